From an optimization exercise on the open Yosys and OpenROAD flow, aimed at small area, a short achievable clock period and few clock cycles per item; shortcuts taken in it are not production practice. At most, simulation tests tie the RTL to the original design; equivalence was not proved. Runs are listed by start time; runs that overlapped did not see each other's results, and the first one shown may already differ from the original design. The series may have gaps, and a smaller design here may also do less where the tests do not look. For runs 2 to 12 and 17, only the layout was checked, not whether the RTL still works. No activity file was given, so power comes from the tool's default toggle rates.

`flow/design.v`:
```
`timescale 1ns/1ps
package wide_add_pkg;
  localparam logic ADD = 1'b0;
  localparam logic SUB = 1'b1;
  function automatic int num_stages(input int width, input int lane_w);
    if (lane_w > 0) num_stages = width / lane_w;
    else num_stages = 1;
  endfunction
  function automatic bit cfg_ok(input int width, input int lane_w);
    cfg_ok = (lane_w > 0) && ((width % lane_w) == 0) && ((width / lane_w) >= 1);
  endfunction
endpackage
`timescale 1ns/1ps
module wide_add_lane #(
  parameter int WIDTH  = 256,
  parameter int LANE_W = 64,
  parameter int IDX    = 0
) (
  input  logic             clk,
  input  logic             rst,
  input  logic             advance,
  input  logic             up_valid,
  input  logic             up_carry,
  input  logic [WIDTH-1:0] up_op1,
  input  logic [WIDTH-1:0] up_op2,
  input  logic [WIDTH-1:0] up_res,
  output logic             valid,
  output logic             carry,
  output logic [WIDTH-1:0] op1,
  output logic [WIDTH-1:0] op2,
  output logic [WIDTH-1:0] res
);
  localparam int LO = IDX * LANE_W;
  localparam logic [WIDTH-1:0] UPPER_MASK = {WIDTH{1'b1}} << ((IDX + 1) * LANE_W);
  logic [LANE_W:0]  lane_sum;
  logic [WIDTH-1:0] res_next;
  assign lane_sum = {1'b0, up_op1[LO +: LANE_W]}
                  + {1'b0, up_op2[LO +: LANE_W]}
                  + {{LANE_W{1'b0}}, up_carry};
  always_comb begin
    res_next = up_res;
    res_next[LO +: LANE_W] = lane_sum[LANE_W-1:0];
  end
  always_ff @(posedge clk) begin
    if (rst) begin
      valid <= 1'b0;
      carry <= 1'b0;
      op1   <= '0;
      op2   <= '0;
      res   <= '0;
    end else if (advance) begin
      valid <= up_valid;
      carry <= lane_sum[LANE_W];
      op1   <= up_op1 & UPPER_MASK;
      op2   <= up_op2 & UPPER_MASK;
      res   <= res_next;
    end
  end
endmodule
`timescale 1ns/1ps
module wide_add_pipe #(
  parameter int WIDTH  = 256,
  parameter int LANE_W = 64,
  parameter int EN_W   = 8,
  parameter int CNT_W  = 16
) (
  input  logic             clk,
  input  logic             rst,
  input  logic             in_valid,
  output logic             in_ready,
  input  logic [WIDTH-1:0] op1,
  input  logic [WIDTH-1:0] op2,
  input  logic             sub,
  input  logic [EN_W-1:0]  en1,
  input  logic [EN_W-1:0]  en2,
  output logic             out_valid,
  input  logic             out_ready,
  output logic [WIDTH-1:0] res,
  output logic             carry_out,
  output logic [CNT_W-1:0] drop_cnt
);
  localparam int S = wide_add_pkg::num_stages(WIDTH, LANE_W);
  if (!wide_add_pkg::cfg_ok(WIDTH, LANE_W)) begin : g_bad_cfg
    $error("wide_add_pipe: WIDTH must be a positive multiple of LANE_W");
  end
  logic            advance;
  logic            gate;
  logic [EN_W-1:0] en_sum;
  logic             valid_bus [S+1];
  logic             carry_bus [S+1];
  logic [WIDTH-1:0] op1_bus   [S+1];
  logic [WIDTH-1:0] op2_bus   [S+1];
  logic [WIDTH-1:0] res_bus   [S+1];
  assign en_sum = en1 + en2;
  assign gate   = &en_sum;
  assign advance  = !out_valid || out_ready;
  assign in_ready = advance;
  assign valid_bus[0] = in_valid && gate;
  assign carry_bus[0] = (sub == wide_add_pkg::SUB);
  assign op1_bus[0]   = op1;
  assign op2_bus[0]   = (sub == wide_add_pkg::SUB) ? ~op2 : op2;
  assign res_bus[0]   = '0;
  for (genvar k = 0; k < S; k++) begin : g_lane
    wide_add_lane #(
      .WIDTH  (WIDTH),
      .LANE_W (LANE_W),
      .IDX    (k)
    ) u_lane (
      .clk      (clk),
      .rst      (rst),
      .advance  (advance),
      .up_valid (valid_bus[k]),
      .up_carry (carry_bus[k]),
      .up_op1   (op1_bus[k]),
      .up_op2   (op2_bus[k]),
      .up_res   (res_bus[k]),
      .valid    (valid_bus[k+1]),
      .carry    (carry_bus[k+1]),
      .op1      (op1_bus[k+1]),
      .op2      (op2_bus[k+1]),
      .res      (res_bus[k+1])
    );
  end
  assign out_valid = valid_bus[S];
  assign carry_out = carry_bus[S];
  assign res       = res_bus[S];
  logic unused_tail;
  assign unused_tail = &{1'b0, op1_bus[S], op2_bus[S]};
  always_ff @(posedge clk) begin
    if (rst) begin
      drop_cnt <= '0;
    end else if (in_valid && in_ready && !gate && (drop_cnt != '1)) begin
      drop_cnt <= drop_cnt + 1'b1;
    end
  end
endmodule
```
`flow/run.sh`:
```
#!/bin/bash
# synth_recipe.tcl (not shown) runs the flow's synth.tcl, then flattens the netlist and writes it again
# the make line also repeats each setting of config.mk as NAME=value (left out here)
make -C /OpenROAD-flow-scripts/flow DESIGN_CONFIG=/design/flow/config.mk WORK_HOME=/design/flow/orfs CLKGATE_MAP_FILE= SYNTH_SCRIPT=/design/flow/synth_recipe.tcl finish
```
`flow/config.mk`:
```
export PLATFORM = sky130hd
export DESIGN_NAME = wide_add_pipe
export DESIGN_NICKNAME = wide_add_pipe
export VERILOG_FILES = /design/flow/design.v
export SDC_FILE = /design/flow/constraint.sdc
export NUM_CORES = 4
export LEC_CHECK = 0
export CAP_MARGIN = 20
export CORE_AREA = 10 10 370 370
export DIE_AREA = 0 0 380 380
export SLEW_MARGIN = 20
```
`flow/constraint.sdc`:
```
create_clock -name core_clock -period 4.2 [get_ports {clk}]
set_input_delay 0.8400 -clock core_clock [delete_from_list [all_inputs] [get_ports {clk}]]
set_output_delay 0.8400 -clock core_clock [all_outputs]
set_load 0.01 [all_outputs]
```
==> run notes, run 1 <==
CORE AREA=0.1292 sq mm; Sink Count=1432; R2R cell count=13; Tot Pwr=~33000 uW; DIE AREA=around 0.14 sq mm; largest cells by area after synthesis=dfxtp_1 44%, nand2_1 14%, a21oi_1 11%, ha_1 5.0%, xnor2_1 4.2%; Arrival @ worst endpoint=4620 ps; initial antenna violation count=23; end of the worst register-to-register path=g_lane[3].u_lane.res[254]; final std cells w/o fill=~11000; Ports=808; final hold violation count=0; slowest CP cell=fa_1; Syn Std Cell Area=0.06550 sq mm; Antenna Nets Post-Route=0; wire per inst=between 15 and 20 microns; share of layout cells above drive strength 1=0.05302; clk latency of the worst-skew pair=780 ps; Worst R2R Start=g_lane[2].u_lane.carry; r2r setup slk=about 210 ps; H-tree depth=4; Vias=around 60000; Post-Route WL=211.0 mm; peak supply drop=343.1 uV; placed insts=10540; clock skew=34.60 ps; max cap viols=0; Synth Instances=roughly 8400; clock-pin transition on the worst setup and hold timing paths=60 ps; crit path max fanout=5; Power Density=a little over 400 mW/mm^2; CTS tree=done; num rows=132; pre-CTS setup slack=-554.1 ps; Seq cells post-synth=1432; post-synthesis sequential area ratio=0.4377; Detailed Routing Iterations Pass 1=6; top-area cell type share of the netlist area=0.4377; fin crit period=3988 ps; drt via density=5.483; Worst-Margin Slew=1180 ps; ys async rst share=0; critical path type=reg -> reg; Post-CTS Setup Inserts=0; Residual DRC=0; Die Span X=roughly 380 microns; RSZ-0062 raised after global routing=no; area leader, netlist=dfxtp_1; DR iter-0 viols=4822; Layout area overhead=22.85%; Setup crit end=g_lane[3].u_lane.res[254]; aggregate global routing overflow=0; number of enable flip-flop cells after synthesis=0; CTS root buf=clkbuf_16; Bufs on Longest Clock Path=3; CTS Buf Count=150; Slew Limit Fails=0; Max Clk Rate=0.2508 GHz; final-stage net count=9754; Top delay family on crit path=compound AO/OA/AOI/OAI gates; Critical Path Source=g_lane[2].u_lane.carry; Final Cycle Share=0.9494; status=finished clean; dpl hpwl=155.4 mm; CP Depth=13; routability cong.=between 0.9 and 1; Mapped Nets=around 9200; Synth cell types=90; initial core utilization=0.5071; HP Class=reg -> reg; post-route cell area=0.08046 sq mm; worst path required time=4830 ps; Avg Cell Area, Syn=7.805 sq um; top_reg_cell synth=dfxtp_1; vias in the first global route=55470; crit-path max cell delay=a little under 500 ps; static leakage=between 0.03 and 0.04 uW; port buffer count=807; setup violators final=0; total track usage=0.2768; Die Span Y=around 380 microns; final worst setup slack=212.4 ps; Worst Path Buf+Inv=1; largest net degree at the start of global routing=240; slew margin rel.=0.2136; Startpoint Class=register; first-pass GRT wire length=324.3 mm; CP Capture Type=register; Post-DP Area=0.07534 sq mm; CP cell instances=fa_1, fa_1, a21oi_1, o21a_1, o211ai_1, a21bo_1, o2111a_1, o31ai_2, buf_4, o22ai_1, o31ai_1, mux2i_1, a21oi_1; Yosys warnings=15
## through the flow
step | hold WS (ps) | utilization | setup TNS, ps
floorplan | 424.9 | - | 0
global placement | 434.2 | 0.5833 | -6344
detailed placement | 439.0 | 0.5833 | -6394
CTS | 431.6 | 0.6226 | 0
global route | 449.1 | 0.6229 | 0
finish | 434.4 | 0.6230 | 0
## layout make-up
type / instances / area, sq um
fillers: 11730 / 48690
multi-input cells: 6300 / 34400
flip-flops and latches: 1432 / 28670
repair buffers: 989 / 9804
clock buffers: 210 / 4282
well taps: 1742 / 2180
clock inverters: 61 / 795.8
inverters: 80 / 307.8
diodes: 10 / 25.02
## worst register-to-register path: stages, from the launching register on
cell      delay (ps)
dfxtp_1          330
fa_1             490
fa_1             450
a21oi_1          220
o21a_1           220
o211ai_1         190
a21bo_1          290
o2111a_1         360
o31ai_2          360
buf_4            200
o22ai_1          100
o31ai_1          330
mux2i_1          230
a21oi_1           80
## metal layers
metal	share of wire	global-route usage	vias to the layer above	routed length [microns]
met3	0.066	0.05600	304	13890
li1	-	-	29650	-
met1	0.45	0.3811	27800	95660
met2	0.45	0.4360	1597	95250
met4	0.029	0.08166	4	6211
met5	0.00011	0	-	23
## power by group
| part | total [uW] | internal, uW | leakage (uW) | switching (uW) |
|---|---|---|---|---|
| clock network | 13600 | 7980 | 0.00251 | 5640 |
| logic | 4650 | 2150 | 0.0177 | 2500 |
| registers | 15000 | 14500 | 0.0118 | 519 |
## flip-flops by register name, summed over array words and instances (netlist names)
signal               count
g_lane.u_lane.valid      4
g_lane.u_lane.res      640
drop_cnt                16
g_lane.u_lane.op1      384
g_lane.u_lane.carry      4
g_lane.u_lane.op2      384
## cells in the mapped netlist, types with 8 or more instances
library cell / instances
nand2_1: 2429
dfxtp_1: 1432
a21oi_1: 1398
clkbuf_1: 563
nor2_1: 410
xnor2_1: 314
ha_1: 260
a211oi_1: 250
o21ai_0: 192
xor2_1: 168
a21o_1: 155
nand4_1: 81
inv_1: 80
nand3_1: 66
o21bai_1: 47
nor3_1: 45
o21ai_1: 41
and3_1: 30
a31oi_1: 28
or3_1: 28
o21a_1: 26
nor2b_1: 21
o211ai_1: 19
o31ai_1: 19
or2_2: 19
nand2b_1: 14
nor4_1: 14
and2_1: 13
and4_1: 13
buf_1: 13
a221oi_1: 11
a21boi_0: 9
o2111ai_1: 9
a211o_1: 8
a221o_1: 8
a41oi_1: 8
fa_1: 8
## cell usage in the layout (no fill, tap or decap), types with 28 or more instances in the layout
cell type        synthesis  layout
ha_1                   260     260
clkdlybuf4s50_1          0     805
nand2_1               2429    2428
a211oi_1               250     250
nor3_1                  45      45
o21bai_1                47      47
xnor2_1                314     314
nand3_1                 66      66
or3_1                   28      28
and3_1                  30      30
inv_1                   80      78
clkbuf_1               563      32
o21ai_0                192     192
xor2_1                 168     168
dfxtp_1               1432    1432
buf_12                   0      28
o21ai_1                 41      41
a21o_1                 155     155
buf_4                    0     154
a21oi_1               1398    1398
a31oi_1                 28      28
clkbuf_16                0     152
nor2_1                 410     408
nand4_1                 81      81
clkinv_2                 0      28
## worst min-delay path by stage
stage                                          from                        end  slack [ps]  depth (start not counted)
after floorplan            g_lane[0].u_lane.res[25]   g_lane[0].u_lane.res[25]         420                          2
after global placement    g_lane[2].u_lane.res[185]  g_lane[2].u_lane.res[185]         430                          2
after detailed placement  g_lane[1].u_lane.res[125]  g_lane[1].u_lane.res[125]         440                          2
after CTS                 g_lane[2].u_lane.res[118]  g_lane[3].u_lane.res[118]         430                          2
after global routing                            rst   g_lane[3].u_lane.res[56]         450                          2
final                     g_lane[2].u_lane.res[118]  g_lane[3].u_lane.res[118]         430                          2
## what timing repair did
action,in CTS,in global routing
setup endpoints to repair,0,2
hold buffers,0,0
gates resized for setup,0,3
endpoints found under the hold margin,0,0
## kinds of logic (layout without fill, tap and decap cells)
family / count (synthesis) / after routing / synth area share
XOR/XNOR: 482 / 482 / 0.06446
multiplexers: 7 / 7 / 0.001089
flip-flops: 1432 / 1432 / 0.4377
AND/OR/NAND/NOR: 3206 / 3206 / 0.1971
AO/OA/AOI/OAI: 2337 / 2337 / 0.2098
adder cells (fa/ha/maj): 268 / 268 / 0.05211
buffers and inverters: 659 / 1340 / 0.03783
other: 0 / 10 / 0
Testbench counts, summed over its fixed seeds: cycles 2,415, items 2,400.
==> run 2: changes to the inputs <==
==> flow/design.v (replaced) <==
`timescale 1ns/1ps
package wide_add_pkg;
  localparam logic ADD = 1'b0;
  localparam logic SUB = 1'b1;
endpackage
`timescale 1ns/1ps
module wide_add_lane #(
  parameter int WIDTH = 256
) (
  input  logic [WIDTH-1:0] a,
  input  logic [WIDTH-1:0] b,
  input  logic             cin,
  output logic [WIDTH-1:0] sum,
  output logic             cout
);
  assign {cout, sum} = {1'b0, a} + {1'b0, b} + {{WIDTH{1'b0}}, cin};
endmodule
`timescale 1ns/1ps
module wide_add_pipe #(
  parameter int WIDTH  = 256,
  parameter int LANE_W = 64,
  parameter int EN_W   = 8,
  parameter int CNT_W  = 16
) (
  input  logic             clk,
  input  logic             rst,
  input  logic             in_valid,
  output logic             in_ready,
  input  logic [WIDTH-1:0] op1,
  input  logic [WIDTH-1:0] op2,
  input  logic             sub,
  input  logic [EN_W-1:0]  en1,
  input  logic [EN_W-1:0]  en2,
  output logic             out_valid,
  input  logic             out_ready,
  output logic [WIDTH-1:0] res,
  output logic             carry_out,
  output logic [CNT_W-1:0] drop_cnt
);
  logic             advance;
  logic             gate;
  logic             is_sub;
  logic [WIDTH-1:0] b_in;
  logic [WIDTH-1:0] sum;
  logic             cout;
  assign gate = &(en1 ^ en2);
  assign advance  = !out_valid || out_ready;
  assign in_ready = advance;
  assign is_sub = (sub == wide_add_pkg::SUB);
  assign b_in   = op2 ^ {WIDTH{is_sub}};
  wide_add_lane #(.WIDTH(WIDTH)) u_add (
    .a    (op1),
    .b    (b_in),
    .cin  (is_sub),
    .sum  (sum),
    .cout (cout)
  );
  always_ff @(posedge clk) begin
    if (rst) begin
      out_valid <= 1'b0;
    end else if (advance) begin
      out_valid <= in_valid && gate;
    end
  end
  always_ff @(posedge clk) begin
    if (advance) begin
      res       <= sum;
      carry_out <= cout;
    end
  end
  logic             drop_inc;
  logic [CNT_W-1:0] cnt_ones;
  assign drop_inc    = in_valid && in_ready && !gate && !(&drop_cnt);
  assign cnt_ones[0] = 1'b1;
  for (genvar i = 1; i < CNT_W; i++) begin : g_ones
    assign cnt_ones[i] = &drop_cnt[i-1:0];
  end
  always_ff @(posedge clk) begin
    if (rst) begin
      drop_cnt <= '0;
    end else if (drop_inc) begin
      drop_cnt <= drop_cnt ^ cnt_ones;
    end
  end
endmodule
--- a/flow/config.mk
+++ b/flow/config.mk
@@ -6,6 +6,6 @@
 export NUM_CORES = 4
 export LEC_CHECK = 0
 export CAP_MARGIN = 20
-export CORE_AREA = 10 10 370 370
-export DIE_AREA = 0 0 380 380
+export CORE_MARGIN = 2
+export CORE_UTILIZATION = 50
 export SLEW_MARGIN = 20
==> run notes, run 2 <==
area leader, netlist=edfxtp_1; Bufs on Longest Clock Path=3; Post-DP Area=between 0.05 and 0.06 sq mm; Sink Count=274; initial core utilization=0.5039; Failed at=global routing; error msg=[ERROR GRT-0116] Global routing finished with congestion. Check the congestion regions in the DRC Viewer.; status=did not finish; dpl hpwl=136.4 mm; Synth cell types=90; Ports=roughly 810; CTS root buf=clkbuf_16; hold bufs inserted after CTS=0; Die Span Y=250.2 microns; Avg Cell Area, Syn=between 8 and 9 sq um; most common cell in the netlist=a21oi_1; largest net degree at the start of global routing=108; Seq cells post-synth=274; first-pass GRT wire length=302.9 mm; ys async rst share=0; Syn Std Cell Area=0.03030 sq mm; Synth Instances=3762; top-area cell type share of the netlist area=0.2547; total track usage=0.6479; number of enable flip-flop cells after synthesis=between 200 and 300; H-tree depth=2; post-synthesis sequential area ratio=0.2659; top_reg_cell synth=edfxtp_1; CTS Buf Count=36; Die Span X=250.2 microns; largest cells by area after synthesis=edfxtp_1 25%, ha_1 12%, xor2_1 10%, a21oi_1 8.4%, nand2_1 5.0%; num rows=90; Synth top cells by count=509 x a21oi_1, 404 x nand2_1, 360 x xor2_1; port buffer count=807; aggregate global routing overflow=44; Mapped Nets=around 4600; Yosys warnings=1; routability cong.=between 1 and 1.5; vias in the first global route=48110; pre-CTS setup slack=-997.2 ps
[run 2: changes by cell type after synthesis, moves of 103 or more]
cell	previous run	this run
dfxtp_1	1432	17
clkbuf_1	563	81
a21oi_1	1398	509
o21ai_0	192	295
nand2_1	2429	404
a211oi_1	250	16
xor2_1	168	360
xnor2_1	314	168
edfxtp_1	0	257
[run 2: per-layer routing]
layer,overflow,GRT usage
met5,0,0.2147
met4,21,0.6111
met3,3,0.4168
met2,19,0.8763
met1,1,0.6560
[run 2: how the worst max path moves through the flow]
stage            start         to  slack [ps]  depth (start not counted)
2_1_floorplan      sub  carry_out        -160                         17
3_3_place_gp   op2[12]   res[209]        -910                         17
3_5_place_dp    op2[1]   res[225]       -1000                         20
4_1_cts        op2[72]   res[243]         -30                         17
[run 2: power groups by stage]
stage / combinational (uW) / sequential, uW / clock, uW
after CTS: 11400 / 4590 / 3100
after detailed placement: 10900 / 4610 / 0
after floorplan: 3870 / 4880 / 0
after global placement: 10700 / 4560 / 0
[run 2: kinds of logic after synthesis]
logic type                 after synthesis  synth area share
AOI/OAI and AO/OA                     1277            0.2536
and+or+nand+nor                       1145            0.1744
xor gates and xnor gates               528            0.1526
adders and majority gates              290            0.1200
DFF                                    274            0.2659
buffers and inverters                  243           0.03183
muxes                                    5          0.001652
[run 2: timing repair]
| action | in CTS |
|---|---|
| endpoints found under the setup margin | 99 |
| cloned | 4 |
| resized for setup | 296 |
| pin swaps | 111 |
| setup buffers | 84 |
[run 2: stage by stage]
stage,instances,power [uW]
after CTS,6837,19090
after detailed placement,6695,15470
after floorplan,3762,8747
after global placement,6695,15220
==> run 3: changes to the inputs <==
--- a/flow/design.v
+++ b/flow/design.v
@@ -5,15 +5,17 @@
 endpackage
 `timescale 1ns/1ps
 module wide_add_lane #(
-  parameter int WIDTH = 256
+  parameter int BLK_W = 8
 ) (
-  input  logic [WIDTH-1:0] a,
-  input  logic [WIDTH-1:0] b,
+  input  logic [BLK_W-1:0] a,
+  input  logic [BLK_W-1:0] b,
   input  logic             cin,
-  output logic [WIDTH-1:0] sum,
-  output logic             cout
+  output logic [BLK_W-1:0] sum,
+  output logic             gen,
+  output logic             prop
 );
-  assign {cout, sum} = {1'b0, a} + {1'b0, b} + {{WIDTH{1'b0}}, cin};
+  assign {gen, sum} = {1'b0, a} + {1'b0, b} + {{BLK_W{1'b0}}, cin};
+  assign prop       = &(a ^ b);
 endmodule
 `timescale 1ns/1ps
 module wide_add_pipe #(
@@ -37,37 +39,90 @@
   output logic             carry_out,
   output logic [CNT_W-1:0] drop_cnt
 );
+  localparam int BLK_W = 16;
+  localparam int NB    = WIDTH / BLK_W;
+  localparam int LV    = $clog2(NB);
   logic             advance;
   logic             gate;
   logic             is_sub;
   logic [WIDTH-1:0] b_in;
-  logic [WIDTH-1:0] sum;
-  logic             cout;
   assign gate = &(en1 ^ en2);
   assign advance  = !out_valid || out_ready;
   assign in_ready = advance;
   assign is_sub = (sub == wide_add_pkg::SUB);
   assign b_in   = op2 ^ {WIDTH{is_sub}};
-  wide_add_lane #(.WIDTH(WIDTH)) u_add (
-    .a    (op1),
-    .b    (b_in),
-    .cin  (is_sub),
-    .sum  (sum),
-    .cout (cout)
-  );
+  logic [WIDTH-1:0] blk_sum;
+  logic [NB-1:0]    blk_g;
+  logic [NB-1:0]    blk_p;
+  for (genvar j = 0; j < NB; j++) begin : g_blk
+    logic [BLK_W-1:0] a;
+    logic [BLK_W-1:0] b;
+    logic [BLK_W-1:0] s;
+    logic             ci;
+    logic             g;
+    logic             p;
+    assign a  = op1[j*BLK_W +: BLK_W];
+    assign b  = b_in[j*BLK_W +: BLK_W];
+    assign ci = (j == 0) ? is_sub : 1'b0;
+    wide_add_lane #(.BLK_W(BLK_W)) u_lane (
+      .a    (a),
+      .b    (b),
+      .cin  (ci),
+      .sum  (s),
+      .gen  (g),
+      .prop (p)
+    );
+    assign blk_sum[j*BLK_W +: BLK_W] = s;
+    assign blk_g[j] = g;
+    assign blk_p[j] = (j == 0) ? 1'b0 : p;
+  end
+  logic [NB-1:0] pg [LV+1];
+  logic [NB-1:0] pp [LV+1];
+  assign pg[0] = blk_g;
+  assign pp[0] = blk_p;
+  for (genvar l = 0; l < LV; l++) begin : g_lvl
+    for (genvar j = 0; j < NB; j++) begin : g_node
+      if (((j >> l) & 1) == 1) begin : g_comb
+        localparam int J = ((j >> l) << l) - 1;
+        assign pg[l+1][j] = pg[l][j] | (pp[l][j] & pg[l][J]);
+        assign pp[l+1][j] = pp[l][j] & pp[l][J];
+      end else begin : g_pass
+        assign pg[l+1][j] = pg[l][j];
+        assign pp[l+1][j] = pp[l][j];
+      end
+    end
+  end
+  logic             valid_q;
+  logic [WIDTH-1:0] sum_q;
+  logic [NB-1:0]    cy_q;     
   always_ff @(posedge clk) begin
     if (rst) begin
-      out_valid <= 1'b0;
+      valid_q <= 1'b0;
     end else if (advance) begin
-      out_valid <= in_valid && gate;
+      valid_q <= in_valid && gate;
     end
   end
   always_ff @(posedge clk) begin
     if (advance) begin
-      res       <= sum;
-      carry_out <= cout;
+      sum_q <= blk_sum;
+      cy_q  <= pg[LV];
     end
   end
+  logic [WIDTH-1:0] res_w;
+  assign res_w[BLK_W-1:0] = sum_q[BLK_W-1:0];
+  for (genvar j = 1; j < NB; j++) begin : g_inc
+    logic [BLK_W-1:0] s;
+    logic [BLK_W-1:0] low_ones;
+    assign s = sum_q[j*BLK_W +: BLK_W];
+    assign low_ones[0] = 1'b1;
+    for (genvar i = 1; i < BLK_W; i++) begin : g_bit
+      assign low_ones[i] = &s[i-1:0];
+    end
+    assign res_w[j*BLK_W +: BLK_W] = s ^ (low_ones & {BLK_W{cy_q[j-1]}});
+  end
+  assign out_valid = valid_q;
+  assign res       = res_w;
+  assign carry_out = cy_q[NB-1];
   logic             drop_inc;
   logic [CNT_W-1:0] cnt_ones;
   assign drop_inc    = in_valid && in_ready && !gate && !(&drop_cnt);
--- a/flow/config.mk
+++ b/flow/config.mk
@@ -7,5 +7,5 @@
 export LEC_CHECK = 0
 export CAP_MARGIN = 20
 export CORE_MARGIN = 2
-export CORE_UTILIZATION = 50
+export CORE_UTILIZATION = 40
 export SLEW_MARGIN = 20
==> run notes, run 3 <==
dpl hpwl=87.70 mm; Power Density=409.7 mW/mm^2; CTS root buf=clkbuf_16; Detailed Routing Iterations Pass 1=5; R2R cell count=11; Seq cells post-synth=289; Synth top cells by count=415 x xor2_1, 293 x xnor2_1, 274 x ha_1; Layout area overhead=50.56%; Yosys warnings=3; Max Clk Rate=0.2464 GHz; peak supply drop=334.8 uV; Residual DRC=0; Mapped Nets=3487; DR iter-0 viols=1216; initial antenna violation count=38; Syn Std Cell Area=between 0.02 and 0.03 sq mm; static leakage=0.01698 uW; final-stage net count=4599; routability cong.=around 0.97; fin crit period=4059 ps; ys async rst share=0; Worst R2R Start=drop_cnt[0]; most frequent cells in the layout=770 x clkdlybuf4s50_1, 412 x xor2_1, 291 x buf_4; end of the worst register-to-register path=drop_cnt[13]; H-tree depth=2; num rows=93; most common cell after layout, fill and taps aside=clkdlybuf4s50_1; Worst Hold Depth=2; Final Hold Slack=519.5 ps; CTS Buf Count=39; CP Capture Type=output pin; Die Span X=roughly 260 microns; Final Cycle Share=0.9663; slew margin rel.=0.4236; crit path max fanout=4; Worst-Margin Slew=864.5 ps; Critical Path Source=sum_q[17]; clock skew=around 19 ps; r2r setup slk=1450 ps; Synth Instances=2664; Regs by FF count=sum_q: 256 flops, cy_q: 16 flops, drop_cnt: 16 flops; number of enable flip-flop cells after synthesis=between 200 and 300; Bufs on Longest Clock Path=3; Vias=23930; top-area cell type share of the netlist area=0.3162; clock-pin transition on the worst setup and hold timing paths=60 ps; placed insts=4583; aggregate global routing overflow=0; total track usage=0.2968; Synth cell types=70; post-synthesis sequential area ratio=0.3294; Tot Pwr=around 16000 uW; final hold violation count=0; CTS tree=done; share of layout cells above drive strength 1=0.1188; vias in the first global route=24450; largest net degree at the start of global routing=155; CORE AREA=0.06412 sq mm; initial core utilization=0.4029; top_reg_cell synth=edfxtp_1; critical path type=reg -> out; Util after Layout=0.6066; most common cell in the netlist=xor2_1; Largest Register=sum_q; hold bufs inserted after CTS=0; worst hold path startpoint=drop_cnt[15]; drt via density=5.102; largest cells by area after synthesis=edfxtp_1 32%, xor2_1 14%, ha_1 13%, xnor2_1 9.9%, a21oi_1 3.4%; max cap viols=0; WL met1=approximately 40 mm; Startpoint Class=register; clk latency of the worst-skew pair=560 ps; setup violators final=0; status=finished clean; Post-Route WL=102.2 mm; hold endpoint=drop_cnt[14]; Slew Limit Fails=0; WL met3=7.358 mm; Avg Cell Area, Syn=9.697 sq um; DIE AREA=between 0.06 and 0.07 sq mm; Die Span Y=258.1 microns; final std cells w/o fill=4690; Sink Count=289; first-pass GRT wire length=148.6 mm; met2 routed wirelength=51.66 mm; Arrival @ worst endpoint=roughly 3200 ps; Antenna Nets Post-Route=0; worst path required time=approximately 3400 ps; Largest register FFs=256; Max Used Layer=met5; Ports=between 800 and 900; wire per inst=approximately 22 microns; port buffer count=between 800 and 900; area leader, netlist=edfxtp_1; HP Class=reg -> reg
[run 3: metal layers]
| metal | vias to the layer above | GRT usage |
|---|---|---|
| met5 | - | 0 |
| met4 | 18 | 0.1114 |
| met3 | 159 | 0.07411 |
| met2 | 722 | 0.5363 |
| met1 | 11350 | 0.3358 |
| li1 | 11680 | - |
[run 3: critical path, stage by stage, from the launching register on]
cell,delay (ps)
edfxtp_1,370
nand3_1,110
nor2_1,220
and3_1,260
and3_1,230
and3_1,240
nand3_1,140
nor2_2,200
nand4_1,190
xnor2_2,330
dlygate4sd2_1,360
[run 3: through the flow]
stage / instance area, sq um / setup slack (ps) / setup TNS, ps
4_1_cts: 38640 / -188.7 / -188.7
5_1_grt: 38860 / -12.71 / -12.71
3_3_place_gp: 37170 / -509.0 / -3683
6_report: 38890 / 141.3 / 0
2_1_floorplan: 25860 / 12.65 / 0
3_5_place_dp: 37170 / -548.7 / -4097
[run 3: power breakdown]
part	total (uW)	leakage (uW)	switching, uW	internal, uW
clock network	3460	0.000647	1340	2120
registers	4840	0.00302	615	4220
logic	7640	0.0133	3660	3980
total	15900	0.0170	5620	10300
[run 3: cell type report]
type | instances | area [sq um]
timing repair buffer | 1107 | 10430
antenna | 31 | 77.57
tap | 855 | 1070
multi-input combinational | 2162 | 16840
sequential | 289 | 8508
clock buffer | 52 | 1129
inverter | 177 | 664.4
clock inverter | 17 | 178.9
fill | 5512 | 25220
[run 3: logic make-up after synthesis]
logic type / after synthesis / synth area share
DFF: 289 / 0.3294
xor gates and xnor gates: 708 / 0.2400
buffers and inverters: 213 / 0.03105
and+or+nand+nor: 650 / 0.1236
AOI/OAI and AO/OA: 508 / 0.1285
muxes: 6 / 0.002325
adders and majority gates: 290 / 0.1451
[run 3: what timing repair did]
action,CTS,global route
pin swaps,6,11
endpoints found under the setup margin,42,42
resized for setup,64,59
setup buffers,4,3
[run 3: worst max path at each step]
stage	end	slack (ps)
detailed placement	cy_q[15]	-550
CTS	res[63]	-190
global placement	cy_q[15]	-510
global route	res[222]	-10
floorplan	cy_q[15]	10
finish	res[31]	140
==> run 4: changes to the inputs <==
--- a/flow/design.v
+++ b/flow/design.v
@@ -39,7 +39,7 @@
   output logic             carry_out,
   output logic [CNT_W-1:0] drop_cnt
 );
-  localparam int BLK_W = 16;
+  localparam int BLK_W = 8;
   localparam int NB    = WIDTH / BLK_W;
   localparam int LV    = $clog2(NB);
   logic             advance;
==> run notes, run 4 <==
largest net degree at the start of global routing=155; Seq cells post-synth=between 300 and 400; adder-cell share of the synthesized area=0.1671; Setup TNS Final=0 ps; Worst Path Buf+Inv=1; multiplexer share of the synthesized area=0.001959; r2r setup slk=1350 ps; CTS root buf=clkbuf_16; pre-CTS setup slack=-793.2 ps; Worst Hold Depth=2; crit path max fanout=3; Max Clk Rate=0.2453 GHz; CTS tree=done; final worst setup slack=approximately 120 ps; Vias=about 23000; simple-gate share of the synthesized area=0.08859; vias in the first global route=24140; Largest register FFs=256; Detailed Routing Iterations Pass 1=6; DIE AREA=0.06592 sq mm; worst path required time=4490 ps; wire per inst=21.10 microns; main combinational cell family by area after synthesis=XOR/XNOR gates; num rows=between 90 and 100; first-pass GRT wire length=143.4 mm; post-synthesis sequential area ratio=0.3518; Syn Std Cell Area=0.02555 sq mm; hold endpoint=drop_cnt[3]; crit-path max cell delay=480 ps; Arrival @ worst endpoint=4360 ps; Regs by FF count=sum_q: 256 flops, cy_q: 32 flops, drop_cnt: 16 flops; Layout area overhead=53.63%; Layout fillers=~5300; final-stage net count=4562; clock-pin transition on the worst setup and hold timing paths=approximately 50 ps; number of enable flip-flop cells after synthesis=288; port buffer count=807; total track usage=0.2881; CP cell instances=clkdlybuf4s50_1, xor2_1, ha_1, a21o_1, or3_1, o21a_1, a2111o_1, and2_4, o31ai_4, a21oi_1, or3_4, a21o_1, o2111ai_2, a22oi_1; Power Density=approximately 400 mW/mm^2; RSZ-0062 raised after global routing=yes; DR iter-0 viols=996; worst hold path startpoint=drop_cnt[3]; Worst R2R Start=drop_cnt[0]; HP Class=reg -> reg; most frequent cells in the layout=805 x clkdlybuf4s50_1, 405 x buf_4, 386 x xor2_1; Ports=808; slew margin rel.=0.3696; post-route cell area=0.03925 sq mm; Synth cell types=60; status=finished clean; most common cell after layout, fill and taps aside=clkdlybuf4s50_1; share of layout cells above drive strength 1=0.1369; static leakage=0.01742 uW; fin crit period=4077 ps; Post-DP Area=0.03781 sq mm; Antenna Nets Post-Route=0; Slew Limit Fails=0; H-tree depth=2; top_reg_cell synth=edfxtp_1; Final Cycle Share=0.9706; critical path type=in -> reg; routability cong.=a little under 1; initial core utilization=0.4050; most common cell in the netlist=xor2_1; Die Span X=~260 microns; Synth top cells by count=387 x xor2_1, 295 x xnor2_1, 290 x ha_1; Residual DRC=0; xor and xnor area share after synthesis=0.2338; setup violators final=0; post-synthesis compound-gate area fraction=0.1195; CP Capture Type=register; slowest CP cell=clkdlybuf4s50_1; Sink Count=305; top-area cell type share of the netlist area=0.3385; Tot Pwr=15700 uW; final hold violation count=0; Top delay family on crit path=compound AO/OA/AOI/OAI gates; Yosys warnings=3; dpl hpwl=83.76 mm; end of the worst register-to-register path=drop_cnt[13]; clk latency of the worst-skew pair=560 ps; initial antenna violation count=38; Bufs on Longest Clock Path=3; Avg Cell Area, Syn=slightly above 10 sq um; largest cells by area after synthesis=edfxtp_1 34%, ha_1 14%, xor2_1 13%, xnor2_1 10%, a21oi_1 3.7%; Post-Route WL=97.19 mm; ys async rst share=0; clock skew=~15 ps; R2R cell count=12; Worst-Margin Slew=945.6 ps; cell mode on critical path=a21o_1; Mapped Nets=3328; Largest Register=sum_q; CTS Buf Count=41; Startpoint Class=input pin; Die Span Y=about 260 microns; aggregate global routing overflow=0; CORE AREA=0.06308 sq mm; Synth Instances=2473; drt via density=4.982; max cap viols=0; peak supply drop=295.5 uV; area leader, netlist=edfxtp_1
run 4: worst max path at each step:
stage | cells after the start | start | to
CTS | 18 | sub | cy_q[31]
finish | 14 | op2[7] | cy_q[31]
global route | 18 | sub | cy_q[31]
global placement | 16 | sub | cy_q[30]
floorplan | 16 | sub | cy_q[10]
detailed placement | 16 | sub | cy_q[31]
run 4: repair_timing:
item | 4_1_cts | 5_1_grt
pin swaps | 1 | 6
hold buffers | 0 | 0
resized for setup | 8 | 27
setup buffers | 0 | 1
cloned | 0 | 0
endpoints found under the setup margin | 5 | 16
run 4: tightest hold or removal path: cells and delay by family (launching register included):
family / cells / cell delay [ps]
flops: 1 / 360
xor+xnor: 1 / 80
simple gates: 1 / 70
run 4: final cells by class:
| class | count | area, sq um | area share |
|---|---|---|---|
| sequential | 305 | 8989 | 0.2290 |
| timing repair buffer | 1223 | 11320 | 0.2885 |
| multi-input combinational | 1914 | 15770 | 0.4018 |
| tap | 846 | 1059 | 0.02697 |
| clock buffer | 48 | 1052 | 0.02681 |
| clock inverter | 22 | 157.7 | 0.004016 |
| antenna | 27 | 67.56 | 0.001721 |
| inverter | 222 | 833.3 | 0.02123 |
run 4: logic make-up (layout without fill, tap and decap cells):
logic type,count (synthesis),count (layout)
xor gates and xnor gates,682,682
AOI/OAI and AO/OA,476,476
and+or+nand+nor,429,429
adders and majority gates,322,322
DFF,305,305
buffers and inverters,254,1515
muxes,5,5
other,0,27
run 4: metrics by stage:
step	cells	hold slack (ps)	utilization
floorplan	2473	540.1	-
global placement	4509	501.6	0.5994
detailed placement	4509	520.6	0.5994
CTS	4579	534.3	0.6192
global route	4604	567.7	0.6222
finish	4607	539.0	0.6223
run 4: where the power goes:
part           switching, uW  internal, uW
Clock                   1360          1900
Sequential               574          4350
Combinational           3410          4100
Total                   5350         10300
run 4: per-layer routing:
| metal | up-vias | GRT usage | part of all wire |
|---|---|---|---|
| met2 | 677 | 0.5296 | 0.52 |
| met5 | - | 0 | 0.0013 |
| li1 | 11200 | - | - |
| met3 | 193 | 0.06119 | 0.059 |
| met4 | 20 | 0.1374 | 0.049 |
| met1 | 10870 | 0.3136 | 0.38 |
==> run 5: changes to the inputs <==
==> flow/flow/run.sh (new file) <==
#!/bin/bash
# Layout flow: the standard ORFS flow (standard.sh, including its
# standard synthesis), with plain buffers instead of ORFS's default
# delay-buffer cell for the port buffers that global placement inserts.
# Every input and output port still gets its own buffer.
set -euo pipefail
export BUFFER_PORTS_ARGS="-buffer_cell sky130_fd_sc_hd__buf_1"
bash standard.sh "BUFFER_PORTS_ARGS=$BUFFER_PORTS_ARGS" finish > flow_standard.log 2>&1
==> flow/standard.sh (new file) <==
#!/bin/bash
# synth_recipe.tcl (not shown) runs the flow's synth.tcl, then flattens the netlist and writes it again
# the make line also repeats each setting of config.mk as NAME=value (left out here)
make -C /OpenROAD-flow-scripts/flow DESIGN_CONFIG=/design/flow/config.mk WORK_HOME=/design/flow/orfs CLKGATE_MAP_FILE= SYNTH_SCRIPT=/design/flow/synth_recipe.tcl "${@:-finish}"
removed: flow/run.sh
==> run notes, run 5 <==
status=finished clean; top_reg_cell synth=edfxtp_1; largest net degree at the start of global routing=127; CP Capture Type=register; Worst Hold Depth=2; Final Cycle Share=0.9663; Tot Pwr=around 14000 uW; sequential share of power=0.352; initial antenna violation count=15; most common cell after layout, fill and taps aside=buf_1; clock-pin transition on the worst setup and hold timing paths=50 ps; Sink Count=around 310; Die Span Y=256.7 microns; sw frac=0.3634; CTS tree=done; Logic pwr share=0.421; routability cong.=0.9621; Ports=808; DIE AREA=0.06592 sq mm; CTS Buf Count=39; total track usage=0.2505; worst path required time=4480 ps; setup violators final=0; Power Density=407.1 mW/mm^2; num rows=92; R2R cell count=12; Synth Instances=2473; largest cells by area after synthesis=edfxtp_1 34%, ha_1 14%, xor2_1 13%, xnor2_1 10%, a21oi_1 3.7%; Yosys warnings=3; top-area cell type share of the netlist area=0.3385; Layout fillers=5884; aggregate global routing overflow=0; Bufs on Longest Clock Path=3; H-tree depth=2; vias in the first global route=22550; final-stage net count=roughly 4600; number of enable flip-flop cells after synthesis=288; CORE AREA=0.06308 sq mm; Die Span X=256.7 microns; share of layout cells above drive strength 1=0.1405; critical path type=in -> reg; ys async rst share=0; Storage cell area=about 0.0090 sq mm; Regs by FF count=sum_q: 256 flops, cy_q: 32 flops, drop_cnt: 16 flops; Arrival @ worst endpoint=between 4000 and 5000 ps; Residual DRC=0; Startpoint Class=input pin; Syn Std Cell Area=0.02555 sq mm; CTS root buf=clkbuf_16; dpl hpwl=73.24 mm; Power Internal=8904 uW; Slew Limit Fails=0; final hold violation count=0; area of the multi-input gates=~0.016 sq mm; slew margin rel.=0.4256; Final Hold Slack=around 540 ps; Max Clk Rate=0.2464 GHz; crit path max fanout=9; max cap viols=0; Seq cells post-synth=around 300; hold bufs inserted after CTS=0; initial core utilization=0.4050; drt via density=between 4 and 5; Largest Register=sum_q; static leakage=0.01535 uW; clock network fraction of design power=0.227; clock skew=12.02 ps; Layout area overhead=34.47%; clk latency of the worst-skew pair=550 ps; RSZ-0062 raised after global routing=yes; Post-Route WL=85.18 mm; first-pass GRT wire length=127.1 mm; Mapped Nets=3328; Setup TNS Final=0 ps; area leader, netlist=edfxtp_1; fin crit period=4059 ps; port buffer count=807; Avg Cell Area, Syn=between 10 and 15 sq um; most common cell in the netlist=xor2_1; Vias=22390; Synth top cells by count=387 x xor2_1, 295 x xnor2_1, 290 x ha_1; most frequent cells in the layout=806 x buf_1, 434 x buf_4, 386 x xor2_1; post-route cell area=0.03436 sq mm; DR iter-0 viols=1055; Net Switching=5083 uW; Synth cell types=60; wire per inst=18.46 microns; Post-DP Area=between 0.03 and 0.04 sq mm; Worst-Margin Slew=~860 ps; Detailed Routing Iterations Pass 1=5; peak supply drop=289.9 uV; Largest register FFs=~260; Antenna Nets Post-Route=0; Util after Layout=0.5447; post-synthesis sequential area ratio=0.3518; HP Class=reg -> reg
==> run 5: cell type report <==
| class | count | area share |
|---|---|---|
| well taps | 846 | 0.03081 |
| flip-flops and latches | 305 | 0.2616 |
| clock inverters | 12 | 0.002294 |
| inverters | 222 | 0.02425 |
| multi-input cells | 1914 | 0.4573 |
| repair buffers | 1254 | 0.1910 |
| diodes | 10 | 0.0007283 |
| clock buffers | 52 | 0.03194 |
==> run 5: timing repair <==
item                                    4_1_cts  5_1_grt
hold endpoints to repair                      0        0
cloned                                        0        2
pin swaps                                     0        7
setup buffers                                 0        2
endpoints found under the setup margin        2       10
gates resized for setup                       6       18
==> run 5: final timing paths <==
kind / startpoint / endpoint / slack (ps)
max reg2reg: drop_cnt[0] / drop_cnt[13] / 1350
min reg2reg: drop_cnt[5] / drop_cnt[5] / 540
max: sub / cy_q[31] / 140
min: drop_cnt[5] / drop_cnt[5] / 540
==> run 5: power groups by stage <==
stage | clock network, uW | logic, uW | registers (uW)
after floorplan | 0 | 3350 | 4830
after CTS | 3260 | 5900 | 4920
after global placement | 0 | 5830 | 4950
final | 3180 | 5890 | 4920
after global routing | 3370 | 6440 | 5020
after detailed placement | 0 | 5850 | 4980
==> run 5: worst max-delay path, stage by stage <==
cell and delay (ps):
buf_12 130, buf_12 140, xor2_1 140, ha_2 210
fa_2 390, a21o_1 190, a21oi_4 150, nor2_4 40
a2111o_1 490, and2_4 200, o31ai_2 210, buf_4 170
a21oi_1 60, or3_4 410, a21o_1 200, o2111ai_1 240
a22oi_1 100
==> run 5: logic make-up (layout without fill, tap and decap cells) <==
group | count (synthesis) | after routing | share of synthesized area
adders and majority gates | 322 | 322 | 0.1671
DFF | 305 | 305 | 0.3518
and+or+nand+nor | 429 | 429 | 0.08858
other | 0 | 10 | 0
AOI/OAI and AO/OA | 476 | 476 | 0.1195
muxes | 5 | 5 | 0.001959
buffers and inverters | 254 | 1540 | 0.03731
xor gates and xnor gates | 682 | 682 | 0.2338
==> run 5: through the flow <==
step	instances	setup slack, ps
floorplan	2473	-131.6
global placement	4537	-618.9
detailed placement	4537	-729.3
CTS	4601	14.70
global route	4613	-10.49
finish	4615	141.3
==> run 5: layer usage <==
layer / up-vias / part of all wire / global-route usage
li1: 11260 / - / -
met1: 10390 / 0.41 / 0.2976
met2: 588 / 0.50 / 0.4483
met3: 147 / 0.055 / 0.04616
met4: 8 / 0.035 / 0.09222
met5: - / 0.00059 / 0
==> run 6: changes to the inputs <==
==> flow/design.v (replaced) <==
`timescale 1ns/1ps
package wide_add_pkg;
  localparam logic ADD = 1'b0;
  localparam logic SUB = 1'b1;
endpackage
`timescale 1ns/1ps
module wide_add_lane #(
  parameter int BLK_W = 8
) (
  input  logic [BLK_W-1:0] a,
  input  logic [BLK_W-1:0] b,
  input  logic             cin,
  output logic [BLK_W-1:0] sum,
  output logic             gen,
  output logic             prop
);
  assign {gen, sum} = {1'b0, a} + {1'b0, b} + {{BLK_W{1'b0}}, cin};
  assign prop       = &(a ^ b);
endmodule
`timescale 1ns/1ps
module wide_add_pipe #(
  parameter int WIDTH  = 256,
  parameter int LANE_W = 64,
  parameter int EN_W   = 8,
  parameter int CNT_W  = 16
) (
  input  logic             clk,
  input  logic             rst,
  input  logic             in_valid,
  output logic             in_ready,
  input  logic [WIDTH-1:0] op1,
  input  logic [WIDTH-1:0] op2,
  input  logic             sub,
  input  logic [EN_W-1:0]  en1,
  input  logic [EN_W-1:0]  en2,
  output logic             out_valid,
  input  logic             out_ready,
  output logic [WIDTH-1:0] res,
  output logic             carry_out,
  output logic [CNT_W-1:0] drop_cnt
);
  localparam int BLK_W = 8;                 
  localparam int SUP_W = 64;                
  localparam int NS    = WIDTH / SUP_W;     
  localparam int M     = SUP_W / BLK_W;     
  localparam int LVM   = $clog2(M);
  logic             advance;
  logic             gate;
  logic             is_sub;
  logic [WIDTH-1:0] b_in;
  assign gate = &(en1 ^ en2);
  assign advance  = !out_valid || out_ready;
  assign in_ready = advance;
  assign is_sub = (sub == wide_add_pkg::SUB);
  assign b_in   = op2 ^ {WIDTH{is_sub}};
  logic valid_q;
  always_ff @(posedge clk) begin
    if (rst) begin
      valid_q <= 1'b0;
    end else if (advance) begin
      valid_q <= in_valid && gate;
    end
  end
  logic [NS-1:0] sg_q;    
  logic [NS-1:0] sp_q;    
  logic [NS:0]   sc;      
  for (genvar s = 0; s < NS; s++) begin : g_sup
    logic [SUP_W-1:0] bsum;
    logic [M-1:0]     bg;
    logic [M-1:0]     bp;
    for (genvar m = 0; m < M; m++) begin : g_blk
      localparam int LO = s * SUP_W + m * BLK_W;
      logic [BLK_W-1:0] a;
      logic [BLK_W-1:0] b;
      logic [BLK_W-1:0] sm;
      logic             ci;
      logic             g;
      logic             p;
      assign a  = op1[LO +: BLK_W];
      assign b  = b_in[LO +: BLK_W];
      assign ci = (LO == 0) ? is_sub : 1'b0;
      wide_add_lane #(.BLK_W(BLK_W)) u_lane (
        .a    (a),
        .b    (b),
        .cin  (ci),
        .sum  (sm),
        .gen  (g),
        .prop (p)
      );
      assign bsum[m*BLK_W +: BLK_W] = sm;
      assign bg[m] = g;
      assign bp[m] = (LO == 0) ? 1'b0 : p;
    end
    logic [M-1:0] pg [LVM+1];
    logic [M-1:0] pp [LVM+1];
    assign pg[0] = bg;
    assign pp[0] = bp;
    for (genvar l = 0; l < LVM; l++) begin : g_lvl
      for (genvar m = 0; m < M; m++) begin : g_node
        if (((m >> l) & 1) == 1) begin : g_comb
          localparam int J = ((m >> l) << l) - 1;
          assign pg[l+1][m] = pg[l][m] | (pp[l][m] & pg[l][J]);
          assign pp[l+1][m] = pp[l][m] & pp[l][J];
        end else begin : g_pass
          assign pg[l+1][m] = pg[l][m];
          assign pp[l+1][m] = pp[l][m];
        end
      end
    end
    logic [SUP_W-1:0] sum_q;
    logic [M-1:1]     cyl_q;    
    logic [M-1:1]     ppl_q;    
    logic             sg_r;
    logic             sp_r;
    always_ff @(posedge clk) begin
      if (advance) begin
        sum_q   <= bsum;
        cyl_q   <= pg[LVM][M-2:0];
        ppl_q   <= pp[LVM][M-2:0];
        sg_r    <= pg[LVM][M-1];
        sp_r    <= pp[LVM][M-1];
      end
    end
    assign sg_q[s] = sg_r;
    assign sp_q[s] = sp_r;
    for (genvar m = 0; m < M; m++) begin : g_inc
      localparam int LO = s * SUP_W + m * BLK_W;
      logic [BLK_W-1:0] sm;
      logic [BLK_W-1:0] low_ones;
      logic             cin;
      assign sm = sum_q[m*BLK_W +: BLK_W];
      if (m == 0) begin : g_first
        assign cin = sc[s];
      end else begin : g_rest
        assign cin = cyl_q[m] | (ppl_q[m] & sc[s]);
      end
      assign low_ones[0] = 1'b1;
      for (genvar i = 1; i < BLK_W; i++) begin : g_bit
        assign low_ones[i] = &sm[i-1:0];
      end
      assign res[LO +: BLK_W] = sm ^ (low_ones & {BLK_W{cin}});
    end
  end
  assign sc[0] = 1'b0;
  for (genvar s = 0; s < NS; s++) begin : g_sc
    assign sc[s+1] = sg_q[s] | (sp_q[s] & sc[s]);
  end
  assign out_valid = valid_q;
  assign carry_out = sc[NS];
  logic             drop_inc;
  logic [CNT_W-1:0] cnt_ones;
  assign drop_inc    = in_valid && in_ready && !gate && !(&drop_cnt);
  assign cnt_ones[0] = 1'b1;
  for (genvar i = 1; i < CNT_W; i++) begin : g_ones
    assign cnt_ones[i] = &drop_cnt[i-1:0];
  end
  always_ff @(posedge clk) begin
    if (rst) begin
      drop_cnt <= '0;
    end else if (drop_inc) begin
      drop_cnt <= drop_cnt ^ cnt_ones;
    end
  end
endmodule
==> run notes, run 6 <==
Antenna Nets Post-Route=0; hold bufs inserted after CTS=0; area of the multi-input gates=0.01552 sq mm; DR iter-0 viols=972; most common cell after layout, fill and taps aside=buf_1; crit path max fanout=9; Worst R2R Start=drop_cnt[0]; Layout fillers=6234; initial antenna violation count=21; final hold violation count=0; clock-pin transition on the worst setup and hold timing paths=60 ps; aggregate global routing overflow=0; routability cong.=~0.97; Storage cell area=0.009709 sq mm; Setup TNS Final=0 ps; ys async rst share=0; Ports=roughly 800; Seq cells post-synth=329; Post-Route WL=83.23 mm; most common cell in the netlist=xor2_1; clock skew=14.58 ps; CTS Buf Count=between 40 and 50; drt via density=4.960; Yosys warnings=9; number of enable flip-flop cells after synthesis=312; clk latency of the worst-skew pair=560 ps; Final Cycle Share=0.9384; Synth top cells by count=397 x xor2_1, 312 x edfxtp_1, 290 x ha_1; Startpoint Class=register; fin crit period=3941 ps; post-synthesis sequential area ratio=0.3695; CTS tree=done; vias in the first global route=21350; dpl hpwl=71.07 mm; Residual DRC=0; Power Density=434.5 mW/mm^2; Slew Limit Fails=0; final worst setup slack=258.9 ps; Synth cell types=57; initial core utilization=0.4061; HP Class=reg -> reg; final-stage net count=4241; critical path type=reg -> out; CORE AREA=around 0.065 sq mm; top_reg_cell synth=edfxtp_1; largest cells by area after synthesis=edfxtp_1 36%, ha_1 14%, xor2_1 13%, xnor2_1 9.4%, inv_1 3.6%; Arrival @ worst endpoint=slightly above 3000 ps; Largest Register=g_sup.sum_q; r2r setup slk=1930 ps; worst path required time=3360 ps; Vias=21270; R2R cell count=9; Tot Pwr=13960 uW; Mapped Nets=3376; Syn Std Cell Area=0.02628 sq mm; static leakage=0.01396 uW; wire per inst=between 15 and 20 microns; port buffer count=a little over 800; num rows=93; share of layout cells above drive strength 1=0.03659; slew margin rel.=0.4448; setup violators final=0; Avg Cell Area, Syn=10.42 sq um; end of the worst register-to-register path=drop_cnt[13]; Die Span Y=260.3 microns; Worst Hold Depth=2; CP Capture Type=output pin; first-pass GRT wire length=about 120 mm; area leader, netlist=edfxtp_1; Detailed Routing Iterations Pass 1=7; peak supply drop=between 200 and 300 uV; top-area cell type share of the netlist area=0.3566; worst hold path startpoint=drop_cnt[5]; Die Span X=260.3 microns; DIE AREA=0.06775 sq mm; total track usage=0.2364; Util after Layout=0.4966; CTS root buf=clkbuf_16; Regs by FF count=g_sup.sum_q: 256 flops, g_sup.cyl_q: 28 flops, g_sup.ppl_q: 21 flops; status=finished clean; Max Clk Rate=0.2537 GHz; pre-CTS setup slack=between 40 and 50 ps; H-tree depth=2; Worst-Margin Slew=832.8 ps; hold endpoint=drop_cnt[5]; Largest register FFs=about 260; Synth Instances=2521; post-route cell area=0.03213 sq mm; Post-DP Area=0.03076 sq mm; most frequent cells in the layout=806 x buf_1, 397 x xor2_1, 312 x edfxtp_1; Bufs on Longest Clock Path=3; max cap viols=0; Sink Count=329; RSZ-0062 raised after global routing=no; largest net degree at the start of global routing=131; Layout area overhead=22.27%
-- run 6: metal layers --
metal | share of wire | wire length (microns) | GRT usage
met5 | 0.0014 | 116 | 0
met3 | 0.075 | 6232 | 0.06420
met1 | 0.39 | 32310 | 0.2691
met2 | 0.50 | 41240 | 0.4170
met4 | 0.040 | 3332 | 0.09841
-- run 6: kinds of logic after synthesis --
group,count (synthesis),synth area share
mux,6,0.002286
fa+ha+maj,322,0.1625
compound gates,468,0.1156
flops,329,0.3695
xor+xnor,679,0.2263
buf+inv,285,0.04090
simple gates,432,0.08286
-- run 6: worst max path at each step --
stage | end | cells after the start | slack (ps) | from
global placement | g_sup[3].sg_r | 15 | 170 | sub
global route | res[159] | 9 | 7 | g_sup[0].sg_r
floorplan | drop_cnt[8] | 6 | -40 | out_ready
CTS | res[223] | 10 | 40 | g_sup[0].sg_r
finish | res[159] | 9 | 260 | g_sup[0].sg_r
detailed placement | g_sup[0].sg_r | 15 | 50 | sub
-- run 6: where the power goes --
group          leakage (uW)  switching (uW)  internal (uW)
Combinational       0.00982            3140           2180
Clock              0.000645            1420           2100
Sequential          0.00350             522           4600
Total                0.0140            5080           8880
-- run 6: critical path, stage by stage, from the launching register on --
cell	delay (ps)
edfxtp_1	450
a21o_2	240
buf_4	210
a21o_1	180
and3_1	220
nand3_1	130
nor2_1	220
nand3_1	130
xnor2_1	560
buf_1	210
-- run 6: what timing repair did --
action,CTS,global route
hold endpoints to repair,0,0
setup endpoints to repair,5,1
gates resized for setup,2,1
setup buffers,0,0
-- run 6: final cells by class --
cell class | count | area share
antenna | 17 | 0.001324
clock buffer | 58 | 0.03719
clock inverter | 16 | 0.003817
inverter | 250 | 0.02921
multi-input combinational | 1907 | 0.4832
sequential | 329 | 0.3022
tap | 855 | 0.03330
timing repair buffer | 856 | 0.1098
-- run 6: through the flow --
stage | std cells | hold WS [ps]
after floorplan | 2521 | 533.6
after global placement | 4197 | 511.7
after detailed placement | 4197 | 518.2
after CTS | 4271 | 492.3
after global routing | 4281 | 516.0
final | 4288 | 530.3
==> run 7: changes to the inputs <==
==> flow/design.v: back to that of run 4 <==
--- a/flow/config.mk
+++ b/flow/config.mk
@@ -8,4 +8,5 @@
 export CAP_MARGIN = 20
 export CORE_MARGIN = 2
 export CORE_UTILIZATION = 40
+export SETUP_SLACK_MARGIN = 1.0
 export SLEW_MARGIN = 20
==> run notes, run 7 <==
Arrival @ worst endpoint=between 4000 and 5000 ps; slew margin rel.=0.3439; aggregate global routing overflow=0; Setup crit end=cy_q[10]; Tot Pwr=approximately 14000 uW; initial core utilization=0.4050; Avg Cell Area, Syn=10.33 sq um; status=finished clean; Seq cells post-synth=between 300 and 400; routability cong.=0.9675; Residual DRC=0; Power Density=409.5 mW/mm^2; Die Span X=256.7 microns; cell mode on critical path=a2111o_1; Die Span Y=~260 microns; crit path max fanout=8; Sink Count=between 300 and 400; most common cell after layout, fill and taps aside=buf_1; total track usage=0.2539; Startpoint Class=input pin; largest cells by area after synthesis=edfxtp_1 34%, ha_1 14%, xor2_1 13%, xnor2_1 10%, a21oi_1 3.7%; RSZ-0062 raised after global routing=yes; end of the worst register-to-register path=drop_cnt[13]; clock skew=9.075 ps; Synth cell types=60; static leakage=0.01566 uW; Detailed Routing Iterations Pass 1=5; Yosys warnings=3; CP cell instances=clkbuf_16, buf_12, buf_4, xor2_1, ha_2, a21o_1, or3_1, o21a_1, a2111o_1, and2_4, or3_4, a211o_1, a2111o_1, a21oi_2, o21bai_1; Synth top cells by count=387 x xor2_1, 295 x xnor2_1, 290 x ha_1; r2r setup slk=1190 ps; fin crit period=4061 ps; num rows=92; Ports=808; DIE AREA=between 0.06 and 0.07 sq mm; peak supply drop=275.5 uV; clk latency of the worst-skew pair=approximately 550 ps; area leader, netlist=edfxtp_1; Largest Register=sum_q; Worst-Margin Slew=984.1 ps; share of layout cells above drive strength 1=0.1723; wire per inst=18.59 microns; max cap viols=0; Antenna Nets Post-Route=0; R2R cell count=12; first-pass GRT wire length=between 100 and 150 mm; crit-path max cell delay=490 ps; Worst Path Buf+Inv=3; H-tree depth=2; final-stage net count=approximately 4600; Final Hold Slack=approximately 540 ps; Critical Path Source=sub; Setup TNS Final=0 ps; Final Cycle Share=0.9668; DR iter-0 viols=roughly 1100; CP Depth=15; clock-pin transition on the worst setup and hold timing paths=60 ps; critical path type=in -> reg; port buffer count=807; CP Capture Type=register; most common cell in the netlist=xor2_1; most frequent cells in the layout=806 x buf_1, 436 x buf_4, 381 x xor2_1; CTS Buf Count=40; CTS tree=done; Slew Limit Fails=0; initial antenna violation count=15; hold bufs inserted after CTS=0; Layout area overhead=38.24%; Vias=22780; top-area cell type share of the netlist area=0.3385; drt via density=about 5; Top delay family on crit path=compound AO/OA/AOI/OAI gates; CORE AREA=between 0.06 and 0.07 sq mm; Worst R2R Start=drop_cnt[0]; worst path required time=4500 ps; CTS root buf=clkbuf_16; largest net degree at the start of global routing=approximately 160; top_reg_cell synth=edfxtp_1; ys async rst share=0; Largest register FFs=about 260; vias in the first global route=approximately 23000; HP Class=reg -> reg; Bufs on Longest Clock Path=3; Post-Route WL=86.35 mm; final hold violation count=0; Syn Std Cell Area=approximately 0.026 sq mm; Max Clk Rate=0.2463 GHz; Regs by FF count=sum_q: 256 flops, cy_q: 32 flops, drop_cnt: 16 flops; Mapped Nets=3328; number of enable flip-flop cells after synthesis=approximately 290; setup violators final=0; dpl hpwl=72.94 mm; Synth Instances=2473; slowest CP cell=a2111o_1; post-synthesis sequential area ratio=0.3518
-- run 7: cell count changes in the layout (fill, tap and decap cells not counted), sizes merged, moves of 15 or more --
cell | before | now
nand3 | 59 | 39
buf | 855 | 1275
nor2 | 99 | 77
and3 | 43 | 67
inv | 251 | 222
edfxtp | 312 | 288
a21o | 112 | 97
-- run 7: worst min-delay path by stage --
| stage | from | to | cells after the start |
|---|---|---|---|
| global placement | drop_cnt[1] | drop_cnt[1] | 2 |
| CTS | drop_cnt[10] | drop_cnt[10] | 2 |
| detailed placement | drop_cnt[1] | drop_cnt[1] | 2 |
| finish | drop_cnt[13] | drop_cnt[13] | 2 |
| floorplan | drop_cnt[1] | drop_cnt[1] | 2 |
| global route | drop_cnt[1] | drop_cnt[1] | 2 |
-- run 7: logic make-up after synthesis --
family | synth area share
AO/OA/AOI/OAI | 0.1195
AND/OR/NAND/NOR | 0.08858
flip-flops | 0.3518
XOR/XNOR | 0.2338
buffers and inverters | 0.03731
adder cells (fa/ha/maj) | 0.1671
multiplexers | 0.001959
-- run 7: repair_timing --
item                                    CTS  global route
gates resized for setup                  91            68
setup buffers                            26            19
endpoints found under the setup margin   39            35
gates cloned                              3             1
pin swaps                                27            49
-- run 7: worst min-delay path: stages, from the launching register on --
cell     delay (ps)
dfxtp_1         350
xor2_1           80
nor2_1           70
-- run 7: power by group --
part / total [uW] / leakage [uW] / internal, uW / switching (uW)
Sequential: 4920 / 0.00320 / 4350 / 568
Clock: 3470 / 0.000641 / 2100 / 1370
Combinational: 6080 / 0.0118 / 2770 / 3310
Total: 14500 / 0.0157 / 9220 / 5240
-- run 7: stage by stage --
step	instance area [sq um]	instances	setup slack (ps)	util
detailed placement	32870	4515	-669.3	0.5210
global route	35310	4641	81.31	0.5598
global placement	32870	4515	-639.8	0.5210
finish	35320	4644	139.4	0.5599
floorplan	25750	2473	-91.69	-
CTS	34830	4615	235.6	0.5522
-- run 7: layout make-up --
type | count | area (sq um)
Antenna cell | 9 | 22.52
Clock buffer | 51 | 1074
Clock inverter | 20 | 219.0
Fill cell | 5779 | 27760
Inverter | 222 | 833.3
Multi-Input combinational cell | 1914 | 16220
Sequential cell | 305 | 8989
Tap cell | 846 | 1059
Timing Repair Buffer | 1277 | 6909
-- run 7: routing by layer --
metal / part of all wire / GRT usage / routed length (microns)
met1: 0.39 / 0.2909 / 33730
met2: 0.51 / 0.4600 / 43730
met3: 0.067 / 0.06060 / 5746
met4: 0.035 / 0.08689 / 3064
met5: 0.00094 / 0 / 81
==> run 8: changes to the inputs <==
==> flow/design.v (replaced) <==
`timescale 1ns/1ps
package wide_add_pkg;
  localparam logic ADD = 1'b0;
  localparam logic SUB = 1'b1;
endpackage
`timescale 1ns/1ps
module wide_add_lane #(
  parameter int BLK_W   = 8,
  parameter bit HAS_CIN = 1'b0
) (
  input  logic [BLK_W-1:0] a,
  input  logic [BLK_W-1:0] b,
  input  logic             cin,
  output logic [BLK_W-1:0] sum,
  output logic             gen,
  output logic             prop
);
  logic c0;
  assign c0 = HAS_CIN ? cin : 1'b0;
  assign {gen, sum} = {1'b0, a} + {1'b0, b} + {{BLK_W{1'b0}}, c0};
  assign prop       = HAS_CIN ? 1'b0 : &(a ^ b);
endmodule
`timescale 1ns/1ps
module wide_add_inc #(
  parameter int BLK_W = 8
) (
  input  logic [BLK_W-1:0] sum,
  output logic [BLK_W-1:0] sum_inc
);
  logic [BLK_W-1:0] low_ones;
  assign low_ones[0] = 1'b1;
  for (genvar i = 1; i < BLK_W; i++) begin : g_bit
    assign low_ones[i] = &sum[i-1:0];
  end
  assign sum_inc = sum ^ low_ones;
endmodule
`timescale 1ns/1ps
module wide_add_pipe #(
  parameter int WIDTH  = 256,
  parameter int LANE_W = 64,
  parameter int EN_W   = 8,
  parameter int CNT_W  = 16
) (
  input  logic             clk,
  input  logic             rst,
  input  logic             in_valid,
  output logic             in_ready,
  input  logic [WIDTH-1:0] op1,
  input  logic [WIDTH-1:0] op2,
  input  logic             sub,
  input  logic [EN_W-1:0]  en1,
  input  logic [EN_W-1:0]  en2,
  output logic             out_valid,
  input  logic             out_ready,
  output logic [WIDTH-1:0] res,
  output logic             carry_out,
  output logic [CNT_W-1:0] drop_cnt
);
  localparam int BLK_W = 8;                 
  localparam int SUP_W = 64;                
  localparam int NS    = WIDTH / SUP_W;     
  localparam int M     = SUP_W / BLK_W;     
  localparam int LVM   = $clog2(M);
  logic             advance;
  logic             gate;
  logic             is_sub;
  logic [WIDTH-1:0] b_in;
  assign gate = &(en1 ^ en2);
  assign advance  = !out_valid || out_ready;
  assign in_ready = advance;
  assign is_sub = (sub == wide_add_pkg::SUB);
  assign b_in   = op2 ^ {WIDTH{is_sub}};
  logic valid_q;
  always_ff @(posedge clk) begin
    if (rst) begin
      valid_q <= 1'b0;
    end else if (advance) begin
      valid_q <= in_valid && gate;
    end
  end
  logic [NS-1:0] sg_q;    
  logic [NS-1:0] sp_q;    
  logic [NS:0]   sc;      
  for (genvar s = 0; s < NS; s++) begin : g_sup
    logic [SUP_W-1:0] bsum;
    logic [M-1:0]     bg;
    logic [M-1:0]     bp;
    for (genvar m = 0; m < M; m++) begin : g_blk
      localparam int LO = s * SUP_W + m * BLK_W;
      logic [BLK_W-1:0] a;
      logic [BLK_W-1:0] b;
      logic [BLK_W-1:0] sm;
      logic             ci;
      logic             g;
      logic             p;
      assign a  = op1[LO +: BLK_W];
      assign b  = b_in[LO +: BLK_W];
      assign ci = (LO == 0) ? is_sub : 1'b0;
      wide_add_lane #(.BLK_W(BLK_W), .HAS_CIN(LO == 0)) u_lane (
        .a    (a),
        .b    (b),
        .cin  (ci),
        .sum  (sm),
        .gen  (g),
        .prop (p)
      );
      assign bsum[m*BLK_W +: BLK_W] = sm;
      assign bg[m] = g;
      assign bp[m] = p;
    end
    logic [M-1:0] pg [LVM+1];
    logic [M-1:0] pp [LVM+1];
    assign pg[0] = bg;
    assign pp[0] = bp;
    for (genvar l = 0; l < LVM; l++) begin : g_lvl
      for (genvar m = 0; m < M; m++) begin : g_node
        if (((m >> l) & 1) == 1) begin : g_comb
          localparam int J = ((m >> l) << l) - 1;
          assign pg[l+1][m] = pg[l][m] | (pp[l][m] & pg[l][J]);
          assign pp[l+1][m] = pp[l][m] & pp[l][J];
        end else begin : g_pass
          assign pg[l+1][m] = pg[l][m];
          assign pp[l+1][m] = pp[l][m];
        end
      end
    end
    logic [SUP_W-1:0] sum_q;
    logic [M-1:1]     cyl_q;    
    logic [M-1:1]     ppl_q;    
    logic             sg_r;
    logic             sp_r;
    always_ff @(posedge clk) begin
      if (advance) begin
        sum_q   <= bsum;
        cyl_q   <= pg[LVM][M-2:0];
        ppl_q   <= pp[LVM][M-2:0];
        sg_r    <= pg[LVM][M-1];
        sp_r    <= pp[LVM][M-1];
      end
    end
    assign sg_q[s] = sg_r;
    assign sp_q[s] = sp_r;
    for (genvar m = 0; m < M; m++) begin : g_inc
      localparam int LO = s * SUP_W + m * BLK_W;
      logic [BLK_W-1:0] sm;
      logic [BLK_W-1:0] sm_inc;
      logic             cin;
      assign sm = sum_q[m*BLK_W +: BLK_W];
      if (m == 0) begin : g_first
        assign cin = sc[s];
      end else begin : g_rest
        assign cin = cyl_q[m] | (ppl_q[m] & sc[s]);
      end
      wide_add_inc #(.BLK_W(BLK_W)) u_inc (
        .sum     (sm),
        .sum_inc (sm_inc)
      );
      assign res[LO +: BLK_W] = cin ? sm_inc : sm;
    end
  end
  assign sc[0] = 1'b0;
  for (genvar s = 0; s < NS; s++) begin : g_sc
    assign sc[s+1] = sg_q[s] | (sp_q[s] & sc[s]);
  end
  assign out_valid = valid_q;
  assign carry_out = sc[NS];
  logic             drop_inc;
  logic [CNT_W-1:0] cnt_ones;
  assign drop_inc    = in_valid && in_ready && !gate && !(&drop_cnt);
  assign cnt_ones[0] = 1'b1;
  for (genvar i = 1; i < CNT_W; i++) begin : g_ones
    assign cnt_ones[i] = &drop_cnt[i-1:0];
  end
  always_ff @(posedge clk) begin
    if (rst) begin
      drop_cnt <= '0;
    end else if (drop_inc) begin
      drop_cnt <= drop_cnt ^ cnt_ones;
    end
  end
endmodule
--- a/flow/config.mk
+++ b/flow/config.mk
@@ -8,5 +8,5 @@
 export CAP_MARGIN = 20
 export CORE_MARGIN = 2
 export CORE_UTILIZATION = 40
-export SETUP_SLACK_MARGIN = 1.0
 export SLEW_MARGIN = 20
+export SYNTH_HIERARCHICAL = 1
==> run notes, run 8 <==
hold bufs inserted after CTS=0; Setup crit end=g_sup[0].sg_r; Layout area overhead=21.79%; static leakage=about 0.016 uW; final worst setup slack=418.3 ps; Final Hold Slack=between 500 and 600 ps; CTS tree=done; initial antenna violation count=33; Startpoint Class=input pin; routability cong.=0.9044; DR iter-0 viols=1177; dpl hpwl=80.08 mm; Residual DRC=0; worst path required time=4510 ps; post-CTS sizing=0; CTS root buf=clkbuf_16; CP Capture Type=register; CP Depth=16; initial core utilization=0.4025; RSZ-0062 raised after global routing=no; sequential share of power=0.330; first-pass GRT wire length=roughly 140 mm; Bufs on Longest Clock Path=3; Power Internal=9902 uW; Die Span X=about 280 microns; Largest Register=g_sup.sum_q; crit-path max cell delay=580 ps; drt via density=5.127; status=finished clean; Max Clk Rate=0.2644 GHz; crit path max fanout=4; R2R cell count=6; Arrival @ worst endpoint=between 4000 and 5000 ps; final std cells w/o fill=5027; CTS Buf Count=43; Final Cycle Share=0.9004; Die Span Y=~280 microns; Avg Cell Area, Syn=10.38 sq um; Largest register FFs=roughly 260; final-stage net count=4858; Mapped Nets=3907; Logic pwr share=0.455; setup violators final=0; clock skew=15.54 ps; DIE AREA=around 0.08 sq mm; clk latency of the worst-skew pair=570 ps; critical path type=in -> reg; Syn Std Cell Area=0.03102 sq mm; end of the worst register-to-register path=drop_cnt[11]; Util after Layout=0.4901; r2r setup slk=2000 ps; num rows=slightly above 100; Detailed Routing Iterations Pass 1=5; max cap viols=0; CORE AREA=0.07708 sq mm; Vias=25770; Yosys warnings=15; Net Switching=6179 uW; H-tree depth=2; Regs by FF count=g_sup.sum_q: 256 flops, g_sup.cyl_q: 28 flops, g_sup.ppl_q: 21 flops; Ports=808; peak supply drop=302.9 uV; placed insts=4935; post-route cell area=between 0.03 and 0.04 sq mm; sw frac=0.3842; Storage cell area=0.009709 sq mm; Critical Path Source=sub; most common cell after layout, fill and taps aside=buf_1; aggregate global routing overflow=0; Synth Instances=2989; cell mode on critical path=a21o_1; CP cell instances=clkbuf_4, xor2_1, fa_1, inv_1, fa_1, nor2b_1, o21ai_1, a21oi_2, and4b_1, a21oi_1, buf_12, a21o_1, a21o_1, a2111oi_0, o21bai_1, a21o_1; Antenna Nets Post-Route=0; Worst-Margin Slew=954.8 ps; wire per inst=roughly 19 microns; largest net degree at the start of global routing=151; pre-CTS setup slack=-205.2 ps; clock-pin transition on the worst setup and hold timing paths=50 ps; slowest CP cell=a2111oi_0; most frequent cells in the layout=805 x buf_1, 352 x ha_1, 320 x xor2_1; Slew Limit Fails=0; clock network fraction of design power=0.215; Top delay family on crit path=compound AO/OA/AOI/OAI gates; share of layout cells above drive strength 1=0.1501; port buffer count=807; Layout fillers=7462; area of the multi-input gates=0.02024 sq mm; Power Density=between 400 and 500 mW/mm^2; Post-DP Area=between 0.03 and 0.04 sq mm; vias in the first global route=24800; Post-CTS Setup Inserts=0; Sink Count=between 300 and 400; total track usage=0.2278; Worst Path Buf+Inv=3; final hold violation count=0; fin crit period=about 3800 ps; Worst R2R Start=drop_cnt[0]; HP Class=reg -> reg; slew margin rel.=0.3635; Post-Route WL=95.34 mm
## run 8: per-stage QoR
step / power [uW] / setup TNS [ps]
3_5_place_dp: 12680 / -243.2
4_1_cts: 16240 / 0
6_report: 16080 / 0
2_1_floorplan: 10000 / -7483
3_3_place_gp: 12590 / -132.3
5_1_grt: 17180 / 0
## run 8: worst min path at each step
stage | start | to | cells after the start
CTS | in_valid | valid_q | 3
floorplan | drop_cnt[1] | drop_cnt[1] | 2
finish | drop_cnt[1] | drop_cnt[1] | 2
detailed placement | drop_cnt[1] | drop_cnt[1] | 2
global placement | drop_cnt[1] | drop_cnt[1] | 2
global route | in_valid | valid_q | 3
## run 8: power groups by stage
stage                     Sequential, uW  Clock [uW]  Combinational, uW
after floorplan                     5180           0               4820
after global placement              5330           0               7260
after detailed placement            5370           0               7310
after CTS                           5310        3560               7370
after global routing                5430        3680               8070
final                               5300        3460               7320
## run 8: final cells by class
class / count / area share
diodes: 16 / 0.001060
clock inverters: 18 / 0.003047
multi-input cells: 2387 / 0.5356
inverters: 196 / 0.01947
flip-flops and latches: 329 / 0.2570
clock buffers: 58 / 0.03080
repair buffers: 983 / 0.1186
well taps: 1040 / 0.03444
## run 8: tightest hold or removal path, cell delays in order (launching register included)
cell and delay (ps):
dfxtp_1 320, nand2b_1 70, mux2i_1 60
## run 8: per-layer routing
| metal | part of all wire | GRT usage | vias to the layer above |
|---|---|---|---|
| met1 | 0.39 | 0.2570 | 11960 |
| met4 | 0.055 | 0.1249 | 30 |
| met2 | 0.47 | 0.3810 | 754 |
| met5 | 0.0019 | 0 | - |
| met3 | 0.083 | 0.07351 | 206 |
| li1 | - | - | 12820 |
==> run 9: changes to the inputs <==
--- a/flow/design.v
+++ b/flow/design.v
@@ -57,7 +57,7 @@
   output logic [CNT_W-1:0] drop_cnt
 );
   localparam int BLK_W = 8;                 
-  localparam int SUP_W = 64;                
+  localparam int SUP_W = 128;               
   localparam int NS    = WIDTH / SUP_W;     
   localparam int M     = SUP_W / BLK_W;     
   localparam int LVM   = $clog2(M);
==> run notes, run 9 <==
largest net degree at the start of global routing=164; initial core utilization=0.4044; Syn Std Cell Area=0.03077 sq mm; hold bufs inserted after CTS=0; CORE AREA=around 0.076 sq mm; Detailed Routing Iterations Pass 1=5; Antenna Nets Post-Route=0; slowest CP cell=fa_1; Max Clk Rate=~0.26 GHz; first-pass GRT wire length=142.5 mm; crit path max fanout=4; cell mode on critical path=fa_1; pre-CTS setup slack=-275.7 ps; H-tree depth=2; CP Capture Type=register; CTS root buf=clkbuf_16; initial antenna violation count=16; Avg Cell Area, Syn=10.33 sq um; most frequent cells in the layout=806 x buf_1, 352 x ha_1, 320 x xor2_1; Largest Register=g_sup.sum_q; Power Density=424.4 mW/mm^2; Storage cell area=between 0.009 and 0.01 sq mm; setup violators final=0; Largest register FFs=256; critical path type=in -> reg; final worst setup slack=317.4 ps; Die Span Y=around 280 microns; most common cell after layout, fill and taps aside=buf_1; final hold violation count=0; vias in the first global route=25270; Worst-Margin Slew=1058 ps; Residual DRC=0; port buffer count=807; Die Span X=between 200 and 300 microns; clock skew=22.92 ps; wire per inst=18.83 microns; num rows=101; slew margin rel.=0.2943; Post-Route WL=95.76 mm; clock-pin transition on the worst setup and hold timing paths=approximately 60 ps; Sink Count=321; post-route cell area=0.03832 sq mm; Worst R2R Start=drop_cnt[0]; Post-CTS Setup Inserts=0; Final Cycle Share=0.9244; final-stage net count=4934; Final Hold Slack=about 500 ps; total track usage=0.2323; Layout fillers=7290; area of the multi-input gates=0.02019 sq mm; peak supply drop=roughly 370 uV; Setup TNS Final=0 ps; Regs by FF count=g_sup.sum_q: 256 flops, g_sup.cyl_q: 30 flops, drop_cnt: 16 flops; HP Class=reg -> reg; status=finished clean; DR iter-0 viols=1118; clk latency of the worst-skew pair=about 580 ps; Post-DP Area=0.03690 sq mm; worst hold path startpoint=drop_cnt[1]; routability cong.=0.9617; CTS tree=done; Vias=26000; Layout area overhead=24.54%; Bufs on Longest Clock Path=3; RSZ-0062 raised after global routing=no; max cap viols=0; Yosys warnings=11; dpl hpwl=around 80 mm; Critical Path Source=sub; fin crit period=3883 ps; drt via density=approximately 5; worst path required time=4640 ps; crit-path max cell delay=between 400 and 500 ps; share of layout cells above drive strength 1=0.1383; CTS Buf Count=44; Mapped Nets=approximately 3900; Util after Layout=0.5037; static leakage=approximately 0.016 uW; Ports=808; CP cell instances=clkbuf_4, xor2_1, fa_1, inv_1, fa_1, nor2b_1, o21ai_1, a21oi_2, and4b_1, a21oi_1, a21o_1, a22o_1, a41oi_1, buf_4, o21bai_1, a41o_1; aggregate global routing overflow=0; Slew Limit Fails=0; Startpoint Class=input pin; Synth Instances=2977; Arrival @ worst endpoint=4330 ps; DIE AREA=0.07915 sq mm; post-CTS sizing=0
## run 9: area by class of cell
cell class	instances	share of cell area
Antenna cell	9	0.0005878
Tap cell	1030	0.03363
Clock inverter	27	0.006923
Clock buffer	51	0.02942
Inverter	203	0.01989
Sequential cell	321	0.2471
Multi-Input combinational cell	2368	0.5269
Timing Repair Buffer	1078	0.1355
## run 9: worst paths after layout
path                                           end  slack [ps]  cells after the start
worst max-delay path            g_sup[0].cyl_q[15]         320                     16
worst min-delay path                   drop_cnt[1]         500                      2
worst min register to register         drop_cnt[1]         500                      2
worst max register to register         drop_cnt[5]        1550                      6
## run 9: report_power, final
group	internal, uW	total (uW)	switching (uW)
logic	3330	7290	3960
clock network	2220	3700	1480
registers	4520	5270	745
total	10100	16300	6190
## run 9: routing by layer
metal,share of wire,vias up,wire [microns],GRT usage
met4,0.023,14,2221,0.06165
met3,0.059,121,5674,0.04856
met2,0.49,594,47360,0.4113
met1,0.42,12310,40410,0.2856
li1,-,12960,-,-
met5,0.00094,-,90,0
## run 9: worst max-delay path, delay by kind of cell
kind | cells | cell delay [ps]
simple gates | 2 | 340
fa+ha+maj | 2 | 660
xor+xnor | 1 | 280
buf+inv | 3 | 420
compound gates | 8 | 1780
## run 9: through the flow
stage	power (uW)	std cells
after detailed placement	12620	5000
after floorplan	9768	2977
after CTS	16440	5078
after global placement	12530	5000
after global routing	17380	5086
final	16260	5087
==> run 10: changes to the inputs <==
==> flow/design.v: back to that of run 6 <==
--- a/flow/config.mk
+++ b/flow/config.mk
@@ -8,5 +8,5 @@
 export CAP_MARGIN = 20
 export CORE_MARGIN = 2
 export CORE_UTILIZATION = 40
+export SETUP_SLACK_MARGIN = 0.8
 export SLEW_MARGIN = 20
-export SYNTH_HIERARCHICAL = 1
==> run notes, run 10 <==
Mapped Nets=around 3400; Critical Path Source=g_sup[0].sg_r; Tot Pwr=14500 uW; Layout area overhead=27.27%; Power Density=433.5 mW/mm^2; crit path max fanout=7; drt via density=~5; Max Clk Rate=0.2894 GHz; Die Span Y=260.3 microns; Ports=808; Worst-Margin Slew=1077 ps; initial antenna violation count=8; aggregate global routing overflow=0; clock skew=13.29 ps; Detailed Routing Iterations Pass 1=5; post-synthesis sequential area ratio=0.3695; fin crit period=approximately 3500 ps; worst hold path startpoint=drop_cnt[15]; CTS tree=done; Util after Layout=0.5169; clk latency of the worst-skew pair=between 500 and 600 ps; Arrival @ worst endpoint=2620 ps; total track usage=0.2426; slew margin rel.=0.2819; Synth cell types=57; most common cell after layout, fill and taps aside=buf_1; initial core utilization=0.4061; Syn Std Cell Area=between 0.02 and 0.03 sq mm; status=finished clean; area of the multi-input gates=0.01642 sq mm; most common cell in the netlist=xor2_1; CP Capture Type=output pin; wire per inst=a little over 20 microns; DR iter-0 viols=1025; Largest register FFs=256; routability cong.=0.9315; Bufs on Longest Clock Path=3; hold bufs inserted after CTS=0; cell mode on critical path=buf_6; worst path required time=3360 ps; crit-path max cell delay=around 460 ps; Worst R2R Start=drop_cnt[0]; ys async rst share=0; dpl hpwl=72.12 mm; area leader, netlist=edfxtp_1; Synth Instances=2521; CTS root buf=clkbuf_16; Post-Route WL=just under 90 mm; Final Cycle Share=0.8227; CORE AREA=0.06470 sq mm; max cap viols=0; pre-CTS setup slack=131.1 ps; Avg Cell Area, Syn=10.42 sq um; vias in the first global route=21290; num rows=93; top-area cell type share of the netlist area=0.3566; most frequent cells in the layout=734 x buf_1, 385 x xor2_1, 312 x edfxtp_1; slowest CP cell=edfxtp_1; port buffer count=807; Antenna Nets Post-Route=0; Slew Limit Fails=0; critical path type=reg -> out; Largest Register=g_sup.sum_q; DIE AREA=0.06775 sq mm; Die Span X=260.3 microns; Yosys warnings=9; Seq cells post-synth=329; Sink Count=329; Layout fillers=6015; Vias=21490; Startpoint Class=register; static leakage=around 0.015 uW; top_reg_cell synth=edfxtp_1; H-tree depth=2; clock-pin transition on the worst setup and hold timing paths=about 60 ps; first-pass GRT wire length=123.9 mm; final-stage net count=about 4300; Residual DRC=0; Synth top cells by count=397 x xor2_1, 312 x edfxtp_1, 290 x ha_1; largest net degree at the start of global routing=153; Storage cell area=0.009709 sq mm; Regs by FF count=g_sup.sum_q: 256 flops, g_sup.cyl_q: 28 flops, g_sup.ppl_q: 21 flops; final hold violation count=0; number of enable flip-flop cells after synthesis=312; placed insts=4187; CTS Buf Count=42; CP cell instances=a21o_4, a21o_4, buf_6, a21o_1, and3_4, buf_6, buf_6, xor2_1, buf_2; peak supply drop=251.2 uV; share of layout cells above drive strength 1=0.1042; largest cells by area after synthesis=edfxtp_1 36%, ha_1 14%, xor2_1 13%, xnor2_1 9.4%, inv_1 3.6%; final worst setup slack=744.6 ps; final std cells w/o fill=4297; HP Class=reg -> reg; RSZ-0062 raised after global routing=yes; setup violators final=0
[run 10: metrics by stage]
step | cell area, sq um | hold slack, ps | TNS, ps
after detailed placement | 30730 | 502.3 | 0
final | 33440 | 522.1 | 0
after floorplan | 26590 | 534.8 | -244.4
after global routing | 33430 | 539.9 | 0
after global placement | 30730 | 503.2 | 0
after CTS | 32860 | 493.5 | 0
[run 10: worst max-delay path: cells and delay by family, from the launching register on]
kind                   cells  cell delay (ps)
XOR/XNOR                   1              130
AND/OR/NAND/NOR            1              170
buffers and inverters      4              530
flip-flops                 1              460
AO/OA/AOI/OAI              3              760
[run 10: final cells by class]
class,count,share of cell area
timing repair buffer,878,0.1187
inverter,250,0.02806
multi-input combinational,1907,0.4911
tap,855,0.03199
sequential,329,0.2904
clock inverter,12,0.002619
clock buffer,61,0.03682
antenna,5,0.0003742
[run 10: layer usage]
layer | track usage | vias to the layer above | wire length (microns)
met5 | 0 | - | 69
met4 | 0.07905 | 10 | 2939
met3 | 0.05954 | 135 | 6068
met2 | 0.4414 | 696 | 44050
met1 | 0.2776 | 10070 | 33530
li1 | - | 10580 | -
[run 10: report_power, final]
part	switching, uW	internal, uW	leakage [uW]
clock network	1410	2090	0.000655
logic	3310	2460	0.0104
registers	620	4610	0.00350
[run 10: worst paths after layout]
| path | to | slack [ps] | cells past startpoint |
|---|---|---|---|
| max | res[202] | 740 | 9 |
| max reg2reg | drop_cnt[10] | 1930 | 9 |
| min reg2reg | drop_cnt[15] | 520 | 2 |
| min | drop_cnt[15] | 520 | 2 |
[run 10: timing repair]
item | CTS | global route
pin swaps | 34 | 40
cloned | 0 | 4
setup buffers | 15 | 13
gates resized for setup | 178 | 95
setup endpoints to repair | 114 | 89
[run 10: cell families (layout without fill, tap and decap cells)]
group                    count (synthesis)  in the layout  share of synthesized area
AO/OA/AOI/OAI                          468            468                     0.1156
XOR/XNOR                               679            679                     0.2263
adder cells (fa/ha/maj)                322            322                     0.1625
buffers and inverters                  285           1201                    0.04090
flip-flops                             329            329                     0.3695
multiplexers                             6              6                   0.002286
other                                    0              5                          0
AND/OR/NAND/NOR                        432            432                    0.08286
==> run 11: changes to the inputs <==
--- a/flow/config.mk
+++ b/flow/config.mk
@@ -5,8 +5,8 @@
 export SDC_FILE = /design/flow/constraint.sdc
 export NUM_CORES = 4
 export LEC_CHECK = 0
+export ABC_AREA = 1
 export CAP_MARGIN = 20
 export CORE_MARGIN = 2
 export CORE_UTILIZATION = 40
-export SETUP_SLACK_MARGIN = 0.8
 export SLEW_MARGIN = 20
==> run notes, run 11 <==
CTS Buf Count=43; fin crit period=around 3800 ps; total track usage=0.2401; HP Class=reg -> reg; max cap viols=0; port buffer count=807; area leader, netlist=edfxtp_1; Worst-Margin Slew=734.7 ps; Ports=808; crit path max fanout=14; Sink Count=about 330; worst hold path startpoint=drop_cnt[1]; Layout area overhead=20.47%; wire per inst=about 18 microns; Largest Register=g_sup.sum_q; drt via density=4.824; R2R cell count=8; Post-Route WL=89.06 mm; met1 Usage GRT=0.2873; clock skew=between 15 and 20 ps; Mapped Nets=4087; share of layout cells above drive strength 1=0.03573; clk latency of the worst-skew pair=580 ps; aggregate global routing overflow=0; Worst Hold Depth=2; post-synthesis sequential area ratio=0.3479; largest net degree at the start of global routing=111; Largest register FFs=256; Vias=24400; Yosys warnings=9; Seq cells post-synth=~330; status=finished clean; most frequent cells in the layout=806 x buf_1, 713 x nand2_1, 456 x xor2_1; CP cell instances=a21o_4, nand2_4, nand2_4, a21oi_1, inv_1, ha_1, xor2_1, buf_1; Detailed Routing Iterations Pass 1=5; end of the worst register-to-register path=drop_cnt[0]; dpl hpwl=between 70 and 80 mm; clock-pin transition on the worst setup and hold timing paths=approximately 60 ps; top_reg_cell synth=edfxtp_1; Synth top cells by count=713 x nand2_1, 456 x xor2_1, 410 x inv_1; grt met3 use=0.05938; crit-path max cell delay=460 ps; critical path type=reg -> out; slew margin rel.=0.5102; CTS tree=done; Setup TNS Final=0 ps; DR iter-0 viols=1136; r2r setup slk=approximately 2200 ps; static leakage=0.01560 uW; slowest CP cell=a21oi_1; first-pass GRT wire length=approximately 130 mm; RSZ-0062 raised after global routing=no; Worst R2R Start=drop_cnt[0]; placed insts=roughly 5000; Syn Std Cell Area=about 0.028 sq mm; Top Usage Layer GRT=met2; Antenna Nets Post-Route=0; Regs by FF count=g_sup.sum_q: 256 flops, g_sup.cyl_q: 28 flops, g_sup.ppl_q: 21 flops; post-CTS sizing=0; setup violators final=0; cell mode on critical path=nand2_4; hold endpoint=drop_cnt[1]; Die Span X=268.1 microns; Slew Limit Fails=0; final std cells w/o fill=~5000; vias in the first global route=23350; CORE AREA=0.06883 sq mm; Final Cycle Share=0.9114; Residual DRC=0; number of enable flip-flop cells after synthesis=312; final-stage net count=4935; Post-CTS Setup Inserts=0; CTS root buf=clkbuf_16; CP Capture Type=output pin; Synth Instances=3232; top-area cell type share of the netlist area=0.3357; largest cells by area after synthesis=edfxtp_1 34%, xor2_1 14%, ha_1 13%, nand2_1 9.6%, inv_1 5.5%; peak supply drop=272.7 uV; most common cell in the netlist=nand2_1; worst path required time=3360 ps; Die Span Y=268.1 microns; H-tree depth=2; initial antenna violation count=16; grt met2 use=0.4197; Avg Cell Area, Syn=8.635 sq um; ys async rst share=0; Final Hold Slack=between 400 and 500 ps; Arrival @ worst endpoint=2990 ps; DIE AREA=0.07190 sq mm; initial core utilization=0.4055; Util after Layout=0.4885; Max Clk Rate=0.2612 GHz; hold bufs inserted after CTS=0; Startpoint Class=register; final hold violation count=0; Synth cell types=39; num rows=96; Bufs on Longest Clock Path=3; most common cell after layout, fill and taps aside=buf_1; Power Density=424.7 mW/mm^2; routability cong.=0.9510; Layout fillers=6885
==> run 11: cell types whose count changed after synthesis, moves of 34 or more <==
cell      previous run  this run
nand2_1             95       713
a21o_1             112        21
nand4_1             70        36
o21bai_1            80        13
nor2_1              99       209
xnor2_1            282       138
and3_1              43         6
xor2_1             397       456
inv_1              250       410
nand3_1             59       176
==> run 11: metal layers <==
layer	part of all wire	vias up	wire (microns)
li1	-	12330	-
met1	0.40	11230	35950
met2	0.49	695	43690
met3	0.073	138	6490
met4	0.032	12	2854
met5	0.00084	-	75
==> run 11: through the flow <==
step | power (uW) | instance area, sq um | setup WS (ps)
6_report | 14280 | 33620 | 372.1
5_1_grt | 15230 | 33610 | 251.6
4_1_cts | 14430 | 33590 | 296.1
3_5_place_dp | 10790 | 32260 | 490.1
3_3_place_gp | 10750 | 32260 | 519.3
2_1_floorplan | 8629 | 27920 | -1853
==> run 11: cell families (layout without fill, tap and decap cells) <==
kind of cell	count (synthesis)	count (layout)	synth area share
xor+xnor	594	594	0.1864
buf+inv	451	1333	0.06294
other cells	0	12	0
simple gates	1231	1231	0.1872
compound gates	305	305	0.06258
flops	329	329	0.3479
fa+ha+maj	322	322	0.1530
==> run 11: worst max-delay path by stage <==
| stage | from | end | slack [ps] | depth (start not counted) |
|---|---|---|---|---|
| floorplan | out_ready | g_sup[0].cyl_q[1] | -1850 | 2 |
| global placement | sub | g_sup[2].sp_r | 520 | 13 |
| detailed placement | sub | g_sup[2].sp_r | 490 | 13 |
| CTS | g_sup[0].sg_r | res[217] | 300 | 8 |
| global route | g_sup[0].sg_r | res[217] | 250 | 8 |
| finish | g_sup[0].sg_r | res[217] | 370 | 8 |
==> run 11: cell type report <==
type                    count  area [sq um]  area share
well taps                 931          1165     0.03465
clock inverters            22         200.2    0.005954
repair buffers            840          3381      0.1006
diodes                     12         30.03   0.0008931
flip-flops and latches    329          9709      0.2888
clock buffers              57          1129     0.03357
inverters                 414          1558     0.04633
multi-input cells        2452         16450      0.4893
==> run 11: worst max-delay path, delay by kind of cell (launching register included) <==
family	cells	cell delay (ps)
buf+inv	2	390
compound gates	2	780
flops	1	420
fa+ha+maj	1	230
simple gates	2	280
xor+xnor	1	270
==> run 11: power breakdown <==
group          switching (uW)  internal, uW  total (uW)
clock network            1480          2080        3560
registers                 458          4600        5060
logic                    3600          2050        5660
==> run 12: changes to the inputs <==
--- a/flow/design.v
+++ b/flow/design.v
@@ -40,7 +40,7 @@
   output logic [CNT_W-1:0] drop_cnt
 );
   localparam int BLK_W = 8;                 
-  localparam int SUP_W = 64;                
+  localparam int SUP_W = 128;                
   localparam int NS    = WIDTH / SUP_W;     
   localparam int M     = SUP_W / BLK_W;     
   localparam int LVM   = $clog2(M);
--- a/flow/config.mk
+++ b/flow/config.mk
@@ -5,8 +5,8 @@
 export SDC_FILE = /design/flow/constraint.sdc
 export NUM_CORES = 4
 export LEC_CHECK = 0
-export ABC_AREA = 1
 export CAP_MARGIN = 20
 export CORE_MARGIN = 2
 export CORE_UTILIZATION = 40
+export SETUP_SLACK_MARGIN = 0.8
 export SLEW_MARGIN = 20
==> run notes, run 12 <==
routability cong.=~0.94; Layout fillers=between 6000 and 7000; Layout area overhead=26.09%; ys async rst share=0; slew margin rel.=0.3569; fin crit period=3432 ps; area leader, netlist=edfxtp_1; worst path required time=around 4500 ps; Max Clk Rate=slightly below 0.3 GHz; DR iter-0 viols=1023; peak supply drop=approximately 230 uV; Worst-Margin Slew=964.6 ps; Bufs on Longest Clock Path=3; status=finished clean; Synth top cells by count=388 x xor2_1, 304 x edfxtp_1, 293 x xnor2_1; Regs by FF count=g_sup.sum_q: 256 flops, g_sup.cyl_q: 30 flops, drop_cnt: 16 flops; setup violators final=0; Residual DRC=0; Ports=808; Final Hold Slack=543.5 ps; Post-Route WL=~83 mm; sw frac=0.3654; initial antenna violation count=20; critical path type=in -> reg; Die Span Y=259.4 microns; CTS tree=done; cell mode on critical path=a21o_1; max cap viols=0; CP Capture Type=register; largest net degree at the start of global routing=about 160; CTS root buf=clkbuf_16; static leakage=approximately 0.014 uW; CP cell instances=clkbuf_16, buf_12, buf_4, xor2_1, ha_2, fa_2, a21o_1, a21oi_2, o21a_1, a2111o_1, o211ai_4, buf_4, a2111o_1, a21o_1, a21o_1; crit path max fanout=16; H-tree depth=2; num rows=93; crit-path max cell delay=370 ps; clock skew=10.17 ps; CTS Buf Count=40; most frequent cells in the layout=794 x buf_1, 388 x xor2_1, 304 x edfxtp_1; Startpoint Class=input pin; top_reg_cell synth=edfxtp_1; number of enable flip-flop cells after synthesis=304; vias in the first global route=21260; Final Cycle Share=0.8171; clock network fraction of design power=0.241; Syn Std Cell Area=0.02610 sq mm; area of the multi-input gates=0.01598 sq mm; final hold violation count=0; Largest Register=g_sup.sum_q; HP Class=reg -> reg; post-route cell area=0.03291 sq mm; post-synthesis sequential area ratio=0.3628; Die Span X=259.4 microns; Sink Count=321; Arrival @ worst endpoint=around 3700 ps; slowest CP cell=a2111o_1; Synth cell types=58; Synth Instances=roughly 2500; Seq cells post-synth=321; Antenna Nets Post-Route=0; aggregate global routing overflow=0; wire per inst=19.10 microns; Storage cell area=0.009469 sq mm; Mapped Nets=roughly 3400; port buffer count=807; DIE AREA=0.06730 sq mm; clock-pin transition on the worst setup and hold timing paths=60 ps; Largest register FFs=256; final-stage net count=around 4300; total track usage=0.2371; Vias=around 21000; most common cell after layout, fill and taps aside=buf_1; Yosys warnings=5; Avg Cell Area, Syn=10.38 sq um; dpl hpwl=between 60 and 70 mm; Tot Pwr=13960 uW; largest cells by area after synthesis=edfxtp_1 35%, ha_1 14%, xor2_1 13%, xnor2_1 9.8%, a21oi_1 3.5%; initial core utilization=0.4048; first-pass GRT wire length=~120 mm; top-area cell type share of the netlist area=0.3498; sequential share of power=0.362; clk latency of the worst-skew pair=540 ps; Detailed Routing Iterations Pass 1=5; Power Internal=8855 uW; RSZ-0062 raised after global routing=yes; most common cell in the netlist=xor2_1; Power Density=approximately 420 mW/mm^2; share of layout cells above drive strength 1=0.08190; CORE AREA=0.06446 sq mm; Post-DP Area=0.03097 sq mm; Logic pwr share=0.397; Slew Limit Fails=0; Net Switching=5100 uW; drt via density=4.942
## run 12: per-stage QoR
stage,worst slack [ps],util,instances,setup TNS (ps)
6_report,768.2,0.5105,4344,0
5_1_grt,643.0,0.5103,4341,0
4_1_cts,741.4,0.5057,4323,0
3_5_place_dp,-32.14,0.4805,4236,-47.05
3_3_place_gp,5.500,0.4805,4236,0
2_1_floorplan,59.81,-,2514,0
## run 12: worst max-delay path, delay by kind of cell
family / cells / cell delay, ps
buffers and inverters: 4 / 640
XOR/XNOR: 1 / 160
adder cells (fa/ha/maj): 2 / 550
AO/OA/AOI/OAI: 8 / 1510
## run 12: cell type report
cell class,instances,area share
diodes,9,0.0006844
clock buffers,54,0.03297
clock inverters,17,0.004753
inverters,240,0.02738
multi-input cells,1919,0.4856
flip-flops and latches,321,0.2878
well taps,855,0.03251
repair buffers,929,0.1284
## run 12: path summary, 6_finish.rpt
check,startpoint,depth (start not counted),endpoint,slack (ps)
worst min register to register,drop_cnt[3],2,drop_cnt[3],540
worst min-delay path,drop_cnt[3],2,drop_cnt[3],540
worst max register to register,drop_cnt[0],10,drop_cnt[7],1610
worst max-delay path,sub,15,g_sup[0].cyl_q[7],770
## run 12: cell families after synthesis
kind of cell / synth area share
xor gates and xnor gates: 0.2285
AOI/OAI and AO/OA: 0.1165
and+or+nand+nor: 0.08721
adders and majority gates: 0.1636
DFF: 0.3628
buffers and inverters: 0.03946
muxes: 0.001918
## run 12: routing by layer
metal	vias up	wire length [microns]	global-route usage
li1	10690	-	-
met4	22	2536	0.07663
met5	-	147	0
met3	139	5826	0.05790
met1	9954	32560	0.2761
met2	658	41890	0.4255
## run 12: power groups by stage
stage / Sequential, uW / Clock, uW / Combinational, uW
2_1_floorplan: 4990 / 0 / 3400
3_3_place_gp: 5100 / 0 / 5400
3_5_place_dp: 5120 / 0 / 5410
4_1_cts: 5060 / 3450 / 5530
5_1_grt: 5160 / 3560 / 6080
6_report: 5050 / 3360 / 5550
## run 12: repair_timing
item                                    in CTS  in global routing
gates resized for setup                     40                 55
endpoints found under the setup margin      54                 51
pin swaps                                   19                 29
hold buffers                                 0                  0
setup buffers                               14                 12
cloned                                       2                  0
==> run 13: changes to the inputs <==
--- a/flow/design.v
+++ b/flow/design.v
@@ -40,10 +40,10 @@
   output logic [CNT_W-1:0] drop_cnt
 );
   localparam int BLK_W = 8;                 
-  localparam int SUP_W = 128;                
+  localparam int SUP_W = 64;                
   localparam int NS    = WIDTH / SUP_W;     
   localparam int M     = SUP_W / BLK_W;     
-  localparam int LVM   = $clog2(M);
+  localparam int LVM   = (M > 16) ? 5 : (M > 8) ? 4 : (M > 4) ? 3 : (M > 2) ? 2 : 1;
   logic             advance;
   logic             gate;
   logic             is_sub;
==> run notes, run 13 <==
Post-Route WL=86.66 mm; port buffer count=807; CTS root buf=clkbuf_16; Vias=21490; Util after Layout=0.5169; top_reg_cell synth=edfxtp_1; Slew Limit Fails=0; CP Capture Type=output pin; critical path type=reg -> out; multiplexer share of the synthesized area=0.002286; max cap viols=0; Die Span Y=260.3 microns; Max Clk Rate=0.2894 GHz; Residual DRC=0; CTS Buf Count=42; HP Class=reg -> reg; wire per inst=20.17 microns; Largest register FFs=between 200 and 300; slew margin rel.=0.2819; total track usage=0.2426; main combinational cell family by area after synthesis=XOR/XNOR gates; Power Density=433.5 mW/mm^2; cell mode on critical path=buf_6; most common cell in the netlist=xor2_1; largest cells by area after synthesis=edfxtp_1 36%, ha_1 14%, xor2_1 13%, xnor2_1 9.4%, inv_1 3.6%; Syn Std Cell Area=about 0.026 sq mm; top-area cell type share of the netlist area=0.3566; Worst-Margin Slew=1077 ps; simple-gate share of the synthesized area=0.08286; final worst setup slack=roughly 740 ps; area leader, netlist=edfxtp_1; H-tree depth=2; ys async rst share=0; Tot Pwr=14500 uW; Ports=808; initial core utilization=0.4061; Layout area overhead=27.27%; Synth top cells by count=397 x xor2_1, 312 x edfxtp_1, 290 x ha_1; CORE AREA=around 0.065 sq mm; Startpoint Class=register; static leakage=0.01453 uW; worst path required time=between 3000 and 4000 ps; clock-pin transition on the worst setup and hold timing paths=60 ps; Seq cells post-synth=329; slowest CP cell=edfxtp_1; routability cong.=0.9315; post-synthesis sequential area ratio=0.3695; Mapped Nets=3376; Bufs on Longest Clock Path=3; Arrival @ worst endpoint=2620 ps; Worst Path Buf+Inv=4; Synth Instances=between 2000 and 3000; CTS tree=done; Synth cell types=57; pre-CTS setup slack=around 130 ps; share of layout cells above drive strength 1=0.1042; most common cell after layout, fill and taps aside=buf_1; largest net degree at the start of global routing=153; Final Hold Slack=roughly 520 ps; Regs by FF count=g_sup.sum_q: 256 flops, g_sup.cyl_q: 28 flops, g_sup.ppl_q: 21 flops; peak supply drop=between 200 and 300 uV; dpl hpwl=roughly 72 mm; status=finished clean; Final Cycle Share=0.8227; adder-cell share of the synthesized area=0.1625; fin crit period=roughly 3500 ps; number of enable flip-flop cells after synthesis=312; DR iter-0 viols=1025; Antenna Nets Post-Route=0; final hold violation count=0; final-stage net count=4263; initial antenna violation count=8; Die Span X=260.3 microns; num rows=93; post-synthesis compound-gate area fraction=0.1156; first-pass GRT wire length=123.9 mm; most frequent cells in the layout=734 x buf_1, 385 x xor2_1, 312 x edfxtp_1; Sink Count=329; Top delay family on crit path=compound AO/OA/AOI/OAI gates; Largest Register=g_sup.sum_q; crit-path max cell delay=460 ps; crit path max fanout=7; hold bufs inserted after CTS=0; Yosys warnings=9; CP cell instances=a21o_4, a21o_4, buf_6, a21o_1, and3_4, buf_6, buf_6, xor2_1, buf_2; aggregate global routing overflow=0; setup violators final=0; drt via density=5.001; Avg Cell Area, Syn=10.42 sq um; xor and xnor area share after synthesis=0.2263; vias in the first global route=roughly 21000; clk latency of the worst-skew pair=roughly 560 ps; Detailed Routing Iterations Pass 1=5; clock skew=13.29 ps; RSZ-0062 raised after global routing=yes; DIE AREA=0.06775 sq mm
[run 13: what timing repair did]
| item | CTS | global route |
|---|---|---|
| gates cloned | 0 | 4 |
| resized for setup | 178 | 95 |
| endpoints found under the setup margin | 114 | 89 |
| setup buffers | 15 | 13 |
| pin swaps | 34 | 40 |
[run 13: routing by layer]
metal,global-route usage,share of wire
met4,0.07905,0.034
met1,0.2776,0.39
met3,0.05954,0.070
met5,0,0.00080
met2,0.4414,0.51
[run 13: where the power goes]
group          internal [uW]  switching, uW  total (uW)
Combinational           2460           3310        5770
Sequential              4610            620        5230
Clock                   2090           1410        3490
[run 13: through the flow]
step	instances	cell area (sq um)	setup TNS, ps
CTS	4275	32860	0
finish	4297	33440	0
global placement	4187	30730	0
global route	4295	33430	0
detailed placement	4187	30730	0
floorplan	2521	26590	-244.4
[run 13: final timing paths]
check / slack [ps] / depth (start not counted) / from / endpoint
worst max-delay path: 740 / 9 / g_sup[0].sg_r / res[202]
worst min-delay path: 520 / 2 / drop_cnt[15] / drop_cnt[15]
worst max register to register: 1930 / 9 / drop_cnt[0] / drop_cnt[10]
worst min register to register: 520 / 2 / drop_cnt[15] / drop_cnt[15]
[run 13: worst register-to-register path, cell delays in order, from the launching register on]
cell and delay, ps:
dfxtp_1 360, ha_1 170, and3_1 190, and4_1 250, and4_1 290, nand4_1 190, o21ba_4 350, nand4_1 130
xor2_1 150, nor2_1 50
[run 13: layout make-up]
| cell class | instances | area [sq um] |
|---|---|---|
| Antenna cell | 5 | 12.51 |
| Multi-Input combinational cell | 1907 | 16420 |
| Clock inverter | 12 | 87.58 |
| Tap cell | 855 | 1070 |
| Timing Repair Buffer | 878 | 3969 |
| Clock buffer | 61 | 1231 |
| Fill cell | 6015 | 31260 |
| Sequential cell | 329 | 9709 |
| Inverter | 250 | 938.4 |
[run 13: cell families after synthesis]
family | count (synthesis)
muxes | 6
AOI/OAI and AO/OA | 468
adders and majority gates | 322
and+or+nand+nor | 432
buffers and inverters | 285
DFF | 329
xor gates and xnor gates | 679
Testbench counts for the RTL of run 13, summed over its fixed seeds: cycles 2,403, items 2,400.
==> run 14: changes to the inputs <==
--- a/flow/config.mk
+++ b/flow/config.mk
@@ -8,5 +8,5 @@
 export CAP_MARGIN = 20
 export CORE_MARGIN = 2
 export CORE_UTILIZATION = 40
-export SETUP_SLACK_MARGIN = 0.8
+export SETUP_SLACK_MARGIN = 1.3
 export SLEW_MARGIN = 20
==> run notes, run 14 <==
Syn Std Cell Area=0.02628 sq mm; final std cells w/o fill=4409; CTS root buf=clkbuf_16; static leakage=0.01594 uW; critical path type=reg -> out; CORE AREA=between 0.06 and 0.07 sq mm; largest cells by area after synthesis=edfxtp_1 36%, ha_1 14%, xor2_1 13%, xnor2_1 9.4%, inv_1 3.6%; placed insts=4172; post-synthesis sequential area ratio=0.3695; most common cell after layout, fill and taps aside=buf_1; Die Span X=~260 microns; adder-cell share of the synthesized area=0.1625; most common cell in the netlist=xor2_1; WL met3=6.672 mm; final hold violation count=0; Sink Count=329; Arrival @ worst endpoint=2620 ps; Detailed Routing Iterations Pass 1=5; Post-DP Area=0.03102 sq mm; hold bufs inserted after CTS=0; WL met1=34.49 mm; worst path required time=about 3400 ps; initial antenna violation count=28; final-stage net count=4368; ys async rst share=0; simple-gate share of the synthesized area=0.08286; Die Span Y=260.3 microns; main combinational cell family by area after synthesis=XOR/XNOR gates; aggregate global routing overflow=0; top_reg_cell synth=edfxtp_1; Bufs on Longest Clock Path=3; Largest Register=g_sup.sum_q; CTS Buf Count=44; post-synthesis compound-gate area fraction=0.1156; Yosys warnings=9; Avg Cell Area, Syn=10.42 sq um; port buffer count=807; total track usage=0.2451; met2 routed wirelength=between 40 and 50 mm; xor and xnor area share after synthesis=0.2263; vias in the first global route=21640; Synth cell types=57; RSZ-0062 raised after global routing=yes; setup violators final=0; H-tree depth=2; status=finished clean; post-route cell area=around 0.037 sq mm; most frequent cells in the layout=621 x buf_1, 364 x xor2_1, 312 x edfxtp_1; CP Capture Type=output pin; CTS tree=done; drt via density=between 5 and 6; wire per inst=20.45 microns; Antenna Nets Post-Route=0; num rows=93; Power Density=about 420 mW/mm^2; Final Cycle Share=0.8247; clock skew=9.725 ps; clock-pin transition on the worst setup and hold timing paths=~60 ps; routability cong.=between 0.9 and 1; Util after Layout=0.5655; initial core utilization=0.4061; slew margin rel.=0.3734; share of layout cells above drive strength 1=0.2437; Ports=808; Residual DRC=0; peak supply drop=298.9 uV; fin crit period=3464 ps; area leader, netlist=edfxtp_1; slowest CP cell=edfxtp_1; clk latency of the worst-skew pair=approximately 560 ps; DIE AREA=0.06775 sq mm; first-pass GRT wire length=124.8 mm; Max Clk Rate=0.2887 GHz; Regs by FF count=g_sup.sum_q: 256 flops, g_sup.cyl_q: 28 flops, g_sup.ppl_q: 21 flops; Mapped Nets=between 3000 and 4000; Largest register FFs=approximately 260; Tot Pwr=15520 uW; top-area cell type share of the netlist area=0.3566; Worst-Margin Slew=939.9 ps; DR iter-0 viols=978; multiplexer share of the synthesized area=0.002286; crit-path max cell delay=380 ps; crit path max fanout=4; HP Class=reg -> reg; Synth top cells by count=397 x xor2_1, 312 x edfxtp_1, 290 x ha_1; Slew Limit Fails=0; Synth Instances=approximately 2500; cell mode on critical path=a21o_4; Post-Route WL=between 90 and 100 mm; Seq cells post-synth=329; Layout area overhead=39.24%; max cap viols=0; Vias=approximately 22000; dpl hpwl=70.58 mm; CP cell instances=buf_6, a21o_4, buf_12, a21o_4, a21o_1, and3_4, nand3_4, nor2_4, nand3_2, xnor2_2, buf_2; largest net degree at the start of global routing=139; number of enable flip-flop cells after synthesis=312; Max Used Layer=met5; Startpoint Class=register
==> run 14: stage by stage <==
stage	hold slack (ps)	TNS, ps	setup WS (ps)
after floorplan	534.8	-244.4	-33.71
after global placement	511.7	0	214.8
after detailed placement	521.9	0	202.1
after CTS	521.5	0	713.7
after global routing	558.3	0	608.9
final	531.1	0	736.3
==> run 14: area by class of cell <==
class | count | area, sq um
clock buffers | 62 | 1220
inverters | 250 | 938.4
diodes | 8 | 20.02
fillers | 5714 | 28110
well taps | 855 | 1070
clock inverters | 17 | 146.4
multi-input cells | 1908 | 18140
flip-flops and latches | 329 | 9709
repair buffers | 980 | 5338
==> run 14: worst max-delay path, delay by kind of cell (launching register included) <==
kind,cells,cell delay [ps]
buffers and inverters,3,450
XOR/XNOR,1,140
AND/OR/NAND/NOR,4,420
flip-flops,1,380
AO/OA/AOI/OAI,3,680
==> run 14: repair_timing <==
item / CTS / global route
hold endpoints to repair: 0 / 0
gates resized for setup: 309 / 458
gates cloned: 4 / 5
pin swaps: 60 / 179
setup buffers: 31 / 110
setup endpoints to repair: 223 / 241
==> run 14: cells by family (layout without fill, tap and decap cells) <==
kind of cell	count (synthesis)	count (layout)
other	0	8
adders and majority gates	322	322
DFF	329	329
and+or+nand+nor	432	432
AOI/OAI and AO/OA	468	469
xor gates and xnor gates	679	679
muxes	6	6
buffers and inverters	285	1309
==> run 14: report_power, final <==
part	internal (uW)	switching [uW]	total, uW
sequential	4610	736	5350
combinational	3080	3480	6560
clock	2140	1470	3620
==> run 14: worst paths after layout <==
check,to,slack (ps),cells past startpoint,startpoint
worst max-delay path,res[223],740,11,g_sup[0].sg_r
worst min-delay path,drop_cnt[1],530,2,drop_cnt[1]
worst max register to register,drop_cnt[13],1810,9,drop_cnt[0]
worst min register to register,drop_cnt[1],530,2,drop_cnt[1]
==> run 14: per-layer routing <==
metal,vias up,GRT usage
li1,10790,-
met1,10520,0.2755
met2,709,0.4470
met3,197,0.07061
met4,38,0.07317
met5,-,0
==> run 15: changes to the inputs <==
--- a/flow/design.v
+++ b/flow/design.v
@@ -40,7 +40,7 @@
   output logic [CNT_W-1:0] drop_cnt
 );
   localparam int BLK_W = 8;                 
-  localparam int SUP_W = 64;                
+  localparam int SUP_W = 128;                
   localparam int NS    = WIDTH / SUP_W;     
   localparam int M     = SUP_W / BLK_W;     
   localparam int LVM   = (M > 16) ? 5 : (M > 8) ? 4 : (M > 4) ? 3 : (M > 2) ? 2 : 1;
--- a/flow/config.mk
+++ b/flow/config.mk
@@ -7,6 +7,6 @@
 export LEC_CHECK = 0
 export CAP_MARGIN = 20
 export CORE_MARGIN = 2
-export CORE_UTILIZATION = 40
-export SETUP_SLACK_MARGIN = 1.3
+export CORE_UTILIZATION = 55
+export SETUP_SLACK_MARGIN = 0.8
 export SLEW_MARGIN = 20
==> run notes, run 15 <==
error msg=[ERROR PPL-0024] Number of IO pins (808) exceeds maximum number of available positions (796). Increase the die perimeter from 887.32um to 1098.88um.; most common cell in the netlist=xor2_1; Yosys warnings=5; Failed at=I/O pin placement; post-synthesis sequential area ratio=0.3628; status=did not finish; Seq cells post-synth=321; ys async rst share=0; Die Span X=221.8 microns; Synth cell types=58; Synth top cells by count=388 x xor2_1, 304 x edfxtp_1, 293 x xnor2_1; Mapped Nets=3369; Avg Cell Area, Syn=10.38 sq um; Synth Instances=2514; top-area cell type share of the netlist area=0.3498; number of enable flip-flop cells after synthesis=304; Die Span Y=roughly 220 microns; Syn Std Cell Area=0.02610 sq mm; num rows=79; top_reg_cell synth=edfxtp_1; area leader, netlist=edfxtp_1; initial core utilization=0.5594; largest cells by area after synthesis=edfxtp_1 35%, ha_1 14%, xor2_1 13%, xnor2_1 9.8%, a21oi_1 3.5%
## run 15: cell count changes after synthesis, moves of 5 or more
| cell | previous run | this run |
|---|---|---|
| a211oi_1 | 10 | 20 |
| a21oi_1 | 186 | 181 |
| nor2b_1 | 17 | 12 |
| xor2_1 | 397 | 388 |
| edfxtp_1 | 312 | 304 |
| inv_1 | 250 | 239 |
| xnor2_1 | 282 | 293 |
| and4_1 | 7 | 15 |
| and3_1 | 43 | 52 |
| a21o_1 | 112 | 103 |
| nand3_1 | 59 | 54 |
## run 15: kinds of logic after synthesis
group | Yosys count | share of synthesized area
compound gates | 468 | 0.1165
xor+xnor | 681 | 0.2285
fa+ha+maj | 322 | 0.1636
buf+inv | 274 | 0.03946
flops | 321 | 0.3628
mux | 5 | 0.001918
simple gates | 443 | 0.08721
Testbench counts for the RTL of run 15, summed over its fixed seeds: cycles 2,403, items 2,400.
==> run 16: changes to the inputs <==
--- a/flow/design.v
+++ b/flow/design.v
@@ -40,7 +40,7 @@
   output logic [CNT_W-1:0] drop_cnt
 );
   localparam int BLK_W = 8;                 
-  localparam int SUP_W = 128;                
+  localparam int SUP_W = 64;                
   localparam int NS    = WIDTH / SUP_W;     
   localparam int M     = SUP_W / BLK_W;     
   localparam int LVM   = (M > 16) ? 5 : (M > 8) ? 4 : (M > 4) ? 3 : (M > 2) ? 2 : 1;
--- a/flow/config.mk
+++ b/flow/config.mk
@@ -8,5 +8,6 @@
 export CAP_MARGIN = 20
 export CORE_MARGIN = 2
 export CORE_UTILIZATION = 55
+export CTS_BUF_LIST = sky130_fd_sc_hd__clkbuf_8 sky130_fd_sc_hd__clkbuf_4
 export SETUP_SLACK_MARGIN = 0.8
 export SLEW_MARGIN = 20
==> run notes, run 16 <==
status=did not finish; Failed at=I/O pin placement; error msg=[ERROR PPL-0024] Number of IO pins (808) exceeds maximum number of available positions (800). Increase the die perimeter from 890.28um to 1098.88um.; simple-gate share of the synthesized area=0.08286; num rows=80; Synth Instances=2521; top-area cell type share of the netlist area=0.3566; xor and xnor area share after synthesis=0.2263; largest cells by area after synthesis=edfxtp_1 36%, ha_1 14%, xor2_1 13%, xnor2_1 9.4%, inv_1 3.6%; Die Span Y=222.6 microns; multiplexer share of the synthesized area=0.002286; post-synthesis compound-gate area fraction=0.1156; post-synthesis sequential area ratio=0.3695; number of enable flip-flop cells after synthesis=about 310; Mapped Nets=3376; ys async rst share=0; Syn Std Cell Area=0.02628 sq mm; Synth top cells by count=397 x xor2_1, 312 x edfxtp_1, 290 x ha_1; most common cell in the netlist=xor2_1; Avg Cell Area, Syn=~10 sq um; top_reg_cell synth=edfxtp_1; Seq cells post-synth=around 330; Die Span X=222.6 microns; Yosys warnings=9; area leader, netlist=edfxtp_1; initial core utilization=0.5538; Synth cell types=57; adder-cell share of the synthesized area=0.1625; main combinational cell family by area after synthesis=XOR/XNOR gates
-- run 16: cell count changes after synthesis, sizes merged, moves of 8 or more --
cell,delta
a211oi,-11
xnor2,-11
inv,+10
and3,-9
xor2,+9
a21o,+8
edfxtp,+8
-- run 16: cells by family after synthesis --
| kind of cell | Yosys count |
|---|---|
| muxes | 6 |
| xor gates and xnor gates | 679 |
| buffers and inverters | 285 |
| and+or+nand+nor | 432 |
| AOI/OAI and AO/OA | 468 |
| adders and majority gates | 322 |
| DFF | 329 |
Testbench counts for the RTL of run 16, summed over its fixed seeds: cycles 2,403, items 2,400.
==> run 17: changes to the inputs <==
--- a/flow/design.v
+++ b/flow/design.v
@@ -39,8 +39,8 @@
   output logic             carry_out,
   output logic [CNT_W-1:0] drop_cnt
 );
-  localparam int BLK_W = 8;                 
-  localparam int SUP_W = 64;                
+  localparam int BLK_W = 16;                 
+  localparam int SUP_W = 128;                
   localparam int NS    = WIDTH / SUP_W;     
   localparam int M     = SUP_W / BLK_W;     
   localparam int LVM   = (M > 16) ? 5 : (M > 8) ? 4 : (M > 4) ? 3 : (M > 2) ? 2 : 1;
--- a/flow/config.mk
+++ b/flow/config.mk
@@ -7,7 +7,6 @@
 export LEC_CHECK = 0
 export CAP_MARGIN = 20
 export CORE_MARGIN = 2
-export CORE_UTILIZATION = 55
-export CTS_BUF_LIST = sky130_fd_sc_hd__clkbuf_8 sky130_fd_sc_hd__clkbuf_4
+export CORE_UTILIZATION = 40
 export SETUP_SLACK_MARGIN = 0.8
 export SLEW_MARGIN = 20
==> run notes, run 17 <==
status=finished clean; port buffer count=807; Synth cell types=74; post-synthesis sequential area ratio=0.3295; top_reg_cell synth=edfxtp_1; placed insts=4491; CTS root buf=clkbuf_16; Yosys warnings=5; sequential share of power=0.333; multiplexer share of the synthesized area=0.001885; aggregate global routing overflow=0; Residual DRC=0; Post-Route WL=95.74 mm; worst path required time=3360 ps; wire per inst=20.15 microns; Max Clk Rate=roughly 0.28 GHz; Ports=808; Util after Layout=0.5567; H-tree depth=2; largest cells by area after synthesis=edfxtp_1 32%, xor2_1 13%, ha_1 13%, xnor2_1 9.9%, a21oi_1 3.4%; HP Class=reg -> reg; Avg Cell Area, Syn=~9.6 sq um; ys async rst share=0; DIE AREA=0.06845 sq mm; CORE AREA=0.06575 sq mm; top-area cell type share of the netlist area=0.3167; pre-CTS setup slack=-48.53 ps; clock network fraction of design power=0.239; Final Cycle Share=0.8486; Setup TNS Final=0 ps; DR iter-0 viols=1207; Largest Register=g_sup.sum_q; Layout area overhead=37.84%; Die Span X=261.6 microns; max cap viols=0; largest net degree at the start of global routing=roughly 110; peak supply drop=305.7 uV; dpl hpwl=77.11 mm; adder-cell share of the synthesized area=0.1412; initial core utilization=0.4038; clock skew=roughly 20 ps; Net Switching=roughly 5900 uW; first-pass GRT wire length=between 100 and 150 mm; initial antenna violation count=15; fin crit period=3564 ps; Seq cells post-synth=between 200 and 300; static leakage=0.01522 uW; number of enable flip-flop cells after synthesis=280; Power Density=421.6 mW/mm^2; Critical Path Source=g_sup[0].sg_r; worst hold path startpoint=drop_cnt[15]; Startpoint Class=register; Syn Std Cell Area=~0.027 sq mm; Mapped Nets=3586; final hold violation count=0; final-stage net count=4672; xor and xnor area share after synthesis=0.2329; RSZ-0062 raised after global routing=yes; Sink Count=297; vias in the first global route=23750; Slew Limit Fails=0; slew margin rel.=0.4292; Vias=24790; area leader, netlist=edfxtp_1; num rows=94; CTS tree=done; Worst-Margin Slew=856.1 ps; Regs by FF count=g_sup.sum_q: 256 flops, drop_cnt: 16 flops, g_sup.cyl_q: 14 flops; Antenna Nets Post-Route=0; routability cong.=0.9740; post-synthesis compound-gate area fraction=0.1253; simple-gate share of the synthesized area=0.1415; most common cell after layout, fill and taps aside=buf_1; Largest register FFs=256; most frequent cells in the layout=738 x buf_1, 383 x xor2_1, 280 x edfxtp_1; clock-pin transition on the worst setup and hold timing paths=60 ps; drt via density=5.217; Synth top cells by count=405 x xor2_1, 301 x xnor2_1, 280 x edfxtp_1; sw frac=0.3818; Power Internal=9539 uW; final worst setup slack=635.8 ps; main combinational cell family by area after synthesis=XOR/XNOR gates; Logic pwr share=0.428; Layout fillers=6008; crit path max fanout=7; CTS Buf Count=40; Arrival @ worst endpoint=around 2700 ps; critical path type=reg -> out; share of layout cells above drive strength 1=0.1913; Tot Pwr=15430 uW; setup violators final=0; most common cell in the netlist=xor2_1; final std cells w/o fill=4752; Bufs on Longest Clock Path=3; clk latency of the worst-skew pair=550 ps; Synth Instances=2763; Die Span Y=261.6 microns; total track usage=0.2586; Worst R2R Start=drop_cnt[0]; CP Capture Type=output pin; Detailed Routing Iterations Pass 1=5
run 17: changes by cell type after synthesis, moves of 33 or more:
cell	change
o21ai_0	+50
inv_1	-98
nand2_1	+98
a21o_1	-33
nor2_1	+69
o21bai_1	-57
nand3_1	+47
nor3_1	+50
run 17: worst paths after layout:
path	end	slack (ps)	cells after the start
worst max register to register	drop_cnt[10]	1640	9
worst min-delay path	drop_cnt[15]	530	2
worst min register to register	drop_cnt[15]	530	2
worst max-delay path	res[159]	640	13
run 17: power groups by stage:
stage,sequential [uW],combinational (uW),clock (uW)
2_1_floorplan,4840,3740,0
3_3_place_gp,4950,5820,0
3_5_place_dp,4980,5820,0
4_1_cts,5020,6200,3770
5_1_grt,5230,7160,3860
6_report,5130,6610,3690
run 17: area by class of cell:
class / instances / area, sq um / share of cell area
diodes: 9 / 22.52 / 0.0006154
inverters: 152 / 570.5 / 0.01559
well taps: 864 / 1081 / 0.02954
clock buffers: 47 / 1059 / 0.02892
flip-flops and latches: 297 / 8748 / 0.2390
clock inverters: 25 / 332.8 / 0.009094
repair buffers: 1086 / 5659 / 0.1546
multi-input cells: 2272 / 19120 / 0.5226
run 17: cell families (layout without fill, tap and decap cells):
kind of cell,Yosys count,count (layout)
adders and majority gates,290,290
and+or+nand+nor,759,759
buffers and inverters,194,1310
xor gates and xnor gates,706,706
AOI/OAI and AO/OA,512,512
muxes,5,5
other,0,9
DFF,297,297
run 17: per-stage QoR:
step | hold slack (ps) | instance area [sq um]
floorplan | 520.4 | 27000
global placement | 483.9 | 31510
detailed placement | 495.6 | 31510
CTS | 499.8 | 34790
global route | 534.1 | 36590
finish | 532.3 | 36600
run 17: metal layers:
layer / share of wire / up-vias / global-route usage / wire length [microns]
li1: - / 12030 / - / -
met1: 0.38 / 11740 / 0.2908 / 36490
met2: 0.50 / 829 / 0.4677 / 47990
met3: 0.072 / 188 / 0.06173 / 6919
met4: 0.045 / 12 / 0.1056 / 4264
met5: 0.00084 / - / 0 / 80
run 17: worst max-delay path, cell delays in order, from the launching register on:
cell	delay (ps)
edfxtp_1	340
buf_6	160
buf_4	130
buf_6	90
a21oi_4	70
nor3b_2	210
and4_4	270
nand3_4	90
nor2_4	160
nand3_4	100
nor2_4	140
nand3_2	100
xnor2_2	170
buf_6	150
run 17: timing repair:
action | CTS | global route
setup buffers | 101 | 77
gates cloned | 2 | 0
resized for setup | 270 | 247
pin swaps | 81 | 144
endpoints found under the setup margin | 127 | 112
hold buffers | 0 | 0
==> run 18: changes to the inputs <==
--- a/flow/design.v
+++ b/flow/design.v
@@ -39,7 +39,7 @@
   output logic             carry_out,
   output logic [CNT_W-1:0] drop_cnt
 );
-  localparam int BLK_W = 16;                 
+  localparam int BLK_W = 8;                 
   localparam int SUP_W = 128;                
   localparam int NS    = WIDTH / SUP_W;     
   localparam int M     = SUP_W / BLK_W;     
--- a/flow/config.mk
+++ b/flow/config.mk
@@ -8,5 +8,6 @@
 export CAP_MARGIN = 20
 export CORE_MARGIN = 2
 export CORE_UTILIZATION = 40
+export GPL_TIMING_DRIVEN = 0
 export SETUP_SLACK_MARGIN = 0.8
 export SLEW_MARGIN = 20
==> run notes, run 18 <==
Power Density=between 400 and 500 mW/mm^2; RSZ-0062 raised after global routing=yes; fin crit period=3572 ps; Sink Count=321; first-pass GRT wire length=roughly 130 mm; routability cong.=slightly above 0.9; Regs by FF count=g_sup.sum_q: 256 flops, g_sup.cyl_q: 30 flops, drop_cnt: 16 flops; port buffer count=around 810; H-tree depth=2; CTS Buf Count=43; Final Cycle Share=0.8504; HP Class=in -> reg; Die Span X=259.4 microns; Antenna Nets Post-Route=0; clock-pin transition on the worst setup and hold timing paths=50 ps; most common cell after layout, fill and taps aside=buf_1; Synth top cells by count=388 x xor2_1, 304 x edfxtp_1, 293 x xnor2_1; static leakage=0.01447 uW; Synth cell types=58; dpl hpwl=74.22 mm; initial antenna violation count=27; ys async rst share=0; CORE AREA=0.06446 sq mm; aggregate global routing overflow=0; Bufs on Longest Clock Path=3; most frequent cells in the layout=792 x buf_1, 379 x xor2_1, 304 x edfxtp_1; simple-gate share of the synthesized area=0.08721; Die Span Y=between 200 and 300 microns; Max Clk Rate=0.2800 GHz; DIE AREA=about 0.067 sq mm; Startpoint Class=input pin; CTS root buf=clkbuf_16; number of enable flip-flop cells after synthesis=about 300; Post-Route WL=91.14 mm; total track usage=0.2595; Critical Path Source=sub; Layout fillers=6088; crit path max fanout=6; Largest Register=g_sup.sum_q; max cap viols=0; critical path type=in -> reg; initial core utilization=0.4048; share of layout cells above drive strength 1=0.1000; DR iter-0 viols=1047; setup violators final=0; worst hold path startpoint=in_valid; post-synthesis compound-gate area fraction=0.1165; peak supply drop=284.0 uV; CTS tree=done; most common cell in the netlist=xor2_1; Mapped Nets=roughly 3400; Vias=approximately 22000; Synth Instances=~2500; final-stage net count=roughly 4300; wire per inst=~21 microns; Worst R2R Start=drop_cnt[0]; main combinational cell family by area after synthesis=XOR/XNOR gates; largest net degree at the start of global routing=55; status=finished clean; Util after Layout=0.5230; drt via density=5.007; Residual DRC=0; multiplexer share of the synthesized area=0.001918; clk latency of the worst-skew pair=560 ps; worst path required time=4600 ps; top_reg_cell synth=edfxtp_1; num rows=93; Post-DP Area=0.03068 sq mm; clock skew=14.87 ps; Arrival @ worst endpoint=between 3000 and 4000 ps; adder-cell share of the synthesized area=0.1636; Detailed Routing Iterations Pass 1=5; Seq cells post-synth=around 320; CP Capture Type=register; Worst-Margin Slew=726.0 ps; largest cells by area after synthesis=edfxtp_1 35%, ha_1 14%, xor2_1 13%, xnor2_1 9.8%, a21oi_1 3.5%; area leader, netlist=edfxtp_1; xor and xnor area share after synthesis=0.2285; Slew Limit Fails=0; Avg Cell Area, Syn=10.38 sq um; post-synthesis sequential area ratio=0.3628; top-area cell type share of the netlist area=0.3498; Ports=808; Largest register FFs=256; post-route cell area=0.03371 sq mm; slew margin rel.=0.5109; vias in the first global route=21130; Layout area overhead=29.18%; Syn Std Cell Area=0.02610 sq mm; final hold violation count=0; Yosys warnings=5
## run 18: metal layers
metal / GRT usage / part of all wire
met1: 0.2988 / 0.38
met2: 0.4664 / 0.50
met3: 0.07469 / 0.082
met4: 0.07280 / 0.030
met5: 0 / 0.0019
## run 18: power by group
group / internal [uW] / switching, uW
clock network: 1970 / 1420
registers: 4520 / 536
logic: 2420 / 3270
total: 8910 / 5230
## run 18: logic make-up after synthesis
family,after synthesis
buf+inv,274
simple gates,443
fa+ha+maj,322
compound gates,468
mux,5
xor+xnor,681
flops,321
## run 18: area by class of cell
type / count / area [sq um] / area share
Buffer: 34 / 636.9 / 0.01889
Timing Repair Buffer: 899 / 3939 / 0.1168
Sequential cell: 321 / 9469 / 0.2809
Clock buffer: 62 / 1200 / 0.03559
Multi-Input combinational cell: 1919 / 16390 / 0.4863
Tap cell: 855 / 1070 / 0.03173
Clock inverter: 14 / 68.82 / 0.002041
Antenna cell: 14 / 35.03 / 0.001039
Inverter: 240 / 900.9 / 0.02672
## run 18: path summary, 6_finish.rpt
check	endpoint	slack [ps]	depth (start not counted)
setup / recovery	g_sup[0].sg_r	630	15
hold / removal	valid_q	540	3
setup reg to reg	drop_cnt[9]	1760	11
hold reg to reg	drop_cnt[13]	550	2
## run 18: critical path, stage by stage
cell       delay (ps)
clkbuf_16         150
clkbuf_16         180
buf_16            160
buf_4             160
xor2_1            180
ha_1              320
o21a_1            130
o31a_1            210
o211ai_2          100
a2111o_1          460
o211ai_4          150
a21oi_4           150
o21a_2            270
a21boi_2          240
a31o_1            250
## run 18: what timing repair did
item	CTS	global route
hold buffers	0	0
endpoints found under the hold margin	0	0
cloned	3	1
resized for setup	132	91
setup endpoints to repair	123	47
setup buffers	52	32
pin swaps	38	49
## run 18: stage by stage
stage	setup TNS, ps	hold WS, ps	setup slack (ps)	total power (uW)	cells
finish	0	542.5	628.5	14140	4358
global route	0	563.4	554.5	14960	4355
CTS	0	504.7	647.4	14080	4311
detailed placement	-6122	530.3	-715.7	10410	4180
global placement	-125910	512.1	-1125	10370	4174
floorplan	0	546.8	59.81	8393	2514
Testbench counts for the RTL of run 18, summed over its fixed seeds: cycles 2,403, items 2,400.
==> run 19: changes to the inputs <==
--- a/flow/config.mk
+++ b/flow/config.mk
@@ -8,6 +8,6 @@
 export CAP_MARGIN = 20
 export CORE_MARGIN = 2
 export CORE_UTILIZATION = 40
-export GPL_TIMING_DRIVEN = 0
 export SETUP_SLACK_MARGIN = 0.8
 export SLEW_MARGIN = 20
+export TNS_END_PERCENT = 10
==> run notes, run 19 <==
CTS Buf Count=43; Layout area overhead=26.75%; RSZ-0062 raised after global routing=yes; pre-CTS setup slack=-171.3 ps; CP Depth=16; Avg Cell Area, Syn=10.38 sq um; Worst Hold Depth=2; end of the worst register-to-register path=drop_cnt[13]; first-pass GRT wire length=about 120 mm; final hold violation count=0; Ports=about 810; DIE AREA=0.06730 sq mm; slowest CP cell=or3_4; fin crit period=3481 ps; Die Span Y=around 260 microns; initial core utilization=0.4048; crit-path max cell delay=420 ps; port buffer count=807; vias in the first global route=21540; Storage cell area=between 0.009 and 0.01 sq mm; Syn Std Cell Area=between 0.02 and 0.03 sq mm; area of the multi-input gates=0.01617 sq mm; aggregate global routing overflow=0; DR iter-0 viols=1137; hold endpoint=drop_cnt[1]; routability cong.=~0.98; placed insts=4204; CTS tree=done; clock skew=10.46 ps; clk latency of the worst-skew pair=560 ps; largest cells by area after synthesis=edfxtp_1 35%, ha_1 14%, xor2_1 13%, xnor2_1 9.8%, a21oi_1 3.5%; Vias=roughly 22000; largest net degree at the start of global routing=between 150 and 200; crit path max fanout=8; Yosys warnings=5; Post-Route WL=86.19 mm; worst path required time=4510 ps; H-tree depth=2; worst hold path startpoint=drop_cnt[1]; Synth cell types=58; share of layout cells above drive strength 1=0.08061; Largest Register=g_sup.sum_q; dpl hpwl=71.82 mm; r2r setup slk=between 1500 and 2000 ps; area leader, netlist=edfxtp_1; CTS root buf=clkbuf_16; Residual DRC=0; most frequent cells in the layout=802 x buf_1, 383 x xor2_1, 304 x edfxtp_1; Power Density=around 430 mW/mm^2; Top delay family on crit path=compound AO/OA/AOI/OAI gates; Util after Layout=0.5131; top-area cell type share of the netlist area=0.3498; clock-pin transition on the worst setup and hold timing paths=about 50 ps; Max Clk Rate=0.2873 GHz; CP Capture Type=register; num rows=93; Synth Instances=2514; ys async rst share=0; Worst Path Buf+Inv=5; post-synthesis sequential area ratio=0.3628; Largest register FFs=256; Bufs on Longest Clock Path=3; status=finished clean; total track usage=0.2424; number of enable flip-flop cells after synthesis=a little over 300; Detailed Routing Iterations Pass 1=5; Sink Count=between 300 and 400; max cap viols=0; critical path type=in -> reg; Seq cells post-synth=321; R2R cell count=10; setup violators final=0; final worst setup slack=between 700 and 800 ps; most common cell in the netlist=xor2_1; CORE AREA=approximately 0.064 sq mm; Setup TNS Final=0 ps; Startpoint Class=input pin; static leakage=about 0.014 uW; Regs by FF count=g_sup.sum_q: 256 flops, g_sup.cyl_q: 30 flops, drop_cnt: 16 flops; Synth top cells by count=388 x xor2_1, 304 x edfxtp_1, 293 x xnor2_1; Layout fillers=6124; Antenna Nets Post-Route=0; top_reg_cell synth=edfxtp_1; Die Span X=259.4 microns; final std cells w/o fill=4337; post-route cell area=0.03308 sq mm; Arrival @ worst endpoint=3790 ps; initial antenna violation count=36; CP cell instances=buf_12, buf_16, buf_6, xor2_1, ha_1, nand4_1, a211oi_2, or3_4, a211oi_4, o32ai_4, o31ai_2, o211ai_1, buf_4, nor2b_4, inv_2, a21o_1; slew margin rel.=0.3681; Worst-Margin Slew=947.9 ps; Mapped Nets=~3400; peak supply drop=286.4 uV; Slew Limit Fails=0; Final Cycle Share=0.8288; Worst R2R Start=drop_cnt[0]; HP Class=reg -> reg; Post-DP Area=a little over 0.03 sq mm; drt via density=4.996; most common cell after layout, fill and taps aside=buf_1; wire per inst=19.87 microns; final-stage net count=4286
## run 19: changes by cell type in the layout (fill, tap and decap cells not counted), sizes merged
cell / before / now
bufinv: 0 / 3
buf: 916 / 902
bufbuf: 0 / 1
diode: 14 / 21
clkinvlp: 1 / 0
clkinv: 13 / 20
clkbuf: 79 / 55
## run 19: tightest hold or removal path, delay by kind of cell (launching register included)
family | cells | cell delay [ps]
and+or+nand+nor | 1 | 70
muxes | 1 | 80
DFF | 1 | 350
## run 19: area by class of cell
class	count	area share
Tap cell	855	0.03234
Multi-Input combinational cell	1919	0.4887
Inverter	240	0.02723
Timing Repair Buffer	906	0.1237
Clock buffer	52	0.03484
Antenna cell	21	0.001589
Sequential cell	321	0.2863
Clock inverter	23	0.005333
## run 19: how the worst max path moves through the flow
stage                         endpoint     startpoint
floorplan                 drop_cnt[11]      out_ready
global placement         g_sup[0].sg_r            sub
detailed placement       g_sup[0].sg_r            sub
CTS                           res[207]  g_sup[0].sg_r
global route        g_sup[1].cyl_q[15]            sub
finish              g_sup[1].cyl_q[14]            sub
## run 19: cells by family after synthesis
logic type                 after synthesis  synth area share
muxes                                    5          0.001918
adders and majority gates              322            0.1636
buffers and inverters                  274           0.03946
and+or+nand+nor                        443           0.08721
xor gates and xnor gates               681            0.2285
AOI/OAI and AO/OA                      468            0.1165
DFF                                    321            0.3628
## run 19: per-layer routing
metal	global-route usage	routed length, microns
met5	0	159
met4	0.08605	3017
met3	0.06288	6280
met2	0.4419	43870
met1	0.2710	32860
## run 19: per-stage QoR
step | power (uW) | hold slack (ps)
final | 14200 | 531.2
after global routing | 14990 | 541.2
after CTS | 14180 | 507.5
after detailed placement | 10460 | 518.6
after global placement | 10420 | 515.2
after floorplan | 8349 | 546.8
## run 19: report_power, final
group | leakage (uW) | switching, uW | internal (uW)
Clock | 0.000658 | 1450 | 2120
Sequential | 0.00340 | 552 | 4520
Combinational | 0.0102 | 3230 | 2340
## run 19: timing repair
item                                   4_1_cts  5_1_grt
setup endpoints to repair                   60       62
setup buffers                               11       22
pin swaps                                   21       49
hold buffers                                 0        0
gates resized for setup                     64       90
cloned                                       2        2
endpoints found under the hold margin        0        0
==> run 20: changes to the inputs <==
--- a/flow/config.mk
+++ b/flow/config.mk
@@ -8,6 +8,5 @@
 export CAP_MARGIN = 20
 export CORE_MARGIN = 2
 export CORE_UTILIZATION = 40
-export SETUP_SLACK_MARGIN = 0.8
+export SETUP_SLACK_MARGIN = 0.6
 export SLEW_MARGIN = 20
-export TNS_END_PERCENT = 10
==> run notes, run 20 <==
status=finished clean; Seq cells post-synth=321; Max Clk Rate=0.2885 GHz; largest cells by area after synthesis=edfxtp_1 35%, ha_1 14%, xor2_1 13%, xnor2_1 9.8%, a21oi_1 3.5%; final-stage net count=4258; most frequent cells in the layout=806 x buf_1, 388 x xor2_1, 304 x edfxtp_1; routability cong.=0.9410; Avg Cell Area, Syn=a little over 10 sq um; Regs by FF count=g_sup.sum_q: 256 flops, g_sup.cyl_q: 30 flops, drop_cnt: 16 flops; largest net degree at the start of global routing=168; worst hold path startpoint=in_valid; Synth top cells by count=388 x xor2_1, 304 x edfxtp_1, 293 x xnor2_1; clock-pin transition on the worst setup and hold timing paths=60 ps; H-tree depth=2; worst path required time=roughly 4600 ps; Post-DP Area=~0.031 sq mm; first-pass GRT wire length=between 100 and 150 mm; top_reg_cell synth=edfxtp_1; Sink Count=321; Largest Register=g_sup.sum_q; Synth cell types=58; share of layout cells above drive strength 1=0.05441; HP Class=in -> reg; post-synthesis sequential area ratio=0.3628; Slew Limit Fails=0; Die Span Y=259.4 microns; crit-path max cell delay=about 440 ps; Residual DRC=0; slowest CP cell=o32ai_1; final hold violation count=0; CP Capture Type=register; slew margin rel.=0.2728; drt via density=just under 5; Tot Pwr=14230 uW; Detailed Routing Iterations Pass 1=5; DIE AREA=0.06730 sq mm; Top delay family on crit path=compound AO/OA/AOI/OAI gates; Worst R2R Start=drop_cnt[0]; Layout area overhead=24.27%; Mapped Nets=3369; Die Span X=259.4 microns; crit path max fanout=16; port buffer count=slightly above 800; Synth Instances=2514; CTS tree=done; CORE AREA=about 0.064 sq mm; Antenna Nets Post-Route=0; Layout fillers=6267; Startpoint Class=input pin; max cap viols=0; clk latency of the worst-skew pair=560 ps; clock skew=22.54 ps; wire per inst=19.28 microns; setup violators final=0; CP cell instances=clkbuf_8, buf_16, buf_4, xor2_1, ha_1, inv_1, fa_1, nor2b_1, o21ai_0, a21oi_1, a211oi_2, o32ai_1, o31ai_1, o211ai_1, buf_4, nor2b_4, o21ai_0; total track usage=0.2376; critical path type=in -> reg; initial antenna violation count=20; peak supply drop=294.1 uV; aggregate global routing overflow=0; post-route cell area=between 0.03 and 0.04 sq mm; hold bufs inserted after CTS=0; static leakage=0.01401 uW; Yosys warnings=5; Power Density=438.9 mW/mm^2; num rows=93; Post-Route WL=82.88 mm; DR iter-0 viols=884; Final Cycle Share=0.8254; ys async rst share=0; Worst-Margin Slew=~1100 ps; Vias=approximately 21000; top-area cell type share of the netlist area=0.3498; dpl hpwl=~70 mm; CTS Buf Count=43; Syn Std Cell Area=0.02610 sq mm; Bufs on Longest Clock Path=3; vias in the first global route=~21000; initial core utilization=0.4048; area leader, netlist=edfxtp_1; Largest register FFs=roughly 260; Ports=roughly 810; CTS root buf=clkbuf_16; most common cell after layout, fill and taps aside=buf_1; number of enable flip-flop cells after synthesis=304; Worst Path Buf+Inv=5; Critical Path Source=sub; Arrival @ worst endpoint=3870 ps; most common cell in the netlist=xor2_1; fin crit period=3466 ps; RSZ-0062 raised after global routing=yes
-- run 20: cell counts after synthesis --
Identical to the previous run, type by type.
-- run 20: kinds of logic (layout without fill, tap and decap cells) --
| group | Yosys count | count (layout) | share of synthesized area |
|---|---|---|---|
| adders and majority gates | 322 | 322 | 0.1636 |
| other | 0 | 6 | 0 |
| and+or+nand+nor | 443 | 443 | 0.08721 |
| muxes | 5 | 5 | 0.001918 |
| buffers and inverters | 274 | 1197 | 0.03946 |
| xor gates and xnor gates | 681 | 681 | 0.2285 |
| AOI/OAI and AO/OA | 468 | 468 | 0.1165 |
| DFF | 321 | 321 | 0.3628 |
-- run 20: through the flow --
stage          worst slack, ps  hold slack, ps  std cells  utilization  setup TNS [ps]
5_1_grt                  569.8           567.9       4295       0.5030               0
2_1_floorplan            59.81           546.8       2514            -               0
6_report                 733.5           534.6       4298       0.5031               0
3_5_place_dp            -290.8           527.3       4202       0.4757           -1224
4_1_cts                  643.4           491.2       4287       0.5005               0
3_3_place_gp            -284.0           517.0       4202       0.4757           -1035
-- run 20: final cells by class --
class	count	area, sq um	area share
multi-input combinational	1919	15750	0.4857
sequential	321	9469	0.2920
timing repair buffer	878	3781	0.1166
clock buffer	56	1177	0.03630
tap	855	1070	0.03298
inverter	240	900.9	0.02778
clock inverter	23	265.3	0.008179
antenna	6	15.01	0.0004629
-- run 20: final timing paths --
check	to	cells past startpoint	slack, ps
max reg2reg	drop_cnt[7]	10	1630
max	g_sup[1].cyl_q[15]	17	730
min	valid_q	3	530
min reg2reg	drop_cnt[5]	2	540
-- run 20: what timing repair did --
action | 4_1_cts | 5_1_grt
resized for setup | 7 | 27
gates cloned | 2 | 0
endpoints found under the setup margin | 52 | 13
setup buffers | 4 | 5
pin swaps | 1 | 8
-- run 20: report_power, final --
part	total, uW	internal, uW	switching, uW
clock network	3790	2340	1450
registers	5050	4520	529
logic	5400	2250	3150
-- run 20: routing by layer --
metal	wire, microns	track usage	vias up	part of all wire
met5	134	0	-	0.0016
met4	2433	0.06976	20	0.029
met3	5726	0.05565	128	0.069
met2	41420	0.4237	643	0.50
met1	33170	0.2830	9886	0.40
li1	-	-	10600	-
-- run 20: worst min-delay path: stages --
cell and delay, ps:
buf_1 80, nand3_1 60, a21oi_1 70
==> run 21: changes to the inputs <==
--- a/flow/config.mk
+++ b/flow/config.mk
@@ -8,5 +8,5 @@
 export CAP_MARGIN = 20
 export CORE_MARGIN = 2
 export CORE_UTILIZATION = 40
-export SETUP_SLACK_MARGIN = 0.6
+export SETUP_SLACK_MARGIN = 1.0
 export SLEW_MARGIN = 20
==> run notes, run 21 <==
most frequent cells in the layout=775 x buf_1, 377 x xor2_1, 304 x edfxtp_1; Synth cell types=58; Synth Instances=~2500; max cap viols=0; met1 Usage GRT=0.2843; most common cell in the netlist=xor2_1; Die Span X=259.4 microns; r2r setup slk=1630 ps; CTS root buf=clkbuf_16; top-area cell type share of the netlist area=0.3498; Residual DRC=0; first-pass GRT wire length=approximately 130 mm; DR iter-0 viols=895; fin crit period=between 3000 and 4000 ps; placed insts=4282; Max Clk Rate=0.2884 GHz; clk latency of the worst-skew pair=approximately 570 ps; initial core utilization=0.4048; num rows=93; Top Usage Layer GRT=met2; initial antenna violation count=14; clock skew=18.20 ps; largest net degree at the start of global routing=150; Synth top cells by count=388 x xor2_1, 304 x edfxtp_1, 293 x xnor2_1; setup violators final=0; Antenna Nets Post-Route=0; Syn Std Cell Area=approximately 0.026 sq mm; final-stage net count=~4400; DIE AREA=0.06730 sq mm; Seq cells post-synth=321; CP Capture Type=register; CTS Buf Count=43; routability cong.=~0.96; H-tree depth=2; vias in the first global route=22160; Net Switching=roughly 5400 uW; final std cells w/o fill=4448; RSZ-0062 raised after global routing=yes; worst path required time=4520 ps; Avg Cell Area, Syn=a little over 10 sq um; wire per inst=19.55 microns; Power Density=422.4 mW/mm^2; Logic pwr share=0.407; Final Cycle Share=0.8255; share of layout cells above drive strength 1=0.1392; port buffer count=807; number of enable flip-flop cells after synthesis=around 300; Largest register FFs=256; final hold violation count=0; Sink Count=321; CORE AREA=around 0.064 sq mm; hold bufs inserted after CTS=0; Worst-Margin Slew=958.5 ps; Bufs on Longest Clock Path=3; Regs by FF count=g_sup.sum_q: 256 flops, g_sup.cyl_q: 30 flops, drop_cnt: 16 flops; crit path max fanout=13; sequential share of power=0.350; final worst setup slack=732.9 ps; Mapped Nets=~3400; Ports=808; Layout area overhead=32.45%; clock network fraction of design power=0.243; Power Internal=slightly above 9000 uW; peak supply drop=between 400 and 500 uV; Detailed Routing Iterations Pass 1=5; largest cells by area after synthesis=edfxtp_1 35%, ha_1 14%, xor2_1 13%, xnor2_1 9.8%, a21oi_1 3.5%; ys async rst share=0; slew margin rel.=0.3610; status=finished clean; grt met2 use=0.4472; Yosys warnings=5; Startpoint Class=input pin; grt met3 use=0.05985; aggregate global routing overflow=0; critical path type=in -> reg; CTS tree=done; drt via density=4.979; static leakage=approximately 0.015 uW; area leader, netlist=edfxtp_1; clock-pin transition on the worst setup and hold timing paths=around 60 ps; Die Span Y=259.4 microns; Setup TNS Final=0 ps; HP Class=in -> reg; total track usage=0.2472; Util after Layout=0.5362; Post-Route WL=86.94 mm; sw frac=0.3680; pre-CTS setup slack=-14.09 ps; most common cell after layout, fill and taps aside=buf_1; top_reg_cell synth=edfxtp_1; Arrival @ worst endpoint=3790 ps; Slew Limit Fails=0; Vias=roughly 22000; Largest Register=g_sup.sum_q; post-synthesis sequential area ratio=0.3628; dpl hpwl=71.18 mm
run 21: worst paths after layout:
kind | start | endpoint | cells past startpoint
worst min-delay path | in_valid | valid_q | 3
worst min register to register | drop_cnt[1] | drop_cnt[1] | 2
worst max register to register | drop_cnt[0] | drop_cnt[13] | 10
worst max-delay path | sub | g_sup[1].cyl_q[14] | 17
run 21: cell families after synthesis:
logic type,share of synthesized area
flops,0.3628
buf+inv,0.03946
fa+ha+maj,0.1636
xor+xnor,0.2285
compound gates,0.1165
simple gates,0.08721
mux,0.001918
run 21: worst max-delay path, cell delays in order:
cell and delay (ps):
clkbuf_16 150, buf_12 160, buf_16 170, xor2_1 150, ha_2 190, inv_2 60
fa_2 190, nand2b_4 120, a211oi_2 60, or3_4 410, a211oi_4 290, o32ai_4 140
o31ai_1 210, o211ai_1 220, nor2b_2 190, inv_2 50, a21o_1 160
run 21: through the flow:
stage,cell area (sq um),power [uW],hold WS (ps)
2_1_floorplan,26480,8403,546.8
3_3_place_gp,31350,10570,509.0
3_5_place_dp,31350,10600,525.9
4_1_cts,33820,14470,480.9
5_1_grt,34560,15420,541.3
6_report,34570,14600,517.9
run 21: area by class of cell:
cell class,instances,area (sq um)
fill,5955,29900
multi-input combinational,1919,16600
sequential,321,9469
timing repair buffer,1026,5157
clock buffer,50,1124
tap,855,1070
inverter,240,900.9
clock inverter,28,226.5
antenna,9,22.52
run 21: layer usage:
metal	part of all wire	wire (microns)
met3	0.069	6012
met2	0.51	43940
met5	0.0012	107
met1	0.39	33970
met4	0.034	2916
run 21: power by group through the flow:
| stage | registers [uW] | clock network (uW) | logic (uW) |
|---|---|---|---|
| 2_1_floorplan | 4990 | 0 | 3410 |
| 3_3_place_gp | 5090 | 0 | 5480 |
| 3_5_place_dp | 5120 | 0 | 5480 |
| 4_1_cts | 5070 | 3620 | 5780 |
| 5_1_grt | 5220 | 3740 | 6450 |
| 6_report | 5120 | 3540 | 5940 |
run 21: timing repair:
item | in CTS | in global routing
gates resized for setup | 156 | 108
endpoints found under the setup margin | 109 | 71
setup buffers | 44 | 30
gates cloned | 3 | 2
endpoints found under the hold margin | 0 | 0
pin swaps | 54 | 66
==> run 22: changes to the inputs <==
--- a/flow/config.mk
+++ b/flow/config.mk
@@ -8,5 +8,6 @@
 export CAP_MARGIN = 20
 export CORE_MARGIN = 2
 export CORE_UTILIZATION = 40
-export SETUP_SLACK_MARGIN = 1.0
+export CTS_BUF_LIST = sky130_fd_sc_hd__clkbuf_8 sky130_fd_sc_hd__clkbuf_4
+export SETUP_SLACK_MARGIN = 0.8
 export SLEW_MARGIN = 20
==> run notes, run 22 <==
status=finished clean; number of enable flip-flop cells after synthesis=about 300; Synth top cells by count=388 x xor2_1, 304 x edfxtp_1, 293 x xnor2_1; aggregate global routing overflow=0; Top delay family on crit path=compound AO/OA/AOI/OAI gates; Startpoint Class=input pin; Worst-Margin Slew=981.9 ps; vias in the first global route=21420; Vias=21740; Syn Std Cell Area=0.02610 sq mm; Layout fillers=a little over 6000; Layout area overhead=27.12%; worst path required time=4590 ps; post-route cell area=about 0.033 sq mm; Die Span X=259.4 microns; Post-DP Area=0.03097 sq mm; RSZ-0062 raised after global routing=yes; Mapped Nets=3369; most common cell after layout, fill and taps aside=buf_1; most frequent cells in the layout=783 x buf_1, 388 x xor2_1, 304 x edfxtp_1; share of layout cells above drive strength 1=0.1032; port buffer count=807; Synth cell types=58; peak supply drop=roughly 220 uV; Yosys warnings=5; Power Density=420.7 mW/mm^2; final-stage net count=roughly 4300; static leakage=0.01438 uW; Final Hold Slack=473.4 ps; H-tree depth=3; Avg Cell Area, Syn=10.38 sq um; Tot Pwr=approximately 14000 uW; most common cell in the netlist=xor2_1; top-area cell type share of the netlist area=0.3498; HP Class=in -> reg; top_reg_cell synth=edfxtp_1; clock-pin transition on the worst setup and hold timing paths=60 ps; CP cell instances=clkbuf_16, buf_12, buf_4, xor2_1, ha_2, fa_2, a21o_1, a21oi_2, o21a_1, a2111o_1, o211ai_4, buf_4, a2111o_1, a21o_1, a21o_1; DIE AREA=0.06730 sq mm; Bufs on Longest Clock Path=3; Largest register FFs=256; Sink Count=321; largest net degree at the start of global routing=156; area of the multi-input gates=0.01615 sq mm; CTS tree=done; DR iter-0 viols=around 930; Detailed Routing Iterations Pass 1=5; routability cong.=0.9355; Post-Route WL=84.07 mm; Worst Path Buf+Inv=4; Synth Instances=2514; wire per inst=19.11 microns; num rows=93; slowest CP cell=a2111o_1; CTS root buf=clkbuf_8; post-synthesis sequential area ratio=0.3628; Die Span Y=259.4 microns; CTS Buf Count=66; Storage cell area=0.009469 sq mm; critical path type=in -> reg; Setup TNS Final=0 ps; Max Clk Rate=0.2956 GHz; initial antenna violation count=25; first-pass GRT wire length=between 100 and 150 mm; largest cells by area after synthesis=edfxtp_1 35%, ha_1 14%, xor2_1 13%, xnor2_1 9.8%, a21oi_1 3.5%; dpl hpwl=69.54 mm; Ports=808; hold bufs inserted after CTS=0; crit-path max cell delay=380 ps; drt via density=4.941; initial core utilization=0.4048; Antenna Nets Post-Route=0; total track usage=0.2385; Regs by FF count=g_sup.sum_q: 256 flops, g_sup.cyl_q: 30 flops, drop_cnt: 16 flops; Slew Limit Fails=0; CP Capture Type=register; slew margin rel.=0.3454; Seq cells post-synth=321; ys async rst share=0; Arrival @ worst endpoint=3770 ps; cell mode on critical path=a21o_1; clock skew=50.08 ps; CORE AREA=around 0.064 sq mm; setup violators final=0; area leader, netlist=edfxtp_1; final hold violation count=0; crit path max fanout=16; fin crit period=3383 ps; Largest Register=g_sup.sum_q; clk latency of the worst-skew pair=630 ps; Final Cycle Share=0.8054; Residual DRC=0; Util after Layout=0.5146; max cap viols=0
## run 22: cell counts after synthesis
No cell type changed its count.
## run 22: what timing repair did
action / 4_1_cts / 5_1_grt
endpoints found under the hold margin: 0 / 0
gates resized for setup: 47 / 87
setup endpoints to repair: 54 / 47
setup buffers: 6 / 20
gates cloned: 2 / 1
pin swaps: 8 / 28
## run 22: per-stage QoR
stage / setup WS (ps) / std cells
after detailed placement: -32.14 / 4236
after floorplan: 59.81 / 2514
after CTS: 718.2 / 4362
after global placement: 5.500 / 4236
final: 817.2 / 4400
after global routing: 679.2 / 4392
## run 22: worst register-to-register path, cell delays in order, from the launching register on
cell and delay (ps):
dfxtp_1 330, ha_1 210, and3_1 200, and3_1 220
and4_1 210, and2_1 190, nand4_1 150, o21a_1 530
nand4_1 180, xor2_1 150, nor2_1 50
## run 22: cell families (layout without fill, tap and decap cells)
family	count (synthesis)	count (layout)	synth area share
other cells	0	17	0
simple gates	443	443	0.08721
xor+xnor	681	681	0.2285
buf+inv	274	1288	0.03946
fa+ha+maj	322	322	0.1636
mux	5	5	0.001918
compound gates	468	468	0.1165
flops	321	321	0.3628
## run 22: final timing paths
kind	startpoint	cells past startpoint	slack (ps)	endpoint
min	in_valid	3	470	valid_q
min reg2reg	drop_cnt[3]	2	550	drop_cnt[3]
max reg2reg	drop_cnt[0]	10	1630	drop_cnt[13]
max	sub	15	820	g_sup[0].cyl_q[7]
## run 22: per-layer routing
metal	global-route usage	vias up	wire, microns
li1	-	10770	-
met1	0.2682	10050	32050
met2	0.4171	725	41510
met3	0.07293	170	7036
met4	0.1009	24	3308
met5	0	-	162
## run 22: area by class of cell
type / instances / area share
antenna: 17 / 0.001282
clock buffer: 85 / 0.03225
clock inverter: 33 / 0.006374
inverter: 240 / 0.02716
multi-input combinational: 1919 / 0.4867
sequential: 321 / 0.2854
tap: 855 / 0.03225
timing repair buffer: 930 / 0.1285
## run 22: power by group
group	leakage [uW]	switching (uW)	total (uW)	internal, uW
registers	0.00340	557	5080	4520
logic	0.0103	3230	5620	2400
clock network	0.000668	1460	3260	1790
==> run 23: changes to the inputs <==
--- a/flow/config.mk
+++ b/flow/config.mk
@@ -5,9 +5,9 @@
 export SDC_FILE = /design/flow/constraint.sdc
 export NUM_CORES = 4
 export LEC_CHECK = 0
-export CAP_MARGIN = 20
+export CAP_MARGIN = 0
 export CORE_MARGIN = 2
 export CORE_UTILIZATION = 40
 export CTS_BUF_LIST = sky130_fd_sc_hd__clkbuf_8 sky130_fd_sc_hd__clkbuf_4
 export SETUP_SLACK_MARGIN = 0.8
-export SLEW_MARGIN = 20
+export SLEW_MARGIN = 0
==> run notes, run 23 <==
H-tree depth=3; num rows=93; Regs by FF count=g_sup.sum_q: 256 flops, g_sup.cyl_q: 30 flops, drop_cnt: 16 flops; Largest register FFs=256; Antenna Nets Post-Route=0; routability cong.=0.9355; HP Class=in -> reg; sw frac=0.3759; Largest Register=g_sup.sum_q; CORE AREA=0.06446 sq mm; pre-CTS setup slack=-32.14 ps; ys async rst share=0; Util after Layout=0.5146; slew margin rel.=0.3454; final-stage net count=4333; final hold violation count=0; CTS tree=done; most frequent cells in the layout=783 x buf_1, 388 x xor2_1, 304 x edfxtp_1; post-synthesis sequential area ratio=0.3628; hold bufs inserted after CTS=0; total track usage=0.2385; Post-Route WL=84.07 mm; Die Span Y=259.4 microns; DR iter-0 viols=928; largest cells by area after synthesis=edfxtp_1 35%, ha_1 14%, xor2_1 13%, xnor2_1 9.8%, a21oi_1 3.5%; Worst-Margin Slew=981.9 ps; initial antenna violation count=25; Avg Cell Area, Syn=10.38 sq um; dpl hpwl=69.54 mm; clock-pin transition on the worst setup and hold timing paths=around 60 ps; Storage cell area=0.009469 sq mm; Ports=approximately 810; status=finished clean; final worst setup slack=a little over 800 ps; crit path max fanout=16; Bufs on Longest Clock Path=3; R2R cell count=10; aggregate global routing overflow=0; port buffer count=807; clock network fraction of design power=0.233; top-area cell type share of the netlist area=0.3498; Layout fillers=just over 6000; Synth top cells by count=388 x xor2_1, 304 x edfxtp_1, 293 x xnor2_1; CP Capture Type=register; DIE AREA=0.06730 sq mm; Power Internal=8711 uW; Slew Limit Fails=0; Final Hold Slack=between 400 and 500 ps; Syn Std Cell Area=0.02610 sq mm; CTS root buf=clkbuf_8; Detailed Routing Iterations Pass 1=5; Mapped Nets=3369; most common cell in the netlist=xor2_1; Logic pwr share=0.403; fin crit period=3383 ps; setup violators final=0; clock skew=50.08 ps; Max Clk Rate=0.2956 GHz; worst path required time=4590 ps; placed insts=4236; Residual DRC=0; clk latency of the worst-skew pair=630 ps; Final Cycle Share=0.8054; RSZ-0062 raised after global routing=yes; Die Span X=around 260 microns; number of enable flip-flop cells after synthesis=304; vias in the first global route=21420; Arrival @ worst endpoint=3770 ps; Net Switching=5246 uW; static leakage=0.01438 uW; Tot Pwr=about 14000 uW; Yosys warnings=5; initial core utilization=0.4048; Vias=21740; most common cell after layout, fill and taps aside=buf_1; Seq cells post-synth=about 320; drt via density=between 4 and 5; CTS Buf Count=66; wire per inst=19.11 microns; Synth cell types=58; largest net degree at the start of global routing=156; critical path type=in -> reg; share of layout cells above drive strength 1=0.1032; first-pass GRT wire length=121.0 mm; peak supply drop=around 220 uV; max cap viols=0; Synth Instances=around 2500; area leader, netlist=edfxtp_1; area of the multi-input gates=roughly 0.016 sq mm; Layout area overhead=27.12%; sequential share of power=0.364; final std cells w/o fill=4400; Worst Hold Depth=3; top_reg_cell synth=edfxtp_1; Sink Count=321; Power Density=approximately 420 mW/mm^2; Startpoint Class=input pin
[run 23: cell counts after synthesis]
No cell type changed its count.
[run 23: what timing repair did]
| action | CTS | global route |
|---|---|---|
| setup endpoints to repair | 54 | 47 |
| resized for setup | 47 | 87 |
| pin swaps | 8 | 28 |
| setup buffers | 6 | 20 |
| gates cloned | 2 | 1 |
[run 23: metal layers]
layer	vias to the layer above	share of wire	wire [microns]	global-route usage
li1	10770	-	-	-
met1	10050	0.38	32050	0.2682
met2	725	0.49	41510	0.4171
met3	170	0.084	7036	0.07293
met4	24	0.039	3308	0.1009
met5	-	0.0019	162	0
[run 23: per-stage QoR]
step           area, sq um  TNS, ps
3_3_place_gp         30970        0
5_1_grt              33150        0
2_1_floorplan        26430        0
4_1_cts              32570        0
3_5_place_dp         30970   -47.05
6_report             33170        0
[run 23: final timing paths]
kind	slack (ps)	start	to
worst min-delay path	470	in_valid	valid_q
worst min register to register	550	drop_cnt[3]	drop_cnt[3]
worst max register to register	1630	drop_cnt[0]	drop_cnt[13]
worst max-delay path	820	sub	g_sup[0].cyl_q[7]
[run 23: power groups by stage]
stage	clock [uW]	sequential, uW	combinational, uW
4_1_cts	3370	5070	5530
3_5_place_dp	0	5120	5410
5_1_grt	3510	5180	6160
6_report	3260	5080	5620
2_1_floorplan	0	4990	3400
3_3_place_gp	0	5100	5400
[run 23: area by class of cell]
type,instances,share of cell area
clock inverter,33,0.006374
sequential,321,0.2854
tap,855,0.03225
timing repair buffer,930,0.1285
clock buffer,85,0.03225
antenna,17,0.001282
multi-input combinational,1919,0.4867
inverter,240,0.02716
[run 23: worst max-delay path, cell delays in order]
cell and delay (ps):
clkbuf_16 160, buf_12 170, buf_4 170, xor2_1 160, ha_2 190, fa_2 360
a21o_1 170, a21oi_2 130, o21a_1 160, a2111o_1 190, o211ai_4 120, buf_4 150
a2111o_1 380, a21o_1 210, a21o_1 180
[run 23: logic make-up (layout without fill, tap and decap cells)]
family                   Yosys count  after routing  synth area share
XOR/XNOR                         681            681            0.2285
AO/OA/AOI/OAI                    468            468            0.1165
AND/OR/NAND/NOR                  443            443           0.08721
adder cells (fa/ha/maj)          322            322            0.1636
flip-flops                       321            321            0.3628
buffers and inverters            274           1288           0.03946
multiplexers                       5              5          0.001918
other                              0             17                 0
==> run 24: changes to the inputs <==
--- a/flow/config.mk
+++ b/flow/config.mk
@@ -5,9 +5,10 @@
 export SDC_FILE = /design/flow/constraint.sdc
 export NUM_CORES = 4
 export LEC_CHECK = 0
-export CAP_MARGIN = 0
+export CAP_MARGIN = 20
 export CORE_MARGIN = 2
 export CORE_UTILIZATION = 40
 export CTS_BUF_LIST = sky130_fd_sc_hd__clkbuf_8 sky130_fd_sc_hd__clkbuf_4
+export PLACE_DENSITY = 0.75
 export SETUP_SLACK_MARGIN = 0.8
-export SLEW_MARGIN = 0
+export SLEW_MARGIN = 20
==> run notes, run 24 <==
Sink Count=321; fin crit period=3439 ps; clock-pin transition on the worst setup and hold timing paths=60 ps; setup violators final=0; most common cell in the netlist=xor2_1; Arrival @ worst endpoint=approximately 3900 ps; num rows=93; top-area cell type share of the netlist area=0.3498; largest net degree at the start of global routing=155; Ports=just over 800; Synth top cells by count=388 x xor2_1, 304 x edfxtp_1, 293 x xnor2_1; total track usage=0.2439; Worst-Margin Slew=slightly above 900 ps; vias in the first global route=22430; Largest register FFs=256; post-route cell area=around 0.033 sq mm; Setup TNS Final=0 ps; aggregate global routing overflow=0; placed insts=~4200; Post-Route WL=slightly below 90 mm; Bufs on Longest Clock Path=3; CP Capture Type=register; Final Cycle Share=0.8187; post-synthesis sequential area ratio=0.3628; Layout area overhead=27.86%; Util after Layout=0.5176; max cap viols=0; CTS Buf Count=58; Die Span Y=between 200 and 300 microns; Avg Cell Area, Syn=10.38 sq um; Seq cells post-synth=approximately 320; clk latency of the worst-skew pair=630 ps; most frequent cells in the layout=784 x buf_1, 378 x xor2_1, 304 x edfxtp_1; Power Density=411.3 mW/mm^2; CORE AREA=0.06446 sq mm; DIE AREA=approximately 0.067 sq mm; Mapped Nets=3369; ys async rst share=0; largest cells by area after synthesis=edfxtp_1 35%, ha_1 14%, xor2_1 13%, xnor2_1 9.8%, a21oi_1 3.5%; critical path type=in -> reg; H-tree depth=2; status=finished clean; Largest Register=g_sup.sum_q; HP Class=in -> reg; final hold violation count=0; hold bufs inserted after CTS=0; initial antenna violation count=20; routability cong.=0.9834; most common cell after layout, fill and taps aside=buf_1; dpl hpwl=71.55 mm; drt via density=5.094; number of enable flip-flop cells after synthesis=304; Startpoint Class=input pin; Synth Instances=~2500; final std cells w/o fill=approximately 4400; CTS tree=done; Layout fillers=5769; first-pass GRT wire length=125.2 mm; peak supply drop=277.0 uV; static leakage=0.01442 uW; worst path required time=4700 ps; CTS root buf=clkbuf_8; wire per inst=about 20 microns; Post-DP Area=0.03107 sq mm; DR iter-0 viols=1276; RSZ-0062 raised after global routing=yes; top_reg_cell synth=edfxtp_1; Antenna Nets Post-Route=0; Residual DRC=0; initial core utilization=0.4048; Max Clk Rate=0.2908 GHz; Yosys warnings=5; clock skew=23.99 ps; Die Span X=259.4 microns; port buffer count=807; share of layout cells above drive strength 1=0.1162; final-stage net count=between 4000 and 5000; Syn Std Cell Area=between 0.02 and 0.03 sq mm; Synth cell types=58; Slew Limit Fails=0; Detailed Routing Iterations Pass 1=7; crit path max fanout=11; slew margin rel.=0.3938; area leader, netlist=edfxtp_1; Vias=between 20000 and 25000; Regs by FF count=g_sup.sum_q: 256 flops, g_sup.cyl_q: 30 flops, drop_cnt: 16 flops
==> run 24: where the power goes <==
group / total, uW / leakage, uW / internal, uW / switching [uW]
clock: 2890 / 0.000570 / 1490 / 1400
sequential: 5090 / 0.00340 / 4520 / 572
combinational: 5740 / 0.0105 / 2440 / 3300
total: 13700 / 0.0144 / 8450 / 5270
==> run 24: timing repair <==
action,4_1_cts,5_1_grt
endpoints found under the setup margin,79,46
resized for setup,72,113
gates cloned,2,2
setup buffers,23,17
pin swaps,27,52
==> run 24: logic make-up (layout without fill, tap and decap cells) <==
group,count (synthesis),after routing,synth area share
other cells,0,11,0
xor+xnor,681,681,0.2285
mux,5,5,0.001918
flops,321,321,0.3628
fa+ha+maj,322,322,0.1636
compound gates,468,468,0.1165
simple gates,443,443,0.08721
buf+inv,274,1298,0.03946
==> run 24: final timing paths <==
| kind | from | to | slack, ps | depth (start not counted) |
|---|---|---|---|---|
| max | sub | g_sup[0].sg_r | 760 | 17 |
| min | in_valid | valid_q | 460 | 3 |
| max reg2reg | drop_cnt[0] | drop_cnt[7] | 1570 | 10 |
| min reg2reg | drop_cnt[5] | drop_cnt[5] | 530 | 2 |
==> run 24: metal layers <==
metal,vias up,part of all wire,wire length [microns],track usage
met2,846,0.50,43700,0.4447
met3,231,0.084,7369,0.07001
met5,-,0.0011,93,0
met4,14,0.052,4522,0.1084
li1,10780,-,-,-
met1,10560,0.36,31530,0.2600
==> run 24: area by class of cell <==
type,instances,area (sq um),area share
diodes,11,27.53,0.0008249
clock buffers,72,922.1,0.02764
clock inverters,28,162.7,0.004875
inverters,240,900.9,0.02700
multi-input cells,1919,16300,0.4884
flip-flops and latches,321,9469,0.2838
well taps,855,1070,0.03206
repair buffers,958,4521,0.1355
==> run 24: worst max-delay path: stages <==
cell and delay, ps:
clkbuf_16 160, buf_12 170, buf_4 200, xor2_1 220, ha_1 210, inv_1 60
fa_1 420, nand2b_1 200, a211oi_2 240, o31a_1 200, o311ai_2 130, nand3_1 130
a21oi_2 40, buf_4 180, o21a_1 220, a21boi_2 160, a31o_1 150
==> run 24: per-stage QoR <==
stage,power [uW],hold slack (ps),worst slack [ps]
2_1_floorplan,8393,546.8,59.81
3_3_place_gp,10450,510.6,-56.21
3_5_place_dp,10560,518.2,-115.6
4_1_cts,13640,374.1,665.6
5_1_grt,14530,397.1,638.8
6_report,13720,459.3,761.4
==> run 25: changes to the inputs <==
--- a/flow/config.mk
+++ b/flow/config.mk
@@ -9,6 +9,6 @@
 export CORE_MARGIN = 2
 export CORE_UTILIZATION = 40
 export CTS_BUF_LIST = sky130_fd_sc_hd__clkbuf_8 sky130_fd_sc_hd__clkbuf_4
-export PLACE_DENSITY = 0.75
+export MIN_ROUTING_LAYER = met2
 export SETUP_SLACK_MARGIN = 0.8
 export SLEW_MARGIN = 20
==> run notes, run 25 <==
status=finished clean; Final Cycle Share=0.8094; hold bufs inserted after CTS=0; clock skew=32.65 ps; Bufs on Longest Clock Path=3; static leakage=0.01443 uW; Top delay family on crit path=simple AND/OR/NAND/NOR gates; final hold violation count=0; num rows=93; largest net degree at the start of global routing=between 150 and 200; placed insts=4229; Startpoint Class=register; Yosys warnings=5; setup violators final=0; CP cell instances=buf_12, a21o_4, and3_1, nand3_2, nor2_2, nand3_1, xnor2_2, clkbuf_2; Antenna Nets Post-Route=0; Post-Route WL=88.69 mm; CP Capture Type=output pin; Worst Path Buf+Inv=2; post-synthesis sequential area ratio=0.3628; ys async rst share=0; total track usage=0.3734; Power Density=424.3 mW/mm^2; Ports=808; port buffer count=807; dpl hpwl=70.47 mm; crit path max fanout=4; top-area cell type share of the netlist area=0.3498; Sink Count=321; Avg Cell Area, Syn=10.38 sq um; most frequent cells in the layout=783 x buf_1, 385 x xor2_1, 304 x edfxtp_1; final-stage net count=4336; worst path required time=3360 ps; Seq cells post-synth=321; most common cell in the netlist=xor2_1; Layout area overhead=27.99%; Largest register FFs=256; aggregate global routing overflow=0; initial antenna violation count=0; Mapped Nets=3369; fin crit period=about 3400 ps; Util after Layout=0.5182; Synth cell types=58; number of enable flip-flop cells after synthesis=304; HP Class=in -> reg; most common cell after layout, fill and taps aside=buf_1; CTS root buf=clkbuf_8; Layout fillers=just over 6000; largest cells by area after synthesis=edfxtp_1 35%, ha_1 14%, xor2_1 13%, xnor2_1 9.8%, a21oi_1 3.5%; clock-pin transition on the worst setup and hold timing paths=60 ps; Largest Register=g_sup.sum_q; area leader, netlist=edfxtp_1; Slew Limit Fails=0; DR iter-0 viols=4664; Regs by FF count=g_sup.sum_q: 256 flops, g_sup.cyl_q: 30 flops, drop_cnt: 16 flops; r2r setup slk=1580 ps; Detailed Routing Iterations Pass 1=6; slew margin rel.=0.3241; Synth top cells by count=388 x xor2_1, 304 x edfxtp_1, 293 x xnor2_1; DIE AREA=0.06730 sq mm; Residual DRC=0; Arrival @ worst endpoint=roughly 2600 ps; Syn Std Cell Area=0.02610 sq mm; wire per inst=roughly 20 microns; critical path type=reg -> out; top_reg_cell synth=edfxtp_1; max cap viols=0; Vias=around 31000; H-tree depth=3; crit-path max cell delay=370 ps; Worst-Margin Slew=1014 ps; Die Span X=259.4 microns; final std cells w/o fill=4413; Tot Pwr=14170 uW; CTS tree=done; Max Clk Rate=between 0.2 and 0.3 GHz; Die Span Y=259.4 microns; RSZ-0062 raised after global routing=yes; CORE AREA=approximately 0.064 sq mm; vias in the first global route=around 32000; initial core utilization=0.4048; CTS Buf Count=67; share of layout cells above drive strength 1=0.1103; first-pass GRT wire length=125.8 mm; slowest CP cell=edfxtp_1; peak supply drop=between 200 and 300 uV; clk latency of the worst-skew pair=640 ps; Synth Instances=2514; routability cong.=between 0.9 and 1; drt via density=6.989
run 25: final timing paths:
check,end,cells after the start,from
worst min register to register,drop_cnt[10],2,drop_cnt[10]
worst max register to register,drop_cnt[13],10,drop_cnt[0]
worst max-delay path,res[151],8,g_sup[0].sg_r
worst min-delay path,valid_q,3,in_valid
run 25: metrics by stage:
step	instance area, sq um	setup WS [ps]	hold WS (ps)	setup TNS (ps)
after floorplan	26430	59.81	546.8	0
after global placement	30940	-76.84	516.6	-194.2
after detailed placement	30940	-106.2	524.5	-258.6
after CTS	32640	752.4	398.2	0
after global routing	33330	719.5	437.7	0
final	33400	800.6	458.4	0
run 25: power breakdown:
| group | total, uW | switching (uW) | internal (uW) |
|---|---|---|---|
| Combinational | 5860 | 3420 | 2450 |
| Sequential | 5110 | 588 | 4520 |
| Clock | 3200 | 1530 | 1670 |
run 25: metal layers:
metal	vias to the layer above	track usage	wire [microns]
met5	-	0.1489	534
met4	22	0.08669	9326
met3	925	0.4683	34180
met2	8383	0.4578	44660
met1	10790	-	0
li1	10720	-	-
run 25: area by class of cell:
cell class / instances / area, sq um / share of cell area
inverters: 240 / 900.9 / 0.02697
multi-input cells: 1919 / 16270 / 0.4870
well taps: 855 / 1070 / 0.03203
flip-flops and latches: 321 / 9469 / 0.2835
repair buffers: 932 / 4402 / 0.1318
clock inverters: 30 / 147.6 / 0.004420
clock buffers: 86 / 1071 / 0.03206
diodes: 30 / 75.07 / 0.002247
run 25: worst register-to-register path, cell delays in order, from the launching register on:
cell	delay (ps)
dfxtp_1	340
ha_1	210
and3_1	190
and3_1	220
and4_1	210
and2_1	190
nand4_1	150
o21a_1	560
nand4_1	200
xor2_1	160
nor2_1	50
run 25: cell families after synthesis:
group / count (synthesis) / synth area share
adders and majority gates: 322 / 0.1636
and+or+nand+nor: 443 / 0.08721
buffers and inverters: 274 / 0.03946
AOI/OAI and AO/OA: 468 / 0.1165
muxes: 5 / 0.001918
DFF: 321 / 0.3628
xor gates and xnor gates: 681 / 0.2285
run 25: repair_timing:
item | 4_1_cts | 5_1_grt
setup buffers | 4 | 26
resized for setup | 65 | 96
cloned | 4 | 4
pin swaps | 10 | 51
setup endpoints to repair | 54 | 60
==> run 26: changes to the inputs <==
--- a/flow/config.mk
+++ b/flow/config.mk
@@ -9,6 +9,6 @@
 export CORE_MARGIN = 2
 export CORE_UTILIZATION = 40
 export CTS_BUF_LIST = sky130_fd_sc_hd__clkbuf_8 sky130_fd_sc_hd__clkbuf_4
-export MIN_ROUTING_LAYER = met2
+export GPL_ROUTABILITY_DRIVEN = 0
 export SETUP_SLACK_MARGIN = 0.8
 export SLEW_MARGIN = 20
==> run notes, run 26 <==
status=finished clean; top_reg_cell synth=edfxtp_1; Final Cycle Share=0.8054; largest cells by area after synthesis=edfxtp_1 35%, ha_1 14%, xor2_1 13%, xnor2_1 9.8%, a21oi_1 3.5%; Synth top cells by count=388 x xor2_1, 304 x edfxtp_1, 293 x xnor2_1; Post-Route WL=84.07 mm; clock-pin transition on the worst setup and hold timing paths=60 ps; worst path required time=about 4600 ps; R2R cell count=10; HP Class=in -> reg; most common cell in the netlist=xor2_1; Synth Instances=2514; Logic pwr share=0.403; aggregate global routing overflow=0; Mapped Nets=approximately 3400; r2r setup slk=1630 ps; number of enable flip-flop cells after synthesis=~300; Layout area overhead=27.12%; initial antenna violation count=25; Die Span Y=259.4 microns; final-stage net count=4333; Antenna Nets Post-Route=0; clock skew=50.08 ps; CTS Buf Count=66; Worst Hold Depth=3; slew margin rel.=0.3454; Syn Std Cell Area=0.02610 sq mm; Max Clk Rate=0.2956 GHz; wire per inst=19.11 microns; CP Capture Type=register; final hold violation count=0; Setup TNS Final=0 ps; hold endpoint=valid_q; max cap viols=0; initial core utilization=0.4048; Worst-Margin Slew=981.9 ps; Detailed Routing Iterations Pass 1=5; crit path max fanout=16; RSZ-0062 raised after global routing=yes; post-synthesis sequential area ratio=0.3628; setup violators final=0; most common cell after layout, fill and taps aside=buf_1; vias in the first global route=21420; clk latency of the worst-skew pair=630 ps; drt via density=4.941; Arrival @ worst endpoint=around 3800 ps; Die Span X=259.4 microns; share of layout cells above drive strength 1=0.1032; Seq cells post-synth=between 300 and 400; dpl hpwl=between 60 and 70 mm; Synth cell types=between 50 and 60; top-area cell type share of the netlist area=0.3498; Largest register FFs=between 200 and 300; peak supply drop=roughly 220 uV; DR iter-0 viols=between 900 and 1000; fin crit period=3383 ps; total track usage=0.2385; Post-DP Area=0.03097 sq mm; post-route cell area=between 0.03 and 0.04 sq mm; H-tree depth=3; worst hold path startpoint=in_valid; sw frac=0.3759; Yosys warnings=5; sequential share of power=0.364; most frequent cells in the layout=783 x buf_1, 388 x xor2_1, 304 x edfxtp_1; largest net degree at the start of global routing=156; Regs by FF count=g_sup.sum_q: 256 flops, g_sup.cyl_q: 30 flops, drop_cnt: 16 flops; Residual DRC=0; Vias=21740; num rows=93; area leader, netlist=edfxtp_1; CTS root buf=clkbuf_8; static leakage=0.01438 uW; CTS tree=done; ys async rst share=0; end of the worst register-to-register path=drop_cnt[13]; Sink Count=321; Power Density=420.7 mW/mm^2; Power Internal=8711 uW; clock network fraction of design power=0.233; Net Switching=5246 uW; Ports=about 810; hold bufs inserted after CTS=0; Worst R2R Start=drop_cnt[0]; critical path type=in -> reg; port buffer count=807; first-pass GRT wire length=around 120 mm; Startpoint Class=input pin; Avg Cell Area, Syn=10.38 sq um; Slew Limit Fails=0; Bufs on Longest Clock Path=3; CORE AREA=0.06446 sq mm; DIE AREA=~0.067 sq mm; Largest Register=g_sup.sum_q
## run 26: power by group through the flow
stage          sequential [uW]  clock [uW]  combinational, uW
6_report                  5080        3260               5620
5_1_grt                   5180        3510               6160
4_1_cts                   5070        3370               5530
3_5_place_dp              5120           0               5410
3_3_place_gp              5100           0               5400
2_1_floorplan             4990           0               3400
## run 26: cell families after synthesis
logic type	Yosys count	synth area share
AOI/OAI and AO/OA	468	0.1165
and+or+nand+nor	443	0.08721
xor gates and xnor gates	681	0.2285
buffers and inverters	274	0.03946
adders and majority gates	322	0.1636
muxes	5	0.001918
DFF	321	0.3628
## run 26: metal layers
| metal | wire length, microns | vias to the layer above | track usage | share of wire |
|---|---|---|---|---|
| li1 | - | 10770 | - | - |
| met1 | 32050 | 10050 | 0.2682 | 0.38 |
| met2 | 41510 | 725 | 0.4171 | 0.49 |
| met3 | 7036 | 170 | 0.07293 | 0.084 |
| met4 | 3308 | 24 | 0.1009 | 0.039 |
| met5 | 162 | - | 0 | 0.0019 |
## run 26: layout make-up
type / instances / area, sq um
antenna: 17 / 42.54
clock inverter: 33 / 211.5
sequential: 321 / 9469
fill: 6100 / 31290
multi-input combinational: 1919 / 16150
clock buffer: 85 / 1070
inverter: 240 / 900.9
tap: 855 / 1070
timing repair buffer: 930 / 4264
## run 26: worst max path at each step
stage | start | to | slack, ps | depth (start not counted)
floorplan | out_ready | drop_cnt[11] | 60 | 7
global placement | sub | g_sup[1].cyl_q[14] | 6 | 15
detailed placement | sub | g_sup[1].cyl_q[14] | -30 | 15
CTS | g_sup[0].sg_r | res[151] | 720 | 8
global route | sub | g_sup[1].sp_r | 680 | 15
finish | sub | g_sup[0].cyl_q[7] | 820 | 15
## run 26: what timing repair did
action | CTS | global route
setup endpoints to repair | 54 | 47
hold endpoints to repair | 0 | 0
pin swaps | 8 | 28
gates resized for setup | 47 | 87
cloned | 2 | 1
setup buffers | 6 | 20
## run 26: worst max-delay path, stage by stage
cell and delay, ps:
clkbuf_16 160, buf_12 170, buf_4 170, xor2_1 160
ha_2 190, fa_2 360, a21o_1 170, a21oi_2 130
o21a_1 160, a2111o_1 190, o211ai_4 120, buf_4 150
a2111o_1 380, a21o_1 210, a21o_1 180
## run 26: through the flow
step | worst slack (ps) | hold WS [ps] | instances | utilization | power (uW)
floorplan | 59.81 | 546.8 | 2514 | - | 8393
detailed placement | -32.14 | 523.1 | 4236 | 0.4805 | 10530
global route | 679.2 | 422.6 | 4392 | 0.5143 | 14840
CTS | 718.2 | 400.3 | 4362 | 0.5052 | 13970
global placement | 5.500 | 515.7 | 4236 | 0.4805 | 10490
finish | 817.2 | 473.4 | 4400 | 0.5146 | 13960

static timing again, ports no longer ideal:
No port has a modelled driver above. Below, the same layouts with a new extraction and two added sets of constraints. Step 1 sets driving cells, clkbuf_16 on the clock port and buf_2 on the other inputs (assumed; they add their load-dependent delay and slew). Step 2 moves the port delays by t, midway between the first and last clock arrival at a register: inputs arrive t later, outputs are due t later. That takes back most of the time a late clock gives input paths. Slacks: no drivers / after step 1 / after step 2; pairs: no drivers / after step 1.
run | shift t [ns] | setup WS [ns] | hold slack, ns
run 1 | 0.849 | 0.212 / 0.212 / -0.593 | 0.434 / 0.412 / 0.434
run 3 | 0.607 | 0.141 / 0.087 / -0.385 | 0.520 / 0.520 / 0.520
run 4 | 0.606 | 0.123 / 0.136 / -0.470 | 0.539 / 0.539 / 0.539
run 5 | 0.599 | 0.141 / 0.147 / -0.451 | 0.535 / 0.535 / 0.535
run 6 | 0.609 | 0.259 / 0.197 / 0.066 | 0.530 / 0.503 / 0.530
run 7 | 0.607 | 0.139 / 0.153 / -0.454 | 0.540 / 0.540 / 0.540
run 8 | 0.619 | 0.418 / 0.387 / -0.165 | 0.503 / 0.494 / 0.503
run 9 | 0.617 | 0.317 / 0.348 / -0.269 | 0.499 / 0.499 / 0.499
run 10 | 0.615 | 0.745 / 0.682 / 0.210 | 0.522 / 0.496 / 0.522
run 11 | 0.637 | 0.372 / 0.307 / 0.465 | 0.485 / 0.485 / 0.485
run 12 | 0.603 | 0.768 / 0.785 / 0.182 | 0.543 / 0.519 / 0.543
run 13 | 0.615 | 0.745 / 0.682 / 0.210 | 0.522 / 0.496 / 0.522
run 14 | 0.617 | 0.736 / 0.677 / 0.254 | 0.531 / 0.521 / 0.531
run 17 | 0.605 | 0.636 / 0.571 / 0.059 | 0.532 / 0.502 / 0.532
run 18 | 0.619 | 0.628 / 0.653 / 0.034 | 0.542 / 0.499 / 0.546
run 19 | 0.618 | 0.719 / 0.700 / 0.082 | 0.531 / 0.525 / 0.531
run 20 | 0.619 | 0.734 / 0.728 / 0.109 | 0.535 / 0.493 / 0.537
run 21 | 0.625 | 0.733 / 0.757 / 0.133 | 0.518 / 0.483 / 0.534
run 22 | 0.667 | 0.817 / 0.831 / 0.164 | 0.473 / 0.438 / 0.547
run 23 | 0.667 | 0.817 / 0.831 / 0.164 | 0.473 / 0.438 / 0.547
run 24 | 0.685 | 0.761 / 0.761 / 0.076 | 0.459 / 0.423 / 0.534
run 25 | 0.705 | 0.801 / 0.730 / 0.081 | 0.458 / 0.418 / 0.539
run 26 | 0.667 | 0.817 / 0.831 / 0.164 | 0.473 / 0.438 / 0.547
With both steps, setup timing fails in 7 of these runs, where it was met with ideal ports. For run 1, which loses most, drivers alone change the setup slack by 0.000 ns; drivers and shift together by -0.805 ns.
